Context: an optimization exercise on an open-source flow, tuned for small area, a short achievable clock period and few clock cycles per item. The choices shown serve that exercise and are no tape-out recipe.
RTL that was checked went through simulation tests only; none was proved equivalent to the original.
The runs stand in the order in which they began. Some may have run side by side, so a run need not build on the results above it, and the first need not be the original design.
Some runs may be left out. An edit can pass the tests and still lose a function that they never use.
Only the layout flow was run in runs 4 to 11, 14 to 19, 21, 22 and 24 to 26; the RTL was not checked for function there.
The flow treats the clock pin as an ideal source. Dropping or thinning the clock tree relies on that and would not hold on a real chip.
Power is estimated from default activity; no workload was simulated.

<file path="flow/run.sh">
#!/bin/bash
# synth_recipe.tcl (not shown) runs the flow's synth.tcl, then flattens the netlist and writes it again
# the make line also repeats each setting of config.mk as NAME=value (left out here)
make -C /OpenROAD-flow-scripts/flow DESIGN_CONFIG=/design/flow/config.mk WORK_HOME=/design/flow/orfs CLKGATE_MAP_FILE= SYNTH_SCRIPT=/design/flow/synth_recipe.tcl finish
</file>
<file path="flow/design.v">
`default_nettype none
package rhss_pkg;
  localparam int BYTE_W        = 8;
  localparam int POSITION_W    = 32;
  localparam int LENGTH_W      = 6;
  localparam int CFG_DATA_W    = 64;
  localparam int CFG_INDEX_W   = 3;
  localparam int PATTERN_WORDS = 4;
  localparam int MAX_PATTERN   = 32;
  localparam logic [CFG_INDEX_W-1:0] REG_PATTERN_LENGTH = 3'd0;
endpackage
`default_nettype wire
`default_nettype none
import rhss_pkg::*;
module rolling_hash_string_search (
  input  wire logic                   clk,
  input  wire logic                   rst,
  input  wire logic                   cfg_write_enable,
  input  wire logic [rhss_pkg::CFG_INDEX_W-1:0] cfg_index,
  input  wire logic [rhss_pkg::CFG_DATA_W-1:0]  cfg_data,
  input  wire logic                   text_valid,
  output wire logic                   text_ready,
  input  wire logic [rhss_pkg::BYTE_W-1:0]      text_byte,
  input  wire logic                   text_last,
  output wire logic                   result_valid,
  input  wire logic                   result_ready,
  output wire logic                   result_found,
  output wire logic [rhss_pkg::POSITION_W-1:0]  result_position
);
  logic [CFG_DATA_W-1:0]    pat_word [PATTERN_WORDS];
  logic [PATTERN_WORDS-1:0] word_set;      
  logic [4:0]               len_m1;        
  logic [MAX_PATTERN-1:0]   mvec;
  logic                     first;         
  logic                     s2_valid;
  logic                     s2_last;
  logic                     s2_first;
  logic                     matched;       
  logic                     out_valid;
  logic                     out_found;
  logic [POSITION_W-1:0]    pos;           
  logic                     ready_q;
  logic                     take;
  logic                     zero_byte;
  logic [MAX_PATTERN-1:0]   eq;
  logic [MAX_PATTERN-1:0]   mvec_new;
  assign take      = text_valid && ready_q;
  assign zero_byte = (text_byte == '0);
  always_comb begin
    for (int k = 0; k < MAX_PATTERN; k++) begin
      eq[k] = word_set[k/8] ? (text_byte == pat_word[k/8][(k%8)*8 +: 8]) : zero_byte;
    end
    mvec_new = eq & {mvec[MAX_PATTERN-2:0] & {(MAX_PATTERN-1){!first}}, 1'b1};
  end
  logic                     hit;
  logic                     need;
  logic                     stall;
  logic                     go;
  logic [POSITION_W-1:0]    pos_cur;
  logic                     out_valid_nx;
  logic                     s2_valid_nx;
  logic                     matched_nx;
  assign hit     = mvec[len_m1];
  assign need    = s2_valid && !matched;
  assign stall   = need && out_valid && !result_ready;
  assign go      = need && !stall;
  assign pos_cur = s2_first ? (POSITION_W'(0) - POSITION_W'(len_m1)) : pos;
  always_comb begin
    out_valid_nx = out_valid && !result_ready;
    if (go && (hit || s2_last)) out_valid_nx = 1'b1;
    s2_valid_nx = take || (s2_valid && stall);
    matched_nx  = matched;
    if (s2_valid && !stall) begin
      if (s2_last) matched_nx = 1'b0;
      else if (need && hit) matched_nx = 1'b1;
    end
  end
  always_ff @(posedge clk) begin
    if (rst) begin
      word_set  <= '0;
      len_m1    <= '0;
      first     <= 1'b1;
      s2_valid  <= 1'b0;
      matched   <= 1'b0;
      out_valid <= 1'b0;
      ready_q   <= 1'b1;
    end else begin
      if (cfg_write_enable) begin
        if (cfg_index == REG_PATTERN_LENGTH) begin
          if (cfg_data[5:0] == 6'd0) len_m1 <= 5'd0;
          else if (cfg_data[5]) len_m1 <= 5'd31;
          else len_m1 <= cfg_data[4:0] - 5'd1;
        end
        for (int w = 0; w < PATTERN_WORDS; w++) begin
          if (cfg_index == CFG_INDEX_W'(w + 1)) word_set[w] <= 1'b1;
        end
      end
      if (take) first <= text_last;
      s2_valid  <= s2_valid_nx;
      matched   <= matched_nx;
      out_valid <= out_valid_nx;
      ready_q   <= !(out_valid_nx && s2_valid_nx && !matched_nx);
    end
  end
  always_ff @(posedge clk) begin
    if (cfg_write_enable) begin
      for (int w = 0; w < PATTERN_WORDS; w++) begin
        if (cfg_index == CFG_INDEX_W'(w + 1)) pat_word[w] <= cfg_data;
      end
    end
    if (take) begin
      mvec     <= mvec_new;
      s2_last  <= text_last;
      s2_first <= first;
    end
    if (go) begin
      if (hit) begin
        out_found <= 1'b1;
        pos       <= pos_cur;
      end else if (s2_last) begin
        out_found <= 1'b0;
        pos       <= '0;
      end else begin
        pos       <= pos_cur + POSITION_W'(1);
      end
    end
  end
  assign text_ready      = ready_q;
  assign result_valid    = out_valid;
  assign result_found    = out_found;
  assign result_position = pos;
endmodule
`default_nettype wire
</file>
<file path="flow/config.mk">
export PLATFORM = sky130hd
export DESIGN_NAME = rolling_hash_string_search
export DESIGN_NICKNAME = rolling_hash_string_search
export VERILOG_FILES = /design/flow/design.v
export SDC_FILE = /design/flow/constraint.sdc
export NUM_CORES = 4
export LEC_CHECK = 0
export CAP_MARGIN = 20
export CORE_MARGIN = 2
export CORE_UTILIZATION = 40
export SLEW_MARGIN = 20
</file>
<file path="flow/constraint.sdc">
create_clock -name core_clock -period 11.0 [get_ports {clk}]
set_input_delay 2.2000 -clock core_clock [delete_from_list [all_inputs] [get_ports {clk}]]
set_output_delay 2.2000 -clock core_clock [all_outputs]
set_load 0.01 [all_outputs]
</file>
==> reports/metrics.yaml, run 1 <==
critPathRequiredTime_ns: 11.36
timing.critical_path.from_type: "input pin"
numCtsBuffers: 38
worstMarginPinSlew_ns: 1.10
whs_endpoint: "matched$_SDFF_PP0_"
final-setup-viol-count: 0
placement_rows: 71
grt_first_pass_wirelength_um: 55600
yosys_top_cell_by_area: "edfxtp_1"
layout-drive-gt1-share_pct: 8.61
postRouteWirelength_um: 36100
r2r_cells: 9
cts_tree: "done"
antenna_found_initial: 0
cell_count_after_synthesis: 1087
post_synth_num_cell_types: 65
grt_use_met1_pct: 24.9
clock_latency_ns: 0.53
gp_congestion: 0.777
finish.utilization_pct: 48.0
finalSetupTns_ns: 0
htree_levels: 2
dp_hpwl_um: 22100
clk_root_buffer_cell: "clkbuf_16"
postcts_setup_bufs: 0
worstPathArrival_ns: 4.40
core_area_um2: 37700
fmax_ghz: 0.247
synthesis.area_per_instance_um2: 14.0
final_net_count: 1287
groute.usage.overall_pct: 18.4
async_flop_share_pct: 0
firstDrtPassIters: 5
outcome: "finished clean"
syn2layout_area_growth_pct: 18.4
avgViaCountPerCell: 5.26
grt.busiest_layer: "met2"
p_leak_uw: 0.00573
synth.yosys.warnings: 2
crit_path_max_fanout: 33
drt_iter0_drc: 617
post_cts_resize_count: 0
r2r-start: "len_m1[1]$_SDFFE_PP0P_"
final.setup_skew_ns: 0.0218
first_global_vias: 9307
die_height_um: 199
max_cap_check_violation_count: 0
final.period_utilization_pct: 36.7
hold_path_stages: 1
ioPinCount: 116
initial_core_util_pct: 40.5
slew_violations: 0
synth_seq_cells: 337
worst_hold_slack_ns: 0.531
grt_max_degree: 66
ys.flop_type: "edfxtp_1"
grt_overflow: 0
global_route.usage.met2_pct: 31.3
synth_seq_area_share_pct: 65.3
reg_to_reg_setup_timing_slack_ns: 7.45
gr_met3_demand_resource_pct: 2.72
critPathKind: "in -> reg"
netlist_top_cells_area: "edfxtp_1 64%, xnor2_1 9.1%, xor2_1 6.2%, dfxtp_1 1.8%, nor3b_1 1.7%"
max-clock-path-buffers: 3
clk_pin_slew_ns: 0.06
fp.dieArea_um2: 39800
max-vdd-ir-drop_mv: 0.117
ant_nets: 0
relSlewSlack_pct: 26.5
worst_setup_path_end_kind: "flop"
cts_sinks: 337
number_of_enable_type_register_cells_in_the_synthesized_netlist: 323
drc: 0
insertedDiodeCount: 0
timing_hold_violations_final: 0
min_path_type: "reg -> reg"
routed-via-count: 9170
syn_area_um2: 15300
endpoint_of_the_worst_slack_reg_to_reg_timing_path: "pos[10]$_DFFE_PP_"
io_buffers: 115
power_per_cell_area_nw_per_um2: 162
grt_setup_unrepaired: "false"
total_power_uw: 2920
postCtsHoldBufs: 0
wire_per_inst_um: 20.7
period_minus_slack_ns: 4.04
post-synth-top-area-fraction_pct: 63.5
chipWidth_um: 199
worst_hold_startpoint: "s2_valid$_SDFF_PP0_"
## per-stage QoR
step,cell area [um^2],std cells,worst slack (ns)
finish,18100,1742,6.96
global route,18100,1742,6.83
CTS,18100,1742,6.98
detailed placement,16900,1674,6.45
global placement,16900,1674,6.48
floorplan,15300,1087,5.32
## sequential cells by signal, indices dropped and copies added (netlist names), 4 cells and up
signal,cells
pat_word,256
word_set,4
pos,32
mvec,32
len_m1,5
## how the worst max path moves through the flow
stage / start / end / slack [ns]
2_1_floorplan: cfg_write_enable / pat_word[0][0]$_DFFE_PP_ / 5.32
4_1_cts: text_byte[0] / mvec[23]$_DFFE_PP_ / 6.98
6_report: text_byte[4] / mvec[21]$_DFFE_PP_ / 6.96
5_1_grt: text_byte[4] / mvec[21]$_DFFE_PP_ / 6.83
3_5_place_dp: text_byte[0] / mvec[21]$_DFFE_PP_ / 6.45
3_3_place_gp: text_byte[0] / mvec[21]$_DFFE_PP_ / 6.48
## where the power goes
part	switching, uW	leakage [uW]	internal (uW)	total, uW
sequential	34.0	0.00310	1460	1500
clock	499	0.000568	675	1170
combinational	142	0.00206	111	253
## final cells by class
cell class              instances  area [um^2]
clock inverters                21          146
repair buffers                133         1250
multi-input cells             675         5000
well taps                     511          639
fillers                      3364        19600
inverters                      18         70.1
clock buffers                  47         1010
flip-flops and latches        337         9980
## synth_stat cells (all sizes together) (18+ instances only)
cell      n
clkbuf   30
buf      27
nor3b    35
a21oi    19
nand4    37
xor2    108
nor2     60
inv      18
a31oi    39
o21ai    21
mux2i    20
nand2    33
nand3    18
nor4     36
xnor2   159
edfxtp  323
## cells by family (layout without fill, tap and decap cells)
kind of cell	count (synthesis)	count (layout)	synth area share (%)
compound gates	122	122	5.79
fa+ha+maj	3	3	0.246
xor+xnor	267	267	15.3
buf+inv	75	219	2.05
mux	22	22	1.46
flops	337	337	65.3
simple gates	261	261	9.80
## layout by cell type, fill, tap and decap left out, types with 10 or more instances in the layout
| cell | Yosys | routed |
|---|---|---|
| clkbuf_16 | 0 | 39 |
| o21ai_0 | 19 | 19 |
| clkinv_2 | 0 | 10 |
| xnor2_1 | 159 | 159 |
| nand2_1 | 33 | 33 |
| clkdlybuf4s50_1 | 0 | 107 |
| a21oi_1 | 19 | 19 |
| mux2i_1 | 20 | 20 |
| inv_1 | 17 | 17 |
| nor3b_1 | 35 | 35 |
| nor2_1 | 57 | 55 |
| nor4_1 | 35 | 35 |
| buf_4 | 6 | 18 |
| edfxtp_1 | 323 | 323 |
| xor2_1 | 108 | 108 |
| nand4_1 | 37 | 37 |
| nand3_1 | 16 | 16 |
| dfxtp_1 | 14 | 13 |
| a31oi_1 | 38 | 38 |
## worst max-delay path, cell delays in order
cell and delay (ns):
buf_2 0.10, buf_4 0.32, nor4_1 0.34, nand2_1 0.14, nor2_1 0.84, a31oi_1 0.19
nor3b_1 0.24
## per-layer routing
metal	wire [um]	vias up	part of all wire [%]
met5	0	-	0
met4	571	0	1.6
met3	1820	49	5.0
met2	17500	257	49
met1	16200	4571	45
li1	-	4293	-
Testbench counts, summed over its fixed seeds: cycles 37,377, bytes 37,092.
==> inputs of run 2 (changes only) <==
==> flow/flow/run.sh (new file) <==
#!/bin/bash
# Standard layout, with timing repair aiming past the clock period so the achieved
# period (clock period less setup slack) shrinks. Settings in flow/margin.txt.
set -euo pipefail
MARGIN=$(cat flow/margin.txt)
bash standard.sh SETUP_SLACK_MARGIN="$MARGIN" finish > make_finish.log 2>&1
==> flow/flow/margin.txt (new file) <==
8
==> flow/standard.sh (new file) <==
#!/bin/bash
# synth_recipe.tcl (not shown) runs the flow's synth.tcl, then flattens the netlist and writes it again
# the make line also repeats each setting of config.mk as NAME=value (left out here)
make -C /OpenROAD-flow-scripts/flow DESIGN_CONFIG=/design/flow/config.mk WORK_HOME=/design/flow/orfs CLKGATE_MAP_FILE= SYNTH_SCRIPT=/design/flow/synth_recipe.tcl "${@:-finish}"
--- a/flow/config.mk
+++ b/flow/config.mk
@@ -5,6 +5,7 @@
 export SDC_FILE = /design/flow/constraint.sdc
 export NUM_CORES = 4
 export LEC_CHECK = 0
+export ABC_AREA = 1
 export CAP_MARGIN = 20
 export CORE_MARGIN = 2
 export CORE_UTILIZATION = 40
removed: flow/run.sh
==> run 2 against run 1 <==
  * Clock-buffer cell count rose by 3
  * Via count is 35% higher
  * Non-clock buffer count up 72
  * Clock skew down 0.0040 ns
  * Largest power group unchanged
  * Still clean on timing, DRC and antenna
  * Sequential share of layout area fell by 7.4 points
  * Clock power up 4%
  * Worst setup slack better by 0.68 ns
  * Worst hold slack got worse by 0.088 ns
  * Critical path depth down 6
  * Flip-flop and latch count stayed put
==> reports/metrics.yaml, run 2 <==
worstMarginPinSlew_ns: 1.10  # about the same
final-setup-viol-count: 0  # unchanged
first_global_vias: 11777  # was 9,307
worst_setup_path_end_kind: "output pin"  # was flop
avgViaCountPerCell: 5.59  # was 5.26
max-clock-path-buffers: 3  # unchanged
htree_levels: 2  # unchanged
number_of_enable_type_register_cells_in_the_synthesized_netlist: 323  # unchanged
fill_cell_total_of_the_finished_layout: 3470  # was 3,364
commonest_cells_after_routing_fill_and_taps_aside: "323 x edfxtp_1, 310 x nand2_1, 103 x nand3_1"  # was 323 x edfxtp_1, 159 x xnor2_1, 108 x xor2_1
slew_violations: 0  # unchanged
grt_setup_unrepaired: "true"  # was false
post_synth_num_cell_types: 47  # was 65
cp_top_family: "flip-flops"  # was simple AND/OR/NAND/NOR gates
syn_area_um2: 16100  # was 15,300 um^2
layout-drive-gt1-share_pct: 25.9  # was 8.61%
dp_hpwl_um: 29200  # was 22,100 um
core_area_um2: 39800  # was 37,700 um^2
min_path_type: "reg -> reg"  # unchanged
period_minus_slack_ns: 3.36  # was 4.04 ns
fin_ws_ns: 7.64  # was 6.96 ns
clk_root_buffer_cell: "clkbuf_16"  # unchanged
max_cap_check_violation_count: 0  # unchanged
synthesis.area_per_instance_um2: 11.0  # was 14.0 um^2
gp_congestion: 0.882  # was 0.777
final_net_count: 1746  # was 1,287
top_register: "pat_word"  # unchanged
worst_path_max_delay_cell: "edfxtp_1"  # was nor2_1
layout_top_registers: "pat_word: 256 flops, mvec: 32 flops, pos: 32 flops"  # unchanged
groute.usage.overall_pct: 24.2  # was 18.4%
mostFrequentLayoutCell: "edfxtp_1"  # unchanged
placedCellCount: 2056  # was 1,674
ys.flop_type: "edfxtp_1"  # unchanged
firstDrtPassIters: 6  # was 5
worst_path_largest_cell_delay_ns: 0.43  # was 0.84 ns
routed-via-count: 12355  # was 9,170
synth_seq_cells: 337  # unchanged
timing_hold_violations_final: 0  # unchanged
yosysMostFrequentCell: "edfxtp_1"  # unchanged
layout.cells.non_filler: 2212  # was 1,742
outcome: "finished clean"  # unchanged
fmax_ghz: 0.298  # was 0.247 GHz
timing.critical_path.buf_inv: 1  # was 2
clock_latency_ns: 0.56  # was 0.53 ns
place_worst_setup_slack_ns: 6.23  # was 6.45 ns
relSlewSlack_pct: 26.4  # was 26.5%
syn2layout_area_growth_pct: 29.5  # was 18.4%
power_per_cell_area_nw_per_um2: 149  # was 162 nW/um^2
drc: 0  # unchanged
cts_tree: "done"  # unchanged
cell_count_after_synthesis: 1472  # was 1,087
drt_iter0_drc: 1378  # was 617
grt_first_pass_wirelength_um: 74700  # was 55,600 um
clk_pin_slew_ns: 0.06  # about the same
final.period_utilization_pct: 30.5  # was 36.7%
grt_max_degree: 66  # unchanged
worstPathArrival_ns: 1.16  # was 4.40 ns
postRouteWirelength_um: 51900  # was 36,100 um
flip_flop_count_of_the_largest_register_all_copies_and_words_added: 256  # unchanged
fp.dieArea_um2: 42000  # was 39,800 um^2
crit_path_cell_chain: "buf_2"  # was buf_2 > buf_4 > nor4_1 > nand2_1 > nor2_1 > a31oi_1 > nor3b_1
initial_core_util_pct: 40.5  # about the same
critPathRequiredTime_ns: 8.80  # was 11.36 ns
commonest_cells_post_synth: "323 x edfxtp_1, 318 x nand2_1, 112 x nand3_1"  # was 323 x edfxtp_1, 159 x xnor2_1, 108 x xor2_1
wire_per_inst_um: 23.5  # was 20.7 um
timing.critical_path.from_type: "flop"  # was input pin
max-vdd-ir-drop_mv: 0.163  # was 0.117 mV
p_leak_uw: 0.00735  # was 0.00573 uW
placement_rows: 73  # was 71
finalSetupTns_ns: 0  # unchanged
chipWidth_um: 205  # was 199 um
numCtsBuffers: 39  # was 38
post-synth-top-area-fraction_pct: 60.1  # was 63.5%
synth.yosys.warnings: 2  # unchanged
synth_seq_area_share_pct: 61.8  # was 65.3%
grt_overflow: 0  # unchanged
io_buffers: 115  # unchanged
netlist_top_cells_area: "edfxtp_1 60%, nand2_1 7.4%, xor2_1 3.7%, nand3_1 3.5%, xnor2_1 3.3%"  # was edfxtp_1 64%, xnor2_1 9.1%, xor2_1 6.2%, dfxtp_1 1.8%, nor3b_1 1.7%
crit_path_max_fanout: 1  # was 33
ioPinCount: 116  # unchanged
die_height_um: 205  # was 199 um
critPathKind: "reg -> out"  # was in -> reg
yosys_top_cell_by_area: "edfxtp_1"  # unchanged
async_flop_share_pct: 0  # unchanged
cts_sinks: 337  # unchanged
insertedDiodeCount: 0  # unchanged
final.setup_skew_ns: 0.0178  # was 0.0218 ns
ant_nets: 0  # unchanged
antenna_found_initial: 0  # unchanged
run 2: changes by cell type in the layout (fill, tap and decap cells not counted), moves of 42 or more:
cell / previous run / this run
nand2_1: 33 / 310
xnor2_1: 159 / 55
nand3_1: 16 / 103
clkdlybuf4s50_1: 107 / 63
xor2_1: 108 / 65
inv_1: 17 / 59
run 2: cell type report:
type	count	area [um^2]	area share [%]
repair inverters	7	83.8	0.401
multi-input cells	984	6290	30.1
inverters	88	448	2.14
flip-flops and latches	337	9990	47.8
repair buffers	205	2270	10.9
clock buffers	50	1050	5.01
clock inverters	16	121	0.580
well taps	525	657	3.14
run 2: final timing paths:
path	startpoint	endpoint	slack (ns)	cells past startpoint
hold / removal	first$_SDFFE_PP1P_	s2_first$_DFFE_PP_	0.44	0
setup / recovery	out_found$_SDFFCE_PP1P_	result_found	7.64	1
setup reg to reg	len_m1[1]$_SDFFE_PP0P_	pos[8]$_DFFE_PP_	8.21	14
hold reg to reg	first$_SDFFE_PP1P_	s2_first$_DFFE_PP_	0.44	0
run 2: kinds of logic (layout without fill, tap and decap cells):
| group | count (synthesis) | in the layout | share of synthesized area, % |
|---|---|---|---|
| compound gates | 208 | 208 | 7.97 |
| xor+xnor | 129 | 129 | 7.00 |
| flops | 337 | 337 | 61.8 |
| buf+inv | 152 | 366 | 4.37 |
| simple gates | 643 | 644 | 18.6 |
| fa+ha+maj | 3 | 3 | 0.233 |
run 2: power breakdown:
part	internal (uW)	total (uW)	switching, uW
clock network	696	1220	527
registers	1460	1490	29.9
logic	151	390	239
total	2310	3110	796
run 2: metal layers:
| layer | vias up | GRT usage, % | part of all wire [%] |
|---|---|---|---|
| met5 | - | 0 | 0 |
| met4 | 0 | 10.5 | 4.0 |
| met3 | 101 | 3.95 | 7.4 |
| met2 | 574 | 40.6 | 49 |
| met1 | 6122 | 31.0 | 40 |
| li1 | 5558 | - | - |
run 2: through the flow:
step	total power [uW]	utilization (%)	hold WS, ns	area (um^2)
global route	3200	52.5	0.460	20900
finish	3110	52.5	0.443	20900
floorplan	1730	-	0.408	16900
CTS	3090	50.4	0.446	20100
detailed placement	1840	45.3	0.424	18000
global placement	1830	45.3	0.416	18000
run 2: repair_timing:
action / CTS / global route
setup buffers: 24 / 41
endpoints found under the setup margin: 428 / 238
cloned: 20 / 5
pin swaps: 17 / 48
hold buffers: 0 / 0
gates resized for setup: 297 / 109
==> inputs of run 3 (changes only) <==
--- a/flow/config.mk
+++ b/flow/config.mk
@@ -5,7 +5,6 @@
 export SDC_FILE = /design/flow/constraint.sdc
 export NUM_CORES = 4
 export LEC_CHECK = 0
-export ABC_AREA = 1
 export CAP_MARGIN = 20
 export CORE_MARGIN = 2
 export CORE_UTILIZATION = 40
==> run 3 against run 2 <==
  * Sequential share of layout area fell by 0.28 points
  * Sequential power hardly changed
  * Die area is 5.3% lower
  * Non-clock buffer count increased by 65
==> reports/metrics.yaml, run 3 <==
slew_violations: 0  # unchanged
mostFrequentLayoutCell: "edfxtp_1"  # unchanged
power_per_cell_area_nw_per_um2: 150  # was 149 nW/um^2
groute.usage.overall_pct: 23.0  # was 24.2%
postRouteWirelength_um: 44700  # was 51,900 um
period_minus_slack_ns: 3.36  # about the same
placement_rows: 71  # was 73
yosysMostFrequentCell: "edfxtp_1"  # unchanged
place_worst_setup_slack_ns: 6.66  # was 6.23 ns
grt_setup_unrepaired: "true"  # unchanged
chipWidth_um: 199  # was 205 um
layout-drive-gt1-share_pct: 29.3  # was 25.9%
p_clk_share_pct: 41.0  # was 39.4%
top_register: "pat_word"  # unchanged
syn_area_um2: 15300  # was 16,100 um^2
fmax_ghz: 0.297  # was 0.298 GHz
synthesis.area_per_instance_um2: 14.0  # was 11.0 um^2
final_net_count: 1429  # was 1,746
ioPinCount: 116  # unchanged
avgViaCountPerCell: 5.45  # was 5.59
ant_nets: 0  # unchanged
layout_top_registers: "pat_word: 256 flops, mvec: 32 flops, pos: 32 flops"  # unchanged
worstPathArrival_ns: 3.73  # was 1.16 ns
endpoint_of_the_worst_slack_reg_to_reg_timing_path: "pos[21]$_DFFE_PP_"  # was pos[8]$_DFFE_PP_
synth.yosys.warnings: 2  # unchanged
r2r_cells: 8  # was 14
r2r-start: "len_m1[0]$_SDFFE_PP0P_"  # was len_m1[1]$_SDFFE_PP0P_
timing.critical_path.from_type: "input pin"  # was flop
final.setup_skew_ns: 0.0278  # was 0.0178 ns
critPathRequiredTime_ns: 11.37  # was 8.80 ns
commonest_cells_after_routing_fill_and_taps_aside: "323 x edfxtp_1, 131 x xnor2_1, 107 x xor2_1"  # was 323 x edfxtp_1, 310 x nand2_1, 103 x nand3_1
routed-via-count: 10273  # was 12,355
wire_per_inst_um: 23.7  # was 23.5 um
synth_seq_cells: 337  # unchanged
synth_seq_area_share_pct: 65.3  # was 61.8%
final.period_utilization_pct: 30.6  # was 30.5%
worst_setup_path_startpoint: "text_byte[0]"  # was out_found$_SDFFCE_PP1P_
worst_hold_slack_ns: 0.586  # was 0.443 ns
flip_flop_count_of_the_largest_register_all_copies_and_words_added: 256  # unchanged
initial_core_util_pct: 40.5  # about the same
antenna_found_initial: 0  # unchanged
crit_path_max_fanout: 3  # was 1
min_path_type: "reg -> reg"  # unchanged
netlist_top_cells_area: "edfxtp_1 64%, xnor2_1 9.1%, xor2_1 6.2%, dfxtp_1 1.8%, nor3b_1 1.7%"  # was edfxtp_1 60%, nand2_1 7.4%, xor2_1 3.7%, nand3_1 3.5%, xnor2_1 3.3%
final-setup-viol-count: 0  # unchanged
clk_pin_slew_ns: 0.06  # about the same
p_leak_uw: 0.00711  # was 0.00735 uW
timing_hold_violations_final: 0  # unchanged
core_area_um2: 37700  # was 39,800 um^2
drt_iter0_drc: 878  # was 1,378
max-vdd-ir-drop_mv: 0.129  # was 0.163 mV
cts_tree: "done"  # unchanged
insertedDiodeCount: 0  # unchanged
grt_max_degree: 59  # was 66
combinationalPowerShare_pct: 11.9  # was 12.6%
crit_end: "mvec[20]$_DFFE_PP_"  # was result_found
firstDrtPassIters: 5  # was 6
async_flop_share_pct: 0  # unchanged
dp_hpwl_um: 22300  # was 29,200 um
placedCellCount: 1670  # was 2,056
post_synth_num_cell_types: 65  # was 47
cellInternalPower_uw: 2410  # was 2310 uW
finalSetupTns_ns: 0  # unchanged
worstMarginPinSlew_ns: 0.906  # was 1.10 ns
htree_levels: 2  # unchanged
ys.flop_type: "edfxtp_1"  # unchanged
numCtsBuffers: 38  # was 39
cell_count_after_synthesis: 1087  # was 1,472
max_cap_check_violation_count: 0  # unchanged
critPathKind: "in -> reg"  # was reg -> out
syn2layout_area_growth_pct: 37.7  # was 29.5%
fin_ws_ns: 7.64  # about the same
cts_sinks: 337  # unchanged
reg_to_reg_setup_timing_slack_ns: 8.22  # was 8.21 ns
clock_latency_ns: 0.55  # was 0.56 ns
first_global_vias: 10400  # was 11,777
relSlewSlack_pct: 39.5  # was 26.4%
share_seq_of_total_power_pct: 47.1  # was 48.1%
post-synth-top-area-fraction_pct: 63.5  # was 60.1%
die_height_um: 199  # was 205 um
outcome: "finished clean"  # unchanged
commonest_cells_post_synth: "323 x edfxtp_1, 159 x xnor2_1, 108 x xor2_1"  # was 323 x edfxtp_1, 318 x nand2_1, 112 x nand3_1
clk_root_buffer_cell: "clkbuf_16"  # unchanged
yosys_top_cell_by_area: "edfxtp_1"  # unchanged
number_of_enable_type_register_cells_in_the_synthesized_netlist: 323  # unchanged
netSwitchingPower_uw: 755  # was 796 uW
layout.cells.non_filler: 1884  # was 2,212
worst_setup_path_end_kind: "flop"  # was output pin
max-clock-path-buffers: 3  # unchanged
grt_overflow: 0  # unchanged
grt_first_pass_wirelength_um: 66200  # was 74,700 um
gp_congestion: 0.837  # was 0.882
fp.dieArea_um2: 39800  # was 42,000 um^2
drc: 0  # unchanged
io_buffers: 115  # unchanged
net_sw_share_pct: 23.9  # was 25.6%
## run 3: cell types whose count changed after synthesis, moves of 33 or more
cell     previous run  this run
xor2_1             69       108
a31oi_1             1        38
nor3b_1             0        35
inv_1              74        17
nor4_1              2        35
a21oi_1            73        19
nand3_1           112        16
or2_2              40         1
nand2_1           318        33
xnor2_1            60       159
## run 3: cell type report
class | count | area [um^2]
timing repair inverter | 1 | 7.51
multi-input combinational | 679 | 6000
clock inverter | 22 | 231
timing repair buffer | 270 | 3050
inverter | 18 | 73.8
fill | 3068 | 16600
tap | 511 | 639
sequential | 337 | 9990
clock buffer | 46 | 1040
## run 3: timing repair
action / in CTS / in global routing
setup buffers: 103 / 23
gates resized for setup: 361 / 48
setup endpoints to repair: 432 / 191
hold buffers: 0 / 0
endpoints found under the hold margin: 0 / 0
cloned: 20 / 0
pin swaps: 64 / 57
## run 3: cell families after synthesis
family | share of synthesized area, %
fa+ha+maj | 0.246
xor+xnor | 15.3
buf+inv | 2.05
flops | 65.3
mux | 1.46
compound gates | 5.79
simple gates | 9.80
## run 3: power by group through the flow
stage	sequential (uW)	clock, uW	combinational [uW]
final	1490	1300	376
after global routing	1490	1370	401
after CTS	1490	1310	360
after detailed placement	1520	0	259
after global placement	1520	0	257
after floorplan	1510	0	169
## run 3: critical path, cell delays in order
cell,delay [ns]
buf_12,0.11
buf_12,0.12
buf_12,0.12
buf_12,0.13
xnor2_2,0.13
nand4_1,0.22
nor4_4,0.32
a31oi_1,0.13
nor3b_1,0.23
## run 3: how the worst min path moves through the flow
stage / depth (start not counted) / slack [ns] / end / from
floorplan: 1 / 0.47 / matched$_SDFF_PP0_ / s2_valid$_SDFF_PP0_
global placement: 1 / 0.50 / matched$_SDFF_PP0_ / s2_valid$_SDFF_PP0_
detailed placement: 1 / 0.51 / matched$_SDFF_PP0_ / s2_valid$_SDFF_PP0_
CTS: 2 / 0.59 / ready_q$_SDFF_PP1_ / matched$_SDFF_PP0_
global route: 2 / 0.63 / ready_q$_SDFF_PP1_ / matched$_SDFF_PP0_
finish: 2 / 0.59 / len_m1[2]$_SDFFE_PP0P_ / len_m1[2]$_SDFFE_PP0P_
## run 3: layer usage
metal,part of all wire [%],GRT usage [%],vias to the layer above,wire (um)
li1,-,-,4589,-
met1,42,30.6,5208,18800
met2,49,38.4,397,21700
met3,6.8,3.78,79,3040
met4,2.6,7.43,0,1180
met5,0,0,-,0
## run 3: metrics by stage
step                      total power (uW)  area (um^2)  utilization, %
after floorplan                       1680        15700               -
after global placement                1780        17000            45.2
after detailed placement              1780        17000            45.2
after CTS                             3160        20600            54.7
after global routing                  3260        21000            55.8
final                                 3160        21000            55.8
==> inputs of run 4 (changes only) <==
==> flow/design.v (replaced) <==
`default_nettype none
package rhss_pkg;
  localparam int BYTE_W        = 8;
  localparam int POSITION_W    = 32;
  localparam int LENGTH_W      = 6;
  localparam int CFG_DATA_W    = 64;
  localparam int CFG_INDEX_W   = 3;
  localparam int PATTERN_WORDS = 4;
  localparam int MAX_PATTERN   = 32;
  localparam logic [CFG_INDEX_W-1:0] REG_PATTERN_LENGTH = 3'd0;
endpackage
`default_nettype wire
`default_nettype none
import rhss_pkg::*;
module rolling_hash_string_search (
  input  wire logic                   clk,
  input  wire logic                   rst,
  input  wire logic                   cfg_write_enable,
  input  wire logic [rhss_pkg::CFG_INDEX_W-1:0] cfg_index,
  input  wire logic [rhss_pkg::CFG_DATA_W-1:0]  cfg_data,
  input  wire logic                   text_valid,
  output wire logic                   text_ready,
  input  wire logic [rhss_pkg::BYTE_W-1:0]      text_byte,
  input  wire logic                   text_last,
  output wire logic                   result_valid,
  input  wire logic                   result_ready,
  output wire logic                   result_found,
  output wire logic [rhss_pkg::POSITION_W-1:0]  result_position
);
  logic [CFG_DATA_W-1:0]    pat_word [PATTERN_WORDS];
  logic [4:0]               len_m1;        
  logic                     in_valid;
  logic [BYTE_W-1:0]        in_byte;
  logic                     in_last;
  logic [MAX_PATTERN-1:0]   mvec;
  logic                     first;         
  logic                     matched;       
  logic                     out_valid;
  logic                     out_found;
  logic [POSITION_W-1:0]    pos;           
  logic                     ready_q;
  logic [CFG_DATA_W-1:0]    wr_data;
  logic [PATTERN_WORDS-1:0] wr_en;
  logic [PATTERN_WORDS-1:0] word_set;
  assign wr_data = cfg_data;
  always_comb begin
    for (int w = 0; w < PATTERN_WORDS; w++) begin
      wr_en[w] = cfg_write_enable && cfg_index == CFG_INDEX_W'(w + 1);
    end
  end
  always_ff @(posedge clk) begin
    if (rst) word_set <= '0;
    else word_set <= word_set | wr_en;
  end
  always_ff @(posedge clk) begin
    for (int w = 0; w < PATTERN_WORDS; w++) begin
      if (wr_en[w]) pat_word[w] <= wr_data;
    end
  end
  logic                     take;
  logic [MAX_PATTERN-1:0]   eq;
  logic [MAX_PATTERN-1:0]   mvec_new;
  logic                     hit;
  logic                     need;
  logic                     stall;
  logic                     go;
  logic                     adv;
  logic [POSITION_W-1:0]    pos_cur;
  assign take = text_valid && ready_q;
  always_comb begin
    for (int k = 0; k < MAX_PATTERN; k++) begin
      eq[k] = word_set[k/8] ? (in_byte == pat_word[k/8][(k%8)*8 +: 8]) : (in_byte == 8'd0);
    end
    mvec_new = eq & {mvec[MAX_PATTERN-2:0] & {(MAX_PATTERN-1){!first}}, 1'b1};
  end
  assign hit     = mvec_new[len_m1];
  assign need    = in_valid && !matched;
  assign stall   = need && out_valid && !result_ready;
  assign go      = need && !stall;
  assign adv     = in_valid && !stall;
  assign pos_cur = first ? (POSITION_W'(0) - POSITION_W'(len_m1)) : pos;
  logic out_valid_nx;
  logic in_valid_nx;
  logic matched_nx;
  always_comb begin
    out_valid_nx = out_valid && !result_ready;
    if (go && (hit || in_last)) out_valid_nx = 1'b1;
    in_valid_nx = take || (in_valid && stall);
    matched_nx  = matched;
    if (adv) begin
      if (in_last) matched_nx = 1'b0;
      else if (need && hit) matched_nx = 1'b1;
    end
  end
  always_ff @(posedge clk) begin
    if (rst) begin
      len_m1    <= '0;
      in_valid  <= 1'b0;
      first     <= 1'b1;
      matched   <= 1'b0;
      out_valid <= 1'b0;
      ready_q   <= 1'b1;
    end else begin
      if (cfg_write_enable && cfg_index == REG_PATTERN_LENGTH) begin
        if (cfg_data[5:0] == 6'd0) len_m1 <= 5'd0;
        else if (cfg_data[5]) len_m1 <= 5'd31;
        else len_m1 <= cfg_data[4:0] - 5'd1;
      end
      in_valid  <= in_valid_nx;
      if (adv) first <= in_last;
      matched   <= matched_nx;
      out_valid <= out_valid_nx;
      ready_q   <= !(out_valid_nx && in_valid_nx && !matched_nx);
    end
  end
  always_ff @(posedge clk) begin
    if (!stall) begin
      in_byte <= text_byte;
      in_last <= text_last;
    end
    if (adv) mvec <= mvec_new;
    if (go) begin
      if (hit) begin
        out_found <= 1'b1;
        pos       <= pos_cur;
      end else if (in_last) begin
        out_found <= 1'b0;
        pos       <= '0;
      end else begin
        pos       <= pos_cur + POSITION_W'(1);
      end
    end
  end
  assign text_ready      = ready_q;
  assign result_valid    = out_valid;
  assign result_found    = out_found;
  assign result_position = pos;
endmodule
`default_nettype wire
==> flow/flow/run.sh (replaced) <==
#!/bin/bash
# The standard layout (standard.sh, standard synthesis unchanged) with extra
# ORFS make settings read from flow/knobs.txt: timing repair aims past the clock period
# so the achieved period (clock period less setup slack) shrinks.
set -euo pipefail
read -r -a KNOBS < flow/knobs.txt
bash standard.sh "${KNOBS[@]}" finish > make_finish.log 2>&1
==> flow/flow/knobs.txt (new file) <==
SETUP_SLACK_MARGIN=8 REMOVE_ABC_BUFFERS=1
removed: flow/flow/margin.txt
==> run 4 against run 3 <==
  * Sequential share of layout area fell by 3.0 points
  * Fmax grew 0.79%
  * Core utilization rose by 1.6 points
  * Synthesized area is 5.2% higher
  * Final cell count grew 13%
  * Power grew 5.3%
  * Wire length rose by 28%
  * Die area rose by 5.1%
  * Critical path type is now reg -> reg
  * Largest power group unchanged
  * Highest routed layer is now met5
==> reports/metrics.yaml, run 4 <==
syn_area_um2: 16100  # was 15,300 um^2
commonest_cells_post_synth: "329 x edfxtp_1, 202 x xnor2_1, 78 x nand2_1"  # was 323 x edfxtp_1, 159 x xnor2_1, 108 x xor2_1
worst_setup_path_end_kind: "flop"  # unchanged
timing.critical_path.buf_inv: 8  # was 4
final-setup-viol-count: 0  # unchanged
dp_hpwl_um: 27500  # was 22,300 um
max-clock-path-buffers: 3  # unchanged
global_route.usage.met2_pct: 43.4  # was 38.4%
top_register: "pat_word"  # unchanged
netlist_top_cells_area: "edfxtp_1 61%, xnor2_1 11%, xor2_1 3.4%, nand2_1 1.8%, dfxtp_1 1.7%"  # was edfxtp_1 64%, xnor2_1 9.1%, xor2_1 6.2%, dfxtp_1 1.8%, nor3b_1 1.7%
gp_congestion: 0.917  # was 0.837
grt.busiest_layer: "met2"  # unchanged
p_leak_uw: 0.00793  # was 0.00711 uW
crit_path_max_fanout: 6  # was 3
core_area_um2: 39700  # was 37,700 um^2
clk_pin_slew_ns: 0.06  # about the same
worst_path_max_delay_cell: "o41ai_4"  # was nor4_4
placement_rows: 73  # was 71
number_of_enable_type_register_cells_in_the_synthesized_netlist: 329  # was 323
worst_path_largest_cell_delay_ns: 0.42  # was 0.32 ns
drt_iter0_drc: 1216  # was 878
worstPathArrival_ns: 3.60  # was 3.73 ns
grt_use_met1_pct: 33.5  # was 30.6%
synthesis.area_per_instance_um2: 13.2  # was 14.0 um^2
crit_path_cell_chain: "buf_6 > buf_12 > buf_12 > buf_6 > xnor2_2 > nand3_2 > o41ai_4 > o31ai_2 > a22oi_2 > nor3_4 > buf_12 > buf_8 > o21ai_4 > buf_12 > buf_16 > o22ai_2"  # was buf_12 > buf_12 > buf_12 > buf_12 > xnor2_2 > nand4_1 > nor4_4 > a31oi_1 > nor3b_1
period_minus_slack_ns: 3.34  # was 3.36 ns
power_per_cell_area_nw_per_um2: 146  # was 150 nW/um^2
synth_seq_cells: 343  # was 337
grt_first_pass_wirelength_um: 81500  # was 66,200 um
cts_tree: "done"  # unchanged
post-synth-top-area-fraction_pct: 61.5  # was 63.5%
grt_setup_unrepaired: "true"  # unchanged
critPathKind: "reg -> reg"  # was in -> reg
critPathRequiredTime_ns: 11.27  # was 11.37 ns
finalSetupTns_ns: 0  # unchanged
post_synth_num_cell_types: 71  # was 65
finish.utilization_pct: 57.5  # was 55.8%
outcome: "finished clean"  # unchanged
timing_hold_violations_final: 0  # unchanged
relSlewSlack_pct: 49.6  # was 39.5%
cp_top_family: "compound AO/OA/AOI/OAI gates"  # was simple AND/OR/NAND/NOR gates
hold_path_stages: 1  # was 2
clk_root_buffer_cell: "clkbuf_16"  # unchanged
final_net_count: 1651  # was 1,429
grt_max_degree: 34  # was 59
gr_met3_demand_resource_pct: 6.33  # was 3.78%
chipWidth_um: 204  # was 199 um
flip_flop_count_of_the_largest_register_all_copies_and_words_added: 256  # unchanged
worstMarginPinSlew_ns: 0.753  # was 0.906 ns
critical_path.most_common_cell: "buf_12"  # unchanged
wire_per_inst_um: 27.0  # was 23.7 um
commonest_cells_after_routing_fill_and_taps_aside: "329 x edfxtp_1, 188 x xnor2_1, 146 x buf_4"  # was 323 x edfxtp_1, 131 x xnor2_1, 107 x xor2_1
cts_sinks: 343  # was 337
cell_count_after_synthesis: 1220  # was 1,087
drc: 0  # unchanged
yosysMostFrequentCell: "edfxtp_1"  # unchanged
final.setup_skew_ns: 0.0165  # was 0.0278 ns
firstDrtPassIters: 6  # was 5
final.period_utilization_pct: 30.3  # was 30.6%
numCtsBuffers: 38  # unchanged
layout-drive-gt1-share_pct: 32.6  # was 29.3%
htree_levels: 2  # unchanged
layout_top_registers: "pat_word: 256 flops, pos: 32 flops, mvec: 31 flops"  # was pat_word: 256 flops, mvec: 32 flops, pos: 32 flops
max-vdd-ir-drop_mv: 0.0954  # was 0.129 mV
routed-via-count: 12413  # was 10,273
grt_overflow: 0  # unchanged
yosys_top_cell_by_area: "edfxtp_1"  # unchanged
worstSetupPathDepth: 16  # was 9
initial_core_util_pct: 40.4  # was 40.5%
avgViaCountPerCell: 5.85  # was 5.45
clock_latency_ns: 0.54  # was 0.55 ns
io_buffers: 115  # unchanged
antenna_found_initial: 1  # was 0
max_cap_check_violation_count: 0  # unchanged
r2r_cells: 16  # was 8
mostFrequentLayoutCell: "edfxtp_1"  # unchanged
ant_nets: 0  # unchanged
min_path_type: "reg -> reg"  # unchanged
slew_violations: 0  # unchanged
postRouteWirelength_um: 57300  # was 44,700 um
syn2layout_area_growth_pct: 42.1  # was 37.7%
postCtsHoldBufs: 0  # unchanged
ys.flop_type: "edfxtp_1"  # unchanged
ioPinCount: 116  # unchanged
synth.yosys.warnings: 2  # unchanged
timing.critical_path.from_type: "flop"  # was input pin
fmax_ghz: 0.300  # was 0.297 GHz
synth_seq_area_share_pct: 63.2  # was 65.3%
first_global_vias: 12169  # was 10,400
groute.usage.overall_pct: 27.0  # was 23.0%
fp.dieArea_um2: 41800  # was 39,800 um^2
async_flop_share_pct: 0  # unchanged
die_height_um: 204  # was 199 um
## run 4: changes by cell type in the layout (fill, tap and decap cells not counted), moves of 17 or more
| cell | before | now |
|---|---|---|
| a31oi_1 | 25 | 8 |
| buf_4 | 85 | 146 |
| nand3_1 | 16 | 47 |
| mux2i_1 | 20 | 2 |
| xor2_1 | 107 | 57 |
| nand2_1 | 29 | 73 |
| nor3b_1 | 25 | 4 |
| xnor2_1 | 131 | 188 |
## run 4: final timing paths
kind	startpoint	to	slack, ns
setup reg to reg	in_byte[1]$_DFFE_PN_	pos[10]$_DFFE_PP_	7.66
setup / recovery	in_byte[1]$_DFFE_PN_	pos[10]$_DFFE_PP_	7.66
hold / removal	matched$_SDFF_PP0_	matched$_SDFF_PP0_	0.55
hold reg to reg	matched$_SDFF_PP0_	matched$_SDFF_PP0_	0.55
## run 4: what timing repair did
item,CTS,global route
cloned,32,0
gates resized for setup,409,84
endpoints found under the setup margin,411,176
pin swaps,77,54
setup buffers,160,47
## run 4: final cells by class
| cell class | count | area (um^2) |
|---|---|---|
| clock buffer | 47 | 1020 |
| tap | 525 | 657 |
| multi-input combinational | 806 | 6540 |
| fill | 3084 | 16900 |
| timing repair buffer | 364 | 4110 |
| sequential | 343 | 10200 |
| inverter | 14 | 63.8 |
| clock inverter | 23 | 283 |
| antenna | 1 | 2.50 |
## run 4: where the power goes
part           internal, uW  switching (uW)
Clock                   801             526
Sequential             1480            28.9
Combinational           233             258
## run 4: routing by layer
metal	share of wire [%]	wire (um)
met1	37	21300
met2	46	26200
met3	9.8	5630
met4	7.4	4230
met5	0.026	15
## run 4: kinds of logic (layout without fill, tap and decap cells)
family / Yosys count / count (layout) / share of synthesized area (%)
AO/OA/AOI/OAI: 186 / 186 / 7.68
XOR/XNOR: 264 / 264 / 14.4
adder cells (fa/ha/maj): 3 / 3 / 0.234
buffers and inverters: 79 / 448 / 2.80
flip-flops: 343 / 343 / 63.2
multiplexers: 10 / 10 / 0.740
other: 0 / 1 / 0
AND/OR/NAND/NOR: 335 / 343 / 10.9
## run 4: per-stage QoR
stage                     hold WS [ns]  setup slack (ns)  area, um^2  total power, uW  std cells
after global routing             0.599              7.58       22800             3420       2122
after detailed placement         0.536              6.50       17600             1840       1813
after CTS                        0.554              7.66       22000             3300       2075
after global placement           0.521              6.51       17600             1830       1813
after floorplan                  0.487              5.32       15700             1700       1155
final                            0.550              7.66       22800             3330       2123
==> inputs of run 5 (changes only) <==
--- a/flow/design.v
+++ b/flow/design.v
@@ -41,16 +41,11 @@
   logic                     ready_q;
   logic [CFG_DATA_W-1:0]    wr_data;
   logic [PATTERN_WORDS-1:0] wr_en;
-  logic [PATTERN_WORDS-1:0] word_set;
-  assign wr_data = cfg_data;
+  assign wr_data = cfg_data & {CFG_DATA_W{!rst}};
   always_comb begin
     for (int w = 0; w < PATTERN_WORDS; w++) begin
-      wr_en[w] = cfg_write_enable && cfg_index == CFG_INDEX_W'(w + 1);
+      wr_en[w] = rst || (cfg_write_enable && cfg_index == CFG_INDEX_W'(w + 1));
     end
-  end
-  always_ff @(posedge clk) begin
-    if (rst) word_set <= '0;
-    else word_set <= word_set | wr_en;
   end
   always_ff @(posedge clk) begin
     for (int w = 0; w < PATTERN_WORDS; w++) begin
@@ -69,7 +64,7 @@
   assign take = text_valid && ready_q;
   always_comb begin
     for (int k = 0; k < MAX_PATTERN; k++) begin
-      eq[k] = word_set[k/8] ? (in_byte == pat_word[k/8][(k%8)*8 +: 8]) : (in_byte == 8'd0);
+      eq[k] = (in_byte == pat_word[k/8][(k%8)*8 +: 8]);
     end
     mvec_new = eq & {mvec[MAX_PATTERN-2:0] & {(MAX_PATTERN-1){!first}}, 1'b1};
   end
==> run 5 against run 4 <==
  * Fmax shrank 2.5%
  * Final cell count decreased by 1.9%
  * Wire length fell by 9.1%
  * Critical path type unchanged
  * Critical endpoint is now pos[16]$_DFFE_PP_
==> reports/metrics.yaml, run 5 <==
commonest_cells_after_routing_fill_and_taps_aside: "329 x edfxtp_1, 201 x xnor2_1, 102 x buf_4"  # was 329 x edfxtp_1, 188 x xnor2_1, 146 x buf_4
final.setup_skew_ns: 0.0342  # was 0.0165 ns
finalInstanceArea_um2: 22100  # was 22,800 um^2
worstMarginPinSlew_ns: 0.760  # was 0.753 ns
initial_core_util_pct: 40.3  # was 40.4%
cellInternalPower_uw: 2480  # was 2520 uW
ioPinCount: 116  # unchanged
number_of_enable_type_register_cells_in_the_synthesized_netlist: 329  # unchanged
netlist_top_cells_area: "edfxtp_1 60%, xnor2_1 11%, xor2_1 2.8%, nor2b_1 2.8%, buf_6 2.1%"  # was edfxtp_1 61%, xnor2_1 11%, xor2_1 3.4%, nand2_1 1.8%, dfxtp_1 1.7%
insertedDiodeCount: 0  # was 1
firstDrtPassIters: 6  # unchanged
drt_iter0_drc: 1273  # was 1,216
synthesis.area_per_instance_um2: 13.2  # about the same
avgViaCountPerCell: 5.75  # was 5.85
main_combinational_cell_family_by_area_after_synthesis: "XOR/XNOR gates"  # unchanged
r2r_cells: 15  # was 16
chipWidth_um: 206  # was 204 um
worst_setup_path_startpoint: "in_byte[4]$_DFFE_PN_"  # was in_byte[1]$_DFFE_PN_
worst_hold_startpoint: "ready_q$_SDFF_PP1_"  # was matched$_SDFF_PP0_
core_area_um2: 40600  # was 39,700 um^2
timing.critical_path.from_type: "flop"  # unchanged
final_net_count: 1608  # was 1,651
combinationalPowerShare_pct: 17.3  # was 14.7%
post-synth-top-area-fraction_pct: 60.4  # was 61.5%
clk_pin_slew_ns: 0.07  # was 0.06 ns
relSlewSlack_pct: 48.8  # was 49.6%
groute.usage.overall_pct: 24.6  # was 27.0%
max_cap_check_violation_count: 0  # unchanged
dp_hpwl_um: 25600  # was 27,500 um
min_path_type: "reg -> reg"  # unchanged
fill_cell_total_of_the_finished_layout: 3312  # was 3,084
max-vdd-ir-drop_mv: 0.102  # was 0.0954 mV
async_flop_share_pct: 0  # unchanged
critPathKind: "reg -> reg"  # unchanged
flip_flop_count_of_the_largest_register_all_copies_and_words_added: 256  # unchanged
synth.yosys.warnings: 2  # unchanged
commonest_cells_post_synth: "329 x edfxtp_1, 210 x xnor2_1, 73 x nor2b_1"  # was 329 x edfxtp_1, 202 x xnor2_1, 78 x nand2_1
grt_overflow: 0  # unchanged
synth_seq_area_share_pct: 61.6  # was 63.2%
yosys.area_share.simple_pct: 13.2  # was 10.9%
period_minus_slack_ns: 3.42  # was 3.34 ns
io_buffers: 115  # unchanged
grt_max_degree: 42  # was 34
die_height_um: 206  # was 204 um
yosys_top_cell_by_area: "edfxtp_1"  # unchanged
synth_seq_cells: 339  # was 343
first_global_vias: 11952  # was 12,169
ant_nets: 0  # unchanged
share_seq_of_total_power_pct: 47.3  # was 45.4%
postCtsHoldBufs: 0  # unchanged
clk_root_buffer_cell: "clkbuf_16"  # unchanged
finalSetupTns_ns: 0  # unchanged
placedInstanceArea_um2: 17900  # was 17,600 um^2
max-clock-path-buffers: 3  # unchanged
net_sw_share_pct: 26.3  # was 24.4%
grt_first_pass_wirelength_um: 76200  # was 81,500 um
synth-xor-area-share_pct: 14.1  # was 14.4%
timing.critical_path.buf_inv: 7  # was 8
hold_path_stages: 2  # was 1
layout-drive-gt1-share_pct: 27.5  # was 32.6%
critical_path.most_common_cell: "buf_6"  # was buf_12
fp.dieArea_um2: 42500  # was 41,800 um^2
power_per_cell_area_nw_per_um2: 152  # was 146 nW/um^2
worst_setup_path_end_kind: "flop"  # unchanged
sequential_cell_area_um2: 10100  # was 10,200 um^2
numCtsBuffers: 37  # was 38
top_register: "pat_word"  # unchanged
r2r-start: "in_byte[4]$_DFFE_PN_"  # was in_byte[1]$_DFFE_PN_
postRouteWirelength_um: 52100  # was 57,300 um
timing_hold_violations_final: 0  # unchanged
netSwitchingPower_uw: 884  # was 813 uW
fin_ws_ns: 7.58  # was 7.66 ns
synth_compound_area_share_pct: 6.81  # was 7.68%
cts_tree: "done"  # unchanged
multi_input_comb_area_um2: 6610  # was 6540 um^2
worst_path_largest_cell_delay_ns: 0.48  # was 0.42 ns
cts_sinks: 339  # was 343
mostFrequentLayoutCell: "edfxtp_1"  # unchanged
cell_count_after_synthesis: 1238  # was 1,220
synth_adder_area_share_pct: 0.229  # was 0.234%
p_clk_share_pct: 35.4  # was 39.8%
outcome: "finished clean"  # unchanged
ys.flop_type: "edfxtp_1"  # unchanged
crit_path_cell_chain: "buf_6 > buf_6 > buf_16 > buf_12 > xnor2_2 > nand3_1 > nor3_2 > o211ai_1 > o41ai_4 > buf_4 > buf_6 > buf_6 > a31o_4 > a21oi_4 > a221o_1"  # was buf_6 > buf_12 > buf_12 > buf_6 > xnor2_2 > nand3_2 > o41ai_4 > o31ai_2 > a22oi_2 > nor3_4 > buf_12 > buf_8 > o21ai_4 > buf_12 > buf_16 > o22ai_2
post_synth_num_cell_types: 78  # was 71
placement_rows: 74  # was 73
gp_congestion: 0.853  # was 0.917
final-setup-viol-count: 0  # unchanged
slew_violations: 0  # unchanged
fmax_ghz: 0.292  # was 0.300 GHz
cp_top_family: "compound AO/OA/AOI/OAI gates"  # unchanged
yosysMostFrequentCell: "edfxtp_1"  # unchanged
placedCellCount: 1830  # was 1,813
antenna_found_initial: 0  # was 1
syn_area_um2: 16400  # was 16,100 um^2
drc: 0  # unchanged
place_worst_setup_slack_ns: 6.49  # was 6.50 ns
worstPathArrival_ns: 3.73  # was 3.60 ns
htree_levels: 2  # unchanged
grt_setup_unrepaired: "true"  # unchanged
worst_path_max_delay_cell: "edfxtp_1"  # was o41ai_4
layout.cells.non_filler: 2082  # was 2,123
critPathRequiredTime_ns: 11.31  # was 11.27 ns
clock_latency_ns: 0.56  # was 0.54 ns
synth_mux_area_share_pct: 0.650  # was 0.740%
crit_path_max_fanout: 7  # was 6
layout_top_registers: "pat_word: 256 flops, pos: 32 flops, mvec: 31 flops"  # unchanged
worst_hold_slack_ns: 0.516  # was 0.550 ns
p_leak_uw: 0.00764  # was 0.00793 uW
routed-via-count: 11968  # was 12,413
wire_per_inst_um: 25.0  # was 27.0 um
final.period_utilization_pct: 31.1  # was 30.3%
worstSetupPathDepth: 15  # was 16
syn2layout_area_growth_pct: 35.1  # was 42.1%
==> run 5: cell count changes after synthesis, moves of 9 or more <==
cell and change:
nor2b_1 +60, nand2_1 -42, buf_6 +25, buf_4 -23, o21ai_0 -18, clkbuf_1 +14, o31ai_1 -13, nor3_1 +11
o21a_1 -11, or3_1 +11, buf_2 -10, xor2_1 -9
==> run 5: repair_timing <==
action | CTS | global route
pin swaps | 62 | 52
cloned | 27 | 2
setup buffers | 123 | 35
resized for setup | 358 | 61
endpoints found under the setup margin | 497 | 183
==> run 5: metrics by stage <==
stage	util, %	total power [uW]
floorplan	-	1870
global placement	43.9	2010
detailed placement	43.9	2020
CTS	52.9	3340
global route	54.4	3470
finish	54.4	3370
==> run 5: worst reg2reg max path, delay by kind of cell, from the launching register on <==
kind / cells / cell delay, ns
compound gates: 5 / 1.24
buf+inv: 7 / 0.93
simple gates: 2 / 0.40
xor+xnor: 1 / 0.12
flops: 1 / 0.48
==> run 5: layout make-up <==
type / instances / share of cell area (%)
inverter: 14 / 0.368
timing repair inverter: 1 / 0.0396
timing repair buffer: 311 / 15.9
multi-input combinational: 820 / 29.9
clock buffer: 45 / 4.32
tap: 532 / 3.01
clock inverter: 20 / 0.826
sequential: 339 / 45.7
==> run 5: final timing paths <==
kind	endpoint	slack (ns)
worst max-delay path	pos[16]$_DFFE_PP_	7.58
worst min-delay path	in_valid$_SDFF_PP0_	0.52
worst max register to register	pos[16]$_DFFE_PP_	7.58
worst min register to register	in_valid$_SDFF_PP0_	0.52
==> run 5: cells by family (layout without fill, tap and decap cells) <==
kind of cell / after synthesis / after routing
DFF: 339 / 339
buffers and inverters: 87 / 391
and+or+nand+nor: 379 / 381
adders and majority gates: 3 / 3
AOI/OAI and AO/OA: 157 / 163
xor gates and xnor gates: 263 / 263
muxes: 10 / 10
==> run 5: per-layer routing <==
layer  wire (um)  share of wire, %  vias to the layer above  global-route usage [%]
met2       25400                49                      592                    42.0
met4        2140               4.1                        0                    9.62
met1       20600                40                     6026                    30.9
met5           0                 0                        -                       0
li1            -                 -                     5214                       -
met3        4030               7.7                      136                    4.49
==> run 5: power by group through the flow <==
stage                     logic [uW]  clock network (uW)  registers [uW]
final                            581                1190            1590
after CTS                        549                1200            1590
after detailed placement         401                   0            1620
after floorplan                  233                   0            1630
after global routing             614                1260            1600
after global placement           396                   0            1620
==> inputs of run 6 (changes only) <==
==> flow/design.v (replaced) <==
`default_nettype none
package rhss_pkg;
  localparam int BYTE_W        = 8;
  localparam int POSITION_W    = 32;
  localparam int LENGTH_W      = 6;
  localparam int CFG_DATA_W    = 64;
  localparam int CFG_INDEX_W   = 3;
  localparam int PATTERN_WORDS = 4;
  localparam int MAX_PATTERN   = 32;
  localparam logic [CFG_INDEX_W-1:0] REG_PATTERN_LENGTH = 3'd0;
endpackage
`default_nettype wire
`default_nettype none
import rhss_pkg::*;
module rolling_hash_string_search (
  input  wire logic                   clk,
  input  wire logic                   rst,
  input  wire logic                   cfg_write_enable,
  input  wire logic [rhss_pkg::CFG_INDEX_W-1:0] cfg_index,
  input  wire logic [rhss_pkg::CFG_DATA_W-1:0]  cfg_data,
  input  wire logic                   text_valid,
  output wire logic                   text_ready,
  input  wire logic [rhss_pkg::BYTE_W-1:0]      text_byte,
  input  wire logic                   text_last,
  output wire logic                   result_valid,
  input  wire logic                   result_ready,
  output wire logic                   result_found,
  output wire logic [rhss_pkg::POSITION_W-1:0]  result_position
);
  logic [CFG_DATA_W-1:0]    pat_word [PATTERN_WORDS];
  logic [PATTERN_WORDS-1:0] word_set;      
  logic [4:0]               len_m1;        
  logic [MAX_PATTERN-1:0]   mvec;
  logic                     first;         
  logic                     s2_valid;
  logic                     s2_last;
  logic                     s2_first;
  logic                     matched;       
  logic                     out_valid;
  logic                     out_found;
  logic [POSITION_W-1:0]    pos;           
  logic                     ready_q;
  logic                     take;
  logic                     zero_byte;
  logic [MAX_PATTERN-1:0]   eq;
  logic [MAX_PATTERN-1:0]   mvec_new;
  assign take      = text_valid && ready_q;
  assign zero_byte = (text_byte == '0);
  always_comb begin
    for (int k = 0; k < MAX_PATTERN; k++) begin
      eq[k] = word_set[k/8] ? (text_byte == pat_word[k/8][(k%8)*8 +: 8]) : zero_byte;
    end
    mvec_new = eq & {mvec[MAX_PATTERN-2:0] & {(MAX_PATTERN-1){!first}}, 1'b1};
  end
  logic                     hit;
  logic                     need;
  logic                     stall;
  logic                     go;
  logic [POSITION_W-1:0]    pos_cur;
  logic                     out_valid_nx;
  logic                     s2_valid_nx;
  logic                     matched_nx;
  assign hit     = mvec[len_m1];
  assign need    = s2_valid && !matched;
  assign stall   = need && out_valid && !result_ready;
  assign go      = need && !stall;
  assign pos_cur = s2_first ? (POSITION_W'(0) - POSITION_W'(len_m1)) : (pos + POSITION_W'(1));
  always_comb begin
    out_valid_nx = out_valid && !result_ready;
    if (go && (hit || s2_last)) out_valid_nx = 1'b1;
    s2_valid_nx = take || (s2_valid && stall);
    matched_nx  = matched;
    if (s2_valid && !stall) begin
      if (s2_last) matched_nx = 1'b0;
      else if (need && hit) matched_nx = 1'b1;
    end
  end
  always_ff @(posedge clk) begin
    if (rst) begin
      word_set  <= '0;
      len_m1    <= '0;
      first     <= 1'b1;
      s2_valid  <= 1'b0;
      matched   <= 1'b0;
      out_valid <= 1'b0;
      ready_q   <= 1'b1;
    end else begin
      if (cfg_write_enable) begin
        if (cfg_index == REG_PATTERN_LENGTH) begin
          if (cfg_data[5:0] == 6'd0) len_m1 <= 5'd0;
          else if (cfg_data[5]) len_m1 <= 5'd31;
          else len_m1 <= cfg_data[4:0] - 5'd1;
        end
        for (int w = 0; w < PATTERN_WORDS; w++) begin
          if (cfg_index == CFG_INDEX_W'(w + 1)) word_set[w] <= 1'b1;
        end
      end
      if (take) first <= text_last;
      s2_valid  <= s2_valid_nx;
      matched   <= matched_nx;
      out_valid <= out_valid_nx;
      ready_q   <= !(out_valid_nx && s2_valid_nx && !matched_nx);
    end
  end
  always_ff @(posedge clk) begin
    if (cfg_write_enable) begin
      for (int w = 0; w < PATTERN_WORDS; w++) begin
        if (cfg_index == CFG_INDEX_W'(w + 1)) pat_word[w] <= cfg_data;
      end
    end
    if (take) begin
      mvec     <= mvec_new;
      s2_last  <= text_last;
      s2_first <= first;
    end
    if (go) begin
      out_found <= hit;
      pos       <= (s2_last && !hit) ? '0 : pos_cur;
    end
  end
  assign text_ready      = ready_q;
  assign result_valid    = out_valid;
  assign result_found    = out_found;
  assign result_position = pos;
endmodule
`default_nettype wire
==> flow/flow/knobs.txt (replaced) <==
SETUP_SLACK_MARGIN=7.65 REMOVE_ABC_BUFFERS=1
--- a/flow/config.mk
+++ b/flow/config.mk
@@ -8,4 +8,7 @@
 export CAP_MARGIN = 20
 export CORE_MARGIN = 2
 export CORE_UTILIZATION = 40
+export CTS_BUF_LIST = sky130_fd_sc_hd__clkbuf_8 sky130_fd_sc_hd__clkbuf_16
+export CTS_CLUSTER_DIAMETER = 80
+export CTS_CLUSTER_SIZE = 30
 export SLEW_MARGIN = 20
==> run 6 against run 5 <==
  * Still clean on timing, DRC and antenna
  * Sequential power down 7%
  * Clock skew down 0.0029 ns
  * Synthesized area down 8.1%
  * Wire length down 23%
  * Register-to-register slack better by 0.50 ns
  * Fmax up 1.6%
  * First-iteration DRC count down 47%
  * Worst setup slack better by 0.053 ns
  * Non-clock buffer count down 99
  * Core utilization down 4.7 points
  * Design area down 16%
  * Critical path type is now reg -> out
  * Highest routed layer unchanged
==> reports/metrics.yaml, run 6 <==
outcome: "finished clean"  # unchanged
whs_endpoint: "matched$_SDFF_PP0_"  # was in_valid$_SDFF_PP0_
placedCellCount: 1599  # was 1,830
max_cap_check_violation_count: 0  # unchanged
total_power_uw: 2610  # was 3370 uW
numCtsBuffers: 18  # was 37
postCtsHoldBufs: 0  # unchanged
clock_latency_ns: 0.54  # was 0.56 ns
layout.cells.non_filler: 1716  # was 2,082
cp_top_family: "flip-flops"  # was compound AO/OA/AOI/OAI gates
dp_hpwl_um: 20200  # was 25,600 um
antenna_found_initial: 1  # was 0
placement_rows: 71  # was 74
yosysMostFrequentCell: "edfxtp_1"  # unchanged
ys.flop_type: "edfxtp_1"  # unchanged
flip_flop_count_of_the_largest_register_all_copies_and_words_added: 256  # unchanged
worst_hold_startpoint: "matched$_SDFF_PP0_"  # was ready_q$_SDFF_PP1_
max-clock-path-buffers: 3  # unchanged
synthesis.area_per_instance_um2: 14.3  # was 13.2 um^2
grt_setup_unrepaired: "true"  # unchanged
first_global_vias: 8729  # was 11,952
mostFrequentLayoutCell: "edfxtp_1"  # unchanged
drc: 0  # unchanged
drt_iter0_drc: 678  # was 1,273
cts_sinks: 337  # was 339
final.period_utilization_pct: 30.6  # was 31.1%
max-vdd-ir-drop_mv: 0.117  # was 0.102 mV
worst_path_max_delay_cell: "edfxtp_1"  # unchanged
core_area_um2: 37300  # was 40,600 um^2
endpoint_of_the_worst_slack_reg_to_reg_timing_path: "pos[30]$_SDFFCE_PP0P_"  # was pos[16]$_DFFE_PP_
min_path_type: "reg -> reg"  # unchanged
ant_nets: 0  # unchanged
clk_pin_slew_ns: 0.11  # was 0.07 ns
netlist_top_cells_area: "edfxtp_1 64%, xnor2_1 9.6%, xor2_1 7.2%, nand4_1 1.9%, dfxtp_1 1.9%"  # was edfxtp_1 60%, xnor2_1 11%, xor2_1 2.8%, nor2b_1 2.8%, buf_6 2.1%
firstDrtPassIters: 5  # was 6
power_per_cell_area_nw_per_um2: 141  # was 152 nW/um^2
die_height_um: 198  # was 206 um
routed-via-count: 9191  # was 11,968
r2r-start: "len_m1[0]$_SDFFE_PP0P_"  # was in_byte[4]$_DFFE_PN_
p_leak_uw: 0.00602  # was 0.00764 uW
timing_hold_violations_final: 0  # unchanged
worstMarginPinSlew_ns: 0.932  # was 0.760 ns
synth_seq_area_share_pct: 66.4  # was 61.6%
syn_area_um2: 15000  # was 16,400 um^2
commonest_cells_post_synth: "323 x edfxtp_1, 165 x xnor2_1, 124 x xor2_1"  # was 329 x edfxtp_1, 210 x xnor2_1, 73 x nor2b_1
gp_congestion: 0.792  # was 0.853
postRouteWirelength_um: 40000  # was 52,100 um
fp.dieArea_um2: 39200  # was 42,500 um^2
synth.yosys.warnings: 2  # unchanged
final-setup-viol-count: 0  # unchanged
layout_top_registers: "pat_word: 256 flops, mvec: 32 flops, pos: 32 flops"  # was pat_word: 256 flops, pos: 32 flops, mvec: 31 flops
slew_violations: 0  # unchanged
final.setup_skew_ns: 0.0313  # was 0.0342 ns
relSlewSlack_pct: 37.8  # was 48.8%
htree_levels: 1  # was 2
layout-drive-gt1-share_pct: 18.6  # was 27.5%
ioPinCount: 116  # unchanged
io_buffers: 115  # unchanged
period_minus_slack_ns: 3.37  # was 3.42 ns
critPathKind: "reg -> out"  # was reg -> reg
initial_core_util_pct: 40.3  # about the same
timing.critical_path.from_type: "flop"  # unchanged
finalSetupTns_ns: 0  # unchanged
timing.critical_path.buf_inv: 1  # was 7
hold_path_stages: 2  # unchanged
synth_seq_cells: 337  # was 339
critPathRequiredTime_ns: 8.80  # was 11.31 ns
chipWidth_um: 198  # was 206 um
crit_path_cell_chain: "buf_2"  # was buf_6 > buf_6 > buf_16 > buf_12 > xnor2_2 > nand3_1 > nor3_2 > o211ai_1 > o41ai_4 > buf_4 > buf_6 > buf_6 > a31o_4 > a21oi_4 > a221o_1
cts_tree: "done"  # unchanged
placedInstanceArea_um2: 16700  # was 17,900 um^2
groute.usage.overall_pct: 18.8  # was 24.6%
wire_per_inst_um: 23.3  # was 25.0 um
fill_cell_total_of_the_finished_layout: 3223  # was 3,312
top_register: "pat_word"  # unchanged
grt_max_degree: 66  # was 42
grt_overflow: 0  # unchanged
crit_path_max_fanout: 4  # was 7
final_net_count: 1316  # was 1,608
grt_first_pass_wirelength_um: 54900  # was 76,200 um
reg_to_reg_setup_timing_slack_ns: 8.08  # was 7.58 ns
post_synth_num_cell_types: 50  # was 78
worst_path_largest_cell_delay_ns: 0.47  # was 0.48 ns
fmax_ghz: 0.297  # was 0.292 GHz
avgViaCountPerCell: 5.36  # was 5.75
finalInstanceArea_um2: 18500  # was 22,100 um^2
cell_count_after_synthesis: 1053  # was 1,238
number_of_enable_type_register_cells_in_the_synthesized_netlist: 323  # was 329
yosys_top_cell_by_area: "edfxtp_1"  # unchanged
post-synth-top-area-fraction_pct: 64.5  # was 60.4%
worst_hold_slack_ns: 0.482  # was 0.516 ns
r2r_cells: 6  # was 15
syn2layout_area_growth_pct: 23.2  # was 35.1%
async_flop_share_pct: 0  # unchanged
clk_root_buffer_cell: "clkbuf_16"  # unchanged
worstPathArrival_ns: 1.17  # was 3.73 ns
worst_setup_path_end_kind: "output pin"  # was flop
commonest_cells_after_routing_fill_and_taps_aside: "323 x edfxtp_1, 164 x xnor2_1, 124 x xor2_1"  # was 329 x edfxtp_1, 201 x xnor2_1, 102 x buf_4
run 6: report_power, final:
| group | switching (uW) | internal (uW) | total (uW) | leakage [uW] |
|---|---|---|---|---|
| Sequential | 27.8 | 1460 | 1480 | 0.00310 |
| Clock | 450 | 386 | 836 | 0.000324 |
| Combinational | 159 | 134 | 293 | 0.00260 |
| Total | 637 | 1980 | 2610 | 0.00602 |
run 6: timing repair:
| action | CTS | global route |
|---|---|---|
| cloned | 7 | 9 |
| setup endpoints to repair | 327 | 156 |
| setup buffers | 40 | 31 |
| endpoints found under the hold margin | 0 | 0 |
| pin swaps | 8 | 14 |
| resized for setup | 193 | 52 |
run 6: final cells by class:
type | count | area [um^2] | share of cell area, %
diodes | 1 | 2.50 | 0.0135
clock buffers | 19 | 475 | 2.57
clock inverters | 10 | 188 | 1.01
inverters | 10 | 37.5 | 0.203
multi-input cells | 653 | 5130 | 27.7
flip-flops and latches | 337 | 9980 | 53.9
well taps | 474 | 593 | 3.20
repair buffers | 212 | 2120 | 11.4
run 6: kinds of logic (layout without fill, tap and decap cells):
group	Yosys count	in the layout	share of synthesized area [%]
multiplexers	15	15	1.11
AO/OA/AOI/OAI	93	93	4.15
flip-flops	337	337	66.4
AND/OR/NAND/NOR	247	253	9.38
adder cells (fa/ha/maj)	3	3	0.250
buffers and inverters	69	251	1.93
other	0	1	0
XOR/XNOR	289	289	16.8
run 6: worst max path at each step:
stage	startpoint	endpoint	slack [ns]	cells past startpoint
global placement	cfg_write_enable	pat_word[1][48]$_DFFE_PP_	6.65	5
CTS	pos[6]$_SDFFCE_PP0P_	result_position[6]	7.53	1
floorplan	cfg_write_enable	pat_word[0][0]$_DFFE_PP_	5.32	3
finish	pos[20]$_SDFFCE_PP0P_	result_position[20]	7.63	1
detailed placement	text_byte[5]	mvec[4]$_DFFE_PP_	6.58	7
global route	pos[20]$_SDFFCE_PP0P_	result_position[20]	7.60	1
run 6: layer usage:
layer  GRT usage [%]  routed length, um  up-vias
met5               0                  0        -
li1                -                  -     4220
met2            31.2              19000      311
met3            2.47               2570       45
met4            3.98                850        0
met1            26.5              17500     4615
run 6: through the flow:
stage / utilization, % / setup WS [ns]
2_1_floorplan: - / 5.32
6_report: 49.7 / 7.63
4_1_cts: 47.7 / 7.53
3_3_place_gp: 44.6 / 6.65
3_5_place_dp: 44.6 / 6.58
5_1_grt: 49.6 / 7.60
==> inputs of run 7 (changes only) <==
--- a/flow/config.mk
+++ b/flow/config.mk
@@ -8,7 +8,4 @@
 export CAP_MARGIN = 20
 export CORE_MARGIN = 2
 export CORE_UTILIZATION = 40
-export CTS_BUF_LIST = sky130_fd_sc_hd__clkbuf_8 sky130_fd_sc_hd__clkbuf_16
-export CTS_CLUSTER_DIAMETER = 80
-export CTS_CLUSTER_SIZE = 30
 export SLEW_MARGIN = 20
==> run 7 against run 6 <==
  * Synthesized area unchanged
  * Global-route usage increased by 0.33 points
  * Wire length fell by 0.43%
  * Die area is the same
  * Via count decreased by 0.49%
  * Design area increased by 0.78%
  * Critical path depth unchanged
  * Non-clock buffer count is 27 lower
  * Critical path type unchanged
  * Largest cell class unchanged
==> reports/metrics.yaml, run 7 <==
outcome: "finished clean"  # unchanged
number_of_enable_type_register_cells_in_the_synthesized_netlist: 323  # unchanged
numCtsBuffers: 38  # was 18
drt_iter0_drc: 708  # was 678
drc: 0  # unchanged
fin_ws_ns: 7.65  # was 7.63 ns
period_minus_slack_ns: 3.35  # was 3.37 ns
cts_sinks: 337  # unchanged
yosys_top_cell_by_area: "edfxtp_1"  # unchanged
grt_first_pass_wirelength_um: 55500  # was 54,900 um
final_net_count: 1309  # was 1,316
slew_violations: 0  # unchanged
commonest_cells_after_routing_fill_and_taps_aside: "323 x edfxtp_1, 165 x xnor2_1, 124 x xor2_1"  # was 323 x edfxtp_1, 164 x xnor2_1, 124 x xor2_1
antenna_found_initial: 2  # was 1
async_flop_share_pct: 0  # unchanged
cp_top_family: "flip-flops"  # unchanged
grt_overflow: 0  # unchanged
initial_core_util_pct: 40.3  # unchanged
clock_latency_ns: 0.53  # was 0.54 ns
avgViaCountPerCell: 5.31  # was 5.36
fmax_ghz: 0.299  # was 0.297 GHz
timing.critical_path.from_type: "flop"  # unchanged
critPathKind: "reg -> out"  # unchanged
commonest_cells_post_synth: "323 x edfxtp_1, 165 x xnor2_1, 124 x xor2_1"  # unchanged
finalInstanceArea_um2: 18700  # was 18,500 um^2
ys.flop_type: "edfxtp_1"  # unchanged
grt_max_degree: 66  # unchanged
placement_rows: 71  # unchanged
relSlewSlack_pct: 39.2  # was 37.8%
final.period_utilization_pct: 30.4  # was 30.6%
multi_input_comb_area_um2: 5090  # was 5130 um^2
post-synth-top-area-fraction_pct: 64.5  # unchanged
worstPathArrival_ns: 1.15  # was 1.17 ns
ant_nets: 0  # unchanged
p_leak_uw: 0.00609  # was 0.00602 uW
timing_hold_violations_final: 0  # unchanged
cts_tree: "done"  # unchanged
max_cap_check_violation_count: 0  # unchanged
post_synth_num_cell_types: 50  # unchanged
chipWidth_um: 198  # unchanged
worstMarginPinSlew_ns: 0.911  # was 0.932 ns
synthesis.area_per_instance_um2: 14.3  # unchanged
max-clock-path-buffers: 3  # unchanged
fp.dieArea_um2: 39200  # unchanged
syn2layout_area_growth_pct: 24.1  # was 23.2%
power_per_cell_area_nw_per_um2: 158  # was 141 nW/um^2
postRouteWirelength_um: 39800  # was 40,000 um
placedInstanceArea_um2: 16700  # unchanged
timing.critical_path.buf_inv: 1  # unchanged
first_global_vias: 8930  # was 8,729
cell_count_after_synthesis: 1053  # unchanged
ioPinCount: 116  # unchanged
max-vdd-ir-drop_mv: 0.118  # was 0.117 mV
io_buffers: 115  # unchanged
layout-drive-gt1-share_pct: 17.4  # was 18.6%
insertedDiodeCount: 0  # was 1
netlist_top_cells_area: "edfxtp_1 64%, xnor2_1 9.6%, xor2_1 7.2%, nand4_1 1.9%, dfxtp_1 1.9%"  # unchanged
crit_path_max_fanout: 4  # unchanged
total_power_uw: 2950  # was 2610 uW
grt_setup_unrepaired: "true"  # unchanged
groute.usage.overall_pct: 19.1  # was 18.8%
synth.yosys.warnings: 2  # unchanged
final.setup_skew_ns: 0.0208  # was 0.0313 ns
die_height_um: 198  # unchanged
finalSetupTns_ns: 0  # unchanged
synth_seq_area_share_pct: 66.4  # unchanged
routed-via-count: 9146  # was 9,191
firstDrtPassIters: 5  # unchanged
worst_path_max_delay_cell: "edfxtp_1"  # unchanged
postCtsHoldBufs: 0  # unchanged
htree_levels: 2  # was 1
layout_top_registers: "pat_word: 256 flops, mvec: 32 flops, pos: 32 flops"  # unchanged
wire_per_inst_um: 23.1  # was 23.3 um
core_area_um2: 37300  # unchanged
mostFrequentLayoutCell: "edfxtp_1"  # unchanged
crit_path_cell_chain: "buf_2"  # unchanged
critPathRequiredTime_ns: 8.80  # about the same
finish.utilization_pct: 50.0  # was 49.7%
worst_setup_path_end_kind: "output pin"  # unchanged
syn_area_um2: 15000  # unchanged
flip_flop_count_of_the_largest_register_all_copies_and_words_added: 256  # unchanged
gp_congestion: 0.792  # unchanged
dp_hpwl_um: 20200  # unchanged
place_worst_setup_slack_ns: 6.58  # unchanged
top_register: "pat_word"  # unchanged
yosysMostFrequentCell: "edfxtp_1"  # unchanged
sequential_cell_area_um2: 9980  # about the same
clk_pin_slew_ns: 0.06  # was 0.11 ns
min_path_type: "reg -> reg"  # unchanged
final-setup-viol-count: 0  # unchanged
clk_root_buffer_cell: "clkbuf_16"  # unchanged
fill_cell_total_of_the_finished_layout: 3221  # was 3,223
synth_seq_cells: 337  # unchanged
worst_path_largest_cell_delay_ns: 0.45  # was 0.47 ns
run 7: cell counts after synthesis:
No cell type changed its count.
run 7: per-stage QoR:
stage	instances	hold slack (ns)
3_5_place_dp	1599	0.467
6_report	1724	0.474
3_3_place_gp	1598	0.455
5_1_grt	1724	0.516
2_1_floorplan	994	0.433
4_1_cts	1710	0.480
run 7: kinds of logic after synthesis:
logic type	synth area share, %
simple gates	9.38
compound gates	4.15
buf+inv	1.93
flops	66.4
fa+ha+maj	0.250
mux	1.11
xor+xnor	16.8
run 7: layout make-up:
type	instances	share of cell area (%)
Sequential cell	337	53.5
Multi-Input combinational cell	653	27.3
Inverter	10	0.201
Clock inverter	13	0.717
Tap cell	474	3.18
Timing Repair Buffer	185	9.74
Clock buffer	52	5.43
run 7: where the power goes:
part,leakage (uW),total [uW],internal (uW),switching (uW)
clock,0.000557,1190,693,493
combinational,0.00243,279,124,155
sequential,0.00310,1490,1460,27.6
total,0.00609,2950,2280,676
run 7: repair_timing:
action,4_1_cts,5_1_grt
endpoints found under the setup margin,327,252
setup buffers,39,7
pin swaps,9,12
resized for setup,192,45
gates cloned,7,7
run 7: worst paths after layout:
path / startpoint / endpoint / slack (ns) / depth (start not counted)
worst max-delay path: pos[20]$_SDFFCE_PP0P_ / result_position[20] / 7.65 / 1
worst min-delay path: matched$_SDFF_PP0_ / matched$_SDFF_PP0_ / 0.47 / 2
worst max register to register: len_m1[0]$_SDFFE_PP0P_ / pos[30]$_SDFFCE_PP0P_ / 8.12 / 6
worst min register to register: matched$_SDFF_PP0_ / matched$_SDFF_PP0_ / 0.47 / 2
run 7: metal layers:
layer,global-route usage [%],wire length [um]
met3,3.10,2600
met1,26.7,17600
met5,0,0
met4,4.20,610
met2,31.4,19000
==> inputs of run 8 (changes only) <==
==> flow/design.v (replaced) <==
`default_nettype none
package rhss_pkg;
  localparam int BYTE_W        = 8;
  localparam int POSITION_W    = 32;
  localparam int LENGTH_W      = 6;
  localparam int CFG_DATA_W    = 64;
  localparam int CFG_INDEX_W   = 3;
  localparam int PATTERN_WORDS = 4;
  localparam int MAX_PATTERN   = 32;
  localparam logic [CFG_INDEX_W-1:0] REG_PATTERN_LENGTH = 3'd0;
endpackage
`default_nettype wire
`default_nettype none
import rhss_pkg::*;
module rolling_hash_string_search (
  input  wire logic                   clk,
  input  wire logic                   rst,
  input  wire logic                   cfg_write_enable,
  input  wire logic [rhss_pkg::CFG_INDEX_W-1:0] cfg_index,
  input  wire logic [rhss_pkg::CFG_DATA_W-1:0]  cfg_data,
  input  wire logic                   text_valid,
  output wire logic                   text_ready,
  input  wire logic [rhss_pkg::BYTE_W-1:0]      text_byte,
  input  wire logic                   text_last,
  output wire logic                   result_valid,
  input  wire logic                   result_ready,
  output wire logic                   result_found,
  output wire logic [rhss_pkg::POSITION_W-1:0]  result_position
);
  logic [CFG_DATA_W-1:0]    pat_word [PATTERN_WORDS];
  logic [PATTERN_WORDS-1:0] word_set;      
  logic [4:0]               len_m1;        
  logic                     s1_valid;
  logic [BYTE_W-1:0]        s1_byte;
  logic                     s1_last;
  logic                     first;         
  logic [MAX_PATTERN-1:0]   mvec;
  logic                     s2_valid;
  logic                     s2_last;
  logic                     s2_first;
  logic                     matched;       
  logic                     out_valid;
  logic                     out_found;
  logic [POSITION_W-1:0]    pos;           
  logic                     ready_q;
  logic [PATTERN_WORDS-1:0] wr_en;
  always_comb begin
    for (int w = 0; w < PATTERN_WORDS; w++) begin
      wr_en[w] = cfg_write_enable && cfg_index == CFG_INDEX_W'(w + 1);
    end
  end
  always_ff @(posedge clk) begin
    for (int w = 0; w < PATTERN_WORDS; w++) begin
      if (wr_en[w]) pat_word[w] <= cfg_data;
    end
  end
  logic                     hit;
  logic                     need;
  logic                     stall;
  logic                     go;
  logic [POSITION_W-1:0]    pos_cur;
  assign hit   = mvec[len_m1];
  assign need  = s2_valid && !matched;
  assign stall = need && out_valid && !result_ready;
  assign go    = need && !stall;
  assign pos_cur = s2_first ? (POSITION_W'(0) - POSITION_W'(len_m1)) : (pos + POSITION_W'(1));
  logic                     take;
  logic                     adv;
  logic [MAX_PATTERN-1:0]   eq;
  logic [MAX_PATTERN-1:0]   mvec_new;
  assign take = text_valid && ready_q;
  assign adv  = s1_valid && !stall;
  always_comb begin
    for (int k = 0; k < MAX_PATTERN; k++) begin
      eq[k] = word_set[k/8] ? (s1_byte == pat_word[k/8][(k%8)*8 +: 8]) : (s1_byte == 8'd0);
    end
    mvec_new = eq & {mvec[MAX_PATTERN-2:0] & {(MAX_PATTERN-1){!first}}, 1'b1};
  end
  logic out_valid_nx;
  logic s1_valid_nx;
  logic s2_valid_nx;
  logic matched_nx;
  always_comb begin
    out_valid_nx = out_valid && !result_ready;
    if (go && (hit || s2_last)) out_valid_nx = 1'b1;
    s1_valid_nx = take || (s1_valid && stall);
    s2_valid_nx = stall ? s2_valid : s1_valid;
    matched_nx  = matched;
    if (s2_valid && !stall) begin
      if (s2_last) matched_nx = 1'b0;
      else if (need && hit) matched_nx = 1'b1;
    end
  end
  always_ff @(posedge clk) begin
    if (rst) begin
      word_set  <= '0;
      len_m1    <= '0;
      s1_valid  <= 1'b0;
      first     <= 1'b1;
      s2_valid  <= 1'b0;
      matched   <= 1'b0;
      out_valid <= 1'b0;
      ready_q   <= 1'b1;
    end else begin
      word_set <= word_set | wr_en;
      if (cfg_write_enable && cfg_index == REG_PATTERN_LENGTH) begin
        if (cfg_data[5:0] == 6'd0) len_m1 <= 5'd0;
        else if (cfg_data[5]) len_m1 <= 5'd31;
        else len_m1 <= cfg_data[4:0] - 5'd1;
      end
      s1_valid  <= s1_valid_nx;
      if (adv) first <= s1_last;
      s2_valid  <= s2_valid_nx;
      matched   <= matched_nx;
      out_valid <= out_valid_nx;
      ready_q   <= !(s1_valid_nx && out_valid_nx && s2_valid_nx && !matched_nx);
    end
  end
  always_ff @(posedge clk) begin
    if (!(s1_valid && stall)) begin
      s1_byte <= text_byte;
      s1_last <= text_last;
    end
    if (adv) begin
      mvec     <= mvec_new;
      s2_last  <= s1_last;
      s2_first <= first;
    end
    out_found <= (out_found && !go) || (hit && go);
    pos       <= (pos & {POSITION_W{!go}}) | (pos_cur & {POSITION_W{go && (hit || !s2_last)}});
  end
  assign text_ready      = ready_q;
  assign result_valid    = out_valid;
  assign result_found    = out_found;
  assign result_position = pos;
endmodule
`default_nettype wire
==> flow/flow/knobs.txt (replaced) <==
SETUP_SLACK_MARGIN=7.8 REMOVE_ABC_BUFFERS=1
--- a/flow/config.mk
+++ b/flow/config.mk
@@ -8,4 +8,6 @@
 export CAP_MARGIN = 20
 export CORE_MARGIN = 2
 export CORE_UTILIZATION = 40
+export CTS_CLUSTER_DIAMETER = 120
+export CTS_CLUSTER_SIZE = 25
 export SLEW_MARGIN = 20
==> run 8 against run 7 <==
  * Fmax is 3.8% higher
  * Combinational power is 69% higher
  * First-iteration DRC count is 4.9% lower
  * Largest cell class unchanged
  * Highest routed layer unchanged
==> reports/metrics.yaml, run 8 <==
route.top_layer_used: "met4"  # unchanged
worstMarginPinSlew_ns: 0.982  # was 0.911 ns
groute.usage.overall_pct: 18.8  # was 19.1%
clk_pin_slew_ns: 0.11  # was 0.06 ns
crit_path_cell_chain: "buf_2"  # unchanged
wl_met1_um: 16900  # was 17,600 um
min_path_type: "reg -> reg"  # unchanged
timing.critical_path.from_type: "flop"  # unchanged
period_minus_slack_ns: 3.22  # was 3.35 ns
reg_to_reg_setup_timing_slack_ns: 8.33  # was 8.12 ns
cts_sinks: 347  # was 337
avgViaCountPerCell: 5.32  # was 5.31
yosys_top_cell_by_area: "edfxtp_1"  # unchanged
final.setup_skew_ns: 0.0196  # was 0.0208 ns
worst_hold_startpoint: "s1_last$_DFFE_PN_"  # was matched$_SDFF_PP0_
critPathKind: "reg -> out"  # unchanged
fp.dieArea_um2: 40000  # was 39,200 um^2
grt_setup_unrepaired: "true"  # unchanged
synth_seq_area_share_pct: 64.8  # was 66.4%
syn2layout_area_growth_pct: 20.5  # was 24.1%
final-setup-viol-count: 0  # unchanged
final_net_count: 1376  # was 1,309
placement_rows: 71  # unchanged
cell_count_after_synthesis: 1134  # was 1,053
max-clock-path-buffers: 3  # unchanged
postRouteWirelength_um: 37700  # was 39,800 um
routed-via-count: 9651  # was 9,146
clock_latency_ns: 0.51  # was 0.53 ns
outcome: "finished clean"  # unchanged
dp_hpwl_um: 22100  # was 20,200 um
timing.critical_path.buf_inv: 1  # unchanged
worst_path_max_delay_cell: "edfxtp_1"  # unchanged
fin_ws_ns: 7.78  # was 7.65 ns
flip_flop_count_of_the_largest_register_all_copies_and_words_added: 256  # unchanged
fmax_ghz: 0.310  # was 0.299 GHz
critPathRequiredTime_ns: 8.80  # about the same
top_register: "pat_word"  # unchanged
slew_violations: 0  # unchanged
io_buffers: 115  # unchanged
layout-drive-gt1-share_pct: 15.6  # was 17.4%
firstDrtPassIters: 5  # unchanged
first_global_vias: 9380  # was 8,930
met2_length_um: 18300  # was 19,000 um
worstSetupPathDepth: 1  # unchanged
cts_tree: "done"  # unchanged
number_of_enable_type_register_cells_in_the_synthesized_netlist: 300  # was 323
synthesis.area_per_instance_um2: 13.5  # was 14.3 um^2
chipWidth_um: 200  # was 198 um
ys.flop_type: "edfxtp_1"  # unchanged
synth.yosys.warnings: 2  # unchanged
routed-wl-met3_um: 2090  # was 2600 um
place_worst_setup_slack_ns: 6.31  # was 6.58 ns
synth_seq_cells: 347  # was 337
netlist_top_cells_area: "edfxtp_1 59%, xnor2_1 9.1%, dfxtp_1 6.1%, xor2_1 5.8%, nor3b_1 1.8%"  # was edfxtp_1 64%, xnor2_1 9.6%, xor2_1 7.2%, nand4_1 1.9%, dfxtp_1 1.9%
worst_hold_slack_ns: 0.463  # was 0.474 ns
relSlewSlack_pct: 34.3  # was 39.2%
mostFrequentLayoutCell: "edfxtp_1"  # unchanged
placedCellCount: 1714  # was 1,599
drt_iter0_drc: 673  # was 708
endpoint_of_the_worst_slack_reg_to_reg_timing_path: "pos[30]$_DFF_P_"  # was pos[30]$_SDFFCE_PP0P_
final.period_utilization_pct: 29.3  # was 30.4%
cp_top_family: "flip-flops"  # unchanged
worstPathArrival_ns: 1.02  # was 1.15 ns
antenna_found_initial: 0  # was 2
async_flop_share_pct: 0  # unchanged
r2r_cells: 8  # was 6
core_area_um2: 37800  # was 37,300 um^2
timing_hold_violations_final: 0  # unchanged
p_leak_uw: 0.00593  # was 0.00609 uW
hold_path_stages: 0  # was 2
worst_setup_path_end_kind: "output pin"  # unchanged
grt_first_pass_wirelength_um: 56900  # was 55,500 um
clk_root_buffer_cell: "clkbuf_16"  # unchanged
numCtsBuffers: 17  # was 38
placedInstanceArea_um2: 17000  # was 16,700 um^2
finalSetupTns_ns: 0  # unchanged
die_height_um: 200  # was 198 um
finalInstanceArea_um2: 18500  # was 18,700 um^2
commonest_cells_after_routing_fill_and_taps_aside: "300 x edfxtp_1, 159 x xnor2_1, 102 x xor2_1"  # was 323 x edfxtp_1, 165 x xnor2_1, 124 x xor2_1
htree_levels: 1  # was 2
crit_path_max_fanout: 1  # was 4
insertedDiodeCount: 0  # unchanged
grt_overflow: 0  # unchanged
post-synth-top-area-fraction_pct: 58.7  # was 64.5%
ioPinCount: 116  # unchanged
layout.cells.non_filler: 1813  # was 1,724
drc: 0  # unchanged
layout_top_registers: "pat_word: 256 flops, mvec: 32 flops, pos: 32 flops"  # unchanged
fill_cell_total_of_the_finished_layout: 3298  # was 3,221
yosysMostFrequentCell: "edfxtp_1"  # unchanged
worst_path_largest_cell_delay_ns: 0.37  # was 0.45 ns
power_per_cell_area_nw_per_um2: 148  # was 158 nW/um^2
r2r-start: "pos[0]$_DFF_P_"  # was len_m1[0]$_SDFFE_PP0P_
ant_nets: 0  # unchanged
post_synth_num_cell_types: 62  # was 50
commonest_cells_post_synth: "300 x edfxtp_1, 159 x xnor2_1, 102 x xor2_1"  # was 323 x edfxtp_1, 165 x xnor2_1, 124 x xor2_1
wire_per_inst_um: 20.8  # was 23.1 um
grt_max_degree: 66  # unchanged
max_cap_check_violation_count: 0  # unchanged
whs_endpoint: "s2_last$_DFFE_PP_"  # was matched$_SDFF_PP0_
syn_area_um2: 15400  # was 15,000 um^2
initial_core_util_pct: 40.7  # was 40.3%
gp_congestion: 0.848  # was 0.792
max-vdd-ir-drop_mv: 0.109  # was 0.118 mV
-- run 8: worst max-delay path by stage --
stage,from,to,slack (ns)
after detailed placement,result_ready,pos[23]$_DFF_P_,6.31
after global routing,flop,result_found,7.73
final,flop,result_found,7.78
after CTS,flop,result_found,7.74
after floorplan,cfg_write_enable,pat_word[0][0]$_DFFE_PP_,5.32
after global placement,result_ready,pos[9]$_DFF_P_,6.39
-- run 8: per-layer routing --
metal  track usage (%)  up-vias
li1                  -     4534
met1              26.5     4780
met2              32.2      306
met3              1.93       31
met4              2.77        0
met5                 0        -
-- run 8: where the power goes --
part           switching, uW  internal, uW
logic                    233           238
registers               55.3          1520
clock network            401           296
total                    690          2050
-- run 8: timing repair --
item                       in CTS  in global routing
gates cloned                   11                  0
pin swaps                       2                  5
setup buffers                  45                 14
hold buffers                    0                  0
setup endpoints to repair     377                 66
gates resized for setup       262                 17
-- run 8: cell type report --
type                       instances  area (um^2)  share of cell area, %
clock buffer                      28          467                   2.52
clock inverter                     1         5.00                 0.0270
inverter                          16         63.8                  0.345
tap                              511          639                   3.45
timing repair buffer             197         2080                   11.2
sequential                       347        10000                   54.3
multi-input combinational        711         5190                   28.1
timing repair inverter             2         15.0                 0.0811
-- run 8: cell families after synthesis --
group | count (synthesis) | share of synthesized area (%)
fa+ha+maj | 4 | 0.310
compound gates | 167 | 7.36
simple gates | 260 | 9.37
mux | 17 | 1.11
xor+xnor | 261 | 14.9
flops | 347 | 64.8
buf+inv | 78 | 2.18
-- run 8: stage by stage --
stage | total power, uW | utilization (%)
4_1_cts | 2740 | 48.5
6_report | 2740 | 49.0
5_1_grt | 2850 | 49.0
3_5_place_dp | 1960 | 45.1
2_1_floorplan | 1780 | -
3_3_place_gp | 1950 | 45.1
==> inputs of run 9 (changes only) <==
==> flow/flow/knobs.txt (replaced) <==
SETUP_SLACK_MARGIN=7.6 REMOVE_ABC_BUFFERS=1
==> run 9 against run 8 <==
  * Still clean on timing, DRC and antenna
  * Clock power shrank 0.7%
  * Design area shrank 3.1%
  * Worst setup slack got worse by 0.14 ns
  * Critical path type unchanged
==> reports/metrics.yaml, run 9 <==
routed-via-count: 9378  # was 9,651
first_global_vias: 9211  # was 9,380
netSwitchingPower_uw: 660  # was 690 uW
worst_setup_path_end_kind: "output pin"  # unchanged
max-vdd-ir-drop_mv: 0.110  # was 0.109 mV
final.setup_skew_ns: 0.0241  # was 0.0196 ns
placement_rows: 71  # unchanged
hold_path_stages: 0  # unchanged
max_cap_check_violation_count: 0  # unchanged
yosys.area_share.simple_pct: 9.37  # unchanged
ioPinCount: 116  # unchanged
async_flop_share_pct: 0  # unchanged
endpoint_of_the_worst_slack_reg_to_reg_timing_path: "pos[31]$_DFF_P_"  # was pos[30]$_DFF_P_
number_of_enable_type_register_cells_in_the_synthesized_netlist: 300  # unchanged
fp.dieArea_um2: 40000  # unchanged
firstDrtPassIters: 6  # was 5
timing.critical_path.buf_inv: 1  # unchanged
synth_mux_area_share_pct: 1.11  # unchanged
main_combinational_cell_family_by_area_after_synthesis: "XOR/XNOR gates"  # unchanged
synth_compound_area_share_pct: 7.36  # unchanged
netlist_top_cells_area: "edfxtp_1 59%, xnor2_1 9.1%, dfxtp_1 6.1%, xor2_1 5.8%, nor3b_1 1.8%"  # unchanged
postRouteWirelength_um: 36500  # was 37,700 um
cts_tree: "done"  # unchanged
numCtsBuffers: 17  # unchanged
cell_count_after_synthesis: 1134  # unchanged
ant_nets: 0  # unchanged
grt_max_degree: 66  # unchanged
final_net_count: 1325  # was 1,376
reg_to_reg_setup_timing_slack_ns: 7.82  # was 8.33 ns
layout-drive-gt1-share_pct: 9.43  # was 15.6%
r2r-start: "len_m1[0]$_SDFFE_PP0P_"  # was pos[0]$_DFF_P_
flip_flop_count_of_the_largest_register_all_copies_and_words_added: 256  # unchanged
p_leak_uw: 0.00559  # was 0.00593 uW
synth_seq_area_share_pct: 64.8  # unchanged
timing_hold_violations_final: 0  # unchanged
crit_path_cell_chain: "clkdlybuf4s15_1"  # was buf_2
worst_path_largest_cell_delay_ns: 0.41  # was 0.37 ns
placedInstanceArea_um2: 17000  # unchanged
max-clock-path-buffers: 3  # unchanged
io_buffers: 115  # unchanged
top_register: "pat_word"  # unchanged
post-synth-top-area-fraction_pct: 58.7  # unchanged
finalInstanceArea_um2: 17900  # was 18,500 um^2
gp_congestion: 0.848  # unchanged
critPathKind: "reg -> out"  # unchanged
final-setup-viol-count: 0  # unchanged
grt_setup_unrepaired: "false"  # was true
die_height_um: 200  # unchanged
insertedDiodeCount: 0  # unchanged
antenna_found_initial: 0  # unchanged
groute.usage.overall_pct: 18.0  # was 18.8%
net_sw_share_pct: 25.1  # was 25.2%
worstPathArrival_ns: 1.17  # was 1.02 ns
synth.yosys.warnings: 2  # unchanged
post_synth_num_cell_types: 62  # unchanged
drt_iter0_drc: 660  # was 673
syn2layout_area_growth_pct: 16.7  # was 20.5%
worst_path_max_delay_cell: "dfxtp_4"  # was edfxtp_1
commonest_cells_post_synth: "300 x edfxtp_1, 159 x xnor2_1, 102 x xor2_1"  # unchanged
crit_path_max_fanout: 8  # was 1
share_seq_of_total_power_pct: 60.5  # was 57.4%
synth_seq_cells: 347  # unchanged
yosys_top_cell_by_area: "edfxtp_1"  # unchanged
chipWidth_um: 200  # unchanged
layout_top_registers: "pat_word: 256 flops, mvec: 32 flops, pos: 32 flops"  # unchanged
min_path_type: "reg -> reg"  # unchanged
wire_per_inst_um: 20.7  # was 20.8 um
commonest_cells_after_routing_fill_and_taps_aside: "300 x edfxtp_1, 159 x xnor2_1, 102 x xor2_1"  # unchanged
grt_first_pass_wirelength_um: 54800  # was 56,900 um
synthesis.area_per_instance_um2: 13.5  # unchanged
ys.flop_type: "edfxtp_1"  # unchanged
p_clk_share_pct: 26.3  # was 25.4%
htree_levels: 1  # unchanged
clock_latency_ns: 0.52  # was 0.51 ns
critPathRequiredTime_ns: 8.80  # about the same
initial_core_util_pct: 40.7  # unchanged
synth_adder_area_share_pct: 0.310  # unchanged
clk_pin_slew_ns: 0.11  # about the same
dp_hpwl_um: 22100  # unchanged
avgViaCountPerCell: 5.32  # about the same
synth-xor-area-share_pct: 14.9  # unchanged
finalSetupTns_ns: 0  # unchanged
worst_hold_startpoint: "s1_last$_DFFE_PN_"  # unchanged
cp_top_family: "flip-flops"  # unchanged
r2r_cells: 6  # was 8
slew_violations: 0  # unchanged
drc: 0  # unchanged
fmax_ghz: 0.297  # was 0.310 GHz
syn_area_um2: 15400  # unchanged
whs_endpoint: "s2_last$_DFFE_PP_"  # unchanged
relSlewSlack_pct: 27.6  # was 34.3%
mostFrequentLayoutCell: "edfxtp_1"  # unchanged
final.period_utilization_pct: 30.6  # was 29.3%
power_per_cell_area_nw_per_um2: 147  # was 148 nW/um^2
cts_sinks: 347  # unchanged
cellInternalPower_uw: 1970  # was 2050 uW
outcome: "finished clean"  # unchanged
timing.critical_path.from_type: "flop"  # unchanged
period_minus_slack_ns: 3.37  # was 3.22 ns
postCtsHoldBufs: 0  # unchanged
worstMarginPinSlew_ns: 1.08  # was 0.982 ns
worst_hold_slack_ns: 0.464  # was 0.463 ns
combinationalPowerShare_pct: 13.2  # was 17.2%
clk_root_buffer_cell: "clkbuf_16"  # unchanged
grt_overflow: 0  # unchanged
core_area_um2: 37800  # unchanged
yosysMostFrequentCell: "edfxtp_1"  # unchanged
[run 9: cell counts after synthesis]
No cell type changed its count.
[run 9: cells by family (layout without fill, tap and decap cells)]
family / Yosys count / in the layout
simple gates: 260 / 262
mux: 17 / 17
fa+ha+maj: 4 / 4
flops: 347 / 347
buf+inv: 78 / 193
compound gates: 167 / 167
xor+xnor: 261 / 261
[run 9: power by group through the flow]
stage	Sequential [uW]	Combinational, uW	Clock, uW
floorplan	1620	155	0
global placement	1610	348	0
detailed placement	1610	355	0
CTS	1590	343	718
global route	1600	380	762
finish	1590	348	692
[run 9: final cells by class]
| type | count | area [um^2] |
|---|---|---|
| Clock buffer | 28 | 467 |
| Clock inverter | 1 | 5.00 |
| Sequential cell | 347 | 10000 |
| Multi-Input combinational cell | 711 | 5170 |
| Timing Repair inverter | 2 | 15.0 |
| Fill cell | 3354 | 19800 |
| Tap cell | 511 | 639 |
| Timing Repair Buffer | 146 | 1530 |
| Inverter | 16 | 63.8 |
[run 9: routing by layer]
metal | part of all wire [%] | vias up | routed length, um | track usage, %
met1 | 45 | 4627 | 16500 | 25.3
met2 | 48 | 287 | 17600 | 30.7
met3 | 5.7 | 29 | 2080 | 1.97
li1 | - | 4435 | - | -
met5 | 0 | - | 0 | 0
met4 | 1.0 | 0 | 382 | 2.99
[run 9: how the worst max path moves through the flow]
stage / startpoint / end / slack [ns] / cells past startpoint
after detailed placement: result_ready / pos[23]$_DFF_P_ / 6.31 / 7
after floorplan: cfg_write_enable / pat_word[0][0]$_DFFE_PP_ / 5.32 / 3
after global placement: result_ready / pos[9]$_DFF_P_ / 6.39 / 7
after global routing: pos[19]$_DFF_P_ / result_position[19] / 7.60 / 1
after CTS: result_ready / pos[20]$_DFF_P_ / 7.44 / 8
final: pos[19]$_DFF_P_ / result_position[19] / 7.63 / 1
[run 9: metrics by stage]
step | worst slack (ns) | utilization [%] | power [uW] | cells
after global routing | 7.60 | 47.5 | 2750 | 1762
after CTS | 7.44 | 47.0 | 2650 | 1753
after detailed placement | 6.31 | 45.1 | 1960 | 1714
final | 7.63 | 47.5 | 2630 | 1762
after floorplan | 5.32 | - | 1780 | 1072
after global placement | 6.39 | 45.1 | 1950 | 1714
[run 9: what timing repair did]
action / in CTS / in global routing
resized for setup: 111 / 50
pin swaps: 0 / 1
setup buffers: 5 / 5
setup endpoints to repair: 370 / 280
cloned: 5 / 3
==> inputs of run 10 (changes only) <==
==> flow/flow/run.sh (replaced) <==
#!/bin/bash
set -euo pipefail
source flow/settings.sh
bash standard.sh "${ARGS[@]}" cts > make_cts.log 2>&1
openroad -no_init -exit flow/clock_root.tcl > clock_root.log 2>&1
bash standard.sh "${ARGS[@]}" finish > make_finish.log 2>&1
==> flow/flow/clock_root.tcl (new file) <==
set odb_file orfs/results/sky130hd/rolling_hash_string_search/base/4_cts.odb
read_db $odb_file
set block [ord::get_db_block]
set port_net [[$block findBTerm clk] getNet]
set iterms [$port_net getITerms]
if {[llength $iterms] != 1} {
  puts "clock port drives [llength $iterms] pins; tree left as is"
} else {
  set root [[lindex $iterms 0] getInst]
  set out_net [[$root findITerm X] getNet]
  set loads {}
  foreach it [$out_net getITerms] {
    if {[$it getInst] != $root} { lappend loads $it }
  }
  if {[llength $loads] > 4} {
    puts "root buffer [$root getName] drives [llength $loads] pins; tree left as is"
  } else {
    foreach it $loads {
      puts "moving [[$it getInst] getName]/[[$it getMTerm] getName] to the clock port"
      $it disconnect
      $it connect $port_net
    }
    puts "removing root buffer [$root getName] ([[$root getMaster] getName])"
    odb::dbInst_destroy $root
    odb::dbNet_destroy $out_net
    write_db $odb_file
  }
}
==> flow/flow/settings.sh (new file) <==
# Extra ORFS make settings for standard.sh
ARGS=(
  SETUP_SLACK_MARGIN=7.8
  REMOVE_ABC_BUFFERS=1
  "CTS_ARGS=-sink_clustering_enable -repair_clock_nets -sink_clustering_size 25 -sink_clustering_max_diameter 120 -dont_use_dummy_load"
  "BUFFER_PORTS_ARGS=-buffer_cell sky130_fd_sc_hd__buf_1"
)
--- a/flow/config.mk
+++ b/flow/config.mk
@@ -8,6 +8,4 @@
 export CAP_MARGIN = 20
 export CORE_MARGIN = 2
 export CORE_UTILIZATION = 40
-export CTS_CLUSTER_DIAMETER = 120
-export CTS_CLUSTER_SIZE = 25
 export SLEW_MARGIN = 20
removed: flow/flow/knobs.txt
==> run 10 against run 9 <==
  * Clock-buffer cell count is 12 lower
  * Final cell count increased by 1.9%
  * Synthesized area unchanged
  * Worst setup slack improved by 0.15 ns
  * Clock skew increased by 0.018 ns
  * Sequential power about the same
  * Global-route usage rose by 0.17 points
  * Register-to-register slack better by 0.48 ns
  * Sequential share of layout area rose by 0.48 points
  * Power rose by 0.64%
  * Non-clock buffer count rose by 44
  * Worst hold slack worse by 0.0041 ns
  * Critical path type is now in -> reg
  * Largest power group unchanged
==> reports/metrics.yaml, run 10 <==
crit_path_cell_chain: "clkbuf_4 > nor2b_4 > and3_2 > buf_16"  # was clkdlybuf4s15_1
die_height_um: 200  # unchanged
slew_violations: 0  # unchanged
routed-via-count: 9734  # was 9,378
worst_setup_path_end_kind: "flop"  # was output pin
layout-drive-gt1-share_pct: 15.3  # was 9.43%
critPathRequiredTime_ns: 11.06  # was 8.80 ns
clock_latency_ns: 0.40  # was 0.52 ns
layout_top_registers: "pat_word: 256 flops, mvec: 32 flops, pos: 32 flops"  # unchanged
flip_flop_count_of_the_largest_register_all_copies_and_words_added: 256  # unchanged
firstDrtPassIters: 6  # unchanged
async_flop_share_pct: 0  # unchanged
synth_seq_area_share_pct: 64.8  # unchanged
dp_hpwl_um: 21800  # was 22,100 um
p_leak_uw: 0.00559  # about the same
net_sw_share_pct: 25.5  # was 25.1%
power_per_cell_area_nw_per_um2: 149  # was 147 nW/um^2
fp.dieArea_um2: 40000  # unchanged
mostFrequentLayoutCell: "edfxtp_1"  # unchanged
cts_sinks: 347  # unchanged
drt_iter0_drc: 708  # was 660
cellInternalPower_uw: 1980  # was 1970 uW
grt_max_degree: 66  # unchanged
clk_pin_slew_ns: 0.11  # about the same
synth_seq_cells: 347  # unchanged
post-synth-top-area-fraction_pct: 58.7  # unchanged
timing_hold_violations_final: 0  # unchanged
final-setup-viol-count: 0  # unchanged
avgViaCountPerCell: 5.42  # was 5.32
postRouteWirelength_um: 39300  # was 36,500 um
grt_first_pass_wirelength_um: 54900  # was 54,800 um
gp_congestion: 0.861  # was 0.848
initial_core_util_pct: 40.7  # unchanged
worstMarginPinSlew_ns: 0.954  # was 1.08 ns
placement_rows: 71  # unchanged
grt_setup_unrepaired: "true"  # was false
post_synth_num_cell_types: 62  # unchanged
finalSetupTns_ns: 0  # unchanged
groute.usage.overall_pct: 18.2  # was 18.0%
cell_count_after_synthesis: 1134  # unchanged
netlist_top_cells_area: "edfxtp_1 59%, xnor2_1 9.1%, dfxtp_1 6.1%, xor2_1 5.8%, nor3b_1 1.8%"  # unchanged
core_area_um2: 37800  # unchanged
number_of_enable_type_register_cells_in_the_synthesized_netlist: 300  # unchanged
io_buffers: 115  # unchanged
timing.critical_path.from_type: "input pin"  # was flop
ant_nets: 0  # unchanged
share_seq_of_total_power_pct: 59.1  # was 60.5%
placedCellCount: 1712  # was 1,714
chipWidth_um: 200  # unchanged
drc: 0  # unchanged
min_path_type: "reg -> reg"  # unchanged
commonest_cells_post_synth: "300 x edfxtp_1, 159 x xnor2_1, 102 x xor2_1"  # unchanged
period_minus_slack_ns: 3.22  # was 3.37 ns
syn2layout_area_growth_pct: 15.6  # was 16.7%
syn_area_um2: 15400  # unchanged
final_net_count: 1370  # was 1,325
combinationalPowerShare_pct: 16.2  # was 13.2%
worst_path_largest_cell_delay_ns: 0.37  # was 0.41 ns
final.setup_skew_ns: 0.0420  # was 0.0241 ns
critPathKind: "in -> reg"  # was reg -> out
wire_per_inst_um: 21.9  # was 20.7 um
ys.flop_type: "edfxtp_1"  # unchanged
ioPinCount: 116  # unchanged
top_register: "pat_word"  # unchanged
worst_path_max_delay_cell: "and3_2"  # was dfxtp_4
grt_overflow: 0  # unchanged
outcome: "finished clean"  # unchanged
max_cap_check_violation_count: 0  # unchanged
worstPathArrival_ns: 3.28  # was 1.17 ns
max-vdd-ir-drop_mv: 0.115  # was 0.110 mV
relSlewSlack_pct: 36.2  # was 27.6%
antenna_found_initial: 2  # was 0
yosysMostFrequentCell: "edfxtp_1"  # unchanged
synth.yosys.warnings: 2  # unchanged
commonest_cells_after_routing_fill_and_taps_aside: "300 x edfxtp_1, 159 x xnor2_1, 102 x xor2_1"  # unchanged
final.period_utilization_pct: 29.3  # was 30.6%
yosys_top_cell_by_area: "edfxtp_1"  # unchanged
first_global_vias: 9101  # was 9,211
netSwitchingPower_uw: 676  # was 660 uW
p_clk_share_pct: 24.7  # was 26.3%
fmax_ghz: 0.310  # was 0.297 GHz
crit_path_max_fanout: 33  # was 8
layout.cells.non_filler: 1796  # was 1,762
synthesis.area_per_instance_um2: 13.5  # unchanged
## run 10: area by class of cell
| type | instances | area, um^2 |
|---|---|---|
| fill | 3391 | 20000 |
| sequential | 347 | 10000 |
| multi-input combinational | 714 | 5230 |
| timing repair buffer | 190 | 1390 |
| tap | 511 | 639 |
| clock buffer | 16 | 400 |
| inverter | 16 | 63.8 |
| timing repair inverter | 1 | 7.51 |
| antenna | 1 | 2.50 |
## run 10: critical path: cells and delay by family
kind	cells	cell delay (ns)
simple gates	2	0.57
buf+inv	2	0.49
## run 10: metal layers
layer	part of all wire [%]	wire [um]	vias up	track usage (%)
met5	0.041	16	-	0
met4	1.8	724	2	2.74
met3	7.4	2890	44	1.95
met2	47	18400	366	30.6
met1	44	17300	4822	26.0
li1	-	-	4500	-
## run 10: logic make-up (layout without fill, tap and decap cells)
group / count (synthesis) / after routing / synth area share (%)
flops: 347 / 347 / 64.8
xor+xnor: 261 / 261 / 14.9
simple gates: 260 / 265 / 9.37
compound gates: 167 / 167 / 7.36
buf+inv: 78 / 223 / 2.18
mux: 17 / 17 / 1.11
fa+ha+maj: 4 / 4 / 0.310
other cells: 0 / 1 / 0
## run 10: power groups by stage
stage | combinational, uW | clock, uW | sequential, uW
finish | 429 | 654 | 1570
global route | 467 | 716 | 1570
CTS | 404 | 699 | 1570
detailed placement | 294 | 0 | 1610
global placement | 285 | 0 | 1600
floorplan | 155 | 0 | 1620
## run 10: path summary, 6_finish.rpt
check | startpoint | to | slack, ns | cells past startpoint
setup / recovery | cfg_write_enable | pat_word[2][23]$_DFFE_PP_ | 7.78 | 4
setup reg to reg | pos[0]$_DFF_P_ | pos[28]$_DFF_P_ | 8.30 | 8
hold / removal | s1_last$_DFFE_PN_ | s2_last$_DFFE_PP_ | 0.46 | 0
hold reg to reg | s1_last$_DFFE_PN_ | s2_last$_DFFE_PP_ | 0.46 | 0
## run 10: timing repair
action,in CTS,in global routing
setup buffers,33,19
gates cloned,3,12
resized for setup,111,47
endpoints found under the setup margin,358,337
hold buffers,0,0
pin swaps,1,11
## run 10: through the flow
stage	utilization, %	cell area, um^2	hold WS [ns]	setup WS (ns)	total power (uW)
CTS	45.8	17300	0.467	7.67	2670
finish	47.0	17800	0.460	7.78	2650
global placement	43.1	16300	0.453	6.72	1890
floorplan	-	15100	0.428	5.32	1780
detailed placement	43.2	16300	0.455	6.68	1900
global route	47.0	17800	0.484	7.78	2760
==> inputs of run 11 (changes only) <==
--- a/flow/config.mk
+++ b/flow/config.mk
@@ -7,5 +7,5 @@
 export LEC_CHECK = 0
 export CAP_MARGIN = 20
 export CORE_MARGIN = 2
-export CORE_UTILIZATION = 40
+export CORE_UTILIZATION = 60
 export SLEW_MARGIN = 20
==> run 11 against run 10 <==
  * First-iteration DRC count is 33% higher
  * Register-to-register slack lost 0.44 ns
  * Flip-flop and latch count did not move
  * Fmax decreased by 1.4%
  * Design area is 0.73% lower
  * Worst setup slack worse by 0.045 ns
  * Wire length down 3.7%
  * Largest power group unchanged
==> reports/metrics.yaml, run 11 <==
core_area_um2: 25200  # was 37,800 um^2
route.top_layer_used: "met4"  # was met5
cellInternalPower_uw: 1980  # about the same
final-setup-viol-count: 0  # unchanged
place_worst_setup_slack_ns: 6.75  # was 6.68 ns
first_global_vias: 9174  # was 9,101
crit_path_max_fanout: 16  # was 33
finish.utilization_pct: 70.0  # was 47.0%
grt_max_degree: 66  # unchanged
synthesis.area_per_instance_um2: 13.5  # unchanged
worst_setup_path_end_kind: "flop"  # unchanged
clk_pin_slew_ns: 0.10  # was 0.11 ns
netlist_top_cells_area: "edfxtp_1 59%, xnor2_1 9.1%, dfxtp_1 6.1%, xor2_1 5.8%, nor3b_1 1.8%"  # unchanged
worstPathArrival_ns: 3.34  # was 3.28 ns
p_leak_uw: 0.00563  # was 0.00559 uW
critPathKind: "in -> reg"  # unchanged
grt_setup_unrepaired: "true"  # unchanged
grt_first_pass_wirelength_um: 51900  # was 54,900 um
commonest_cells_post_synth: "300 x edfxtp_1, 159 x xnor2_1, 102 x xor2_1"  # unchanged
layout-drive-gt1-share_pct: 16.1  # was 15.3%
layout.cells.non_filler: 1620  # was 1,796
relSlewSlack_pct: 29.1  # was 36.2%
met2_length_um: 18200  # was 18,400 um
drc: 0  # unchanged
antenna_found_initial: 0  # was 2
postCtsHoldBufs: 0  # unchanged
dp_hpwl_um: 20200  # was 21,800 um
post_synth_num_cell_types: 62  # unchanged
io_buffers: 115  # unchanged
post-synth-top-area-fraction_pct: 58.7  # unchanged
synth.yosys.warnings: 2  # unchanged
final.period_utilization_pct: 29.7  # was 29.3%
number_of_enable_type_register_cells_in_the_synthesized_netlist: 300  # unchanged
yosysMostFrequentCell: "edfxtp_1"  # unchanged
max-vdd-ir-drop_mv: 0.116  # was 0.115 mV
gp_congestion: 0.830  # was 0.861
grt_overflow: 0  # unchanged
insertedDiodeCount: 0  # was 1
min_path_type: "reg -> reg"  # unchanged
timing_hold_violations_final: 0  # unchanged
flip_flop_count_of_the_largest_register_all_copies_and_words_added: 256  # unchanged
worstMarginPinSlew_ns: 1.06  # was 0.954 ns
finalSetupTns_ns: 0  # unchanged
synth_seq_cells: 347  # unchanged
ioPinCount: 116  # unchanged
wire_per_inst_um: 23.4  # was 21.9 um
layout_top_registers: "pat_word: 256 flops, mvec: 32 flops, pos: 32 flops"  # unchanged
clock_latency_ns: 0.40  # about the same
routed-wl-met3_um: 2550  # was 2890 um
avgViaCountPerCell: 6.14  # was 5.42
fill_cell_total_of_the_finished_layout: 1787  # was 3,391
cts_sinks: 347  # unchanged
syn2layout_area_growth_pct: 14.8  # was 15.6%
final.setup_skew_ns: 0.0328  # was 0.0420 ns
share_seq_of_total_power_pct: 59.3  # was 59.1%
wl_met1_um: 16000  # was 17,300 um
combinationalPowerShare_pct: 16.5  # was 16.2%
period_minus_slack_ns: 3.27  # was 3.22 ns
ant_nets: 0  # unchanged
max_cap_check_violation_count: 0  # unchanged
synth_seq_area_share_pct: 64.8  # unchanged
p_clk_share_pct: 24.1  # was 24.7%
fp.dieArea_um2: 26900  # was 40,000 um^2
critPathRequiredTime_ns: 11.07  # was 11.06 ns
groute.usage.overall_pct: 25.4  # was 18.2%
power_per_cell_area_nw_per_um2: 150  # was 149 nW/um^2
top_register: "pat_word"  # unchanged
net_sw_share_pct: 25.0  # was 25.5%
syn_area_um2: 15400  # unchanged
placedCellCount: 1530  # was 1,712
timing.critical_path.from_type: "input pin"  # unchanged
chipWidth_um: 164  # was 200 um
die_height_um: 164  # was 200 um
placement_rows: 58  # was 71
async_flop_share_pct: 0  # unchanged
ys.flop_type: "edfxtp_1"  # unchanged
initial_core_util_pct: 61.0  # was 40.7%
cell_count_after_synthesis: 1134  # unchanged
postRouteWirelength_um: 37900  # was 39,300 um
routed-via-count: 9952  # was 9,734
slew_violations: 0  # unchanged
fin_ws_ns: 7.73  # was 7.78 ns
total_power_uw: 2640  # was 2650 uW
drt_iter0_drc: 940  # was 708
yosys_top_cell_by_area: "edfxtp_1"  # unchanged
mostFrequentLayoutCell: "edfxtp_1"  # unchanged
netSwitchingPower_uw: 662  # was 676 uW
fmax_ghz: 0.306  # was 0.310 GHz
outcome: "finished clean"  # unchanged
final_net_count: 1376  # was 1,370
commonest_cells_after_routing_fill_and_taps_aside: "300 x edfxtp_1, 159 x xnor2_1, 102 x xor2_1"  # unchanged
firstDrtPassIters: 7  # was 6
## run 11: layout make-up
| type | count | area, um^2 | area share (%) |
|---|---|---|---|
| clock buffer | 16 | 400 | 2.27 |
| sequential | 347 | 10000 | 56.9 |
| timing repair buffer | 194 | 1460 | 8.30 |
| inverter | 16 | 63.8 | 0.362 |
| tap | 330 | 413 | 2.34 |
| timing repair inverter | 2 | 15.0 | 0.0852 |
| multi-input combinational | 715 | 5240 | 29.7 |
## run 11: logic make-up after synthesis
| logic type | after synthesis | share of synthesized area (%) |
|---|---|---|
| DFF | 347 | 64.8 |
| AOI/OAI and AO/OA | 167 | 7.36 |
| buffers and inverters | 78 | 2.18 |
| and+or+nand+nor | 260 | 9.37 |
| xor gates and xnor gates | 261 | 14.9 |
| adders and majority gates | 4 | 0.310 |
| muxes | 17 | 1.11 |
## run 11: metal layers
layer / vias to the layer above / GRT usage, %
met5: - / 0
met4: 0 / 5.58
met3: 81 / 2.50
met2: 441 / 43.2
met1: 4905 / 36.0
li1: 4525 / -
## run 11: worst max-delay path, stage by stage
cell	delay, ns
buf_2	0.20
nor2b_4	0.26
nand2_1	0.14
nor2_4	0.17
buf_12	0.18
buf_12	0.18
## run 11: final timing paths
path	from	to	slack (ns)	cells after the start
min	ready_q$_SDFF_PP1_	s1_valid$_SDFF_PP0_	0.48	2
max	cfg_index[2]	pat_word[0][63]$_DFFE_PP_	7.73	6
max reg2reg	len_m1[0]$_SDFFE_PP0P_	pos[5]$_DFF_P_	7.86	6
min reg2reg	ready_q$_SDFF_PP1_	s1_valid$_SDFF_PP0_	0.48	2
## run 11: power groups by stage
stage / Combinational [uW] / Sequential [uW] / Clock (uW)
after floorplan: 155 / 1620 / 0
after global placement: 281 / 1600 / 0
after detailed placement: 288 / 1610 / 0
after CTS: 406 / 1570 / 673
after global routing: 471 / 1580 / 693
final: 437 / 1570 / 638
## run 11: through the flow
step	hold WS, ns	instance area, um^2
6_report	0.484	17600
3_3_place_gp	0.466	16100
2_1_floorplan	0.428	15100
4_1_cts	0.481	17100
5_1_grt	0.507	17600
3_5_place_dp	0.464	16100
## run 11: what timing repair did
item | CTS | global route
gates cloned | 2 | 18
resized for setup | 122 | 50
setup buffers | 33 | 21
endpoints found under the setup margin | 321 | 291
pin swaps | 1 | 11
==> inputs of run 12 (changes only) <==
--- a/flow/design.v
+++ b/flow/design.v
@@ -61,7 +61,7 @@
   logic [POSITION_W-1:0]    pos_cur;
   assign hit   = mvec[len_m1];
   assign need  = s2_valid && !matched;
-  assign stall = need && out_valid && !result_ready;
+  assign stall = need && out_valid;
   assign go    = need && !stall;
   assign pos_cur = s2_first ? (POSITION_W'(0) - POSITION_W'(len_m1)) : (pos + POSITION_W'(1));
   logic                     take;
==> flow/flow/settings.sh (replaced) <==
# Extra ORFS make settings for standard.sh
ARGS=(
  SETUP_SLACK_MARGIN=7.9
  REMOVE_ABC_BUFFERS=1
  "CTS_ARGS=-sink_clustering_enable -repair_clock_nets -sink_clustering_size 25 -sink_clustering_max_diameter 120 -dont_use_dummy_load"
  "BUFFER_PORTS_ARGS=-buffer_cell sky130_fd_sc_hd__buf_1"
)
--- a/flow/config.mk
+++ b/flow/config.mk
@@ -7,5 +7,5 @@
 export LEC_CHECK = 0
 export CAP_MARGIN = 20
 export CORE_MARGIN = 2
-export CORE_UTILIZATION = 60
+export CORE_UTILIZATION = 40
 export SLEW_MARGIN = 20
==> run 12 against run 11 <==
  * Still clean on timing, DRC and antenna
  * Global-route usage decreased by 6.4 points
  * Die area up 48%
  * Combinational power decreased by 6.4%
  * Fmax is 4.4% higher
  * Sequential share of layout area is 0.53 points lower
  * Final cell count up 11%
  * First-iteration DRC count is 30% lower
  * Clock-buffer cell count is 1 higher
  * Register-to-register slack gained 0.46 ns
  * Worst hold slack got worse by 0.0063 ns
  * Critical path type unchanged
  * Largest power group unchanged
  * Highest routed layer is now met5
==> reports/metrics.yaml, run 12 <==
final-setup-viol-count: 0  # unchanged
outcome: "finished clean"  # unchanged
fin_ws_ns: 7.87  # was 7.73 ns
grt_first_pass_wirelength_um: 56800  # was 51,900 um
p_leak_uw: 0.00564  # was 0.00563 uW
commonest_cells_post_synth: "300 x edfxtp_1, 159 x xnor2_1, 103 x xor2_1"  # was 300 x edfxtp_1, 159 x xnor2_1, 102 x xor2_1
relSlewSlack_pct: 40.2  # was 29.1%
max_cap_check_violation_count: 0  # unchanged
fp.dieArea_um2: 39800  # was 26,900 um^2
commonest_cells_after_routing_fill_and_taps_aside: "300 x edfxtp_1, 159 x xnor2_1, 103 x xor2_1"  # was 300 x edfxtp_1, 159 x xnor2_1, 102 x xor2_1
critPathKind: "in -> reg"  # unchanged
clk_pin_slew_ns: 0.10  # about the same
worstPathArrival_ns: 3.22  # was 3.34 ns
mostFrequentLayoutCell: "edfxtp_1"  # unchanged
top_register: "pat_word"  # unchanged
ioPinCount: 116  # unchanged
period_minus_slack_ns: 3.13  # was 3.27 ns
worst_hold_startpoint: "s1_last$_DFFE_PN_"  # was ready_q$_SDFF_PP1_
final_net_count: 1366  # was 1,376
ys.flop_type: "edfxtp_1"  # unchanged
first_global_vias: 9284  # was 9,174
cts_sinks: 347  # unchanged
groute.usage.overall_pct: 19.1  # was 25.4%
routed-via-count: 9578  # was 9,952
min_path_type: "reg -> reg"  # unchanged
ant_nets: 0  # unchanged
worst_setup_path_startpoint: "cfg_index[0]"  # was cfg_index[2]
worst_path_largest_cell_delay_ns: 0.39  # was 0.26 ns
postCtsHoldBufs: 0  # unchanged
core_area_um2: 37700  # was 25,200 um^2
synthesis.area_per_instance_um2: 13.5  # about the same
worst_path_max_delay_cell: "and3_4"  # was nor2b_4
cp_top_family: "simple AND/OR/NAND/NOR gates"  # unchanged
postRouteWirelength_um: 38600  # was 37,900 um
worst_hold_slack_ns: 0.478  # was 0.484 ns
number_of_enable_type_register_cells_in_the_synthesized_netlist: 300  # unchanged
die_height_um: 199  # was 164 um
yosysMostFrequentCell: "edfxtp_1"  # unchanged
post_synth_num_cell_types: 54  # was 62
fmax_ghz: 0.319  # was 0.306 GHz
drc: 0  # unchanged
final.period_utilization_pct: 28.5  # was 29.7%
r2r-start: "out_valid$_SDFF_PP0_"  # was len_m1[0]$_SDFFE_PP0P_
final.setup_skew_ns: 0.0925  # was 0.0328 ns
chipWidth_um: 199  # was 164 um
syn_area_um2: 15300  # was 15,400 um^2
placement_rows: 71  # was 58
wire_per_inst_um: 21.5  # was 23.4 um
io_buffers: 115  # unchanged
antenna_found_initial: 3  # was 0
async_flop_share_pct: 0  # unchanged
crit_path_cell_chain: "buf_1 > nor2_4 > buf_4 > and3_4"  # was buf_2 > nor2b_4 > nand2_1 > nor2_4 > buf_12 > buf_12
synth_seq_area_share_pct: 65.1  # was 64.8%
flip_flop_count_of_the_largest_register_all_copies_and_words_added: 256  # unchanged
timing_hold_violations_final: 0  # unchanged
drt_iter0_drc: 656  # was 940
place_worst_setup_slack_ns: 6.89  # was 6.75 ns
grt_setup_unrepaired: "true"  # unchanged
slew_violations: 0  # unchanged
power_per_cell_area_nw_per_um2: 148  # was 150 nW/um^2
critPathRequiredTime_ns: 11.09  # was 11.07 ns
worst_setup_path_end_kind: "flop"  # unchanged
placedCellCount: 1714  # was 1,530
timing.critical_path.buf_inv: 2  # was 3
synth_seq_cells: 347  # unchanged
max-vdd-ir-drop_mv: 0.108  # was 0.116 mV
layout.cells.non_filler: 1793  # was 1,620
grt_max_degree: 41  # was 66
layout-drive-gt1-share_pct: 14.5  # was 16.1%
initial_core_util_pct: 40.6  # was 61.0%
crit_path_max_fanout: 16  # unchanged
firstDrtPassIters: 5  # was 7
layout_top_registers: "pat_word: 256 flops, mvec: 32 flops, pos: 32 flops"  # unchanged
cell_count_after_synthesis: 1135  # was 1,134
finalSetupTns_ns: 0  # unchanged
clock_latency_ns: 0.42  # was 0.40 ns
avgViaCountPerCell: 5.34  # was 6.14
grt_overflow: 0  # unchanged
netlist_top_cells_area: "edfxtp_1 59%, xnor2_1 9.1%, dfxtp_1 6.2%, xor2_1 5.9%, a21oi_1 1.7%"  # was edfxtp_1 59%, xnor2_1 9.1%, dfxtp_1 6.1%, xor2_1 5.8%, nor3b_1 1.8%
total_power_uw: 2640  # about the same
synth.yosys.warnings: 2  # unchanged
fill_cell_total_of_the_finished_layout: 3381  # was 1,787
syn2layout_area_growth_pct: 16.5  # was 14.8%
gp_congestion: 0.850  # was 0.830
timing.critical_path.from_type: "input pin"  # unchanged
post-synth-top-area-fraction_pct: 58.9  # was 58.7%
dp_hpwl_um: 22000  # was 20,200 um
worstMarginPinSlew_ns: 0.894  # was 1.06 ns
yosys_top_cell_by_area: "edfxtp_1"  # unchanged
-- run 12: changes by cell type after synthesis, moves of 5 or more --
cell	previous run	this run
nor2_1	53	61
o221ai_1	7	0
a31oi_1	43	35
nand3_1	17	12
o22ai_1	7	1
o2bb2ai_1	0	9
a21oi_1	37	53
-- run 12: stage by stage --
stage	utilization, %	cell area [um^2]
detailed placement	43.0	16200
global placement	43.0	16200
finish	47.2	17800
floorplan	-	15000
CTS	46.3	17400
global route	47.2	17800
-- run 12: cell families (layout without fill, tap and decap cells) --
| group | count (synthesis) | in the layout | synth area share (%) |
|---|---|---|---|
| flops | 347 | 347 | 65.1 |
| simple gates | 264 | 267 | 9.35 |
| xor+xnor | 262 | 262 | 15.0 |
| compound gates | 162 | 162 | 6.91 |
| buf+inv | 79 | 221 | 2.19 |
| mux | 18 | 18 | 1.18 |
| fa+ha+maj | 3 | 3 | 0.246 |
| other cells | 0 | 2 | 0 |
-- run 12: area by class of cell --
cell class	count	area (um^2)	share of cell area (%)
inverters	18	71.3	0.401
clock buffers	17	425	2.39
well taps	511	639	3.59
flip-flops and latches	347	10000	56.4
multi-input cells	712	5090	28.6
repair buffers	186	1530	8.58
diodes	2	5.00	0.0281
-- run 12: path summary, 6_finish.rpt --
kind | end | slack (ns) | cells past startpoint
max reg2reg | pos[31]$_DFF_P_ | 8.32 | 6
max | pat_word[3][26]$_DFFE_PP_ | 7.87 | 4
min reg2reg | s2_last$_DFFE_PP_ | 0.48 | 0
min | s2_last$_DFFE_PP_ | 0.48 | 0
-- run 12: routing by layer --
metal	track usage (%)	vias to the layer above	routed length (um)
li1	-	4469	-
met1	26.5	4765	16700
met2	32.5	296	18800
met3	1.94	42	2270
met4	3.95	6	769
met5	0	-	42
-- run 12: repair_timing --
action / in CTS / in global routing
setup buffers: 35 / 14
hold endpoints to repair: 0 / 0
pin swaps: 2 / 4
gates cloned: 6 / 5
resized for setup: 141 / 27
setup endpoints to repair: 306 / 262
-- run 12: power by group --
part           leakage (uW)  total (uW)  switching, uW  internal [uW]
clock network      0.000210         666            388            278
registers           0.00316        1560           51.2           1510
logic               0.00227         409            212            197
total               0.00564        2640            651           1990
Testbench counts for the RTL of run 12, summed over its fixed seeds: cycles 37,419, bytes 37,092.
==> inputs of run 13 (changes only) <==
==> flow/flow/settings.sh (replaced) <==
# Extra ORFS make settings for standard.sh
ARGS=(
  SETUP_SLACK_MARGIN=8.0
  REMOVE_ABC_BUFFERS=1
  "CTS_ARGS=-sink_clustering_enable -repair_clock_nets -sink_clustering_size 25 -sink_clustering_max_diameter 120 -dont_use_dummy_load"
  "BUFFER_PORTS_ARGS=-buffer_cell sky130_fd_sc_hd__buf_1"
)
==> run 13 against run 12 <==
  * Worst setup slack better by 0.060 ns
  * Worst hold slack better by 0.0056 ns
  * Clock power hardly changed
  * Synthesized area stayed put
  * Combinational power is 1% higher
  * Non-clock buffer count is 9 higher
  * Clock-buffer cell count stayed put
  * Power is 0.11% higher
  * Global-route usage is 0.085 points lower
  * Synthesized cell count stayed put
  * Core utilization is 0.32 points higher
  * Largest cell class unchanged
  * Largest power group unchanged
==> reports/metrics.yaml, run 13 <==
netlist_top_cells_area: "edfxtp_1 59%, xnor2_1 9.1%, dfxtp_1 6.2%, xor2_1 5.9%, a21oi_1 1.7%"  # unchanged
worst_path_largest_cell_delay_ns: 0.38  # was 0.39 ns
post_synth_num_cell_types: 54  # unchanged
critPathRequiredTime_ns: 8.80  # was 11.09 ns
fmax_ghz: 0.326  # was 0.319 GHz
grt_first_pass_wirelength_um: 56700  # was 56,800 um
async_flop_share_pct: 0  # unchanged
max_cap_check_violation_count: 0  # unchanged
cp_top_family: "flip-flops"  # was simple AND/OR/NAND/NOR gates
netSwitchingPower_uw: 650  # was 651 uW
final.period_utilization_pct: 27.9  # was 28.5%
worst_setup_path_end_kind: "output pin"  # was flop
final.setup_skew_ns: 0.0878  # was 0.0925 ns
clock_latency_ns: 0.42  # about the same
antenna_found_initial: 2  # was 3
fill_cell_total_of_the_finished_layout: 3363  # was 3,381
finalSetupTns_ns: 0  # unchanged
grt_setup_unrepaired: "true"  # unchanged
relSlewSlack_pct: 41.6  # was 40.2%
cellInternalPower_uw: 1990  # about the same
crit_path_cell_chain: "clkbuf_2"  # was buf_1 > nor2_4 > buf_4 > and3_4
gp_congestion: 0.850  # unchanged
final_net_count: 1375  # was 1,366
postCtsHoldBufs: 0  # unchanged
power_per_cell_area_nw_per_um2: 147  # was 148 nW/um^2
layout_top_registers: "pat_word: 256 flops, mvec: 32 flops, pos: 32 flops"  # unchanged
timing.critical_path.buf_inv: 1  # was 2
flip_flop_count_of_the_largest_register_all_copies_and_words_added: 256  # unchanged
worstMarginPinSlew_ns: 0.873  # was 0.894 ns
min_path_type: "reg -> reg"  # unchanged
layout-drive-gt1-share_pct: 15.5  # was 14.5%
ioPinCount: 116  # unchanged
synth.yosys.warnings: 2  # unchanged
syn2layout_area_growth_pct: 17.3  # was 16.5%
chipWidth_um: 199  # unchanged
critPathKind: "reg -> out"  # was in -> reg
synth_seq_cells: 347  # unchanged
finish.utilization_pct: 47.6  # was 47.2%
final-setup-viol-count: 0  # unchanged
firstDrtPassIters: 5  # unchanged
placedInstanceArea_um2: 16200  # unchanged
initial_core_util_pct: 40.6  # unchanged
max-vdd-ir-drop_mv: 0.105  # was 0.108 mV
drc: 0  # unchanged
cell_count_after_synthesis: 1135  # unchanged
groute.usage.overall_pct: 19.0  # was 19.1%
net_sw_share_pct: 24.6  # was 24.7%
grt_overflow: 0  # unchanged
placement_rows: 71  # unchanged
clk_pin_slew_ns: 0.10  # about the same
combinationalPowerShare_pct: 15.7  # was 15.5%
timing_hold_violations_final: 0  # unchanged
postRouteWirelength_um: 38600  # about the same
synthesis.area_per_instance_um2: 13.5  # unchanged
dp_hpwl_um: 22000  # unchanged
fin_ws_ns: 7.93  # was 7.87 ns
io_buffers: 115  # unchanged
fp.dieArea_um2: 39800  # unchanged
yosys_top_cell_by_area: "edfxtp_1"  # unchanged
cts_sinks: 347  # unchanged
place_worst_setup_slack_ns: 6.89  # unchanged
first_global_vias: 9299  # was 9,284
yosysMostFrequentCell: "edfxtp_1"  # unchanged
share_seq_of_total_power_pct: 59.2  # was 59.3%
finalInstanceArea_um2: 17900  # was 17,800 um^2
syn_area_um2: 15300  # unchanged
outcome: "finished clean"  # unchanged
worst_path_max_delay_cell: "edfxtp_1"  # was and3_4
slew_violations: 0  # unchanged
routed-via-count: 9619  # was 9,578
worstPathArrival_ns: 0.87  # was 3.22 ns
timing.critical_path.from_type: "flop"  # was input pin
number_of_enable_type_register_cells_in_the_synthesized_netlist: 300  # unchanged
drt_iter0_drc: 655  # was 656
post-synth-top-area-fraction_pct: 58.9  # unchanged
core_area_um2: 37700  # unchanged
p_leak_uw: 0.00571  # was 0.00564 uW
synth_seq_area_share_pct: 65.1  # unchanged
grt_max_degree: 66  # was 41
mostFrequentLayoutCell: "edfxtp_1"  # unchanged
ys.flop_type: "edfxtp_1"  # unchanged
commonest_cells_post_synth: "300 x edfxtp_1, 159 x xnor2_1, 103 x xor2_1"  # unchanged
ant_nets: 0  # unchanged
crit_path_max_fanout: 1  # was 16
commonest_cells_after_routing_fill_and_taps_aside: "300 x edfxtp_1, 159 x xnor2_1, 103 x xor2_1"  # unchanged
period_minus_slack_ns: 3.07  # was 3.13 ns
wire_per_inst_um: 21.4  # was 21.5 um
die_height_um: 199  # unchanged
avgViaCountPerCell: 5.34  # about the same
p_clk_share_pct: 25.2  # about the same
top_register: "pat_word"  # unchanged
==> run 13: final cells by class <==
type	instances	area (um^2)	area share, %
sequential	347	10000	56.0
multi-input combinational	712	5100	28.4
timing repair buffer	195	1640	9.15
tap	511	639	3.57
clock buffer	17	425	2.37
inverter	18	71.3	0.398
antenna	2	5.00	0.0279
==> run 13: repair_timing <==
| item | in CTS | in global routing |
|---|---|---|
| hold endpoints to repair | 0 | 0 |
| resized for setup | 145 | 35 |
| setup endpoints to repair | 308 | 306 |
| pin swaps | 3 | 9 |
| setup buffers | 41 | 16 |
| gates cloned | 6 | 6 |
==> run 13: stage by stage <==
stage                     hold WS, ns  instances  power, uW
final                           0.483       1802       2640
after global placement          0.442       1714       1860
after CTS                       0.472       1779       2670
after floorplan                 0.428       1074       1760
after detailed placement        0.439       1714       1870
after global routing            0.495       1800       2740
==> run 13: worst reg2reg max path, stage by stage (launching register included) <==
cell and delay (ns):
dfxtp_4 0.37, buf_4 0.12, nand2b_1 0.11, or2_2 0.56, clkinvlp_4 0.69, nand3_1 0.55, a22oi_1 0.14
==> run 13: cells by family after synthesis <==
kind of cell,after synthesis,synth area share [%]
AO/OA/AOI/OAI,162,6.91
XOR/XNOR,262,15.0
adder cells (fa/ha/maj),3,0.246
buffers and inverters,79,2.19
flip-flops,347,65.1
multiplexers,18,1.18
AND/OR/NAND/NOR,264,9.35
==> run 13: path summary, 6_finish.rpt <==
kind / from / to / slack (ns) / cells after the start
max reg2reg: out_valid$_SDFF_PP0_ / pos[31]$_DFF_P_ / 8.30 / 6
min: s1_last$_DFFE_PN_ / s2_last$_DFFE_PP_ / 0.48 / 0
min reg2reg: s1_last$_DFFE_PN_ / s2_last$_DFFE_PP_ / 0.48 / 0
max: flop / result_found / 7.93 / 1
==> run 13: layer usage <==
layer / global-route usage (%) / wire [um] / share of wire, %
met1: 26.4 / 16900 / 44
met2: 32.4 / 18800 / 49
met3: 1.81 / 2080 / 5.4
met4: 4.09 / 772 / 2.0
met5: 0 / 26 / 0.067
==> run 13: power by group through the flow <==
stage | clock (uW) | sequential (uW) | combinational (uW)
finish | 664 | 1560 | 414
global route | 722 | 1570 | 452
CTS | 711 | 1560 | 401
detailed placement | 0 | 1600 | 269
global placement | 0 | 1600 | 264
floorplan | 0 | 1620 | 138
==> inputs of run 14 (changes only) <==
--- a/flow/design.v
+++ b/flow/design.v
@@ -126,7 +126,7 @@
       s2_last  <= s1_last;
       s2_first <= first;
     end
-    out_found <= (out_found && !go) || (hit && go);
+    out_found <= (out_found && !go) || (hit && go && s2_valid);
     pos       <= (pos & {POSITION_W{!go}}) | (pos_cur & {POSITION_W{go && (hit || !s2_last)}});
   end
   assign text_ready      = ready_q;
==> run 14 against run 13 <==
  * Still clean on timing, DRC and antenna
  * Fmax down 0.81%
  * Sequential share of layout area down 0.29 points
  * Die area about the same
  * Register-to-register slack better by 0.10 ns
  * Global-route usage up 0.40 points
  * Clock skew down 0.065 ns
  * Worst setup slack worse by 0.025 ns
  * First-iteration DRC count up 8.1%
  * Final cell count down 0.33%
  * Via count up 1.4%
  * Critical path type unchanged
  * Largest cell class unchanged
==> reports/metrics.yaml, run 14 <==
outcome: "finished clean"  # unchanged
commonest_cells_post_synth: "299 x edfxtp_1, 159 x xnor2_1, 102 x xor2_1"  # was 300 x edfxtp_1, 159 x xnor2_1, 103 x xor2_1
grt_first_pass_wirelength_um: 57700  # was 56,700 um
fmax_ghz: 0.323  # was 0.326 GHz
first_global_vias: 9368  # was 9,299
wire_per_inst_um: 22.1  # was 21.4 um
timing_hold_violations_final: 0  # unchanged
net_sw_share_pct: 24.5  # was 24.6%
clock_latency_ns: 0.39  # was 0.42 ns
slew_violations: 0  # unchanged
fp.dieArea_um2: 39800  # about the same
finalSetupTns_ns: 0  # unchanged
postRouteWirelength_um: 39600  # was 38,600 um
final.period_utilization_pct: 28.1  # was 27.9%
critPathKind: "reg -> out"  # unchanged
insertedDiodeCount: 0  # was 2
firstDrtPassIters: 7  # was 5
endpoint_of_the_worst_slack_reg_to_reg_timing_path: "pos[7]$_DFF_P_"  # was pos[31]$_DFF_P_
worstPathArrival_ns: 0.90  # was 0.87 ns
worstMarginPinSlew_ns: 0.945  # was 0.873 ns
drt_iter0_drc: 708  # was 655
cellInternalPower_uw: 1970  # was 1990 uW
dp_hpwl_um: 22500  # was 22,000 um
worst_setup_path_end_kind: "output pin"  # unchanged
ant_nets: 0  # unchanged
layout-drive-gt1-share_pct: 15.7  # was 15.5%
netSwitchingPower_uw: 637  # was 650 uW
synth_seq_area_share_pct: 65.1  # about the same
crit_path_cell_chain: "buf_6"  # was clkbuf_2
r2r-start: "s2_first$_DFFE_PP_"  # was out_valid$_SDFF_PP0_
max_cap_check_violation_count: 0  # unchanged
finalInstanceArea_um2: 18000  # was 17,900 um^2
number_of_enable_type_register_cells_in_the_synthesized_netlist: 299  # was 300
routed-via-count: 9753  # was 9,619
gp_congestion: 0.860  # was 0.850
r2r_cells: 5  # was 6
layout_top_registers: "pat_word: 256 flops, mvec: 32 flops, pos: 32 flops"  # unchanged
netlist_top_cells_area: "edfxtp_1 59%, xnor2_1 9.1%, dfxtp_1 6.3%, xor2_1 5.8%, nor3b_1 1.8%"  # was edfxtp_1 59%, xnor2_1 9.1%, dfxtp_1 6.2%, xor2_1 5.9%, a21oi_1 1.7%
placedInstanceArea_um2: 16200  # about the same
syn_area_um2: 15300  # about the same
final-setup-viol-count: 0  # unchanged
final.setup_skew_ns: 0.0232  # was 0.0878 ns
final_net_count: 1371  # was 1,375
crit_path_max_fanout: 5  # was 1
core_area_um2: 37700  # unchanged
post_synth_num_cell_types: 53  # was 54
mostFrequentLayoutCell: "edfxtp_1"  # unchanged
synth.yosys.warnings: 2  # unchanged
die_height_um: 199  # about the same
placement_rows: 71  # unchanged
max-vdd-ir-drop_mv: 0.0998  # was 0.105 mV
p_clk_share_pct: 24.9  # was 25.2%
antenna_found_initial: 1  # was 2
grt_setup_unrepaired: "true"  # unchanged
whs_endpoint: "out_found$_DFF_P_"  # was s2_last$_DFFE_PP_
ys.flop_type: "edfxtp_1"  # unchanged
ioPinCount: 116  # unchanged
power_per_cell_area_nw_per_um2: 145  # was 147 nW/um^2
chipWidth_um: 199  # about the same
grt_max_degree: 66  # unchanged
critPathRequiredTime_ns: 8.80  # about the same
worst_hold_startpoint: "out_found$_DFF_P_"  # was s1_last$_DFFE_PN_
worst_path_max_delay_cell: "dfxtp_4"  # was edfxtp_1
yosysMostFrequentCell: "edfxtp_1"  # unchanged
drc: 0  # unchanged
synth_seq_cells: 347  # unchanged
syn2layout_area_growth_pct: 17.8  # was 17.3%
cts_sinks: 347  # unchanged
cell_count_after_synthesis: 1125  # was 1,135
fill_cell_total_of_the_finished_layout: 3419  # was 3,363
groute.usage.overall_pct: 19.4  # was 19.0%
reg_to_reg_setup_timing_slack_ns: 8.40  # was 8.30 ns
async_flop_share_pct: 0  # unchanged
initial_core_util_pct: 40.6  # about the same
avgViaCountPerCell: 5.43  # was 5.34
io_buffers: 115  # unchanged
yosys_top_cell_by_area: "edfxtp_1"  # unchanged
combinationalPowerShare_pct: 15.3  # was 15.7%
timing.critical_path.from_type: "flop"  # unchanged
timing.critical_path.buf_inv: 1  # unchanged
worst_path_largest_cell_delay_ns: 0.40  # was 0.38 ns
p_leak_uw: 0.00577  # was 0.00571 uW
top_register: "pat_word"  # unchanged
hold_path_stages: 2  # was 0
flip_flop_count_of_the_largest_register_all_copies_and_words_added: 256  # unchanged
min_path_type: "reg -> reg"  # unchanged
share_seq_of_total_power_pct: 59.9  # was 59.2%
cp_top_family: "flip-flops"  # unchanged
grt_overflow: 0  # unchanged
post-synth-top-area-fraction_pct: 58.8  # was 58.9%
commonest_cells_after_routing_fill_and_taps_aside: "299 x edfxtp_1, 159 x xnor2_1, 102 x xor2_1"  # was 300 x edfxtp_1, 159 x xnor2_1, 103 x xor2_1
clk_pin_slew_ns: 0.11  # was 0.10 ns
period_minus_slack_ns: 3.10  # was 3.07 ns
relSlewSlack_pct: 36.8  # was 41.6%
synthesis.area_per_instance_um2: 13.6  # was 13.5 um^2
postCtsHoldBufs: 0  # unchanged
==> run 14: cell types whose count changed after synthesis, moves of 5 or more <==
| cell | previous run | this run |
|---|---|---|
| buf_1 | 19 | 6 |
| o311ai_0 | 5 | 0 |
| buf_2 | 6 | 22 |
| a21oi_1 | 53 | 43 |
| o21ai_0 | 23 | 29 |
| a22o_1 | 1 | 7 |
| o311ai_1 | 0 | 8 |
| nand2_1 | 40 | 33 |
| a31oi_1 | 35 | 41 |
| nand3_1 | 12 | 19 |
| nor2_1 | 61 | 40 |
==> run 14: worst max path at each step <==
stage | start | endpoint | slack, ns | depth (start not counted)
global route | pos[4]$_DFF_P_ | result_position[4] | 7.88 | 1
floorplan | cfg_write_enable | pat_word[1][0]$_DFFE_PP_ | 5.34 | 3
finish | pos[4]$_DFF_P_ | result_position[4] | 7.90 | 1
global placement | cfg_write_enable | pat_word[2][19]$_DFFE_PP_ | 7.14 | 4
CTS | pos[4]$_DFF_P_ | result_position[4] | 7.76 | 1
detailed placement | cfg_write_enable | pat_word[0][27]$_DFFE_PP_ | 7.07 | 4
==> run 14: per-layer routing <==
metal  GRT usage (%)  part of all wire, %  vias to the layer above  wire, um
li1                -                    -                     4509         -
met1            27.2                   44                     4865     17300
met2            32.7                   48                      339     19100
met3            2.13                  6.3                       38      2510
met4            3.92                  1.7                        2       663
met5               0                0.033                        -        13
==> run 14: area by class of cell <==
class / count / area (um^2) / area share, %
sequential: 347 / 10000 / 55.7
multi-input combinational: 704 / 5130 / 28.5
timing repair buffer: 201 / 1730 / 9.60
tap: 511 / 639 / 3.55
clock buffer: 16 / 400 / 2.23
inverter: 17 / 63.8 / 0.355
==> run 14: kinds of logic (layout without fill, tap and decap cells) <==
kind of cell	Yosys count	count (layout)	share of synthesized area, %
flops	347	347	65.1
xor+xnor	261	261	15.0
simple gates	250	254	9.41
compound gates	169	169	7.04
buf+inv	78	234	2.15
mux	17	17	1.11
fa+ha+maj	3	3	0.246
==> run 14: power groups by stage <==
stage	clock [uW]	combinational, uW	sequential, uW
global route	708	435	1570
CTS	686	375	1560
floorplan	0	135	1610
detailed placement	0	262	1590
global placement	0	258	1590
finish	647	398	1560
==> run 14: repair_timing <==
action,CTS,global route
pin swaps,3,9
cloned,7,11
setup buffers,35,22
endpoints found under the setup margin,305,310
resized for setup,144,33
==> run 14: through the flow <==
step | worst slack, ns | util (%) | std cells | power, uW | hold slack [ns]
final | 7.90 | 47.8 | 1796 | 2600 | 0.465
after global routing | 7.88 | 47.8 | 1796 | 2710 | 0.492
after CTS | 7.76 | 46.4 | 1764 | 2620 | 0.472
after detailed placement | 7.07 | 43.1 | 1705 | 1860 | 0.444
after global placement | 7.14 | 43.1 | 1705 | 1850 | 0.451
after floorplan | 5.34 | - | 1064 | 1740 | 0.428
==> inputs of run 15 (changes only) <==
==> flow/flow/settings.sh (replaced) <==
# Extra ORFS make settings for standard.sh
ARGS=(
  SETUP_SLACK_MARGIN=8.1
  REMOVE_ABC_BUFFERS=1
  "CTS_ARGS=-sink_clustering_enable -repair_clock_nets -sink_clustering_size 25 -sink_clustering_max_diameter 120 -dont_use_dummy_load"
  "BUFFER_PORTS_ARGS=-buffer_cell sky130_fd_sc_hd__buf_1"
)
==> run 15 against run 14 <==
  * Largest power group unchanged
  * Clock skew is 0.00086 ns lower
  * Synthesized area stayed put
  * Clock-buffer cell count stayed put
  * Flip-flop and latch count stayed put
  * Still clean on timing, DRC and antenna
  * Synthesized cell count stayed put
==> reports/metrics.yaml, run 15 <==
worst_path_max_delay_cell: "dfxtp_4"  # unchanged
ys.flop_type: "edfxtp_1"  # unchanged
groute.usage.overall_pct: 19.8  # was 19.4%
ioPinCount: 116  # unchanged
grt_setup_unrepaired: "true"  # unchanged
reg_to_reg_setup_timing_slack_ns: 8.37  # was 8.40 ns
postRouteWirelength_um: 41600  # was 39,600 um
critPathKind: "reg -> out"  # unchanged
drc: 0  # unchanged
fp.dieArea_um2: 39800  # unchanged
wire_per_inst_um: 22.9  # was 22.1 um
drt_iter0_drc: 895  # was 708
p_leak_uw: 0.00593  # was 0.00577 uW
synthesis.area_per_instance_um2: 13.6  # unchanged
grt_first_pass_wirelength_um: 58700  # was 57,700 um
outcome: "finished clean"  # unchanged
crit_path_max_fanout: 5  # unchanged
worstMarginPinSlew_ns: 0.917  # was 0.945 ns
final_net_count: 1387  # was 1,371
place_worst_setup_slack_ns: 7.07  # unchanged
slew_violations: 0  # unchanged
worstPathArrival_ns: 0.89  # was 0.90 ns
syn_area_um2: 15300  # unchanged
async_flop_share_pct: 0  # unchanged
core_area_um2: 37700  # unchanged
max-vdd-ir-drop_mv: 0.0996  # was 0.0998 mV
critPathRequiredTime_ns: 8.80  # about the same
ant_nets: 0  # unchanged
finalSetupTns_ns: 0  # unchanged
fmax_ghz: 0.323  # about the same
timing_hold_violations_final: 0  # unchanged
min_path_type: "reg -> reg"  # unchanged
worst_setup_path_end_kind: "output pin"  # unchanged
power_per_cell_area_nw_per_um2: 142  # was 145 nW/um^2
crit_end: "result_position[4]"  # unchanged
clock_latency_ns: 0.39  # about the same
placement_rows: 71  # unchanged
layout-drive-gt1-share_pct: 16.9  # was 15.7%
netlist_top_cells_area: "edfxtp_1 59%, xnor2_1 9.1%, dfxtp_1 6.3%, xor2_1 5.8%, nor3b_1 1.8%"  # unchanged
number_of_enable_type_register_cells_in_the_synthesized_netlist: 299  # unchanged
commonest_cells_after_routing_fill_and_taps_aside: "299 x edfxtp_1, 159 x xnor2_1, 102 x xor2_1"  # unchanged
route.top_layer_used: "met5"  # unchanged
timing.critical_path.from_type: "flop"  # unchanged
syn2layout_area_growth_pct: 20.4  # was 17.8%
final.setup_skew_ns: 0.0224  # was 0.0232 ns
initial_core_util_pct: 40.6  # unchanged
firstDrtPassIters: 5  # was 7
timing.critical_path.buf_inv: 1  # unchanged
clk_pin_slew_ns: 0.11  # about the same
antenna_found_initial: 1  # unchanged
flip_flop_count_of_the_largest_register_all_copies_and_words_added: 256  # unchanged
commonest_cells_post_synth: "299 x edfxtp_1, 159 x xnor2_1, 102 x xor2_1"  # unchanged
r2r-start: "s1_byte[1]$_DFFE_PN_"  # was s2_first$_DFFE_PP_
wl_met1_um: 17600  # was 17,300 um
routed-via-count: 9859  # was 9,753
worstSetupPathDepth: 1  # unchanged
relSlewSlack_pct: 38.7  # was 36.8%
crit_path_cell_chain: "buf_6"  # unchanged
met2_length_um: 20300  # was 19,100 um
avgViaCountPerCell: 5.44  # was 5.43
final-setup-viol-count: 0  # unchanged
synth.yosys.warnings: 2  # unchanged
cp_top_family: "flip-flops"  # unchanged
yosys_top_cell_by_area: "edfxtp_1"  # unchanged
synth_seq_cells: 347  # unchanged
fill_cell_total_of_the_finished_layout: 3358  # was 3,419
worst_setup_path_startpoint: "pos[4]$_DFF_P_"  # unchanged
multi_input_comb_area_um2: 5120  # was 5130 um^2
io_buffers: 115  # unchanged
endpoint_of_the_worst_slack_reg_to_reg_timing_path: "mvec[24]$_DFFE_PP_"  # was pos[7]$_DFF_P_
post-synth-top-area-fraction_pct: 58.8  # unchanged
fin_ws_ns: 7.91  # was 7.90 ns
cts_sinks: 347  # unchanged
yosysMostFrequentCell: "edfxtp_1"  # unchanged
grt_max_degree: 37  # was 66
synth_seq_area_share_pct: 65.1  # unchanged
routed-wl-met3_um: 2880  # was 2510 um
max_cap_check_violation_count: 0  # unchanged
top_register: "pat_word"  # unchanged
chipWidth_um: 199  # unchanged
grt_overflow: 0  # unchanged
r2r_cells: 7  # was 5
die_height_um: 199  # unchanged
period_minus_slack_ns: 3.09  # was 3.10 ns
post_synth_num_cell_types: 53  # unchanged
dp_hpwl_um: 22500  # unchanged
first_global_vias: 9475  # was 9,368
sequential_cell_area_um2: 10000  # unchanged
worst_path_largest_cell_delay_ns: 0.40  # about the same
layout_top_registers: "pat_word: 256 flops, mvec: 32 flops, pos: 32 flops"  # unchanged
cell_count_after_synthesis: 1125  # unchanged
final.period_utilization_pct: 28.1  # about the same
mostFrequentLayoutCell: "edfxtp_1"  # unchanged
gp_congestion: 0.860  # unchanged
-- run 15: cell families after synthesis --
family	synth area share, %
compound gates	7.04
simple gates	9.41
flops	65.1
xor+xnor	15.0
mux	1.11
buf+inv	2.15
fa+ha+maj	0.246
-- run 15: how the worst min path moves through the flow --
stage	from	end	slack, ns	cells past startpoint
floorplan	s1_last$_DFFE_PN_	s2_last$_DFFE_PP_	0.43	0
global placement	out_found$_DFF_P_	out_found$_DFF_P_	0.45	2
detailed placement	s1_last$_DFFE_PN_	s2_last$_DFFE_PP_	0.44	0
CTS	out_found$_DFF_P_	out_found$_DFF_P_	0.47	2
global route	s1_last$_DFFE_PN_	s2_last$_DFFE_PP_	0.49	0
finish	out_found$_DFF_P_	out_found$_DFF_P_	0.47	2
-- run 15: what timing repair did --
| action | 4_1_cts | 5_1_grt |
|---|---|---|
| gates resized for setup | 162 | 38 |
| gates cloned | 10 | 18 |
| hold buffers | 0 | 0 |
| setup buffers | 45 | 18 |
| pin swaps | 6 | 8 |
| endpoints found under the setup margin | 317 | 315 |
-- run 15: final cells by class --
cell class,count,area share [%]
Multi-Input combinational cell,704,27.8
Tap cell,511,3.48
Timing Repair Buffer,217,11.6
Inverter,17,0.347
Antenna cell,1,0.0136
Clock buffer,16,2.18
Sequential cell,347,54.5
-- run 15: routing by layer --
| metal | track usage, % | vias to the layer above |
|---|---|---|
| li1 | - | 4543 |
| met1 | 27.8 | 4910 |
| met2 | 33.3 | 357 |
| met3 | 2.14 | 47 |
| met4 | 4.03 | 2 |
| met5 | 0 | - |
-- run 15: worst register-to-register path, delay by kind of cell (launching register included) --
family | cells | cell delay [ns]
flip-flops | 1 | 0.34
buffers and inverters | 2 | 0.78
AND/OR/NAND/NOR | 3 | 0.92
AO/OA/AOI/OAI | 1 | 0.23
XOR/XNOR | 1 | 0.18
-- run 15: per-stage QoR --
step / instance area (um^2) / power [uW] / cells / hold WS (ns) / util (%)
floorplan: 15000 / 1740 / 1064 / 0.428 / -
global placement: 16200 / 1850 / 1705 / 0.451 / 43.1
detailed placement: 16200 / 1860 / 1705 / 0.444 / 43.1
CTS: 17700 / 2630 / 1777 / 0.472 / 47.1
global route: 18400 / 2720 / 1812 / 0.492 / 48.8
finish: 18400 / 2620 / 1813 / 0.465 / 48.8
-- run 15: report_power, final --
group          internal [uW]  switching, uW
Sequential              1510           51.5
Clock                    263            383
Combinational            204            207
==> inputs of run 16 (changes only) <==
==> flow/flow/settings.sh (replaced) <==
# Extra ORFS make settings for standard.sh
ARGS=(
  SETUP_SLACK_MARGIN=8.0
  REMOVE_ABC_BUFFERS=1
  "CTS_ARGS=-sink_clustering_enable -repair_clock_nets -sink_clustering_size 25 -sink_clustering_max_diameter 120 -dont_use_dummy_load"
  "BUFFER_PORTS_ARGS=-buffer_cell sky130_fd_sc_hd__buf_1"
)
--- a/flow/config.mk
+++ b/flow/config.mk
@@ -7,5 +7,6 @@
 export LEC_CHECK = 0
 export CAP_MARGIN = 20
 export CORE_MARGIN = 2
-export CORE_UTILIZATION = 40
+export CORE_UTILIZATION = 55
+export PLACE_DENSITY = 0.8
 export SLEW_MARGIN = 20
==> run 16 against run 15 <==
  * Largest power group unchanged
  * Clock skew down 0.0041 ns
  * Die area shrank 27%
  * Via count up 1.1%
  * Highest routed layer is now met4
  * Synthesized area unchanged
  * Flip-flop and latch count is the same
==> reports/metrics.yaml, run 16 <==
mostFrequentLayoutCell: "edfxtp_1"  # unchanged
grt_overflow: 0  # unchanged
syn2layout_area_growth_pct: 15.4  # was 20.4%
synthesis.area_per_instance_um2: 13.6  # unchanged
syn_area_um2: 15300  # unchanged
final.period_utilization_pct: 28.0  # was 28.1%
post_synth_num_cell_types: 53  # unchanged
slew_violations: 0  # unchanged
synth.yosys.warnings: 2  # unchanged
clock_latency_ns: 0.38  # was 0.39 ns
final_net_count: 1354  # was 1,387
period_minus_slack_ns: 3.08  # was 3.09 ns
firstDrtPassIters: 6  # was 5
worstPathArrival_ns: 0.88  # was 0.89 ns
synth_seq_cells: 347  # unchanged
outcome: "finished clean"  # unchanged
worst_path_largest_cell_delay_ns: 0.38  # was 0.40 ns
io_buffers: 115  # unchanged
grt.busiest_layer: "met2"  # unchanged
grt_setup_unrepaired: "true"  # unchanged
core_area_um2: 27600  # was 37,700 um^2
netlist_top_cells_area: "edfxtp_1 59%, xnor2_1 9.1%, dfxtp_1 6.3%, xor2_1 5.8%, nor3b_1 1.8%"  # unchanged
commonest_cells_post_synth: "299 x edfxtp_1, 159 x xnor2_1, 102 x xor2_1"  # unchanged
cell_count_after_synthesis: 1125  # unchanged
worst_setup_path_end_kind: "output pin"  # unchanged
groute.usage.overall_pct: 23.4  # was 19.8%
total_power_uw: 2590  # was 2620 uW
gr_met3_demand_resource_pct: 2.89  # was 2.14%
top_register: "pat_word"  # unchanged
post-synth-top-area-fraction_pct: 58.8  # unchanged
ioPinCount: 116  # unchanged
grt_first_pass_wirelength_um: 52300  # was 58,700 um
yosysMostFrequentCell: "edfxtp_1"  # unchanged
crit_path_max_fanout: 5  # unchanged
antenna_found_initial: 0  # was 1
timing.critical_path.from_type: "flop"  # unchanged
synth_seq_area_share_pct: 65.1  # unchanged
max-vdd-ir-drop_mv: 0.118  # was 0.0996 mV
relSlewSlack_pct: 33.7  # was 38.7%
critPathRequiredTime_ns: 8.80  # about the same
max_cap_check_violation_count: 0  # unchanged
final.setup_skew_ns: 0.0183  # was 0.0224 ns
grt_use_met1_pct: 31.0  # was 27.8%
fmax_ghz: 0.325  # was 0.323 GHz
crit_path_cell_chain: "buf_6"  # unchanged
async_flop_share_pct: 0  # unchanged
drt_iter0_drc: 1318  # was 895
timing_hold_violations_final: 0  # unchanged
critPathKind: "reg -> out"  # unchanged
insertedDiodeCount: 0  # was 1
fp.dieArea_um2: 29100  # was 39,800 um^2
yosys_top_cell_by_area: "edfxtp_1"  # unchanged
ant_nets: 0  # unchanged
avgViaCountPerCell: 6.06  # was 5.44
placement_rows: 61  # was 71
global_route.usage.met2_pct: 41.5  # was 33.3%
worst_hold_slack_ns: 0.467  # was 0.465 ns
finalSetupTns_ns: 0  # unchanged
first_global_vias: 9425  # was 9,475
flip_flop_count_of_the_largest_register_all_copies_and_words_added: 256  # unchanged
reg_to_reg_setup_timing_slack_ns: 8.25  # was 8.37 ns
cts_sinks: 347  # unchanged
clk_pin_slew_ns: 0.10  # was 0.11 ns
initial_core_util_pct: 55.4  # was 40.6%
worstMarginPinSlew_ns: 0.991  # was 0.917 ns
gp_congestion: 0.872  # was 0.860
timing.critical_path.buf_inv: 1  # unchanged
postRouteWirelength_um: 37200  # was 41,600 um
layout_top_registers: "pat_word: 256 flops, mvec: 32 flops, pos: 32 flops"  # unchanged
final-setup-viol-count: 0  # unchanged
dp_hpwl_um: 20600  # was 22,500 um
p_leak_uw: 0.00567  # was 0.00593 uW
routed-via-count: 9972  # was 9,859
layout-drive-gt1-share_pct: 14.7  # was 16.9%
worst_path_max_delay_cell: "dfxtp_4"  # unchanged
number_of_enable_type_register_cells_in_the_synthesized_netlist: 299  # unchanged
cp_top_family: "flip-flops"  # unchanged
die_height_um: 171  # was 199 um
wire_per_inst_um: 22.6  # was 22.9 um
chipWidth_um: 171  # was 199 um
grt_max_degree: 66  # was 37
commonest_cells_after_routing_fill_and_taps_aside: "299 x edfxtp_1, 159 x xnor2_1, 102 x xor2_1"  # unchanged
drc: 0  # unchanged
ys.flop_type: "edfxtp_1"  # unchanged
power_per_cell_area_nw_per_um2: 147  # was 142 nW/um^2
min_path_type: "reg -> reg"  # unchanged
## run 16: cell count changes in the layout (fill, tap and decap cells not counted), moves of 3 or more
cell	before	now
buf_12	13	2
buf_4	62	52
clkbuf_16	29	26
buf_16	10	5
and3_4	7	3
buf_8	6	2
## run 16: through the flow
stage | std cells | worst slack, ns | instance area [um^2] | utilization, %
global placement | 1571 | 6.95 | 16000 | 58.2
floorplan | 1064 | 5.34 | 15000 | -
global route | 1646 | 7.90 | 17600 | 64.0
finish | 1646 | 7.92 | 17600 | 64.0
CTS | 1621 | 7.79 | 17100 | 62.2
detailed placement | 1571 | 6.88 | 16000 | 58.2
## run 16: per-layer routing
layer	part of all wire, %	wire length, um
met4	2.0	761
met5	0	0
met1	39	14500
met3	8.3	3090
met2	51	18800
## run 16: what timing repair did
item                       4_1_cts  5_1_grt
gates cloned                     1       15
pin swaps                        1        5
setup buffers                   32       11
hold buffers                     0        0
setup endpoints to repair      286      285
resized for setup              137       36
## run 16: kinds of logic after synthesis
logic type | count (synthesis) | share of synthesized area, %
AOI/OAI and AO/OA | 169 | 7.04
xor gates and xnor gates | 261 | 15.0
adders and majority gates | 3 | 0.246
buffers and inverters | 78 | 2.15
DFF | 347 | 65.1
muxes | 17 | 1.11
and+or+nand+nor | 250 | 9.41
## run 16: cell type report
type | instances | area [um^2]
repair buffers | 187 | 1590
inverters | 17 | 67.6
fillers | 1971 | 9920
clock buffers | 16 | 400
flip-flops and latches | 347 | 10000
multi-input cells | 701 | 5070
well taps | 378 | 473
## run 16: final timing paths
check                                            start                  to  depth (start not counted)
worst max-delay path                    pos[8]$_DFF_P_  result_position[8]                          1
worst min-delay path                 out_found$_DFF_P_   out_found$_DFF_P_                          2
worst max register to register  len_m1[0]$_SDFFE_PP0P_     pos[28]$_DFF_P_                          6
worst min register to register       out_found$_DFF_P_   out_found$_DFF_P_                          2
## run 16: power breakdown
part	total, uW	switching (uW)	leakage, uW	internal (uW)
Sequential	1560	52.2	0.00316	1510
Clock	636	373	0.000197	263
Combinational	391	202	0.00231	189
==> inputs of run 17 (changes only) <==
--- a/flow/config.mk
+++ b/flow/config.mk
@@ -7,6 +7,6 @@
 export LEC_CHECK = 0
 export CAP_MARGIN = 20
 export CORE_MARGIN = 2
-export CORE_UTILIZATION = 55
-export PLACE_DENSITY = 0.8
+export CORE_UTILIZATION = 40
+export PLACE_DENSITY = 0.85
 export SLEW_MARGIN = 20
==> run 17 against run 16 <==
  * Register-to-register slack better by 0.05 ns
  * Critical path depth is 3 higher
  * Highest routed layer is now met5
  * Synthesized area stayed put
  * Sequential power hardly changed
==> reports/metrics.yaml, run 17 <==
synth_seq_cells: 347  # unchanged
grt_first_pass_wirelength_um: 55200  # was 52,300 um
first_global_vias: 9887  # was 9,425
fill_cell_total_of_the_finished_layout: 3261  # was 1,971
endpoint_of_the_worst_slack_reg_to_reg_timing_path: "pos[21]$_DFF_P_"  # was pos[28]$_DFF_P_
outcome: "finished clean"  # unchanged
postRouteWirelength_um: 38200  # was 37,200 um
layout-drive-gt1-share_pct: 13.7  # was 14.7%
synth.yosys.warnings: 2  # unchanged
fmax_ghz: 0.323  # was 0.325 GHz
commonest_cells_after_routing_fill_and_taps_aside: "299 x edfxtp_1, 159 x xnor2_1, 102 x xor2_1"  # unchanged
worst_hold_startpoint: "out_found$_DFF_P_"  # unchanged
final-setup-viol-count: 0  # unchanged
ys.flop_type: "edfxtp_1"  # unchanged
power_per_cell_area_nw_per_um2: 147  # about the same
worstPathArrival_ns: 3.16  # was 0.88 ns
post_synth_num_cell_types: 53  # unchanged
yosysMostFrequentCell: "edfxtp_1"  # unchanged
gp_congestion: 0.893  # was 0.872
r2r_cells: 6  # unchanged
r2r-start: "s2_first$_DFFE_PP_"  # was len_m1[0]$_SDFFE_PP0P_
critPathRequiredTime_ns: 11.07  # was 8.80 ns
placedCellCount: 1703  # was 1,571
finalSetupTns_ns: 0  # unchanged
relSlewSlack_pct: 32.6  # was 33.7%
final_net_count: 1343  # was 1,354
placement_rows: 71  # was 61
commonest_cells_post_synth: "299 x edfxtp_1, 159 x xnor2_1, 102 x xor2_1"  # unchanged
insertedDiodeCount: 0  # unchanged
cts_sinks: 347  # unchanged
critPathKind: "in -> reg"  # was reg -> out
netlist_top_cells_area: "edfxtp_1 59%, xnor2_1 9.1%, dfxtp_1 6.3%, xor2_1 5.8%, nor3b_1 1.8%"  # unchanged
number_of_enable_type_register_cells_in_the_synthesized_netlist: 299  # unchanged
ant_nets: 0  # unchanged
worstMarginPinSlew_ns: 1.01  # was 0.991 ns
fp.dieArea_um2: 39800  # was 29,100 um^2
slew_violations: 0  # unchanged
fin_ws_ns: 7.91  # was 7.92 ns
grt_max_degree: 66  # unchanged
timing.critical_path.from_type: "input pin"  # was flop
synth_seq_area_share_pct: 65.1  # unchanged
syn2layout_area_growth_pct: 15.1  # was 15.4%
post-synth-top-area-fraction_pct: 58.8  # unchanged
period_minus_slack_ns: 3.09  # was 3.08 ns
wire_per_inst_um: 21.6  # was 22.6 um
crit_end: "pat_word[3][5]$_DFFE_PP_"  # was result_position[8]
core_area_um2: 37700  # was 27,600 um^2
ioPinCount: 116  # unchanged
initial_core_util_pct: 40.6  # was 55.4%
top_register: "pat_word"  # unchanged
io_buffers: 115  # unchanged
reg_to_reg_setup_timing_slack_ns: 8.30  # was 8.25 ns
routed-via-count: 9935  # was 9,972
final.setup_skew_ns: 0.0267  # was 0.0183 ns
worst_setup_path_startpoint: "cfg_index[0]"  # was pos[8]$_DFF_P_
layout.cells.non_filler: 1768  # was 1,646
drt_iter0_drc: 1144  # was 1,318
die_height_um: 199  # was 171 um
final.period_utilization_pct: 28.1  # was 28.0%
worst_hold_slack_ns: 0.474  # was 0.467 ns
min_path_type: "reg -> reg"  # unchanged
grt_overflow: 0  # unchanged
clock_latency_ns: 0.39  # was 0.38 ns
chipWidth_um: 199  # was 171 um
layout_top_registers: "pat_word: 256 flops, mvec: 32 flops, pos: 32 flops"  # unchanged
groute.usage.overall_pct: 17.9  # was 23.4%
crit_path_max_fanout: 32  # was 5
worst_setup_path_end_kind: "flop"  # was output pin
syn_area_um2: 15300  # unchanged
max_cap_check_violation_count: 0  # unchanged
yosys_top_cell_by_area: "edfxtp_1"  # unchanged
place_worst_setup_slack_ns: 7.12  # was 6.88 ns
synthesis.area_per_instance_um2: 13.6  # unchanged
dp_hpwl_um: 22300  # was 20,600 um
max-vdd-ir-drop_mv: 0.0856  # was 0.118 mV
flip_flop_count_of_the_largest_register_all_copies_and_words_added: 256  # unchanged
p_leak_uw: 0.00557  # was 0.00567 uW
clk_pin_slew_ns: 0.10  # about the same
antenna_found_initial: 2  # was 0
finish.utilization_pct: 46.7  # was 64.0%
async_flop_share_pct: 0  # unchanged
timing_hold_violations_final: 0  # unchanged
firstDrtPassIters: 7  # was 6
cell_count_after_synthesis: 1125  # unchanged
grt_setup_unrepaired: "true"  # unchanged
avgViaCountPerCell: 5.62  # was 6.06
drc: 0  # unchanged
mostFrequentLayoutCell: "edfxtp_1"  # unchanged
-- run 17: repair_timing --
item / in CTS / in global routing
pin swaps: 0 / 3
endpoints found under the setup margin: 311 / 311
gates resized for setup: 141 / 24
hold buffers: 0 / 0
setup buffers: 33 / 9
gates cloned: 0 / 7
-- run 17: cell type report --
cell class	count	area [um^2]	share of cell area, %
flip-flops and latches	347	10000	57.1
multi-input cells	700	5070	28.8
repair buffers	177	1370	7.81
well taps	511	639	3.64
clock buffers	16	400	2.28
inverters	17	67.6	0.384
-- run 17: worst min path at each step --
stage,cells past startpoint,endpoint
4_1_cts,2,out_found$_DFF_P_
5_1_grt,2,out_found$_DFF_P_
3_3_place_gp,2,out_found$_DFF_P_
6_report,2,out_found$_DFF_P_
3_5_place_dp,2,out_found$_DFF_P_
2_1_floorplan,0,s2_last$_DFFE_PP_
-- run 17: layer usage --
layer	GRT usage, %	vias up	share of wire, %
met5	0	-	0.065
li1	-	4431	-
met2	31.3	535	50
met3	2.75	101	8.0
met4	5.62	4	3.4
met1	22.9	4864	38
-- run 17: cells by family after synthesis --
logic type | share of synthesized area, %
flops | 65.1
xor+xnor | 15.0
simple gates | 9.41
compound gates | 7.04
buf+inv | 2.15
mux | 1.11
fa+ha+maj | 0.246
-- run 17: power breakdown --
| part | switching [uW] | internal [uW] | total (uW) | leakage [uW] |
|---|---|---|---|---|
| clock network | 373 | 263 | 636 | 0.000197 |
| logic | 203 | 188 | 391 | 0.00221 |
| registers | 52.4 | 1510 | 1560 | 0.00316 |
| total | 629 | 1960 | 2590 | 0.00557 |
-- run 17: worst max-delay path, cell delays in order --
cell and delay, ns:
buf_1 0.14, nor2_1 0.16, and3_2 0.35, clkbuf_16 0.30
-- run 17: per-stage QoR --
| step | total power (uW) | area, um^2 |
|---|---|---|
| final | 2590 | 17600 |
| after global routing | 2670 | 17600 |
| after CTS | 2580 | 17300 |
| after detailed placement | 1850 | 16200 |
| after global placement | 1840 | 16200 |
| after floorplan | 1740 | 15000 |
==> inputs of run 18 (changes only) <==
--- a/flow/config.mk
+++ b/flow/config.mk
@@ -7,6 +7,7 @@
 export LEC_CHECK = 0
 export CAP_MARGIN = 20
 export CORE_MARGIN = 2
-export CORE_UTILIZATION = 40
-export PLACE_DENSITY = 0.85
+export CORE_UTILIZATION = 55
+export PLACE_DENSITY = 0.8
 export SLEW_MARGIN = 20
+export TNS_END_PERCENT = 0
==> run 18 against run 17 <==
  * Still clean
  * Clock-buffer cell count is the same
  * Worst hold slack worse by 0.017 ns
  * Combinational power shrank 11%
  * Final cell count fell by 7.7%
  * Critical path depth is the same
==> reports/metrics.yaml, run 18 <==
outcome: "finished clean"  # unchanged
synthesis.area_per_instance_um2: 13.6  # unchanged
worst_path_largest_cell_delay_ns: 0.32  # was 0.35 ns
io_buffers: 115  # unchanged
worst_setup_path_end_kind: "flop"  # unchanged
placement_rows: 61  # was 71
antenna_found_initial: 0  # was 2
place_worst_setup_slack_ns: 6.88  # was 7.12 ns
r2r_cells: 5  # was 6
critPathRequiredTime_ns: 11.05  # was 11.07 ns
netlist_top_cells_area: "edfxtp_1 59%, xnor2_1 9.1%, dfxtp_1 6.3%, xor2_1 5.8%, nor3b_1 1.8%"  # unchanged
first_global_vias: 9298  # was 9,887
worstPathArrival_ns: 3.25  # was 3.16 ns
wire_per_inst_um: 22.2  # was 21.6 um
groute.usage.overall_pct: 23.1  # was 17.9%
fin_ws_ns: 7.80  # was 7.91 ns
insertedDiodeCount: 0  # unchanged
worst_path_max_delay_cell: "nor2_2"  # was and3_2
yosysMostFrequentCell: "edfxtp_1"  # unchanged
clock_latency_ns: 0.38  # was 0.39 ns
period_minus_slack_ns: 3.20  # was 3.09 ns
max-vdd-ir-drop_mv: 0.118  # was 0.0856 mV
layout.cells.non_filler: 1632  # was 1,768
core_area_um2: 27600  # was 37,700 um^2
final.setup_skew_ns: 0.0176  # was 0.0267 ns
fill_cell_total_of_the_finished_layout: 2035  # was 3,261
layout-drive-gt1-share_pct: 13.5  # was 13.7%
cell_count_after_synthesis: 1125  # unchanged
firstDrtPassIters: 5  # was 7
grt_setup_unrepaired: "true"  # unchanged
chipWidth_um: 171  # was 199 um
commonest_cells_post_synth: "299 x edfxtp_1, 159 x xnor2_1, 102 x xor2_1"  # unchanged
timing.critical_path.from_type: "input pin"  # unchanged
endpoint_of_the_worst_slack_reg_to_reg_timing_path: "pos[12]$_DFF_P_"  # was pos[21]$_DFF_P_
number_of_enable_type_register_cells_in_the_synthesized_netlist: 299  # unchanged
drc: 0  # unchanged
final-setup-viol-count: 0  # unchanged
async_flop_share_pct: 0  # unchanged
gp_congestion: 0.872  # was 0.893
hold_path_stages: 2  # unchanged
placedInstanceArea_um2: 16000  # was 16,200 um^2
die_height_um: 171  # was 199 um
ant_nets: 0  # unchanged
grt_max_degree: 66  # unchanged
post_synth_num_cell_types: 53  # unchanged
ioPinCount: 116  # unchanged
finalSetupTns_ns: 0  # unchanged
flip_flop_count_of_the_largest_register_all_copies_and_words_added: 256  # unchanged
final_net_count: 1340  # was 1,343
postCtsHoldBufs: 0  # unchanged
cts_sinks: 347  # unchanged
avgViaCountPerCell: 6.03  # was 5.62
p_leak_uw: 0.00552  # was 0.00557 uW
crit_path_cell_chain: "buf_1 > nor2_2 > and3_4 > buf_12"  # was buf_1 > nor2_1 > and3_2 > clkbuf_16
mostFrequentLayoutCell: "edfxtp_1"  # unchanged
worstMarginPinSlew_ns: 1.04  # was 1.01 ns
timing_hold_violations_final: 0  # unchanged
power_per_cell_area_nw_per_um2: 147  # about the same
grt_first_pass_wirelength_um: 51600  # was 55,200 um
yosys_top_cell_by_area: "edfxtp_1"  # unchanged
fp.dieArea_um2: 29100  # was 39,800 um^2
commonest_cells_after_routing_fill_and_taps_aside: "299 x edfxtp_1, 159 x xnor2_1, 102 x xor2_1"  # unchanged
routed-via-count: 9847  # was 9,935
grt_overflow: 0  # unchanged
finalInstanceArea_um2: 17300  # was 17,600 um^2
dp_hpwl_um: 20600  # was 22,300 um
min_path_type: "reg -> reg"  # unchanged
placedCellCount: 1571  # was 1,703
fmax_ghz: 0.312  # was 0.323 GHz
critPathKind: "in -> reg"  # unchanged
relSlewSlack_pct: 30.6  # was 32.6%
postRouteWirelength_um: 36200  # was 38,200 um
synth.yosys.warnings: 2  # unchanged
post-synth-top-area-fraction_pct: 58.8  # unchanged
cp_top_family: "simple AND/OR/NAND/NOR gates"  # unchanged
worst_hold_startpoint: "out_found$_DFF_P_"  # unchanged
whs_endpoint: "out_found$_DFF_P_"  # unchanged
top_register: "pat_word"  # unchanged
final.period_utilization_pct: 29.1  # was 28.1%
max_cap_check_violation_count: 0  # unchanged
initial_core_util_pct: 55.4  # was 40.6%
layout_top_registers: "pat_word: 256 flops, mvec: 32 flops, pos: 32 flops"  # unchanged
reg_to_reg_setup_timing_slack_ns: 8.12  # was 8.30 ns
slew_violations: 0  # unchanged
worst_setup_path_startpoint: "cfg_index[0]"  # unchanged
ys.flop_type: "edfxtp_1"  # unchanged
clk_pin_slew_ns: 0.09  # was 0.10 ns
synth_seq_area_share_pct: 65.1  # unchanged
crit_path_max_fanout: 42  # was 32
syn_area_um2: 15300  # unchanged
synth_seq_cells: 347  # unchanged
drt_iter0_drc: 1296  # was 1,144
worst_hold_slack_ns: 0.457  # was 0.474 ns
r2r-start: "s2_first$_DFFE_PP_"  # unchanged
timing.critical_path.buf_inv: 2  # unchanged
syn2layout_area_growth_pct: 13.0  # was 15.1%
==> run 18: cell counts after synthesis <==
No cell type changed its count.
==> run 18: metal layers <==
layer / wire (um) / track usage, % / vias up
li1: - / - / 4430
met1: 14400 / 31.0 / 4878
met2: 18300 / 40.6 / 474
met3: 2620 / 2.78 / 65
met4: 896 / 4.87 / 0
met5: 0 / 0 / -
==> run 18: area by class of cell <==
| type | instances | area (um^2) | share of cell area [%] |
|---|---|---|---|
| flip-flops and latches | 347 | 10000 | 58.1 |
| multi-input cells | 701 | 5060 | 29.3 |
| repair buffers | 173 | 1230 | 7.12 |
| well taps | 378 | 473 | 2.74 |
| clock buffers | 16 | 400 | 2.32 |
| inverters | 17 | 67.6 | 0.391 |
==> run 18: repair_timing <==
item | in CTS | in global routing
pin swaps | 0 | 4
setup endpoints to repair | 286 | 312
gates resized for setup | 99 | 48
gates cloned | 0 | 13
setup buffers | 26 | 6
==> run 18: tightest hold or removal path, delay by kind of cell, from the launching register on <==
family          cells  cell delay [ns]
compound gates      1             0.05
flops               1             0.33
simple gates        1             0.04
==> run 18: cells by family after synthesis <==
kind of cell	after synthesis	synth area share (%)
flip-flops	347	65.1
XOR/XNOR	261	15.0
AND/OR/NAND/NOR	250	9.41
AO/OA/AOI/OAI	169	7.04
buffers and inverters	78	2.15
multiplexers	17	1.11
adder cells (fa/ha/maj)	3	0.246
==> run 18: per-stage QoR <==
stage	power (uW)	utilization, %
2_1_floorplan	1740	-
3_3_place_gp	1840	58.2
3_5_place_dp	1850	58.2
4_1_cts	2540	61.2
5_1_grt	2620	62.6
6_report	2540	62.6
==> run 18: how the worst max path moves through the flow <==
stage / endpoint / depth (start not counted) / slack, ns
2_1_floorplan: pat_word[1][0]$_DFFE_PP_ / 3 / 5.34
3_3_place_gp: pat_word[3][22]$_DFFE_PP_ / 4 / 6.95
3_5_place_dp: pat_word[3][20]$_DFFE_PP_ / 4 / 6.88
4_1_cts: result_position[8] / 1 / 7.79
5_1_grt: pat_word[3][14]$_DFFE_PP_ / 4 / 7.83
6_report: pat_word[3][14]$_DFFE_PP_ / 4 / 7.80
==> run 18: power breakdown <==
group	switching, uW	internal [uW]
clock network	369	263
registers	47.7	1510
logic	194	155
==> inputs of run 19 (changes only) <==
--- a/flow/config.mk
+++ b/flow/config.mk
@@ -7,7 +7,7 @@
 export LEC_CHECK = 0
 export CAP_MARGIN = 20
 export CORE_MARGIN = 2
-export CORE_UTILIZATION = 55
-export PLACE_DENSITY = 0.8
+export CORE_UTILIZATION = 40
+export PLACE_DENSITY = 0.85
 export SLEW_MARGIN = 20
 export TNS_END_PERCENT = 0
==> run 19 against run 18 <==
  * Power decreased by 0.72%
  * Global-route usage decreased by 5.6 points
  * Clock power about the same
  * Combinational power decreased by 5.7%
  * Worst setup slack improved by 0.12 ns
  * Synthesized area unchanged
  * Design area decreased by 0.25%
==> reports/metrics.yaml, run 19 <==
io_buffers: 115  # unchanged
clock_latency_ns: 0.39  # was 0.38 ns
main_combinational_cell_family_by_area_after_synthesis: "XOR/XNOR gates"  # unchanged
antenna_found_initial: 2  # was 0
r2r_cells: 6  # was 5
first_global_vias: 9670  # was 9,298
relSlewSlack_pct: 30.2  # was 30.6%
final.setup_skew_ns: 0.0335  # was 0.0176 ns
reg_to_reg_setup_timing_slack_ns: 8.05  # was 8.12 ns
synthesis.area_per_instance_um2: 13.6  # unchanged
worstMarginPinSlew_ns: 1.05  # was 1.04 ns
groute.usage.overall_pct: 17.5  # was 23.1%
ant_nets: 0  # unchanged
max-vdd-ir-drop_mv: 0.0810  # was 0.118 mV
synth_seq_cells: 347  # unchanged
initial_core_util_pct: 40.6  # was 55.4%
postRouteWirelength_um: 37200  # was 36,200 um
timing_hold_violations_final: 0  # unchanged
slew_violations: 0  # unchanged
mostFrequentLayoutCell: "edfxtp_1"  # unchanged
yosys_top_cell_by_area: "edfxtp_1"  # unchanged
r2r-start: "s2_first$_DFFE_PP_"  # unchanged
max_cap_check_violation_count: 0  # unchanged
core_area_um2: 37700  # was 27,600 um^2
syn_area_um2: 15300  # unchanged
crit_path_cell_chain: "buf_2"  # was buf_1 > nor2_2 > and3_4 > buf_12
async_flop_share_pct: 0  # unchanged
yosysMostFrequentCell: "edfxtp_1"  # unchanged
avgViaCountPerCell: 5.62  # was 6.03
fmax_ghz: 0.325  # was 0.312 GHz
commonest_cells_post_synth: "299 x edfxtp_1, 159 x xnor2_1, 102 x xor2_1"  # unchanged
final_net_count: 1326  # was 1,340
worstPathArrival_ns: 0.88  # was 3.25 ns
flip_flop_count_of_the_largest_register_all_copies_and_words_added: 256  # unchanged
commonest_cells_after_routing_fill_and_taps_aside: "299 x edfxtp_1, 159 x xnor2_1, 102 x xor2_1"  # unchanged
worst_hold_startpoint: "out_found$_DFF_P_"  # unchanged
drt_iter0_drc: 1036  # was 1,296
synth_compound_area_share_pct: 7.04  # unchanged
grt_first_pass_wirelength_um: 54000  # was 51,600 um
clk_pin_slew_ns: 0.10  # was 0.09 ns
cell_count_after_synthesis: 1125  # unchanged
ioPinCount: 116  # unchanged
number_of_enable_type_register_cells_in_the_synthesized_netlist: 299  # unchanged
whs_endpoint: "out_found$_DFF_P_"  # unchanged
syn2layout_area_growth_pct: 12.7  # was 13.0%
ys.flop_type: "edfxtp_1"  # unchanged
worst_setup_path_end_kind: "output pin"  # was flop
finalInstanceArea_um2: 17200  # was 17,300 um^2
min_path_type: "reg -> reg"  # unchanged
gp_congestion: 0.893  # was 0.872
grt_max_degree: 66  # unchanged
final-setup-viol-count: 0  # unchanged
post_synth_num_cell_types: 53  # unchanged
cp_top_family: "flip-flops"  # was simple AND/OR/NAND/NOR gates
fp.dieArea_um2: 39800  # was 29,100 um^2
drc: 0  # unchanged
critPathRequiredTime_ns: 8.80  # was 11.05 ns
placedInstanceArea_um2: 16200  # was 16,000 um^2
period_minus_slack_ns: 3.08  # was 3.20 ns
hold_path_stages: 2  # unchanged
postCtsHoldBufs: 0  # unchanged
endpoint_of_the_worst_slack_reg_to_reg_timing_path: "pos[24]$_DFF_P_"  # was pos[12]$_DFF_P_
insertedDiodeCount: 0  # unchanged
outcome: "finished clean"  # unchanged
timing.critical_path.buf_inv: 1  # was 2
grt_overflow: 0  # unchanged
yosys.area_share.simple_pct: 9.41  # unchanged
netlist_top_cells_area: "edfxtp_1 59%, xnor2_1 9.1%, dfxtp_1 6.3%, xor2_1 5.8%, nor3b_1 1.8%"  # unchanged
routed-via-count: 9840  # was 9,847
chipWidth_um: 199  # was 171 um
crit_path_max_fanout: 4  # was 42
finalSetupTns_ns: 0  # unchanged
p_leak_uw: 0.00542  # was 0.00552 uW
wire_per_inst_um: 21.2  # was 22.2 um
final.period_utilization_pct: 28.0  # was 29.1%
worst_path_largest_cell_delay_ns: 0.37  # was 0.32 ns
power_per_cell_area_nw_per_um2: 146  # was 147 nW/um^2
layout-drive-gt1-share_pct: 11.9  # was 13.5%
placement_rows: 71  # was 61
synth-xor-area-share_pct: 15.0  # unchanged
synth.yosys.warnings: 2  # unchanged
critPathKind: "reg -> out"  # was in -> reg
timing.critical_path.from_type: "flop"  # was input pin
dp_hpwl_um: 22300  # was 20,600 um
synth_mux_area_share_pct: 1.11  # unchanged
post-synth-top-area-fraction_pct: 58.8  # unchanged
worst_path_max_delay_cell: "dfxtp_2"  # was nor2_2
die_height_um: 199  # was 171 um
layout_top_registers: "pat_word: 256 flops, mvec: 32 flops, pos: 32 flops"  # unchanged
top_register: "pat_word"  # unchanged
synth_adder_area_share_pct: 0.246  # unchanged
cts_sinks: 347  # unchanged
synth_seq_area_share_pct: 65.1  # unchanged
grt_setup_unrepaired: "true"  # unchanged
firstDrtPassIters: 7  # was 5
run 19: cell counts after synthesis:
No cell type changed its count.
run 19: worst max path at each step:
stage                          start                         to  depth (start not counted)
floorplan           cfg_write_enable   pat_word[1][0]$_DFFE_PP_                          3
global placement    cfg_write_enable  pat_word[0][11]$_DFFE_PP_                          4
detailed placement  cfg_write_enable  pat_word[1][11]$_DFFE_PP_                          5
CTS                   pos[5]$_DFF_P_         result_position[5]                          1
global route         pos[12]$_DFF_P_        result_position[12]                          1
finish                pos[9]$_DFF_P_         result_position[9]                          1
run 19: kinds of logic (layout without fill, tap and decap cells):
family	Yosys count	after routing
mux	17	17
xor+xnor	261	261
buf+inv	78	193
fa+ha+maj	3	3
simple gates	250	250
compound gates	169	169
flops	347	347
run 19: what timing repair did:
action | 4_1_cts | 5_1_grt
pin swaps | 0 | 2
endpoints found under the setup margin | 311 | 312
resized for setup | 93 | 32
setup buffers | 23 | 1
gates cloned | 0 | 8
run 19: area by class of cell:
cell class	instances	area (um^2)
Clock buffer	16	400
Fill cell	3301	20400
Inverter	17	67.6
Multi-Input combinational cell	700	5050
Sequential cell	347	10000
Tap cell	511	639
Timing Repair Buffer	160	1030
run 19: metrics by stage:
stage | std cells | setup slack (ns) | hold WS [ns] | util (%) | total power [uW]
after floorplan | 1064 | 5.34 | 0.428 | - | 1740
after global placement | 1703 | 7.17 | 0.441 | 43.0 | 1840
after detailed placement | 1703 | 7.12 | 0.446 | 43.0 | 1850
after CTS | 1743 | 7.78 | 0.471 | 45.0 | 2530
after global routing | 1751 | 7.88 | 0.497 | 45.7 | 2600
final | 1751 | 7.92 | 0.465 | 45.7 | 2520
run 19: report_power, final:
group,switching [uW],internal (uW),total [uW]
clock network,370,263,633
registers,48.9,1510,1560
logic,189,140,329
total,608,1910,2520
run 19: layer usage:
metal  track usage (%)  share of wire (%)  wire length, um
met5                 0              0.067               25
met4              4.86                2.3              860
met3              2.73                8.2             3050
met2              30.6                 50            18700
met1              22.6                 39            14500
==> inputs of run 20 (changes only) <==
--- a/flow/design.v
+++ b/flow/design.v
@@ -38,6 +38,7 @@
   logic                     s2_valid;
   logic                     s2_last;
   logic                     s2_first;
+  logic                     after_first;   
   logic                     matched;       
   logic                     out_valid;
   logic                     out_found;
@@ -56,14 +57,18 @@
   end
   logic                     hit;
   logic                     need;
+  logic                     writes;
   logic                     stall;
   logic                     go;
+  logic                     zero_pos;
   logic [POSITION_W-1:0]    pos_cur;
-  assign hit   = mvec[len_m1];
-  assign need  = s2_valid && !matched;
-  assign stall = need && out_valid;
-  assign go    = need && !stall;
-  assign pos_cur = s2_first ? (POSITION_W'(0) - POSITION_W'(len_m1)) : (pos + POSITION_W'(1));
+  assign hit    = mvec[len_m1];
+  assign need   = s2_valid && !matched;
+  assign writes = !s2_first || hit || s2_last;
+  assign stall  = need && writes && out_valid;
+  assign go     = need && writes && !stall;
+  assign pos_cur  = after_first ? (POSITION_W'(1) - POSITION_W'(len_m1)) : (pos + POSITION_W'(1));
+  assign zero_pos = s2_first || (s2_last && !hit);
   logic                     take;
   logic                     adv;
   logic [MAX_PATTERN-1:0]   eq;
@@ -79,12 +84,16 @@
   logic out_valid_nx;
   logic s1_valid_nx;
   logic s2_valid_nx;
+  logic s2_first_nx;
+  logic s2_last_nx;
   logic matched_nx;
   always_comb begin
     out_valid_nx = out_valid && !result_ready;
     if (go && (hit || s2_last)) out_valid_nx = 1'b1;
     s1_valid_nx = take || (s1_valid && stall);
     s2_valid_nx = stall ? s2_valid : s1_valid;
+    s2_first_nx = stall ? s2_first : first;
+    s2_last_nx  = stall ? s2_last : s1_last;
     matched_nx  = matched;
     if (s2_valid && !stall) begin
       if (s2_last) matched_nx = 1'b0;
@@ -113,7 +122,8 @@
       s2_valid  <= s2_valid_nx;
       matched   <= matched_nx;
       out_valid <= out_valid_nx;
-      ready_q   <= !(s1_valid_nx && out_valid_nx && s2_valid_nx && !matched_nx);
+      ready_q   <= !(s1_valid_nx && out_valid_nx && s2_valid_nx && !matched_nx &&
+                     (!s2_first_nx || len_m1 == 5'd0 || s2_last_nx));
     end
   end
   always_ff @(posedge clk) begin
@@ -126,8 +136,9 @@
       s2_last  <= s1_last;
       s2_first <= first;
     end
+    if (s2_valid && !stall) after_first <= s2_first;
     out_found <= (out_found && !go) || (hit && go && s2_valid);
-    pos       <= (pos & {POSITION_W{!go}}) | (pos_cur & {POSITION_W{go && (hit || !s2_last)}});
+    pos       <= (pos & {POSITION_W{!go}}) | (pos_cur & {POSITION_W{go && !zero_pos}});
   end
   assign text_ready      = ready_q;
   assign result_valid    = out_valid;
==> run 20 against run 19 <==
  * Fmax is 6.7% lower
  * Core utilization is 0.49 points lower
  * Highest routed layer unchanged
  * Die area is 0.49% lower
  * Clock power hardly changed
  * Clock skew is 0.00072 ns lower
  * Final cell count is 0.51% lower
  * Flip-flop and latch count is 1 higher
  * Still clean
  * Clock-buffer cell count stayed put
==> reports/metrics.yaml, run 20 <==
share_seq_of_total_power_pct: 64.0  # was 61.8%
cellInternalPower_uw: 1840  # was 1910 uW
yosysMostFrequentCell: "edfxtp_1"  # unchanged
post-synth-top-area-fraction_pct: 59.3  # was 58.8%
fill_cell_total_of_the_finished_layout: 3214  # was 3,301
final_net_count: 1314  # was 1,326
crit_path_max_fanout: 65  # was 4
final.setup_skew_ns: 0.0328  # was 0.0335 ns
top_register: "pat_word"  # unchanged
power_per_cell_area_nw_per_um2: 139  # was 146 nW/um^2
wire_per_inst_um: 19.6  # was 21.2 um
async_flop_share_pct: 0  # unchanged
fp.dieArea_um2: 39600  # was 39,800 um^2
worstMarginPinSlew_ns: 0.884  # was 1.05 ns
grt_max_degree: 66  # unchanged
worst_setup_path_end_kind: "flop"  # was output pin
grt_use_met1_pct: 21.0  # was 22.6%
final.period_utilization_pct: 30.0  # was 28.0%
finalSetupTns_ns: 0  # unchanged
commonest_cells_post_synth: "300 x edfxtp_1, 157 x xnor2_1, 102 x xor2_1"  # was 299 x edfxtp_1, 159 x xnor2_1, 102 x xor2_1
layout-drive-gt1-share_pct: 12.5  # was 11.9%
critPathRequiredTime_ns: 11.02  # was 8.80 ns
number_of_enable_type_register_cells_in_the_synthesized_netlist: 300  # was 299
netlist_top_cells_area: "edfxtp_1 59%, xnor2_1 9.0%, dfxtp_1 6.3%, xor2_1 5.9%, nor3b_1 1.7%"  # was edfxtp_1 59%, xnor2_1 9.1%, dfxtp_1 6.3%, xor2_1 5.8%, nor3b_1 1.8%
core_area_um2: 37600  # was 37,700 um^2
sequential_cell_area_um2: 10000  # about the same
ys.flop_type: "edfxtp_1"  # unchanged
p_leak_uw: 0.00535  # was 0.00542 uW
flip_flop_count_of_the_largest_register_all_copies_and_words_added: 256  # unchanged
post_synth_num_cell_types: 57  # was 53
avgViaCountPerCell: 5.35  # was 5.62
synthesis.area_per_instance_um2: 13.8  # was 13.6 um^2
worst_path_largest_cell_delay_ns: 0.52  # was 0.37 ns
min_path_type: "reg -> reg"  # unchanged
p_clk_share_pct: 26.7  # was 25.1%
io_buffers: 115  # unchanged
timing_hold_violations_final: 0  # unchanged
mostFrequentLayoutCell: "edfxtp_1"  # unchanged
combinationalPowerShare_pct: 9.4  # was 13.1%
clock_latency_ns: 0.38  # was 0.39 ns
grt_setup_unrepaired: "true"  # unchanged
initial_core_util_pct: 40.4  # was 40.6%
grt_overflow: 0  # unchanged
outcome: "finished clean"  # unchanged
multi_input_comb_area_um2: 4890  # was 5050 um^2
routed-via-count: 9326  # was 9,840
die_height_um: 199  # about the same
worstPathArrival_ns: 3.32  # was 0.88 ns
commonest_cells_after_routing_fill_and_taps_aside: "300 x edfxtp_1, 157 x xnor2_1, 102 x xor2_1"  # was 299 x edfxtp_1, 159 x xnor2_1, 102 x xor2_1
netSwitchingPower_uw: 524  # was 608 uW
grt_first_pass_wirelength_um: 51800  # was 54,000 um
slew_violations: 0  # unchanged
timing.critical_path.buf_inv: 2  # was 1
firstDrtPassIters: 8  # was 7
drt_iter0_drc: 885  # was 1,036
gp_congestion: 0.856  # was 0.893
antenna_found_initial: 6  # was 2
global_route.usage.met2_pct: 30.0  # was 30.6%
chipWidth_um: 199  # about the same
synth_seq_area_share_pct: 65.6  # was 65.1%
cp_top_family: "buffers and inverters"  # was flip-flops
synth.yosys.warnings: 2  # unchanged
period_minus_slack_ns: 3.30  # was 3.08 ns
timing.critical_path.from_type: "input pin"  # was flop
syn2layout_area_growth_pct: 11.8  # was 12.7%
net_sw_share_pct: 22.2  # was 24.1%
ioPinCount: 116  # unchanged
max_cap_check_violation_count: 0  # unchanged
crit_path_cell_chain: "buf_1 > nor2b_1 > and3b_2 > buf_6"  # was buf_2
groute.usage.overall_pct: 16.9  # was 17.5%
cts_sinks: 348  # was 347
grt.busiest_layer: "met2"  # unchanged
placement_rows: 71  # unchanged
gr_met3_demand_resource_pct: 3.75  # was 2.73%
fmax_ghz: 0.303  # was 0.325 GHz
drc: 0  # unchanged
first_global_vias: 9469  # was 9,670
worst_path_max_delay_cell: "buf_6"  # was dfxtp_2
yosys_top_cell_by_area: "edfxtp_1"  # unchanged
final-setup-viol-count: 0  # unchanged
postRouteWirelength_um: 34100  # was 37,200 um
relSlewSlack_pct: 40.8  # was 30.2%
max-vdd-ir-drop_mv: 0.109  # was 0.0810 mV
synth_seq_cells: 348  # was 347
cell_count_after_synthesis: 1105  # was 1,125
syn_area_um2: 15200  # was 15,300 um^2
clk_pin_slew_ns: 0.10  # about the same
layout_top_registers: "pat_word: 256 flops, mvec: 32 flops, pos: 32 flops"  # unchanged
worst_hold_slack_ns: 0.491  # was 0.465 ns
critPathKind: "in -> reg"  # was reg -> out
dp_hpwl_um: 21300  # was 22,300 um
ant_nets: 0  # unchanged
==> run 20: cell types whose count changed after synthesis, sizes merged, moves of 5 or more <==
cell | previous run | this run
a22o | 7 | 0
a31oi | 41 | 33
o2bb2ai | 5 | 27
clkbuf | 31 | 18
nor2 | 41 | 56
buf | 30 | 37
a211o | 5 | 0
nand3 | 19 | 13
a22oi | 10 | 5
o311ai | 8 | 0
a21oi | 43 | 27
inv | 16 | 26
==> run 20: per-stage QoR <==
| stage | instance area, um^2 | cells | power, uW | util [%] | worst slack [ns] |
|---|---|---|---|---|---|
| 5_1_grt | 17000 | 1740 | 2440 | 45.2 | 7.65 |
| 2_1_floorplan | 14900 | 1050 | 1660 | - | 5.34 |
| 6_report | 17000 | 1742 | 2360 | 45.2 | 7.70 |
| 4_1_cts | 17000 | 1740 | 2400 | 45.3 | 7.82 |
| 3_3_place_gp | 16100 | 1691 | 1730 | 43.0 | 7.19 |
| 3_5_place_dp | 16100 | 1691 | 1740 | 43.0 | 7.14 |
==> run 20: timing repair <==
| item | 4_1_cts | 5_1_grt |
|---|---|---|
| setup buffers | 32 | 0 |
| resized for setup | 96 | 2 |
| hold buffers | 0 | 0 |
| setup endpoints to repair | 346 | 377 |
==> run 20: worst paths after layout <==
path / from / endpoint / slack [ns] / cells past startpoint
setup / recovery: cfg_write_enable / pat_word[0][8]$_DFFE_PP_ / 7.70 / 4
setup reg to reg: len_m1[1]$_SDFFE_PP0P_ / pos[23]$_DFF_P_ / 8.28 / 7
hold reg to reg: s2_first$_DFFE_PP_ / after_first$_DFFE_PN_ / 0.49 / 0
hold / removal: s2_first$_DFFE_PP_ / after_first$_DFFE_PN_ / 0.49 / 0
==> run 20: final cells by class <==
| cell class | count | area share (%) |
|---|---|---|
| flip-flops and latches | 348 | 59.1 |
| inverters | 26 | 0.574 |
| well taps | 511 | 3.76 |
| diodes | 3 | 0.0442 |
| clock buffers | 16 | 2.36 |
| repair buffers | 162 | 5.41 |
| multi-input cells | 676 | 28.8 |
==> run 20: cells by family (layout without fill, tap and decap cells) <==
logic type      Yosys count  count (layout)  synth area share [%]
xor+xnor                259             259                  14.9
mux                      18              18                  1.19
fa+ha+maj                 4               4                 0.313
other cells               0               3                     0
simple gates            251             251                  9.53
compound gates          144             144                  6.12
buf+inv                  81             204                  2.33
flops                   348             348                  65.6
==> run 20: power groups by stage <==
stage               Combinational (uW)  Sequential (uW)  Clock (uW)
floorplan                          100             1560           0
global placement                   182             1540           0
detailed placement                 191             1550           0
CTS                                221             1510         665
global route                       241             1520         679
finish                             222             1510         630
==> run 20: per-layer routing <==
layer	vias to the layer above	share of wire (%)
li1	4291	-
met1	4570	39
met2	394	50
met3	65	8.2
met4	6	2.5
met5	-	0.11
Testbench counts for the RTL of run 20, summed over its fixed seeds: cycles 37,214, bytes 37,092.
==> inputs of run 21 (changes only) <==
--- a/flow/design.v
+++ b/flow/design.v
@@ -29,7 +29,7 @@
 );
   logic [CFG_DATA_W-1:0]    pat_word [PATTERN_WORDS];
   logic [PATTERN_WORDS-1:0] word_set;      
-  logic [4:0]               len_m1;        
+  logic [4:0]               len5;          
   logic                     s1_valid;
   logic [BYTE_W-1:0]        s1_byte;
   logic                     s1_last;
@@ -62,12 +62,15 @@
   logic                     go;
   logic                     zero_pos;
   logic [POSITION_W-1:0]    pos_cur;
-  assign hit    = mvec[len_m1];
+  logic [MAX_PATTERN-1:0]   mvec_rot;
+  assign mvec_rot = {mvec[MAX_PATTERN-2:0], mvec[MAX_PATTERN-1]};
+  assign hit    = mvec_rot[len5];
   assign need   = s2_valid && !matched;
   assign writes = !s2_first || hit || s2_last;
   assign stall  = need && writes && out_valid;
   assign go     = need && writes && !stall;
-  assign pos_cur  = after_first ? (POSITION_W'(1) - POSITION_W'(len_m1)) : (pos + POSITION_W'(1));
+  assign pos_cur  = after_first ? (POSITION_W'(2) - POSITION_W'({len5 == 5'd0, len5}))
+                                : (pos + POSITION_W'(1));
   assign zero_pos = s2_first || (s2_last && !hit);
   logic                     take;
   logic                     adv;
@@ -103,7 +106,7 @@
   always_ff @(posedge clk) begin
     if (rst) begin
       word_set  <= '0;
-      len_m1    <= '0;
+      len5      <= 5'd1;
       s1_valid  <= 1'b0;
       first     <= 1'b1;
       s2_valid  <= 1'b0;
@@ -113,9 +116,9 @@
     end else begin
       word_set <= word_set | wr_en;
       if (cfg_write_enable && cfg_index == REG_PATTERN_LENGTH) begin
-        if (cfg_data[5:0] == 6'd0) len_m1 <= 5'd0;
-        else if (cfg_data[5]) len_m1 <= 5'd31;
-        else len_m1 <= cfg_data[4:0] - 5'd1;
+        if (cfg_data[5]) len5 <= 5'd0;
+        else if (cfg_data[4:0] == 5'd0) len5 <= 5'd1;
+        else len5 <= cfg_data[4:0];
       end
       s1_valid  <= s1_valid_nx;
       if (adv) first <= s1_last;
@@ -123,7 +126,7 @@
       matched   <= matched_nx;
       out_valid <= out_valid_nx;
       ready_q   <= !(s1_valid_nx && out_valid_nx && s2_valid_nx && !matched_nx &&
-                     (!s2_first_nx || len_m1 == 5'd0 || s2_last_nx));
+                     (!s2_first_nx || len5 == 5'd1 || s2_last_nx));
     end
   end
   always_ff @(posedge clk) begin
==> flow/flow/run.sh (replaced) <==
#!/bin/bash
# Own layout flow. It runs the standard layout (standard.sh, with the standard
# synthesis unchanged) with extra ORFS settings from flow/settings.sh, and makes two
# changes to the layout after CTS:
#  - flow/out_iso.tcl: a register that drives an output port's buffer and other logic
#    drives the other logic through a new buffer.
# Each tool's output goes to a log of its own in this folder.
set -euo pipefail
source flow/settings.sh
bash standard.sh "${ARGS[@]}" cts > make_cts.log 2>&1
openroad -no_init -exit flow/clock_root.tcl > clock_root.log 2>&1
openroad -no_init -exit flow/out_iso.tcl > out_iso.log 2>&1
bash standard.sh "${ARGS[@]}" finish > make_finish.log 2>&1
==> flow/flow/out_iso.tcl (new file) <==
# Give each output port's register a net of its own: when the register that drives an
# output port's buffer also drives other logic, move that other logic behind a new
# buffer, so the register's output sees only the port buffer. Then legalize placement.
set odb_file orfs/results/sky130hd/rolling_hash_string_search/base/4_cts.odb
read_liberty $::env(FLOW_HOME)/platforms/sky130hd/lib/sky130_fd_sc_hd__tt_025C_1v80.lib
read_db $odb_file
read_sdc orfs/results/sky130hd/rolling_hash_string_search/base/4_cts.sdc
set block [ord::get_db_block]
set count 0
foreach bterm [$block getBTerms] {
  if {[$bterm getIoType] ne "OUTPUT"} continue
  set pnet [$bterm getNet]
  # the port buffer drives the port
  set obuf ""
  foreach it [$pnet getITerms] { if {[$it isOutputSignal]} { set obuf [$it getInst] } }
  if {$obuf eq ""} continue
  set in_net [[$obuf findITerm A] getNet]
  if {$in_net eq "NULL"} continue
  set drv ""
  set others {}
  foreach it [$in_net getITerms] {
    if {[$it isOutputSignal]} { set drv $it; continue }
    if {[$it getInst] == $obuf} continue
    lappend others "[[$it getInst] getName]/[[$it getMTerm] getName]"
  }
  if {$drv eq "" || [llength $others] == 0} continue
  set master [[$drv getInst] getMaster]
  if {![$master isSequential]} continue
  insert_buffer -buffer_cell sky130_fd_sc_hd__buf_2 -net [$in_net getName] -load_pins [get_pins $others]
  incr count
}
puts "isolated $count output registers"
detailed_placement
check_placement
write_db $odb_file
--- a/flow/config.mk
+++ b/flow/config.mk
@@ -7,7 +7,6 @@
 export LEC_CHECK = 0
 export CAP_MARGIN = 20
 export CORE_MARGIN = 2
-export CORE_UTILIZATION = 40
-export PLACE_DENSITY = 0.85
+export CORE_UTILIZATION = 55
+export PLACE_DENSITY = 0.8
 export SLEW_MARGIN = 20
-export TNS_END_PERCENT = 0
==> run 21 against run 20 <==
  * Non-clock buffer count rose by 68
  * Critical path type is now reg -> out
  * Wire length increased by 7.7%
  * Largest cell class unchanged
  * Critical endpoint is now result_position[10]
  * Register-to-register slack worse by 0.16 ns
  * Power grew 2.0%
  * Synthesized area about the same
  * Clock-buffer cell count stayed put
  * Worst hold slack gained 0.017 ns
==> reports/metrics.yaml, run 21 <==
r2r-start: "pos[1]$_DFF_P_"  # was len_m1[1]$_SDFFE_PP0P_
clock_latency_ns: 0.39  # was 0.38 ns
worstMarginPinSlew_ns: 0.922  # was 0.884 ns
ant_nets: 0  # unchanged
flip_flop_count_of_the_largest_register_all_copies_and_words_added: 256  # unchanged
dp_hpwl_um: 19800  # was 21,300 um
first_global_vias: 9513  # was 9,469
placement_rows: 60  # was 71
yosys_top_cell_by_area: "edfxtp_1"  # unchanged
number_of_enable_type_register_cells_in_the_synthesized_netlist: 300  # unchanged
grt_setup_unrepaired: "true"  # unchanged
critPathRequiredTime_ns: 8.80  # was 11.02 ns
period_minus_slack_ns: 3.06  # was 3.30 ns
p_leak_uw: 0.00582  # was 0.00535 uW
timing.critical_path.from_type: "flop"  # was input pin
slew_violations: 0  # unchanged
routed-via-count: 9822  # was 9,326
worst_setup_path_end_kind: "output pin"  # was flop
timing_hold_violations_final: 0  # unchanged
cell_count_after_synthesis: 1099  # was 1,105
worst_path_max_delay_cell: "dfxtp_4"  # was buf_6
commonest_cells_after_routing_fill_and_taps_aside: "300 x edfxtp_1, 158 x xnor2_1, 102 x xor2_1"  # was 300 x edfxtp_1, 157 x xnor2_1, 102 x xor2_1
fmax_ghz: 0.327  # was 0.303 GHz
commonest_cells_post_synth: "300 x edfxtp_1, 158 x xnor2_1, 102 x xor2_1"  # was 300 x edfxtp_1, 157 x xnor2_1, 102 x xor2_1
finalInstanceArea_um2: 17700  # was 17,000 um^2
top_register: "pat_word"  # unchanged
ioPinCount: 116  # unchanged
core_area_um2: 27000  # was 37,600 um^2
firstDrtPassIters: 6  # was 8
crit_path_cell_chain: "buf_6"  # was buf_1 > nor2b_1 > and3b_2 > buf_6
synthesis.area_per_instance_um2: 13.8  # about the same
layout.cells.non_filler: 1628  # was 1,742
drt_iter0_drc: 982  # was 885
worst_path_largest_cell_delay_ns: 0.38  # was 0.52 ns
cp_top_family: "flip-flops"  # was buffers and inverters
synth_seq_area_share_pct: 65.6  # about the same
synth.yosys.warnings: 2  # unchanged
final_net_count: 1373  # was 1,314
reg_to_reg_setup_timing_slack_ns: 8.12  # was 8.28 ns
mostFrequentLayoutCell: "edfxtp_1"  # unchanged
postCtsHoldBufs: 0  # unchanged
layout_top_registers: "pat_word: 256 flops, mvec: 32 flops, pos: 32 flops"  # unchanged
io_buffers: 115  # unchanged
max-vdd-ir-drop_mv: 0.131  # was 0.109 mV
min_path_type: "reg -> reg"  # unchanged
clk_pin_slew_ns: 0.11  # was 0.10 ns
async_flop_share_pct: 0  # unchanged
die_height_um: 170  # was 199 um
drc: 0  # unchanged
grt_max_degree: 66  # unchanged
yosysMostFrequentCell: "edfxtp_1"  # unchanged
worst_setup_path_startpoint: "pos[10]$_DFF_P_"  # was cfg_write_enable
chipWidth_um: 170  # was 199 um
syn2layout_area_growth_pct: 16.8  # was 11.8%
initial_core_util_pct: 56.2  # was 40.4%
timing.critical_path.buf_inv: 1  # was 2
layout-drive-gt1-share_pct: 18.7  # was 12.5%
groute.usage.overall_pct: 24.0  # was 16.9%
fin_ws_ns: 7.94  # was 7.70 ns
relSlewSlack_pct: 38.3  # was 40.8%
post_synth_num_cell_types: 59  # was 57
crit_path_max_fanout: 2  # was 65
critPathKind: "reg -> out"  # was in -> reg
syn_area_um2: 15200  # about the same
synth_seq_cells: 348  # unchanged
gp_congestion: 0.809  # was 0.856
worstPathArrival_ns: 0.86  # was 3.32 ns
max_cap_check_violation_count: 0  # unchanged
avgViaCountPerCell: 6.03  # was 5.35
cts_sinks: 348  # unchanged
final-setup-viol-count: 0  # unchanged
placedCellCount: 1511  # was 1,691
finalSetupTns_ns: 0  # unchanged
netlist_top_cells_area: "edfxtp_1 59%, xnor2_1 9.1%, dfxtp_1 6.3%, xor2_1 5.9%, nor3b_1 1.8%"  # was edfxtp_1 59%, xnor2_1 9.0%, dfxtp_1 6.3%, xor2_1 5.9%, nor3b_1 1.7%
grt_overflow: 0  # unchanged
antenna_found_initial: 2  # was 6
place_worst_setup_slack_ns: 7.08  # was 7.14 ns
outcome: "finished clean"  # unchanged
post-synth-top-area-fraction_pct: 59.3  # about the same
worst_hold_startpoint: "s1_last$_DFFE_PN_"  # was s2_first$_DFFE_PP_
grt_first_pass_wirelength_um: 53300  # was 51,800 um
final.period_utilization_pct: 27.8  # was 30.0%
wire_per_inst_um: 22.6  # was 19.6 um
placedInstanceArea_um2: 15900  # was 16,100 um^2
postRouteWirelength_um: 36800  # was 34,100 um
final.setup_skew_ns: 0.0424  # was 0.0328 ns
ys.flop_type: "edfxtp_1"  # unchanged
power_per_cell_area_nw_per_um2: 136  # was 139 nW/um^2
fp.dieArea_um2: 29000  # was 39,600 um^2
==> run 21: area by class of cell <==
type                       count  area, um^2
timing repair buffer         230        1820
antenna                        1        2.50
multi-input combinational    668        4960
inverter                      24        90.1
sequential                   348       10000
fill                        1851        9280
tap                          341         427
clock buffer                  16         400
==> run 21: through the flow <==
stage	hold WS [ns]	total power (uW)	util [%]
after CTS	0.479	2410	63.3
after global routing	0.531	2480	65.7
after floorplan	0.451	1660	-
after detailed placement	0.460	1730	59.0
final	0.508	2410	65.7
after global placement	0.437	1720	59.0
==> run 21: cells by family after synthesis <==
| logic type | share of synthesized area (%) |
|---|---|
| compound gates | 6.47 |
| simple gates | 9.00 |
| xor+xnor | 15.0 |
| flops | 65.6 |
| buf+inv | 2.22 |
| fa+ha+maj | 0.403 |
| mux | 1.31 |
==> run 21: what timing repair did <==
action / CTS / global route
pin swaps: 0 / 5
setup buffers: 32 / 16
gates cloned: 3 / 14
gates resized for setup: 133 / 26
endpoints found under the setup margin: 372 / 329
==> run 21: final timing paths <==
check / end / depth (start not counted)
min reg2reg: s2_last$_DFFE_PP_ / 0
min: s2_last$_DFFE_PP_ / 0
max reg2reg: pos[16]$_DFF_P_ / 9
max: result_position[10] / 1
==> run 21: per-layer routing <==
layer | track usage, % | wire length, um | vias to the layer above
met5 | 0 | 12 | -
li1 | - | - | 4418
met2 | 44.4 | 19200 | 477
met1 | 30.3 | 14000 | 4861
met4 | 5.24 | 900 | 2
met3 | 2.72 | 2640 | 64
==> run 21: power breakdown <==
part	internal [uW]	switching (uW)	total, uW
clock network	263	380	644
logic	119	137	256
registers	1480	30.3	1510
==> inputs of run 22 (changes only) <==
==> flow/flow/run.sh (replaced) <==
#!/bin/bash
set -euo pipefail
source flow/settings.sh
bash standard.sh "${ARGS[@]}" cts > make_cts.log 2>&1
openroad -no_init -exit flow/clock_root.tcl > clock_root.log 2>&1
bash standard.sh "${ARGS[@]}" finish > make_finish.log 2>&1
==> run 22 against run 21 <==
  * Global-route usage down 0.42 points
  * Flip-flop and latch count unchanged
  * Critical path type unchanged
  * Final cell count down 2.4%
  * Combinational power shrank 5%
  * Clock-buffer cell count is the same
  * Wire length shrank 2.4%
  * Synthesized area is the same
  * Worst setup slack better by 0.0049 ns
  * Critical path depth unchanged
  * Critical endpoint unchanged
==> reports/metrics.yaml, run 22 <==
worstPathArrival_ns: 0.86  # about the same
chipWidth_um: 170  # unchanged
finish.utilization_pct: 64.9  # was 65.7%
max-vdd-ir-drop_mv: 0.131  # about the same
ant_nets: 0  # unchanged
timing.critical_path.from_type: "flop"  # unchanged
synth_seq_cells: 348  # unchanged
mostFrequentLayoutCell: "edfxtp_1"  # unchanged
power_per_cell_area_nw_per_um2: 137  # was 136 nW/um^2
timing_hold_violations_final: 0  # unchanged
post-synth-top-area-fraction_pct: 59.3  # unchanged
grt_overflow: 0  # unchanged
yosysMostFrequentCell: "edfxtp_1"  # unchanged
initial_core_util_pct: 56.2  # unchanged
antenna_found_initial: 2  # unchanged
ioPinCount: 116  # unchanged
firstDrtPassIters: 5  # was 6
commonest_cells_after_routing_fill_and_taps_aside: "300 x edfxtp_1, 158 x xnor2_1, 102 x xor2_1"  # unchanged
placedInstanceArea_um2: 15900  # unchanged
drc: 0  # unchanged
final_net_count: 1334  # was 1,373
grt_first_pass_wirelength_um: 52200  # was 53,300 um
synthesis.area_per_instance_um2: 13.8  # unchanged
syn2layout_area_growth_pct: 15.3  # was 16.8%
drt_iter0_drc: 962  # was 982
min_path_type: "reg -> reg"  # unchanged
cp_top_family: "flip-flops"  # unchanged
routed-via-count: 9590  # was 9,822
avgViaCountPerCell: 6.04  # was 6.03
critPathKind: "reg -> out"  # unchanged
timing.critical_path.buf_inv: 1  # unchanged
async_flop_share_pct: 0  # unchanged
placement_rows: 60  # unchanged
clock_latency_ns: 0.40  # was 0.39 ns
period_minus_slack_ns: 3.06  # about the same
finalInstanceArea_um2: 17500  # was 17,700 um^2
max_cap_check_violation_count: 0  # unchanged
postCtsHoldBufs: 0  # unchanged
final-setup-viol-count: 0  # unchanged
layout-drive-gt1-share_pct: 16.0  # was 18.7%
groute.usage.overall_pct: 23.6  # was 24.0%
die_height_um: 170  # unchanged
flip_flop_count_of_the_largest_register_all_copies_and_words_added: 256  # unchanged
dp_hpwl_um: 19800  # unchanged
crit_path_max_fanout: 2  # unchanged
outcome: "finished clean"  # unchanged
p_leak_uw: 0.00561  # was 0.00582 uW
gp_congestion: 0.809  # unchanged
grt_max_degree: 66  # unchanged
top_register: "pat_word"  # unchanged
ys.flop_type: "edfxtp_1"  # unchanged
grt_setup_unrepaired: "true"  # unchanged
post_synth_num_cell_types: 59  # unchanged
final.period_utilization_pct: 27.8  # about the same
core_area_um2: 27000  # unchanged
io_buffers: 115  # unchanged
commonest_cells_post_synth: "300 x edfxtp_1, 158 x xnor2_1, 102 x xor2_1"  # unchanged
relSlewSlack_pct: 36.5  # was 38.3%
worstMarginPinSlew_ns: 0.949  # was 0.922 ns
first_global_vias: 9372  # was 9,513
worst_path_largest_cell_delay_ns: 0.37  # was 0.38 ns
wire_per_inst_um: 22.6  # about the same
crit_path_cell_chain: "buf_6"  # unchanged
cts_sinks: 348  # unchanged
layout_top_registers: "pat_word: 256 flops, mvec: 32 flops, pos: 32 flops"  # unchanged
worst_path_max_delay_cell: "dfxtp_4"  # unchanged
postRouteWirelength_um: 35900  # was 36,800 um
yosys_top_cell_by_area: "edfxtp_1"  # unchanged
synth_seq_area_share_pct: 65.6  # unchanged
fp.dieArea_um2: 29000  # unchanged
number_of_enable_type_register_cells_in_the_synthesized_netlist: 300  # unchanged
critPathRequiredTime_ns: 8.80  # about the same
finalSetupTns_ns: 0  # unchanged
worst_setup_path_end_kind: "output pin"  # unchanged
fmax_ghz: 0.327  # about the same
clk_pin_slew_ns: 0.11  # about the same
synth.yosys.warnings: 2  # unchanged
cell_count_after_synthesis: 1099  # unchanged
syn_area_um2: 15200  # unchanged
netlist_top_cells_area: "edfxtp_1 59%, xnor2_1 9.1%, dfxtp_1 6.3%, xor2_1 5.9%, nor3b_1 1.8%"  # unchanged
slew_violations: 0  # unchanged
final.setup_skew_ns: 0.0435  # was 0.0424 ns
[run 22: cells by family (layout without fill, tap and decap cells)]
group / count (synthesis) / after routing / share of synthesized area, %
flops: 348 / 348 / 65.6
xor+xnor: 260 / 260 / 15.0
simple gates: 246 / 246 / 9.00
compound gates: 145 / 145 / 6.47
buf+inv: 83 / 231 / 2.22
mux: 12 / 12 / 1.31
fa+ha+maj: 5 / 5 / 0.403
other cells: 0 / 1 / 0
[run 22: worst paths after layout]
check,slack [ns],end,start,cells past startpoint
setup reg to reg,8.22,pos[16]$_DFF_P_,pos[1]$_DFF_P_,8
hold / removal,0.48,out_found$_DFF_P_,out_found$_DFF_P_,2
hold reg to reg,0.48,out_found$_DFF_P_,out_found$_DFF_P_,2
setup / recovery,7.94,result_position[10],pos[10]$_DFF_P_,1
[run 22: what timing repair did]
| item | CTS | global route |
|---|---|---|
| pin swaps | 0 | 4 |
| setup buffers | 32 | 14 |
| cloned | 3 | 12 |
| setup endpoints to repair | 372 | 346 |
| gates resized for setup | 133 | 21 |
[run 22: layout make-up]
class	instances	area, um^2
Timing Repair Buffer	191	1610
Antenna cell	1	2.50
Fill cell	1874	9500
Clock buffer	16	400
Sequential cell	348	10000
Inverter	24	90.1
Multi-Input combinational cell	668	4950
Tap cell	341	427
[run 22: per-stage QoR]
stage,instances,worst slack (ns),power [uW],hold slack [ns]
after global placement,1511,7.19,1720,0.437
after global routing,1588,7.93,2470,0.526
after detailed placement,1511,7.08,1730,0.460
after floorplan,1040,5.32,1660,0.451
final,1589,7.94,2400,0.479
after CTS,1563,7.82,2410,0.479
[run 22: power breakdown]
group          internal, uW  total (uW)  switching, uW
sequential             1480        1510           30.4
combinational           112         244            133
clock                   263         641            378
total                  1860        2400            541
[run 22: layer usage]
| layer | GRT usage [%] | wire length (um) | vias up |
|---|---|---|---|
| met5 | 0 | 13 | - |
| met4 | 6.24 | 987 | 2 |
| met3 | 3.93 | 2760 | 65 |
| met2 | 42.8 | 18600 | 435 |
| met1 | 29.2 | 13500 | 4748 |
| li1 | - | - | 4340 |
==> inputs of run 23 (changes only) <==
--- a/flow/design.v
+++ b/flow/design.v
@@ -29,7 +29,7 @@
 );
   logic [CFG_DATA_W-1:0]    pat_word [PATTERN_WORDS];
   logic [PATTERN_WORDS-1:0] word_set;      
-  logic [4:0]               len5;          
+  logic [4:0]               len_m1;        
   logic                     s1_valid;
   logic [BYTE_W-1:0]        s1_byte;
   logic                     s1_last;
@@ -62,15 +62,12 @@
   logic                     go;
   logic                     zero_pos;
   logic [POSITION_W-1:0]    pos_cur;
-  logic [MAX_PATTERN-1:0]   mvec_rot;
-  assign mvec_rot = {mvec[MAX_PATTERN-2:0], mvec[MAX_PATTERN-1]};
-  assign hit    = mvec_rot[len5];
+  assign hit    = mvec[len_m1];
   assign need   = s2_valid && !matched;
   assign writes = !s2_first || hit || s2_last;
   assign stall  = need && writes && out_valid;
   assign go     = need && writes && !stall;
-  assign pos_cur  = after_first ? (POSITION_W'(2) - POSITION_W'({len5 == 5'd0, len5}))
-                                : (pos + POSITION_W'(1));
+  assign pos_cur  = after_first ? (POSITION_W'(1) - POSITION_W'(len_m1)) : (pos + POSITION_W'(1));
   assign zero_pos = s2_first || (s2_last && !hit);
   logic                     take;
   logic                     adv;
@@ -106,7 +103,7 @@
   always_ff @(posedge clk) begin
     if (rst) begin
       word_set  <= '0;
-      len5      <= 5'd1;
+      len_m1    <= '0;
       s1_valid  <= 1'b0;
       first     <= 1'b1;
       s2_valid  <= 1'b0;
@@ -116,9 +113,9 @@
     end else begin
       word_set <= word_set | wr_en;
       if (cfg_write_enable && cfg_index == REG_PATTERN_LENGTH) begin
-        if (cfg_data[5]) len5 <= 5'd0;
-        else if (cfg_data[4:0] == 5'd0) len5 <= 5'd1;
-        else len5 <= cfg_data[4:0];
+        if (cfg_data[5:0] == 6'd0) len_m1 <= 5'd0;
+        else if (cfg_data[5]) len_m1 <= 5'd31;
+        else len_m1 <= cfg_data[4:0] - 5'd1;
       end
       s1_valid  <= s1_valid_nx;
       if (adv) first <= s1_last;
@@ -126,7 +123,7 @@
       matched   <= matched_nx;
       out_valid <= out_valid_nx;
       ready_q   <= !(s1_valid_nx && out_valid_nx && s2_valid_nx && !matched_nx &&
-                     (!s2_first_nx || len5 == 5'd1 || s2_last_nx));
+                     (!s2_first_nx || len_m1 == 5'd0 || s2_last_nx));
     end
   end
   always_ff @(posedge clk) begin
removed: flow/flow/out_iso.tcl
==> run 23 against run 22 <==
  * First-iteration DRC count grew 2.9%
  * Non-clock buffer count shrank 4
  * Combinational power is essentially flat
  * Clock-buffer cell count grew 1
  * Still clean
  * Design area shrank 0.28%
  * Fmax grew 0.93%
  * Register-to-register slack gained 0.02 ns
  * Wire length shrank 2.6%
==> reports/metrics.yaml, run 23 <==
outcome: "finished clean"  # unchanged
yosys_top_cell_by_area: "edfxtp_1"  # unchanged
period_minus_slack_ns: 3.03  # was 3.06 ns
routed-via-count: 9456  # was 9,590
chipWidth_um: 170  # about the same
worst_setup_path_end_kind: "output pin"  # unchanged
final_net_count: 1340  # was 1,334
synth_adder_area_share_pct: 0.313  # was 0.403%
grt_first_pass_wirelength_um: 49700  # was 52,200 um
dp_hpwl_um: 19500  # was 19,800 um
synthesis.area_per_instance_um2: 13.8  # about the same
finalSetupTns_ns: 0  # unchanged
timing_hold_violations_final: 0  # unchanged
first_global_vias: 9049  # was 9,372
top_register: "pat_word"  # unchanged
worst_path_max_delay_cell: "dfxtp_2"  # was dfxtp_4
cp_top_family: "flip-flops"  # unchanged
syn2layout_area_growth_pct: 15.0  # was 15.3%
insertedDiodeCount: 0  # was 1
max-vdd-ir-drop_mv: 0.101  # was 0.131 mV
postRouteWirelength_um: 35000  # was 35,900 um
cell_count_after_synthesis: 1105  # was 1,099
critPathRequiredTime_ns: 8.80  # about the same
worst_hold_slack_ns: 0.507  # was 0.479 ns
min_path_type: "reg -> reg"  # unchanged
drt_iter0_drc: 990  # was 962
r2r-start: "len_m1[1]$_SDFFE_PP0P_"  # was pos[1]$_DFF_P_
io_buffers: 115  # unchanged
hold_path_stages: 0  # was 2
worst_hold_startpoint: "s2_first$_DFFE_PP_"  # was out_found$_DFF_P_
synth.yosys.warnings: 2  # unchanged
async_flop_share_pct: 0  # unchanged
gp_congestion: 0.844  # was 0.809
ioPinCount: 116  # unchanged
worstPathArrival_ns: 0.83  # was 0.86 ns
crit_path_max_fanout: 2  # unchanged
ys.flop_type: "edfxtp_1"  # unchanged
worstMarginPinSlew_ns: 1.01  # was 0.949 ns
die_height_um: 170  # about the same
timing.critical_path.buf_inv: 1  # unchanged
syn_area_um2: 15200  # about the same
final.period_utilization_pct: 27.5  # was 27.8%
avgViaCountPerCell: 5.93  # was 6.04
fp.dieArea_um2: 29000  # about the same
placement_rows: 60  # unchanged
groute.usage.overall_pct: 22.2  # was 23.6%
layout-drive-gt1-share_pct: 15.3  # was 16.0%
flip_flop_count_of_the_largest_register_all_copies_and_words_added: 256  # unchanged
initial_core_util_pct: 56.2  # about the same
wire_per_inst_um: 21.9  # was 22.6 um
endpoint_of_the_worst_slack_reg_to_reg_timing_path: "pos[16]$_DFF_P_"  # unchanged
fill_cell_total_of_the_finished_layout: 1882  # was 1,874
critPathKind: "reg -> out"  # unchanged
relSlewSlack_pct: 32.3  # was 36.5%
power_per_cell_area_nw_per_um2: 138  # was 137 nW/um^2
clk_pin_slew_ns: 0.11  # about the same
antenna_found_initial: 0  # was 2
yosysMostFrequentCell: "edfxtp_1"  # unchanged
core_area_um2: 27000  # unchanged
worst_path_largest_cell_delay_ns: 0.37  # about the same
commonest_cells_post_synth: "300 x edfxtp_1, 157 x xnor2_1, 102 x xor2_1"  # was 300 x edfxtp_1, 158 x xnor2_1, 102 x xor2_1
cts_sinks: 348  # unchanged
yosys.area_share.simple_pct: 9.53  # was 9.00%
firstDrtPassIters: 5  # unchanged
final-setup-viol-count: 0  # unchanged
synth_mux_area_share_pct: 1.19  # was 1.31%
netlist_top_cells_area: "edfxtp_1 59%, xnor2_1 9.0%, dfxtp_1 6.3%, xor2_1 5.9%, nor3b_1 1.7%"  # was edfxtp_1 59%, xnor2_1 9.1%, dfxtp_1 6.3%, xor2_1 5.9%, nor3b_1 1.8%
grt_max_degree: 66  # unchanged
synth-xor-area-share_pct: 14.9  # was 15.0%
slew_violations: 0  # unchanged
layout_top_registers: "pat_word: 256 flops, mvec: 32 flops, pos: 32 flops"  # unchanged
max_cap_check_violation_count: 0  # unchanged
whs_endpoint: "after_first$_DFFE_PN_"  # was out_found$_DFF_P_
post_synth_num_cell_types: 57  # was 59
drc: 0  # unchanged
clock_latency_ns: 0.41  # was 0.40 ns
synth_seq_cells: 348  # unchanged
p_leak_uw: 0.00562  # was 0.00561 uW
grt_overflow: 0  # unchanged
main_combinational_cell_family_by_area_after_synthesis: "XOR/XNOR gates"  # unchanged
timing.critical_path.from_type: "flop"  # unchanged
commonest_cells_after_routing_fill_and_taps_aside: "300 x edfxtp_1, 157 x xnor2_1, 102 x xor2_1"  # was 300 x edfxtp_1, 158 x xnor2_1, 102 x xor2_1
reg_to_reg_setup_timing_slack_ns: 8.24  # was 8.22 ns
fmax_ghz: 0.330  # was 0.327 GHz
r2r_cells: 7  # was 8
synth_compound_area_share_pct: 6.12  # was 6.47%
synth_seq_area_share_pct: 65.6  # about the same
crit_path_cell_chain: "buf_6"  # unchanged
number_of_enable_type_register_cells_in_the_synthesized_netlist: 300  # unchanged
mostFrequentLayoutCell: "edfxtp_1"  # unchanged
placedInstanceArea_um2: 15900  # about the same
post-synth-top-area-fraction_pct: 59.3  # about the same
ant_nets: 0  # unchanged
grt_setup_unrepaired: "true"  # unchanged
finalInstanceArea_um2: 17500  # about the same
final.setup_skew_ns: 0.0907  # was 0.0435 ns
[run 23: cell count changes in the layout (fill, tap and decap cells not counted), moves of 6 or more]
cell | before | now
o21ai_1 | 1 | 29
o21ai_0 | 34 | 8
o2bb2ai_1 | 11 | 27
mux2i_1 | 3 | 18
and3_1 | 1 | 8
dfxtp_4 | 12 | 5
a21oi_1 | 29 | 23
dfxtp_2 | 26 | 32
mux4_2 | 6 | 0
nand2_1 | 33 | 27
[run 23: how the worst max path moves through the flow]
stage                           from                         to  slack [ns]  depth (start not counted)
floorplan           cfg_write_enable   pat_word[1][0]$_DFFE_PP_        5.34                          3
global placement    cfg_write_enable  pat_word[1][21]$_DFFE_PP_        7.22                          5
detailed placement  cfg_write_enable  pat_word[1][28]$_DFFE_PP_        7.16                          5
CTS                  pos[20]$_DFF_P_        result_position[20]        7.84                          1
global route          pos[0]$_DFF_P_         result_position[0]        7.93                          1
finish                pos[0]$_DFF_P_         result_position[0]        7.97                          1
[run 23: layout make-up]
type                       instances  area, um^2  share of cell area (%)
clock buffer                      17         425                    2.43
sequential                       348       10000                    57.4
inverter                          26         103                   0.587
tap                              341         427                    2.44
multi-input combinational        676        4940                    28.3
timing repair buffer             187        1550                    8.89
[run 23: cell families after synthesis]
kind of cell | after synthesis
buffers and inverters | 81
XOR/XNOR | 259
flip-flops | 348
AND/OR/NAND/NOR | 251
AO/OA/AOI/OAI | 144
adder cells (fa/ha/maj) | 4
multiplexers | 18
[run 23: report_power, final]
part	internal, uW	leakage [uW]	switching [uW]	total [uW]
clock	278	0.000209	376	654
combinational	112	0.00225	134	246
sequential	1480	0.00316	30.3	1510
[run 23: layer usage]
layer	track usage [%]	share of wire [%]
met3	2.56	8.7
met1	29.8	40
met2	38.5	49
met4	6.13	2.7
met5	0	0
[run 23: repair_timing]
item                                    in CTS  in global routing
cloned                                       0                 14
endpoints found under the hold margin        0                  0
pin swaps                                    0                  5
setup buffers                               33                 10
gates resized for setup                    126                 37
hold buffers                                 0                  0
endpoints found under the setup margin     330                291
[run 23: per-stage QoR]
step,worst slack (ns),power (uW),util (%),std cells
2_1_floorplan,5.34,1660,-,1050
3_3_place_gp,7.22,1730,58.9,1521
3_5_place_dp,7.16,1740,58.9,1521
4_1_cts,7.84,2420,62.9,1572
5_1_grt,7.93,2490,64.7,1595
6_report,7.97,2410,64.7,1595
Testbench counts for the RTL of run 23, summed over its fixed seeds: cycles 37,214, bytes 37,092.
==> inputs of run 24 (changes only) <==
--- a/flow/design.v
+++ b/flow/design.v
@@ -29,7 +29,7 @@
 );
   logic [CFG_DATA_W-1:0]    pat_word [PATTERN_WORDS];
   logic [PATTERN_WORDS-1:0] word_set;      
-  logic [4:0]               len_m1;        
+  logic [4:0]               len5;          
   logic                     s1_valid;
   logic [BYTE_W-1:0]        s1_byte;
   logic                     s1_last;
@@ -62,12 +62,15 @@
   logic                     go;
   logic                     zero_pos;
   logic [POSITION_W-1:0]    pos_cur;
-  assign hit    = mvec[len_m1];
+  logic [MAX_PATTERN-1:0]   mvec_rot;
+  assign mvec_rot = {mvec[MAX_PATTERN-2:0], mvec[MAX_PATTERN-1]};
+  assign hit    = mvec_rot[len5];
   assign need   = s2_valid && !matched;
   assign writes = !s2_first || hit || s2_last;
   assign stall  = need && writes && out_valid;
   assign go     = need && writes && !stall;
-  assign pos_cur  = after_first ? (POSITION_W'(1) - POSITION_W'(len_m1)) : (pos + POSITION_W'(1));
+  assign pos_cur  = after_first ? (POSITION_W'(2) - POSITION_W'({len5 == 5'd0, len5}))
+                                : (pos + POSITION_W'(1));
   assign zero_pos = s2_first || (s2_last && !hit);
   logic                     take;
   logic                     adv;
@@ -103,7 +106,7 @@
   always_ff @(posedge clk) begin
     if (rst) begin
       word_set  <= '0;
-      len_m1    <= '0;
+      len5      <= 5'd1;
       s1_valid  <= 1'b0;
       first     <= 1'b1;
       s2_valid  <= 1'b0;
@@ -113,9 +116,9 @@
     end else begin
       word_set <= word_set | wr_en;
       if (cfg_write_enable && cfg_index == REG_PATTERN_LENGTH) begin
-        if (cfg_data[5:0] == 6'd0) len_m1 <= 5'd0;
-        else if (cfg_data[5]) len_m1 <= 5'd31;
-        else len_m1 <= cfg_data[4:0] - 5'd1;
+        if (cfg_data[5]) len5 <= 5'd0;
+        else if (cfg_data[4:0] == 5'd0) len5 <= 5'd1;
+        else len5 <= cfg_data[4:0];
       end
       s1_valid  <= s1_valid_nx;
       if (adv) first <= s1_last;
@@ -123,7 +126,7 @@
       matched   <= matched_nx;
       out_valid <= out_valid_nx;
       ready_q   <= !(s1_valid_nx && out_valid_nx && s2_valid_nx && !matched_nx &&
-                     (!s2_first_nx || len_m1 == 5'd0 || s2_last_nx));
+                     (!s2_first_nx || len5 == 5'd1 || s2_last_nx));
     end
   end
   always_ff @(posedge clk) begin
==> flow/flow/out_iso.tcl (new file) <==
# Give each output port's register a net of its own: when the register that drives an
# output port's buffer also drives other logic, move that other logic behind a new
# buffer, so the register's output sees only the port buffer. Then legalize placement.
set odb_file orfs/results/sky130hd/rolling_hash_string_search/base/4_cts.odb
read_liberty $::env(FLOW_HOME)/platforms/sky130hd/lib/sky130_fd_sc_hd__tt_025C_1v80.lib
read_db $odb_file
read_sdc orfs/results/sky130hd/rolling_hash_string_search/base/4_cts.sdc
set block [ord::get_db_block]
set count 0
foreach bterm [$block getBTerms] {
  if {[$bterm getIoType] ne "OUTPUT"} continue
  set pnet [$bterm getNet]
  # the port buffer drives the port
  set obuf ""
  foreach it [$pnet getITerms] { if {[$it isOutputSignal]} { set obuf [$it getInst] } }
  if {$obuf eq ""} continue
  set in_net [[$obuf findITerm A] getNet]
  if {$in_net eq "NULL"} continue
  set drv ""
  set others {}
  foreach it [$in_net getITerms] {
    if {[$it isOutputSignal]} { set drv $it; continue }
    if {[$it getInst] == $obuf} continue
    lappend others "[[$it getInst] getName]/[[$it getMTerm] getName]"
  }
  if {$drv eq "" || [llength $others] == 0} continue
  set master [[$drv getInst] getMaster]
  if {![$master isSequential]} continue
  insert_buffer -buffer_cell sky130_fd_sc_hd__buf_2 -net [$in_net getName] -load_pins [get_pins $others]
  incr count
}
puts "isolated $count output registers"
detailed_placement
check_placement
write_db $odb_file
--- a/flow/config.mk
+++ b/flow/config.mk
@@ -7,6 +7,6 @@
 export LEC_CHECK = 0
 export CAP_MARGIN = 20
 export CORE_MARGIN = 2
-export CORE_UTILIZATION = 55
-export PLACE_DENSITY = 0.8
+export CORE_UTILIZATION = 65
+export PLACE_DENSITY = 0.85
 export SLEW_MARGIN = 20
==> run 24 against run 23 <==
  * Register-to-register slack worse by 0.20 ns
  * Critical path type unchanged
  * Wire length is 8.1% higher
  * Critical path depth stayed put
  * Non-clock buffer count is 2 higher
  * Synthesized cell count is 0.54% lower
  * Design area hardly changed
  * Largest cell class unchanged
  * Die area is 15% lower
  * Largest power group unchanged
  * Clock-buffer cell count is 1 lower
  * Flip-flop and latch count stayed put
==> reports/metrics.yaml, run 24 <==
outcome: "finished clean"  # unchanged
synth_seq_area_share_pct: 65.6  # about the same
placement_rows: 55  # was 60
final.setup_skew_ns: 0.0424  # was 0.0907 ns
post_synth_num_cell_types: 59  # was 57
finish.utilization_pct: 76.8  # was 64.7%
r2r-start: "len5[0]$_SDFFE_PP1P_"  # was len_m1[1]$_SDFFE_PP0P_
layout-drive-gt1-share_pct: 15.7  # was 15.3%
cell_count_after_synthesis: 1099  # was 1,105
wire_per_inst_um: 24.2  # was 21.9 um
ioPinCount: 116  # unchanged
yosysMostFrequentCell: "edfxtp_1"  # unchanged
fill_cell_total_of_the_finished_layout: 1223  # was 1,882
worst_setup_path_end_kind: "output pin"  # unchanged
fmax_ghz: 0.326  # was 0.330 GHz
timing_hold_violations_final: 0  # unchanged
synth_seq_cells: 348  # unchanged
top_register: "pat_word"  # unchanged
worstMarginPinSlew_ns: 0.861  # was 1.01 ns
grt_max_degree: 66  # unchanged
initial_core_util_pct: 66.7  # was 56.2%
gp_congestion: 0.841  # was 0.844
syn_area_um2: 15200  # about the same
final.period_utilization_pct: 27.9  # was 27.5%
firstDrtPassIters: 7  # was 5
clock_latency_ns: 0.39  # was 0.41 ns
drc: 0  # unchanged
netlist_top_cells_area: "edfxtp_1 59%, xnor2_1 9.1%, dfxtp_1 6.3%, xor2_1 5.9%, nor3b_1 1.8%"  # was edfxtp_1 59%, xnor2_1 9.0%, dfxtp_1 6.3%, xor2_1 5.9%, nor3b_1 1.7%
period_minus_slack_ns: 3.07  # was 3.03 ns
final_net_count: 1332  # was 1,340
worst_path_largest_cell_delay_ns: 0.38  # was 0.37 ns
grt_overflow: 0  # unchanged
synthesis.area_per_instance_um2: 13.8  # about the same
number_of_enable_type_register_cells_in_the_synthesized_netlist: 300  # unchanged
postRouteWirelength_um: 37800  # was 35,000 um
ant_nets: 0  # unchanged
clk_pin_slew_ns: 0.11  # about the same
fp.dieArea_um2: 24600  # was 29,000 um^2
min_path_type: "reg -> reg"  # unchanged
worst_path_max_delay_cell: "dfxtp_2"  # unchanged
p_leak_uw: 0.00560  # was 0.00562 uW
post-synth-top-area-fraction_pct: 59.3  # about the same
io_buffers: 115  # unchanged
crit_end: "result_position[9]"  # was result_position[0]
first_global_vias: 9590  # was 9,049
chipWidth_um: 157  # was 170 um
r2r_cells: 7  # unchanged
core_area_um2: 22800  # was 27,000 um^2
dp_hpwl_um: 20000  # was 19,500 um
synth.yosys.warnings: 2  # unchanged
timing.critical_path.buf_inv: 1  # unchanged
power_per_cell_area_nw_per_um2: 137  # was 138 nW/um^2
die_height_um: 157  # was 170 um
groute.usage.overall_pct: 28.0  # was 22.2%
crit_path_max_fanout: 2  # unchanged
timing.critical_path.from_type: "flop"  # unchanged
reg_to_reg_setup_timing_slack_ns: 8.04  # was 8.24 ns
ys.flop_type: "edfxtp_1"  # unchanged
final-setup-viol-count: 0  # unchanged
antenna_found_initial: 0  # unchanged
max_cap_check_violation_count: 0  # unchanged
yosys_top_cell_by_area: "edfxtp_1"  # unchanged
drt_iter0_drc: 1228  # was 990
finalSetupTns_ns: 0  # unchanged
cts_sinks: 348  # unchanged
cp_top_family: "flip-flops"  # unchanged
layout_top_registers: "pat_word: 256 flops, mvec: 32 flops, pos: 32 flops"  # unchanged
worst_setup_path_startpoint: "pos[9]$_DFF_P_"  # was pos[0]$_DFF_P_
routed-via-count: 10019  # was 9,456
grt_setup_unrepaired: "true"  # unchanged
grt_first_pass_wirelength_um: 52500  # was 49,700 um
layout.cells.non_filler: 1558  # was 1,595
critPathKind: "reg -> out"  # unchanged
avgViaCountPerCell: 6.43  # was 5.93
worstSetupPathDepth: 1  # unchanged
endpoint_of_the_worst_slack_reg_to_reg_timing_path: "pos[25]$_DFF_P_"  # was pos[16]$_DFF_P_
worstPathArrival_ns: 0.87  # was 0.83 ns
placedCellCount: 1483  # was 1,521
relSlewSlack_pct: 42.4  # was 32.3%
max-vdd-ir-drop_mv: 0.124  # was 0.101 mV
postCtsHoldBufs: 0  # unchanged
async_flop_share_pct: 0  # unchanged
critPathRequiredTime_ns: 8.80  # about the same
flip_flop_count_of_the_largest_register_all_copies_and_words_added: 256  # unchanged
syn2layout_area_growth_pct: 15.1  # was 15.0%
insertedDiodeCount: 0  # unchanged
mostFrequentLayoutCell: "edfxtp_1"  # unchanged
crit_path_cell_chain: "buf_6"  # unchanged
commonest_cells_after_routing_fill_and_taps_aside: "300 x edfxtp_1, 158 x xnor2_1, 102 x xor2_1"  # was 300 x edfxtp_1, 157 x xnor2_1, 102 x xor2_1
slew_violations: 0  # unchanged
commonest_cells_post_synth: "300 x edfxtp_1, 158 x xnor2_1, 102 x xor2_1"  # was 300 x edfxtp_1, 157 x xnor2_1, 102 x xor2_1
-- run 24: changes by cell type in the layout (fill, tap and decap cells not counted), moves of 4 or more --
| cell | delta |
|---|---|
| o21ai_1 | -28 |
| o21ai_0 | +26 |
| and2_1 | -4 |
| a22oi_1 | -4 |
| mux4_2 | +6 |
| mux2i_1 | -15 |
| and3_1 | -7 |
| a21oi_1 | +6 |
| o2bb2ai_1 | -16 |
| nor3b_1 | +4 |
| a22o_1 | +5 |
| dfxtp_4 | +12 |
| dfxtp_2 | -11 |
| nand2_1 | +7 |
-- run 24: report_power, final --
group | total, uW | leakage (uW) | internal, uW | switching (uW)
clock | 638 | 0.000197 | 263 | 374
combinational | 247 | 0.00224 | 111 | 136
sequential | 1520 | 0.00317 | 1480 | 33.4
total | 2400 | 0.00560 | 1860 | 544
-- run 24: how the worst min path moves through the flow --
| stage | startpoint | to | slack (ns) | cells past startpoint |
|---|---|---|---|---|
| global placement | out_found$_DFF_P_ | out_found$_DFF_P_ | 0.47 | 2 |
| finish | s1_last$_DFFE_PN_ | s2_last$_DFFE_PP_ | 0.51 | 0 |
| floorplan | s1_last$_DFFE_PN_ | s2_last$_DFFE_PP_ | 0.45 | 0 |
| global route | s1_last$_DFFE_PN_ | s2_last$_DFFE_PP_ | 0.52 | 0 |
| detailed placement | out_found$_DFF_P_ | out_found$_DFF_P_ | 0.48 | 2 |
| CTS | out_found$_DFF_P_ | out_found$_DFF_P_ | 0.49 | 2 |
-- run 24: kinds of logic (layout without fill, tap and decap cells) --
kind of cell               after synthesis  in the layout  synth area share, %
muxes                                   12             12                 1.31
buffers and inverters                   83            229                 2.22
adders and majority gates                5              5                0.403
DFF                                    348            348                 65.6
xor gates and xnor gates               260            260                 15.0
AOI/OAI and AO/OA                      145            145                 6.47
and+or+nand+nor                        246            246                 9.00
-- run 24: timing repair --
| action | 4_1_cts | 5_1_grt |
|---|---|---|
| setup endpoints to repair | 373 | 349 |
| gates resized for setup | 136 | 26 |
| pin swaps | 0 | 5 |
| gates cloned | 1 | 15 |
| setup buffers | 32 | 11 |
-- run 24: cell type report --
| cell class | count | area, um^2 | share of cell area [%] |
|---|---|---|---|
| repair buffers | 189 | 1590 | 9.06 |
| inverters | 24 | 90.1 | 0.515 |
| clock buffers | 16 | 400 | 2.29 |
| multi-input cells | 668 | 4960 | 28.4 |
| flip-flops and latches | 348 | 10100 | 57.5 |
| well taps | 313 | 392 | 2.24 |
-- run 24: layer usage --
metal	vias up	wire length (um)	track usage [%]
met4	0	1510	9.44
met2	657	18400	49.3
met1	4889	14300	35.7
met3	143	3570	4.27
met5	-	0	0
li1	4330	-	-
-- run 24: through the flow --
stage | total power (uW) | setup slack (ns) | hold slack (ns) | cell area, um^2
finish | 2400 | 7.93 | 0.508 | 17500
global route | 2460 | 7.91 | 0.517 | 17500
CTS | 2400 | 7.80 | 0.486 | 17000
detailed placement | 1730 | 7.09 | 0.476 | 15900
global placement | 1720 | 7.20 | 0.465 | 15900
floorplan | 1660 | 5.32 | 0.451 | 14900
==> inputs of run 25 (changes only) <==
--- a/flow/design.v
+++ b/flow/design.v
@@ -30,9 +30,6 @@
   logic [CFG_DATA_W-1:0]    pat_word [PATTERN_WORDS];
   logic [PATTERN_WORDS-1:0] word_set;      
   logic [4:0]               len5;          
-  logic                     s1_valid;
-  logic [BYTE_W-1:0]        s1_byte;
-  logic                     s1_last;
   logic                     first;         
   logic [MAX_PATTERN-1:0]   mvec;
   logic                     s2_valid;
@@ -64,28 +61,25 @@
   logic [POSITION_W-1:0]    pos_cur;
   logic [MAX_PATTERN-1:0]   mvec_rot;
   assign mvec_rot = {mvec[MAX_PATTERN-2:0], mvec[MAX_PATTERN-1]};
-  assign hit    = mvec_rot[len5];
-  assign need   = s2_valid && !matched;
-  assign writes = !s2_first || hit || s2_last;
-  assign stall  = need && writes && out_valid;
-  assign go     = need && writes && !stall;
+  assign hit      = mvec_rot[len5];
+  assign need     = s2_valid && !matched;
+  assign writes   = !s2_first || hit || s2_last;
+  assign stall    = need && writes && out_valid;
+  assign go       = need && writes && !stall;
   assign pos_cur  = after_first ? (POSITION_W'(2) - POSITION_W'({len5 == 5'd0, len5}))
                                 : (pos + POSITION_W'(1));
   assign zero_pos = s2_first || (s2_last && !hit);
   logic                     take;
-  logic                     adv;
   logic [MAX_PATTERN-1:0]   eq;
   logic [MAX_PATTERN-1:0]   mvec_new;
   assign take = text_valid && ready_q;
-  assign adv  = s1_valid && !stall;
   always_comb begin
     for (int k = 0; k < MAX_PATTERN; k++) begin
-      eq[k] = word_set[k/8] ? (s1_byte == pat_word[k/8][(k%8)*8 +: 8]) : (s1_byte == 8'd0);
+      eq[k] = word_set[k/8] ? (text_byte == pat_word[k/8][(k%8)*8 +: 8]) : (text_byte == 8'd0);
     end
     mvec_new = eq & {mvec[MAX_PATTERN-2:0] & {(MAX_PATTERN-1){!first}}, 1'b1};
   end
   logic out_valid_nx;
-  logic s1_valid_nx;
   logic s2_valid_nx;
   logic s2_first_nx;
   logic s2_last_nx;
@@ -93,10 +87,9 @@
   always_comb begin
     out_valid_nx = out_valid && !result_ready;
     if (go && (hit || s2_last)) out_valid_nx = 1'b1;
-    s1_valid_nx = take || (s1_valid && stall);
-    s2_valid_nx = stall ? s2_valid : s1_valid;
-    s2_first_nx = stall ? s2_first : first;
-    s2_last_nx  = stall ? s2_last : s1_last;
+    s2_valid_nx = take || (s2_valid && stall);
+    s2_first_nx = take ? first : s2_first;
+    s2_last_nx  = take ? text_last : s2_last;
     matched_nx  = matched;
     if (s2_valid && !stall) begin
       if (s2_last) matched_nx = 1'b0;
@@ -107,7 +100,6 @@
     if (rst) begin
       word_set  <= '0;
       len5      <= 5'd1;
-      s1_valid  <= 1'b0;
       first     <= 1'b1;
       s2_valid  <= 1'b0;
       matched   <= 1'b0;
@@ -120,23 +112,18 @@
         else if (cfg_data[4:0] == 5'd0) len5 <= 5'd1;
         else len5 <= cfg_data[4:0];
       end
-      s1_valid  <= s1_valid_nx;
-      if (adv) first <= s1_last;
+      if (take) first <= text_last;
       s2_valid  <= s2_valid_nx;
       matched   <= matched_nx;
       out_valid <= out_valid_nx;
-      ready_q   <= !(s1_valid_nx && out_valid_nx && s2_valid_nx && !matched_nx &&
+      ready_q   <= !(out_valid_nx && s2_valid_nx && !matched_nx &&
                      (!s2_first_nx || len5 == 5'd1 || s2_last_nx));
     end
   end
   always_ff @(posedge clk) begin
-    if (!(s1_valid && stall)) begin
-      s1_byte <= text_byte;
-      s1_last <= text_last;
-    end
-    if (adv) begin
+    if (take) begin
       mvec     <= mvec_new;
-      s2_last  <= s1_last;
+      s2_last  <= text_last;
       s2_first <= first;
     end
     if (s2_valid && !stall) after_first <= s2_first;
--- a/flow/config.mk
+++ b/flow/config.mk
@@ -7,6 +7,6 @@
 export LEC_CHECK = 0
 export CAP_MARGIN = 20
 export CORE_MARGIN = 2
-export CORE_UTILIZATION = 65
-export PLACE_DENSITY = 0.85
+export CORE_UTILIZATION = 55
+export PLACE_DENSITY = 0.8
 export SLEW_MARGIN = 20
==> run 25 against run 24 <==
  * Still clean
  * Critical path depth rose by 5
  * Sequential power barely moved
  * Die area rose by 17%
  * Clock skew fell by 0.014 ns
==> reports/metrics.yaml, run 25 <==
placement_rows: 60  # was 55
initial_core_util_pct: 56.0  # was 66.7%
grt_first_pass_wirelength_um: 52500  # about the same
outcome: "finished clean"  # unchanged
min_path_type: "reg -> reg"  # unchanged
core_area_um2: 26900  # was 22,800 um^2
fp.dieArea_um2: 28700  # was 24,600 um^2
yosys_top_cell_by_area: "edfxtp_1"  # unchanged
grt_max_degree: 66  # unchanged
drc: 0  # unchanged
netlist_top_cells_area: "edfxtp_1 58%, xnor2_1 9.3%, dfxtp_1 6.5%, xor2_1 5.9%, nor3b_1 2.0%"  # was edfxtp_1 59%, xnor2_1 9.1%, dfxtp_1 6.3%, xor2_1 5.9%, nor3b_1 1.8%
worst_setup_path_end_kind: "flop"  # was output pin
dp_hpwl_um: 20500  # was 20,000 um
power_per_cell_area_nw_per_um2: 134  # was 137 nW/um^2
slew_violations: 0  # unchanged
clock_latency_ns: 0.38  # was 0.39 ns
layout_top_registers: "pat_word: 256 flops, mvec: 32 flops, pos: 32 flops"  # unchanged
fmax_ghz: 0.278  # was 0.326 GHz
p_leak_uw: 0.00614  # was 0.00560 uW
layout-drive-gt1-share_pct: 21.6  # was 15.7%
final.period_utilization_pct: 32.7  # was 27.9%
avgViaCountPerCell: 6.37  # was 6.43
antenna_found_initial: 0  # unchanged
wire_per_inst_um: 25.7  # was 24.2 um
drt_iter0_drc: 1466  # was 1,228
max-vdd-ir-drop_mv: 0.146  # was 0.124 mV
ant_nets: 0  # unchanged
top_register: "pat_word"  # unchanged
relSlewSlack_pct: 30.2  # was 42.4%
first_global_vias: 9484  # was 9,590
post_synth_num_cell_types: 55  # was 59
timing_hold_violations_final: 0  # unchanged
postCtsHoldBufs: 0  # unchanged
postRouteWirelength_um: 42000  # was 37,800 um
async_flop_share_pct: 0  # unchanged
die_height_um: 169  # was 157 um
final.setup_skew_ns: 0.0282  # was 0.0424 ns
crit_path_max_fanout: 33  # was 2
placedCellCount: 1509  # was 1,483
worstPathArrival_ns: 3.75  # was 0.87 ns
period_minus_slack_ns: 3.60  # was 3.07 ns
max_cap_check_violation_count: 0  # unchanged
cell_count_after_synthesis: 1103  # was 1,099
synth_seq_area_share_pct: 64.2  # was 65.6%
synthesis.area_per_instance_um2: 13.6  # was 13.8 um^2
firstDrtPassIters: 5  # was 7
final-setup-viol-count: 0  # unchanged
number_of_enable_type_register_cells_in_the_synthesized_netlist: 289  # was 300
syn_area_um2: 15000  # was 15,200 um^2
clk_pin_slew_ns: 0.10  # was 0.11 ns
flip_flop_count_of_the_largest_register_all_copies_and_words_added: 256  # unchanged
synth_seq_cells: 338  # was 348
yosysMostFrequentCell: "edfxtp_1"  # unchanged
fill_cell_total_of_the_finished_layout: 1711  # was 1,223
commonest_cells_after_routing_fill_and_taps_aside: "289 x edfxtp_1, 153 x xnor2_1, 101 x xor2_1"  # was 300 x edfxtp_1, 158 x xnor2_1, 102 x xor2_1
post-synth-top-area-fraction_pct: 57.7  # was 59.3%
commonest_cells_post_synth: "289 x edfxtp_1, 159 x xnor2_1, 101 x xor2_1"  # was 300 x edfxtp_1, 158 x xnor2_1, 102 x xor2_1
critPathRequiredTime_ns: 11.15  # was 8.80 ns
timing.critical_path.from_type: "input pin"  # was flop
io_buffers: 115  # unchanged
ys.flop_type: "edfxtp_1"  # unchanged
insertedDiodeCount: 0  # unchanged
cts_sinks: 338  # was 348
gp_congestion: 0.881  # was 0.841
grt_setup_unrepaired: "true"  # unchanged
grt_overflow: 0  # unchanged
finalSetupTns_ns: 0  # unchanged
critPathKind: "in -> reg"  # was reg -> out
synth.yosys.warnings: 2  # unchanged
worstMarginPinSlew_ns: 1.04  # was 0.861 ns
mostFrequentLayoutCell: "edfxtp_1"  # unchanged
final_net_count: 1376  # was 1,332
syn2layout_area_growth_pct: 23.0  # was 15.1%
routed-via-count: 10385  # was 10,019
ioPinCount: 116  # unchanged
groute.usage.overall_pct: 23.5  # was 28.0%
chipWidth_um: 169  # was 157 um
layout.cells.non_filler: 1630  # was 1,558
## run 25: metal layers
metal  GRT usage [%]  share of wire (%)  up-vias
met5               0                  0        -
met4            6.80                3.1        0
met3            3.31                 10       87
met2            40.7                 50      679
met1            31.3                 37     5143
li1                -                  -     4476
## run 25: cells by family after synthesis
| logic type | share of synthesized area, % |
|---|---|
| AOI/OAI and AO/OA | 6.99 |
| xor gates and xnor gates | 15.1 |
| adders and majority gates | 0.333 |
| buffers and inverters | 2.32 |
| DFF | 64.2 |
| muxes | 1.47 |
| and+or+nand+nor | 9.55 |
## run 25: final timing paths
kind / startpoint / to / slack [ns] / depth (start not counted)
min reg2reg: out_found$_DFF_P_ / out_found$_DFF_P_ / 0.51 / 2
max reg2reg: len5[0]$_SDFFE_PP1P_ / pos[13]$_DFF_P_ / 8.04 / 6
min: out_found$_DFF_P_ / out_found$_DFF_P_ / 0.51 / 2
max: text_byte[6] / mvec[23]$_DFFE_PP_ / 7.40 / 6
## run 25: what timing repair did
item | CTS | global route
gates resized for setup | 194 | 86
setup buffers | 36 | 46
endpoints found under the setup margin | 351 | 386
pin swaps | 4 | 18
cloned | 1 | 22
## run 25: power by group
part	leakage [uW]	total, uW	internal (uW)	switching, uW
sequential	0.00308	1490	1450	43.9
combinational	0.00286	352	167	185
clock	0.000197	634	263	371
## run 25: area by class of cell
class | count | area, um^2 | share of cell area (%)
well taps | 341 | 427 | 2.30
clock buffers | 16 | 400 | 2.16
inverters | 24 | 90.1 | 0.487
flip-flops and latches | 338 | 9750 | 52.7
multi-input cells | 678 | 5480 | 29.6
repair buffers | 233 | 2360 | 12.8
## run 25: stage by stage
step	hold slack, ns	utilization [%]	setup slack (ns)	instance area, um^2	total power, uW
5_1_grt	0.538	68.9	7.39	18500	2550
4_1_cts	0.507	64.0	7.74	17200	2440
3_3_place_gp	0.482	58.7	6.46	15800	1730
6_report	0.505	68.9	7.40	18500	2480
3_5_place_dp	0.495	58.7	6.40	15800	1740
2_1_floorplan	0.480	-	5.34	14800	1640
## run 25: worst max-delay path: stages
cell	delay (ns)
clkbuf_8	0.26
nor4_4	0.40
nand2_4	0.16
nor2_4	0.27
a31oi_1	0.07
nor3b_1	0.37
==> inputs of run 26 (changes only) <==
--- a/flow/config.mk
+++ b/flow/config.mk
@@ -7,6 +7,6 @@
 export LEC_CHECK = 0
 export CAP_MARGIN = 20
 export CORE_MARGIN = 2
-export CORE_UTILIZATION = 55
-export PLACE_DENSITY = 0.8
+export CORE_UTILIZATION = 40
+export PLACE_DENSITY = 0.85
 export SLEW_MARGIN = 20
==> run 26 against run 25 <==
  * Flip-flop and latch count unchanged
  * Worst setup slack worse by 0.073 ns
  * Synthesized area unchanged
  * Clock power is 3% higher
  * Critical path depth increased by 2
  * Via count rose by 5.3%
  * Worst hold slack better by 0.0066 ns
  * Register-to-register slack better by 0.14 ns
  * Critical path type unchanged
  * Largest cell class unchanged
  * Largest power group unchanged
==> reports/metrics.yaml, run 26 <==
grt_first_pass_wirelength_um: 59400  # was 52,500 um
final.setup_skew_ns: 0.0494  # was 0.0282 ns
routed-via-count: 10936  # was 10,385
grt_max_degree: 66  # unchanged
layout_top_registers: "pat_word: 256 flops, mvec: 32 flops, pos: 32 flops"  # unchanged
commonest_cells_after_routing_fill_and_taps_aside: "289 x edfxtp_1, 139 x xnor2_1, 101 x xor2_1"  # was 289 x edfxtp_1, 153 x xnor2_1, 101 x xor2_1
drc: 0  # unchanged
core_area_um2: 37300  # was 26,900 um^2
wl_met1_um: 16600  # was 15,600 um
synth.yosys.warnings: 2  # unchanged
fill_cell_total_of_the_finished_layout: 2896  # was 1,711
mostFrequentLayoutCell: "edfxtp_1"  # unchanged
r2r_cells: 6  # unchanged
io_buffers: 115  # unchanged
critPathKind: "in -> reg"  # unchanged
yosysMostFrequentCell: "edfxtp_1"  # unchanged
initial_core_util_pct: 40.3  # was 56.0%
postRouteWirelength_um: 47900  # was 42,000 um
post-synth-top-area-fraction_pct: 57.7  # unchanged
fp.dieArea_um2: 39200  # was 28,700 um^2
route.top_layer_used: "met4"  # unchanged
drt_iter0_drc: 1424  # was 1,466
ys.flop_type: "edfxtp_1"  # unchanged
worst_path_largest_cell_delay_ns: 0.37  # was 0.40 ns
crit_path_max_fanout: 6  # was 33
ioPinCount: 116  # unchanged
groute.usage.overall_pct: 20.0  # was 23.5%
postCtsHoldBufs: 0  # unchanged
worstPathArrival_ns: 3.87  # was 3.75 ns
clk_pin_slew_ns: 0.11  # was 0.10 ns
timing.critical_path.from_type: "input pin"  # unchanged
routed-wl-met3_um: 4960  # was 4180 um
antenna_found_initial: 0  # unchanged
crit_path_cell_chain: "buf_6 > buf_12 > buf_4 > xnor2_1 > nand4_1 > nor4_4 > a31oi_1 > nor3b_1"  # was clkbuf_8 > nor4_4 > nand2_4 > nor2_4 > a31oi_1 > nor3b_1
cell_count_after_synthesis: 1103  # unchanged
async_flop_share_pct: 0  # unchanged
post_synth_num_cell_types: 55  # unchanged
power_per_cell_area_nw_per_um2: 132  # was 134 nW/um^2
final.period_utilization_pct: 33.4  # was 32.7%
first_global_vias: 9932  # was 9,484
final-setup-viol-count: 0  # unchanged
relSlewSlack_pct: 35.1  # was 30.2%
placedCellCount: 1643  # was 1,509
grt_overflow: 0  # unchanged
wire_per_inst_um: 26.7  # was 25.7 um
firstDrtPassIters: 5  # unchanged
clock_latency_ns: 0.41  # was 0.38 ns
finalInstanceArea_um2: 19300  # was 18,500 um^2
number_of_enable_type_register_cells_in_the_synthesized_netlist: 289  # unchanged
critPathRequiredTime_ns: 11.20  # was 11.15 ns
placedInstanceArea_um2: 15900  # was 15,800 um^2
avgViaCountPerCell: 6.10  # was 6.37
gp_congestion: 0.930  # was 0.881
period_minus_slack_ns: 3.68  # was 3.60 ns
finalSetupTns_ns: 0  # unchanged
top_register: "pat_word"  # unchanged
syn2layout_area_growth_pct: 28.0  # was 23.0%
outcome: "finished clean"  # unchanged
yosys_top_cell_by_area: "edfxtp_1"  # unchanged
synth_seq_area_share_pct: 64.2  # unchanged
worstMarginPinSlew_ns: 0.964  # was 1.04 ns
fmax_ghz: 0.272  # was 0.278 GHz
layout-drive-gt1-share_pct: 24.8  # was 21.6%
met2_length_um: 23500  # was 20,900 um
max_cap_check_violation_count: 0  # unchanged
timing_hold_violations_final: 0  # unchanged
hold_path_stages: 2  # unchanged
syn_area_um2: 15000  # unchanged
dp_hpwl_um: 22200  # was 20,500 um
chipWidth_um: 198  # was 169 um
worst_setup_path_end_kind: "flop"  # unchanged
slew_violations: 0  # unchanged
final_net_count: 1406  # was 1,376
synth_seq_cells: 338  # unchanged
layout.cells.non_filler: 1794  # was 1,630
placement_rows: 71  # was 60
netlist_top_cells_area: "edfxtp_1 58%, xnor2_1 9.3%, dfxtp_1 6.5%, xor2_1 5.9%, nor3b_1 2.0%"  # unchanged
max-vdd-ir-drop_mv: 0.145  # was 0.146 mV
p_leak_uw: 0.00645  # was 0.00614 uW
cts_sinks: 338  # unchanged
die_height_um: 198  # was 169 um
synthesis.area_per_instance_um2: 13.6  # unchanged
ant_nets: 0  # unchanged
commonest_cells_post_synth: "289 x edfxtp_1, 159 x xnor2_1, 101 x xor2_1"  # unchanged
min_path_type: "reg -> reg"  # unchanged
flip_flop_count_of_the_largest_register_all_copies_and_words_added: 256  # unchanged
grt_setup_unrepaired: "true"  # unchanged
worst_path_max_delay_cell: "nor3b_1"  # was nor4_4
run 26: cell counts after synthesis:
No cell type changed its count.
run 26: final timing paths:
path | startpoint | to | slack (ns)
hold / removal | out_found$_DFF_P_ | out_found$_DFF_P_ | 0.51
setup reg to reg | len5[0]$_SDFFE_PP1P_ | pos[18]$_DFF_P_ | 8.18
hold reg to reg | out_found$_DFF_P_ | out_found$_DFF_P_ | 0.51
setup / recovery | text_byte[2] | mvec[17]$_DFFE_PP_ | 7.32
run 26: cells by family (layout without fill, tap and decap cells):
group	Yosys count	count (layout)	synth area share, %
adders and majority gates	4	4	0.333
buffers and inverters	87	303	2.32
AOI/OAI and AO/OA	152	152	6.99
other	0	1	0
and+or+nand+nor	253	253	9.55
xor gates and xnor gates	260	260	15.1
DFF	338	338	64.2
muxes	9	9	1.47
run 26: layer usage:
layer | up-vias | track usage (%)
met5 | - | 0
li1 | 4549 | -
met3 | 201 | 3.08
met1 | 5334 | 25.8
met4 | 0 | 7.02
met2 | 852 | 34.2
run 26: repair_timing:
action	4_1_cts	5_1_grt
gates cloned	5	21
endpoints found under the setup margin	363	353
gates resized for setup	249	77
pin swaps	21	33
setup buffers	65	43
run 26: worst max-delay path, delay by kind of cell:
family | cells | cell delay, ns
compound gates | 1 | 0.18
simple gates | 3 | 0.84
buf+inv | 3 | 0.40
xor+xnor | 1 | 0.25
run 26: per-stage QoR:
stage	utilization, %	hold slack (ns)	setup slack [ns]	total power, uW
floorplan	-	0.480	5.34	1640
global route	51.6	0.555	7.29	2600
global placement	42.7	0.482	6.42	1730
CTS	48.6	0.511	7.74	2480
detailed placement	42.7	0.506	6.43	1750
finish	51.6	0.512	7.32	2530
run 26: layout make-up:
cell class / instances / area (um^2) / area share (%)
diodes: 1 / 2.50 / 0.0130
clock buffers: 16 / 400 / 2.08
inverters: 24 / 92.6 / 0.481
multi-input cells: 678 / 5630 / 29.2
flip-flops and latches: 338 / 9750 / 50.6
well taps: 474 / 593 / 3.08
repair buffers: 263 / 2790 / 14.5
run 26: report_power, final:
group          switching, uW  leakage (uW)  internal [uW]
Combinational            203       0.00317            184
Sequential              46.9       0.00308           1450
Clock                    387      0.000197            263
==> inputs of run 27 (changes only) <==
==> flow/design.v: back to that of run 20 <==
==> flow/flow/settings.sh (replaced) <==
# Extra ORFS make settings for standard.sh
ARGS=(
  SETUP_SLACK_MARGIN=8.0
  REMOVE_ABC_BUFFERS=1
  "CTS_ARGS=-sink_clustering_enable -repair_clock_nets -sink_clustering_size 30 -sink_clustering_max_diameter 80 -dont_use_dummy_load"
  "BUFFER_PORTS_ARGS=-buffer_cell sky130_fd_sc_hd__buf_1"
)
--- a/flow/config.mk
+++ b/flow/config.mk
@@ -7,6 +7,6 @@
 export LEC_CHECK = 0
 export CAP_MARGIN = 20
 export CORE_MARGIN = 2
-export CORE_UTILIZATION = 40
-export PLACE_DENSITY = 0.85
+export CORE_UTILIZATION = 55
+export PLACE_DENSITY = 0.8
 export SLEW_MARGIN = 20
==> run 27 against run 26 <==
  * Die area decreased by 26%
  * Worst hold slack got worse by 0.0051 ns
  * Synthesized cell count increased by 0.18%
  * Still clean on timing, DRC and antenna
  * Worst setup slack improved by 0.62 ns
  * Fmax increased by 20%
  * Global-route usage increased by 2.3 points
==> reports/metrics.yaml, run 27 <==
outcome: "finished clean"  # unchanged
final.period_utilization_pct: 27.7  # was 33.4%
die_height_um: 170  # was 198 um
crit_path_cell_chain: "buf_6 > nor2b_4 > nand2_2 > nor2_4 > buf_4 > buf_6"  # was buf_6 > buf_12 > buf_4 > xnor2_1 > nand4_1 > nor4_4 > a31oi_1 > nor3b_1
ioPinCount: 116  # unchanged
placement_rows: 60  # was 71
worst_path_largest_cell_delay_ns: 0.27  # was 0.37 ns
worst_hold_slack_ns: 0.507  # was 0.512 ns
period_minus_slack_ns: 3.05  # was 3.68 ns
postRouteWirelength_um: 34300  # was 47,900 um
fill_cell_total_of_the_finished_layout: 1910  # was 2,896
top_register: "pat_word"  # unchanged
reg_to_reg_setup_timing_slack_ns: 8.22  # was 8.18 ns
grt_setup_unrepaired: "true"  # unchanged
mostFrequentLayoutCell: "edfxtp_1"  # unchanged
postCtsHoldBufs: 0  # unchanged
worstPathArrival_ns: 3.15  # was 3.87 ns
p_leak_uw: 0.00554  # was 0.00645 uW
io_buffers: 115  # unchanged
grt_first_pass_wirelength_um: 49800  # was 59,400 um
syn2layout_area_growth_pct: 13.8  # was 28.0%
synthesis.area_per_instance_um2: 13.8  # was 13.6 um^2
whs_endpoint: "after_first$_DFFE_PN_"  # was out_found$_DFF_P_
final_net_count: 1334  # was 1,406
worst_setup_path_end_kind: "flop"  # unchanged
fmax_ghz: 0.328  # was 0.272 GHz
routed-via-count: 9424  # was 10,936
max_cap_check_violation_count: 0  # unchanged
number_of_enable_type_register_cells_in_the_synthesized_netlist: 300  # was 289
chipWidth_um: 170  # was 198 um
endpoint_of_the_worst_slack_reg_to_reg_timing_path: "pos[11]$_DFF_P_"  # was pos[18]$_DFF_P_
ys.flop_type: "edfxtp_1"  # unchanged
commonest_cells_post_synth: "300 x edfxtp_1, 157 x xnor2_1, 102 x xor2_1"  # was 289 x edfxtp_1, 159 x xnor2_1, 101 x xor2_1
hold_path_stages: 0  # was 2
final-setup-viol-count: 0  # unchanged
crit_path_max_fanout: 8  # was 6
grt_overflow: 0  # unchanged
avgViaCountPerCell: 5.93  # was 6.10
yosys_top_cell_by_area: "edfxtp_1"  # unchanged
antenna_found_initial: 0  # unchanged
clk_pin_slew_ns: 0.10  # was 0.11 ns
clock_latency_ns: 0.38  # was 0.41 ns
timing_hold_violations_final: 0  # unchanged
synth_seq_area_share_pct: 65.6  # was 64.2%
drc: 0  # unchanged
r2r-start: "len_m1[1]$_SDFFE_PP0P_"  # was len5[0]$_SDFFE_PP1P_
synth.yosys.warnings: 2  # unchanged
groute.usage.overall_pct: 22.3  # was 20.0%
min_path_type: "reg -> reg"  # unchanged
timing.critical_path.buf_inv: 3  # unchanged
netlist_top_cells_area: "edfxtp_1 59%, xnor2_1 9.0%, dfxtp_1 6.3%, xor2_1 5.9%, nor3b_1 1.7%"  # was edfxtp_1 58%, xnor2_1 9.3%, dfxtp_1 6.5%, xor2_1 5.9%, nor3b_1 2.0%
relSlewSlack_pct: 34.3  # was 35.1%
grt_max_degree: 66  # unchanged
total_power_uw: 2360  # was 2530 uW
firstDrtPassIters: 8  # was 5
critical_path.most_common_cell: "buf_6"
first_global_vias: 9087  # was 9,932
r2r_cells: 7  # was 6
async_flop_share_pct: 0  # unchanged
worstMarginPinSlew_ns: 0.981  # was 0.964 ns
cell_count_after_synthesis: 1105  # was 1,103
placedInstanceArea_um2: 15900  # about the same
timing.critical_path.from_type: "input pin"  # unchanged
fp.dieArea_um2: 29000  # was 39,200 um^2
synth_seq_cells: 348  # was 338
drt_iter0_drc: 1027  # was 1,424
finalInstanceArea_um2: 17300  # was 19,300 um^2
slew_violations: 0  # unchanged
cts_sinks: 348  # was 338
layout_top_registers: "pat_word: 256 flops, mvec: 32 flops, pos: 32 flops"  # unchanged
post_synth_num_cell_types: 57  # was 55
gp_congestion: 0.844  # was 0.930
critPathKind: "in -> reg"  # unchanged
initial_core_util_pct: 56.2  # was 40.3%
power_per_cell_area_nw_per_um2: 137  # was 132 nW/um^2
ant_nets: 0  # unchanged
finalSetupTns_ns: 0  # unchanged
max-vdd-ir-drop_mv: 0.165  # was 0.145 mV
flip_flop_count_of_the_largest_register_all_copies_and_words_added: 256  # unchanged
wire_per_inst_um: 21.6  # was 26.7 um
core_area_um2: 27000  # was 37,300 um^2
layout-drive-gt1-share_pct: 14.7  # was 24.8%
post-synth-top-area-fraction_pct: 59.3  # was 57.7%
insertedDiodeCount: 0  # was 1
cp_top_family: "simple AND/OR/NAND/NOR gates"  # unchanged
commonest_cells_after_routing_fill_and_taps_aside: "300 x edfxtp_1, 157 x xnor2_1, 102 x xor2_1"  # was 289 x edfxtp_1, 139 x xnor2_1, 101 x xor2_1
dp_hpwl_um: 19500  # was 22,200 um
critPathRequiredTime_ns: 11.10  # was 11.20 ns
worst_path_max_delay_cell: "nor2_4"  # was nor3b_1
syn_area_um2: 15200  # was 15,000 um^2
yosysMostFrequentCell: "edfxtp_1"  # unchanged
final.setup_skew_ns: 0.0611  # was 0.0494 ns
worst_hold_startpoint: "s2_first$_DFFE_PP_"  # was out_found$_DFF_P_
[run 27: report_power, final]
part	leakage, uW	switching (uW)	internal, uW	total [uW]
clock network	0.000185	361	247	608
registers	0.00316	30.0	1480	1510
logic	0.00219	133	110	242
total	0.00554	523	1840	2360
[run 27: kinds of logic after synthesis]
logic type / Yosys count / synth area share [%]
XOR/XNOR: 259 / 14.9
adder cells (fa/ha/maj): 4 / 0.313
AND/OR/NAND/NOR: 251 / 9.53
buffers and inverters: 81 / 2.33
flip-flops: 348 / 65.6
AO/OA/AOI/OAI: 144 / 6.12
multiplexers: 18 / 1.19
[run 27: metrics by stage]
step	setup slack (ns)	utilization, %	instances
finish	7.95	64.0	1589
global placement	7.22	58.9	1521
detailed placement	7.16	58.9	1521
CTS	7.81	62.7	1570
floorplan	5.34	-	1050
global route	7.92	64.0	1589
[run 27: timing repair]
item                       in CTS  in global routing
setup buffers                  33                 10
pin swaps                       0                  4
resized for setup             125                 34
setup endpoints to repair     330                292
gates cloned                    0                 10
hold endpoints to repair        0                  0
[run 27: worst max path at each step]
stage	start	to	slack [ns]	cells after the start
finish	cfg_write_enable	pat_word[1][12]$_DFFE_PP_	7.95	6
detailed placement	cfg_write_enable	pat_word[1][28]$_DFFE_PP_	7.16	5
floorplan	cfg_write_enable	pat_word[1][0]$_DFFE_PP_	5.34	3
global route	pos[0]$_DFF_P_	result_position[0]	7.92	1
CTS	pos[20]$_DFF_P_	result_position[20]	7.81	1
global placement	cfg_write_enable	pat_word[1][21]$_DFFE_PP_	7.22	5
[run 27: area by class of cell]
class                      count  area, um^2  area share (%)
timing repair buffer         183        1420            8.24
inverter                      26        97.6           0.564
clock buffer                  15         375            2.17
sequential                   348       10000            58.0
tap                          341         427            2.47
multi-input combinational    676        4940            28.6
[run 27: layer usage]
metal | global-route usage (%) | up-vias | wire, um
met3 | 2.67 | 55 | 2620
met2 | 38.6 | 401 | 17000
met5 | 0 | - | 0
met4 | 6.39 | 0 | 813
li1 | - | 4322 | -
met1 | 29.8 | 4646 | 13800
Testbench counts for the RTL of run 27, summed over its fixed seeds: cycles 37,214, bytes 37,092.
==> inputs of run 28 (changes only) <==
==> flow/flow/settings.sh (replaced) <==
# Extra ORFS make settings for standard.sh
ARGS=(
  SETUP_SLACK_MARGIN=8.05
  REMOVE_ABC_BUFFERS=1
  "CTS_ARGS=-sink_clustering_enable -repair_clock_nets -sink_clustering_size 25 -sink_clustering_max_diameter 120 -dont_use_dummy_load"
  "BUFFER_PORTS_ARGS=-buffer_cell sky130_fd_sc_hd__buf_1"
)
==> run 28 against run 27 <==
  * Wire length up 2.9%
  * Via count rose by 1.3%
  * Synthesized area unchanged
  * Sequential share of layout area fell by 0.91 points
  * Design area rose by 1.6%
  * Combinational power is 2% higher
  * Critical path type unchanged
  * Critical endpoint is now len_m1[4]$_SDFFE_PP0P_
  * Largest cell class unchanged
==> reports/metrics.yaml, run 28 <==
first_global_vias: 9159  # was 9,087
worst_setup_path_end_kind: "flop"  # unchanged
async_flop_share_pct: 0  # unchanged
yosys_top_cell_by_area: "edfxtp_1"  # unchanged
layout-drive-gt1-share_pct: 15.4  # was 14.7%
reg_to_reg_setup_timing_slack_ns: 8.32  # was 8.22 ns
max_cap_check_violation_count: 0  # unchanged
groute.usage.overall_pct: 23.0  # was 22.3%
critPathKind: "in -> reg"  # unchanged
firstDrtPassIters: 5  # was 8
r2r_cells: 8  # was 7
syn_area_um2: 15200  # unchanged
main_combinational_cell_family_by_area_after_synthesis: "XOR/XNOR gates"  # unchanged
outcome: "finished clean"  # unchanged
commonest_cells_post_synth: "300 x edfxtp_1, 157 x xnor2_1, 102 x xor2_1"  # unchanged
dp_hpwl_um: 19500  # unchanged
cts_sinks: 348  # unchanged
chipWidth_um: 170  # unchanged
grt_first_pass_wirelength_um: 51000  # was 49,800 um
whs_endpoint: "after_first$_DFFE_PN_"  # unchanged
syn2layout_area_growth_pct: 15.6  # was 13.8%
critPathRequiredTime_ns: 11.22  # was 11.10 ns
clock_latency_ns: 0.41  # was 0.38 ns
layout.cells.non_filler: 1599  # was 1,589
gp_congestion: 0.844  # unchanged
period_minus_slack_ns: 3.04  # was 3.05 ns
timing.critical_path.from_type: "input pin"  # unchanged
ys.flop_type: "edfxtp_1"  # unchanged
netlist_top_cells_area: "edfxtp_1 59%, xnor2_1 9.0%, dfxtp_1 6.3%, xor2_1 5.9%, nor3b_1 1.7%"  # unchanged
endpoint_of_the_worst_slack_reg_to_reg_timing_path: "pos[16]$_DFF_P_"  # was pos[11]$_DFF_P_
top_register: "pat_word"  # unchanged
grt_overflow: 0  # unchanged
synth_seq_area_share_pct: 65.6  # unchanged
p_leak_uw: 0.00565  # was 0.00554 uW
layout_top_registers: "pat_word: 256 flops, mvec: 32 flops, pos: 32 flops"  # unchanged
power_per_cell_area_nw_per_um2: 138  # was 137 nW/um^2
grt_max_degree: 49  # was 66
timing_hold_violations_final: 0  # unchanged
wire_per_inst_um: 22.1  # was 21.6 um
die_height_um: 170  # unchanged
placement_rows: 60  # unchanged
post-synth-top-area-fraction_pct: 59.3  # unchanged
drt_iter0_drc: 1017  # was 1,027
crit_path_max_fanout: 6  # was 8
ioPinCount: 116  # unchanged
place_worst_setup_slack_ns: 7.16  # unchanged
postCtsHoldBufs: 0  # unchanged
ant_nets: 0  # unchanged
commonest_cells_after_routing_fill_and_taps_aside: "300 x edfxtp_1, 157 x xnor2_1, 102 x xor2_1"  # unchanged
worst_hold_startpoint: "s2_first$_DFFE_PP_"  # unchanged
r2r-start: "len_m1[1]$_SDFFE_PP0P_"  # unchanged
cell_count_after_synthesis: 1105  # unchanged
postRouteWirelength_um: 35300  # was 34,300 um
min_path_type: "reg -> reg"  # unchanged
fmax_ghz: 0.329  # was 0.328 GHz
final.period_utilization_pct: 27.6  # was 27.7%
slew_violations: 0  # unchanged
yosys.area_share.simple_pct: 9.53  # unchanged
clk_pin_slew_ns: 0.11  # was 0.10 ns
synth_seq_cells: 348  # unchanged
final-setup-viol-count: 0  # unchanged
final_net_count: 1342  # was 1,334
final.setup_skew_ns: 0.0946  # was 0.0611 ns
grt_setup_unrepaired: "true"  # unchanged
synthesis.area_per_instance_um2: 13.8  # unchanged
post_synth_num_cell_types: 57  # unchanged
initial_core_util_pct: 56.2  # unchanged
synth_adder_area_share_pct: 0.313  # unchanged
synth-xor-area-share_pct: 14.9  # unchanged
drc: 0  # unchanged
flip_flop_count_of_the_largest_register_all_copies_and_words_added: 256  # unchanged
synth_mux_area_share_pct: 1.19  # unchanged
synth.yosys.warnings: 2  # unchanged
io_buffers: 115  # unchanged
fp.dieArea_um2: 29000  # unchanged
fin_ws_ns: 7.96  # was 7.95 ns
relSlewSlack_pct: 31.7  # was 34.3%
placedCellCount: 1521  # unchanged
synth_compound_area_share_pct: 6.12  # unchanged
core_area_um2: 27000  # unchanged
number_of_enable_type_register_cells_in_the_synthesized_netlist: 300  # unchanged
yosysMostFrequentCell: "edfxtp_1"  # unchanged
antenna_found_initial: 0  # unchanged
finalSetupTns_ns: 0  # unchanged
worstPathArrival_ns: 3.26  # was 3.15 ns
finish.utilization_pct: 65.0  # was 64.0%
routed-via-count: 9549  # was 9,424
mostFrequentLayoutCell: "edfxtp_1"  # unchanged
avgViaCountPerCell: 5.97  # was 5.93
max-vdd-ir-drop_mv: 0.138  # was 0.165 mV
hold_path_stages: 0  # unchanged
total_power_uw: 2420  # was 2360 uW
worstMarginPinSlew_ns: 1.02  # was 0.981 ns
## run 28: cell types whose count changed in the layout (fill, tap and decap cells not counted)
cell,change
buf_1,-1
buf_4,-1
nor2_2,+1
clkbuf_4,+1
buf_12,+2
clkbuf_2,+1
buf_8,-1
buf_2,-1
nor2_1,-1
buf_6,-4
a21oi_1,+1
buf_16,+5
clkbuf_16,+6
diode_2,+2
## run 28: cell families after synthesis
logic type / Yosys count
AOI/OAI and AO/OA: 144
adders and majority gates: 4
DFF: 348
muxes: 18
and+or+nand+nor: 251
buffers and inverters: 81
xor gates and xnor gates: 259
## run 28: worst max-delay path: stages
cell      delay, ns
clkbuf_4       0.15
inv_2          0.08
ha_4           0.14
nor3b_4        0.22
inv_1          0.06
a21oi_1        0.16
nor2_1         0.06
a21oi_1        0.13
nor2_1         0.06
## run 28: how the worst max path moves through the flow
stage	from	end	cells past startpoint
after floorplan	cfg_write_enable	pat_word[1][0]$_DFFE_PP_	3
after global placement	cfg_write_enable	pat_word[1][21]$_DFFE_PP_	5
after detailed placement	cfg_write_enable	pat_word[1][28]$_DFFE_PP_	5
after CTS	pos[20]$_DFF_P_	result_position[20]	1
after global routing	cfg_data[0]	len_m1[4]$_SDFFE_PP0P_	9
final	cfg_data[1]	len_m1[4]$_SDFFE_PP0P_	9
## run 28: routing by layer
metal	wire (um)	global-route usage (%)
met5	0	0
met4	1070	6.50
met3	3130	3.63
met2	17300	39.7
met1	13800	30.4
## run 28: repair_timing
item,4_1_cts,5_1_grt
pin swaps,0,6
cloned,4,11
gates resized for setup,133,23
setup buffers,33,11
endpoints found under the hold margin,0,0
setup endpoints to repair,331,302
## run 28: layout make-up
cell class                      instances  area (um^2)
Fill cell                            1876         9460
Inverter                               26         97.6
Sequential cell                       348        10000
Antenna cell                            2         5.00
Tap cell                              341          427
Timing Repair Buffer                  188         1640
Clock buffer                           17          425
Multi-Input combinational cell        677         4950
## run 28: where the power goes
part | total (uW) | internal (uW) | switching (uW)
sequential | 1510 | 1480 | 30.4
clock | 655 | 278 | 378
combinational | 248 | 114 | 135
## run 28: metrics by stage
step	hold WS [ns]	cell area, um^2
floorplan	0.442	14900
global placement	0.484	15900
detailed placement	0.484	15900
CTS	0.510	17100
global route	0.523	17600
finish	0.510	17600

-- separate check: timing with driven ports --
The flow's constraints put no driver on any port. The routed layouts listed below were extracted and timed again, unchanged, in two steps. Step 1, drivers: a clkbuf_16 drives clk and a buf_2 each remaining input, both assumed. Step 2 times the ports against the registers' clock, not the clock port: input delays grow and output delays shrink by t, the midpoint of the rising clock arrivals with the driver on. Slacks: ideal ports / drivers / drivers and shift; pairs: ideal ports / drivers.
| run | shift t [ns] | slack for setup (ns) | worst slew at a driven data input, ns | cell pins on the clock port's net |
|---|---|---|---|---|
| run 1 | 0.570 | 6.958 / 6.990 / 6.420 | 0.04 | 1 |
| run 2 | 0.607 | 7.643 / 7.592 / 7.302 | 0.08 | 1 |
| run 3 | 0.585 | 7.638 / 7.606 / 7.060 | 0.06 | 1 |
| run 4 | 0.587 | 7.665 / 7.610 / 7.409 | 0.09 | 1 |
| run 5 | 0.600 | 7.580 / 7.543 / 7.431 | 0.04 | 1 |
| run 6 | 0.576 | 7.634 / 7.581 / 7.097 | 0.08 | 1 |
| run 7 | 0.575 | 7.654 / 7.603 / 7.107 | 0.08 | 1 |
| run 8 | 0.553 | 7.776 / 7.725 / 7.278 | 0.05 | 1 |
| run 9 | 0.554 | 7.632 / 7.581 / 7.109 | 0.05 | 1 |
| run 10 | 0.442 | 7.778 / 7.787 / 7.345 | 0.08 | 2 |
| run 11 | 0.441 | 7.734 / 7.767 / 7.326 | 0.05 | 2 |
| run 12 | 0.440 | 7.870 / 7.863 / 7.429 | 0.08 | 2 |
| run 13 | 0.438 | 7.929 / 7.865 / 7.507 | 0.09 | 2 |
| run 14 | 0.438 | 7.904 / 7.840 / 7.509 | 0.09 | 2 |
| run 15 | 0.441 | 7.905 / 7.841 / 7.470 | 0.09 | 2 |
| run 16 | 0.424 | 7.924 / 7.867 / 7.552 | 0.06 | 2 |
| run 17 | 0.439 | 7.908 / 7.851 / 7.515 | 0.08 | 2 |
| run 18 | 0.426 | 7.796 / 7.824 / 7.398 | 0.05 | 2 |
| run 19 | 0.437 | 7.921 / 7.855 / 7.524 | 0.08 | 2 |
| run 20 | 0.432 | 7.699 / 7.678 / 7.246 | 0.09 | 2 |
| run 21 | 0.433 | 7.939 / 7.876 / 7.591 | 0.08 | 2 |
| run 22 | 0.434 | 7.944 / 7.881 / 7.544 | 0.07 | 2 |
| run 23 | 0.433 | 7.972 / 7.906 / 7.531 | 0.08 | 2 |
| run 24 | 0.427 | 7.935 / 7.877 / 7.528 | 0.07 | 2 |
| run 25 | 0.432 | 7.398 / 7.428 / 6.996 | 0.07 | 2 |
| run 26 | 0.454 | 7.325 / 7.363 / 6.909 | 0.08 | 2 |
| run 27 | 0.414 | 7.948 / 7.893 / 7.512 | 0.09 | 2 |
| run 28 | 0.440 | 7.959 / 7.896 / 7.534 | 0.09 | 2 |
After both steps setup and hold are still met in every run listed. The setup slack of run 3, which loses most, moves by -0.032 ns with the drivers and by -0.578 ns with both steps.
